What follows belongs to an exercise in optimizing a design on an open flow for small area, a short achievable clock period and few clock cycles; a production flow would make more cautious choices.
Where RTL was checked, it was by simulation tests only, not by an equivalence proof against the original.
Runs are listed by start time; runs that overlapped did not see each other's results, and the first one shown may already differ from the original design.
Not every run is shown, and edits may drop behaviour that the tests do not exercise.
Only the layout flow was run in runs 2 to 10, 13, 16, 18, 20, 22 and 29 to 31; the RTL was not checked for function there.

### flow/run.sh
#!/bin/bash
# synth_recipe.tcl (not shown) runs the flow's synth.tcl, then flattens the netlist and writes it again
# the make line also repeats each setting of config.mk as NAME=value (left out here)
make -C /OpenROAD-flow-scripts/flow DESIGN_CONFIG=/design/flow/config.mk WORK_HOME=/design/flow/orfs CLKGATE_MAP_FILE= SYNTH_SCRIPT=/design/flow/synth_recipe.tcl finish
### flow/config.mk
export PLATFORM = sky130hd
export DESIGN_NAME = uint_to_decimal_ascii_core
export DESIGN_NICKNAME = uint_to_decimal_ascii_core
export VERILOG_FILES = /design/flow/design.v
export SDC_FILE = /design/flow/constraint.sdc
export NUM_CORES = 4
export LEC_CHECK = 0
export CAP_MARGIN = 20
export CORE_MARGIN = 2
export CORE_UTILIZATION = 40
export PLACE_DENSITY = 0.6
export SLEW_MARGIN = 20
### flow/constraint.sdc
create_clock -name core_clock -period 11.0 [get_ports {i_clk}]
set_input_delay 2.2000 -clock core_clock [delete_from_list [all_inputs] [get_ports {i_clk}]]
set_output_delay 2.2000 -clock core_clock [all_outputs]
set_load 0.01 [all_outputs]
### flow/design.v
package udec_pkg;
    localparam int VALUE_W  = 32;
    localparam int CHAR_W   = 6;
    localparam int PLACES   = 10;
    localparam int PLACE_W  = 4;
    localparam int WIDE_W   = 34;
    localparam int ENTRY_W  = VALUE_W + PLACE_W;
    localparam logic [CHAR_W-1:0] ASCII_ZERO = 6'd48;
    typedef logic [PLACE_W-1:0] t_place;
    typedef logic [WIDE_W-1:0]  t_wide;
    typedef struct packed {
        logic [VALUE_W-1:0] value;
        t_place             top;
    } t_queue_entry;
    typedef struct packed {
        logic full;
        logic empty;
    } t_queue_status;
    localparam logic [PLACES*PLACES*WIDE_W-1:0] MULT_TAB = {
        34'd9000000000, 34'd8000000000, 34'd7000000000, 34'd6000000000, 34'd5000000000, 34'd4000000000, 34'd3000000000, 34'd2000000000, 34'd1000000000, 34'd0,
        34'd900000000, 34'd800000000, 34'd700000000, 34'd600000000, 34'd500000000, 34'd400000000, 34'd300000000, 34'd200000000, 34'd100000000, 34'd0,
        34'd90000000, 34'd80000000, 34'd70000000, 34'd60000000, 34'd50000000, 34'd40000000, 34'd30000000, 34'd20000000, 34'd10000000, 34'd0,
        34'd9000000, 34'd8000000, 34'd7000000, 34'd6000000, 34'd5000000, 34'd4000000, 34'd3000000, 34'd2000000, 34'd1000000, 34'd0,
        34'd900000, 34'd800000, 34'd700000, 34'd600000, 34'd500000, 34'd400000, 34'd300000, 34'd200000, 34'd100000, 34'd0,
        34'd90000, 34'd80000, 34'd70000, 34'd60000, 34'd50000, 34'd40000, 34'd30000, 34'd20000, 34'd10000, 34'd0,
        34'd9000, 34'd8000, 34'd7000, 34'd6000, 34'd5000, 34'd4000, 34'd3000, 34'd2000, 34'd1000, 34'd0,
        34'd900, 34'd800, 34'd700, 34'd600, 34'd500, 34'd400, 34'd300, 34'd200, 34'd100, 34'd0,
        34'd90, 34'd80, 34'd70, 34'd60, 34'd50, 34'd40, 34'd30, 34'd20, 34'd10, 34'd0,
        34'd9, 34'd8, 34'd7, 34'd6, 34'd5, 34'd4, 34'd3, 34'd2, 34'd1, 34'd0
    };
endpackage
module udec_front (
    input  logic                    in_valid,
    output logic                    in_ready,
    input  logic [31:0]             in_value,
    input  udec_pkg::t_queue_status i_status,
    output logic                    o_push,
    output udec_pkg::t_queue_entry  o_entry
);
    logic [udec_pkg::PLACES-1:1] ge;
    udec_pkg::t_place            top;
    logic [udec_pkg::PLACES*udec_pkg::PLACES*udec_pkg::WIDE_W-1:0] mult_tab;
    assign mult_tab = udec_pkg::MULT_TAB;
    always_comb begin
        top = '0;
        for (int k = 1; k < udec_pkg::PLACES; k++) begin
            ge[k] = ({2'b00, in_value} >= mult_tab[(k*udec_pkg::PLACES+1)*udec_pkg::WIDE_W +: udec_pkg::WIDE_W]);
            top   = top + udec_pkg::t_place'(ge[k]);
        end
    end
    assign in_ready    = !i_status.full;
    assign o_push        = in_valid && !i_status.full;
    assign o_entry.value = in_value;
    assign o_entry.top   = top;
endmodule
module udec_queue #(
    parameter int DEPTH = 2
) (
    input  logic                    i_clk,
    input  logic                    i_rst_n,
    input  logic                    i_push,
    input  udec_pkg::t_queue_entry  i_entry,
    input  logic                    i_pop,
    output udec_pkg::t_queue_entry  o_entry,
    output udec_pkg::t_queue_status o_status
);
    localparam int PTR_W = (DEPTH > 1) ? $clog2(DEPTH) : 1;
    localparam int CNT_W = $clog2(DEPTH + 1);
    localparam logic [PTR_W-1:0] LAST_PTR = PTR_W'(DEPTH - 1);
    localparam logic [CNT_W-1:0] FULL_CNT = CNT_W'(DEPTH);
    logic [udec_pkg::ENTRY_W-1:0] r_mem [DEPTH];
    logic [PTR_W-1:0] r_wr_ptr, n_wr_ptr;
    logic [PTR_W-1:0] r_rd_ptr, n_rd_ptr;
    logic [CNT_W-1:0] r_count, n_count;
    logic             do_push, do_pop;
    assign o_status.full  = (r_count == FULL_CNT);
    assign o_status.empty = (r_count == '0);
    assign do_push        = i_push && !o_status.full;
    assign do_pop         = i_pop && !o_status.empty;
    assign o_entry        = r_mem[r_rd_ptr];
    always_comb begin
        n_wr_ptr = r_wr_ptr;
        n_rd_ptr = r_rd_ptr;
        n_count  = r_count;
        if (do_push) begin
            n_wr_ptr = (r_wr_ptr == LAST_PTR) ? '0 : r_wr_ptr + PTR_W'(1);
        end
        if (do_pop) begin
            n_rd_ptr = (r_rd_ptr == LAST_PTR) ? '0 : r_rd_ptr + PTR_W'(1);
        end
        if (do_push && !do_pop) begin
            n_count = r_count + CNT_W'(1);
        end else if (do_pop && !do_push) begin
            n_count = r_count - CNT_W'(1);
        end
    end
    always_ff @(posedge i_clk) begin
        if (!i_rst_n) begin
            r_wr_ptr <= '0;
            r_rd_ptr <= '0;
            r_count  <= '0;
        end else begin
            r_wr_ptr <= n_wr_ptr;
            r_rd_ptr <= n_rd_ptr;
            r_count  <= n_count;
        end
    end
    always_ff @(posedge i_clk) begin
        if (do_push) begin
            r_mem[r_wr_ptr] <= i_entry;
        end
    end
endmodule
module udec_back (
    input  logic                    i_clk,
    input  logic                    i_rst_n,
    input  udec_pkg::t_queue_entry  i_entry,
    input  udec_pkg::t_queue_status i_status,
    output logic                    o_pop,
    output logic                    out_valid,
    input  logic                    out_ready,
    output logic [5:0]              out_char,
    output logic                    out_last
);
    logic [udec_pkg::VALUE_W-1:0] r_rest, n_rest;
    udec_pkg::t_place             r_place, n_place;
    logic [udec_pkg::PLACES*udec_pkg::WIDE_W-1:0] mult_row;
    logic               r_busy, n_busy;
    logic               r_ovalid, n_ovalid;
    logic [udec_pkg::CHAR_W-1:0]  r_char, n_char;
    logic               r_last, n_last;
    logic [udec_pkg::PLACES-1:1]  ge;
    udec_pkg::t_place             digit;
    logic               adv, take_new;
    always_comb begin
        mult_row = '0;
        for (int k = 0; k < udec_pkg::PLACES; k++) begin
            if (r_place == udec_pkg::t_place'(k)) begin
                mult_row = udec_pkg::MULT_TAB[k*udec_pkg::PLACES*udec_pkg::WIDE_W +: udec_pkg::PLACES*udec_pkg::WIDE_W];
            end
        end
    end
    always_comb begin
        digit = '0;
        for (int j = 1; j < udec_pkg::PLACES; j++) begin
            ge[j] = ({2'b00, r_rest} >= mult_row[j*udec_pkg::WIDE_W +: udec_pkg::WIDE_W]);
            digit = digit + udec_pkg::t_place'(ge[j]);
        end
    end
    assign adv      = r_busy && (!r_ovalid || out_ready);
    assign take_new = !r_busy || (adv && (r_place == '0));
    assign o_pop    = take_new && !i_status.empty;
    always_comb begin
        n_rest   = r_rest;
        n_place  = r_place;
        n_busy   = r_busy;
        n_ovalid = r_ovalid;
        n_char   = r_char;
        n_last   = r_last;
        if (adv) begin
            n_ovalid = 1'b1;
            n_char   = udec_pkg::ASCII_ZERO + udec_pkg::CHAR_W'(digit);
            n_last   = (r_place == '0);
            n_rest   = r_rest - mult_row[digit*udec_pkg::WIDE_W +: udec_pkg::VALUE_W];
            n_place  = r_place - udec_pkg::t_place'(1);
        end else if (out_ready) begin
            n_ovalid = 1'b0;
        end
        if (take_new) begin
            n_busy = !i_status.empty;
            if (!i_status.empty) begin
                n_rest  = i_entry.value;
                n_place = i_entry.top;
            end
        end
    end
    always_ff @(posedge i_clk) begin
        if (!i_rst_n) begin
            r_busy   <= 1'b0;
            r_ovalid <= 1'b0;
        end else begin
            r_busy   <= n_busy;
            r_ovalid <= n_ovalid;
        end
    end
    always_ff @(posedge i_clk) begin
        r_rest  <= n_rest;
        r_place <= n_place;
        r_char  <= n_char;
        r_last  <= n_last;
    end
    assign out_valid      = r_ovalid;
    assign out_char = r_char;
    assign out_last       = r_last;
endmodule
module uint_to_decimal_ascii_core #(
    parameter int QUEUE_DEPTH = 2
) (
    input  logic         i_clk,
    input  logic         i_rst_n,
    input  logic         in_valid,
    output logic         in_ready,
    input  logic [31:0]  in_value,
    output logic         out_valid,
    input  logic         out_ready,
    output logic [5:0]   out_char,
    output logic         out_last
);
    logic          push;
    logic          pop;
    udec_pkg::t_queue_entry  push_entry;
    udec_pkg::t_queue_entry  head_entry;
    udec_pkg::t_queue_status status;
    udec_front u_front (
        .in_valid (in_valid),
        .in_ready (in_ready),
        .in_value (in_value),
        .i_status (status),
        .o_push   (push),
        .o_entry  (push_entry)
    );
    udec_queue #(
        .DEPTH (QUEUE_DEPTH)
    ) u_queue (
        .i_clk    (i_clk),
        .i_rst_n  (i_rst_n),
        .i_push   (push),
        .i_entry  (push_entry),
        .i_pop    (pop),
        .o_entry  (head_entry),
        .o_status (status)
    );
    udec_back u_back (
        .i_clk    (i_clk),
        .i_rst_n  (i_rst_n),
        .i_entry  (head_entry),
        .i_status (status),
        .o_pop    (pop),
        .out_valid      (out_valid),
        .out_ready      (out_ready),
        .out_char (out_char),
        .out_last       (out_last)
    );
endmodule
==> results.ini, run 1 <==
[worst_setup_path]
required_ns=11.28
critPathCaptureType=flop
critPathKind=reg -> reg
arrival_ns=10.46
cp-start-kind=flop
critPathMaxFanout=24
slowest_delay_ns=0.60
cp_slowest_cell=fa_1

[timing]
max_freq_mhz=98.27
tightest_slew_ns=1.049
fin_crit_ns=10.18
skew_ns=0.01407
hold_violations=0
setup_viol=0
min_period_over_period_pct=92.51
rsz0062_at_grt=no
slew_viol_final=0
relSlewSlack_pct=29.91
setup_tns_ns=0
hold_slack_ns=0.4880

[placed_design]
gp_congestion=1.017
portBuffers=42
hpwl_um=43340
placed_cells=2285

[outcome]
status=no timing/DRC/antenna violations

[routing]
post-route-drc-count=0
ant_nets=0
vias=14755
wl_um=55100
vias_per_cell=6.365
drtPass1Iterations=5
drtIter0Drc=1493
post_drt_wl_per_cell_um=23.77

[clocking]
cts_hold_buf=0
cts_buffers=17
clkSinkCount=120
cts_buffer_depth=2
clock_latency_ns=0.42
clk_pin_slew_worst_paths_ns=0.06
h-tree-depth=4
cts_resized=0
cts_tree=done
postCtsSetupBuffers=0
cts_root_buf=clkbuf_16

[synthesis]
synthCells=1794
avgSynthCellArea_um2=8.207
synth-seq-area-share_pct=21.55
synthTopCellsByCount=ha_1, a21oi_1, nor2_1
synth_area_leader_cell=ha_1
yosys_warnings=3
ys_ff_latch=120
synth_area_um2=14720
synth_area_leaders=ha_1, edfxtp_1, a21oi_1
yosys.area.top_type_share_pct=22.43
yosysMostFrequentCell=ha_1
synth_edf_count=77
synthFlopType=edfxtp_1
synth_cell_types=83
async_flop_share_pct=0

[hold_path]
min-delay-path-class=reg -> reg

[layout]
fin_util_pct=45.27
drive_gt1_share_pct=7.734
areaGrowthSynthToFinish_pct=12.02
stdcell_count=2318
final_nets=2147

[job]
max-cap-violations=0

[die]
die_w_um=195.9
rows=70
start_util_pct=40.41
core_area_um2=36430
io_pins=45
dieArea_um2=38360
chipHeight_um=195.9

[grt]
grt_max_degree=44
grt_pass1_vias=14251
overflow=0
track_usage_pct=28.47
grt_antenna_before_repair=2
grt_pass1_wl_um=84230

flip-flops by register name, indices dropped and copies added, names as in the netlist, named ones only:
| name | flops |
|---|---|
| u_queue.r_mem | 72 |
| u_back.r_rest | 32 |
| u_back.r_char | 4 |
| u_back.r_place | 4 |
| u_queue.r_count | 2 |
| u_back.r_busy | 1 |
| u_back.r_last | 1 |
| u_back.r_ovalid | 1 |
| u_queue.r_rd_ptr | 1 |
| u_queue.r_wr_ptr | 1 |
per-layer routing:
layer,wire length (um),vias to the layer above,track usage [%],part of all wire (%)
met5,15,-,0,0.027
met4,2771,2,13.97,5.0
met3,4272,153,4.006,7.8
met2,24280,694,45.05,44
met1,23750,6977,38.14,43
li1,-,6929,-,-
area by class of cell:
| type | count | area (um2) |
|---|---|---|
| clock buffers | 17 | 425.4 |
| fillers | 3608 | 19940 |
| multi-input cells | 1524 | 11000 |
| flip-flops and latches | 120 | 3174 |
| repair buffers | 109 | 935.9 |
| clock inverters | 15 | 126.4 |
| inverters | 64 | 240.2 |
| diodes | 1 | 2.502 |
| well taps | 468 | 585.6 |
critical path: cells and delay by family (launching register included):
kind                     cells  cell delay (ns)
flip-flops                   1             0.38
XOR/XNOR                     1             0.14
buffers and inverters        4             0.64
AND/OR/NAND/NOR              9             1.87
AO/OA/AOI/OAI               14             3.01
adder cells (fa/ha/maj)     10             3.98
cell usage in the layout, fill, tap and decap left out, types with 9 or more instances in the layout:
| cell type | instances |
|---|---|
| a21oi_1 | 182 |
| o21a_1 | 19 |
| a31oi_1 | 20 |
| nor2_1 | 155 |
| nand3_1 | 34 |
| o211ai_1 | 25 |
| buf_4 | 66 |
| ha_1 | 263 |
| and2_1 | 9 |
| a221oi_1 | 14 |
| nand2_1 | 129 |
| xnor2_1 | 25 |
| nand2b_1 | 27 |
| nor3_1 | 28 |
| nor2b_1 | 37 |
| mux2i_1 | 32 |
| and3_1 | 9 |
| a22oi_1 | 10 |
| clkbuf_16 | 17 |
| o21bai_1 | 9 |
| a21o_1 | 74 |
| or3_1 | 12 |
| nor4_1 | 13 |
| fa_1 | 10 |
| clkdlybuf4s50_1 | 42 |
| dfxtp_1 | 42 |
| edfxtp_1 | 77 |
| inv_1 | 56 |
| nand4_1 | 51 |
| o21ai_0 | 144 |
| a211oi_1 | 44 |
per-stage QoR:
step	setup WS, ns	instance area, um2
after global placement	0.9130	15940
after floorplan	1.754	14730
final	0.8237	16490
after global routing	0.1428	16490
after detailed placement	0.8856	15940
after CTS	0.8350	16490
final timing paths:
check                                        from                end  slack [ns]  cells past startpoint
worst max register to register  u_back.r_place[0]  u_back.r_rest[28]        0.82                     38
worst max-delay path            u_back.r_place[0]  u_back.r_rest[28]        0.82                     38
worst min register to register      u_back.r_busy    u_back.r_ovalid        0.49                      1
worst min-delay path                u_back.r_busy    u_back.r_ovalid        0.49                      1
kinds of logic after synthesis:
group | share of synthesized area, %
other cells | 0.02547
compound gates | 27.80
buf+inv | 3.977
fa+ha+maj | 23.93
mux | 2.711
xor+xnor | 2.022
simple gates | 17.99
flops | 21.55
Testbench counts, summed over its fixed seeds: cycles 15,923.
Power of run 1 is not shown: default switching activity piles up to over one toggle a cycle in this logic, so the estimate is an artifact.
==> inputs of run 2 (changes only) <==
==> flow/design.v (replaced) <==
module uint_to_decimal_ascii_core #(
    parameter bit USE_MB = 1'b0
) (
    input  logic         i_clk,
    input  logic         i_rst_n,
    input  logic         in_valid,
    output logic         in_ready,
    input  logic [31:0]  in_value,
    output logic         out_valid,
    input  logic         out_ready,
    output logic [5:0]   out_char,
    output logic         out_last
);
    localparam logic [1:0] P_IDLE  = 2'd0;
    localparam logic [1:0] P_FETCH = 2'd1;
    localparam logic [1:0] P_WAITX = 2'd2;
    function automatic logic [39:0] dd4(input logic [39:0] bcd, input logic [3:0] nib);
        logic [39:0] b;
        b = bcd;
        for (int s = 3; s >= 0; s--) begin
            for (int j = 0; j < 10; j++) begin
                if (b[4*j +: 4] >= 4'd5) b[4*j +: 4] = b[4*j +: 4] + 4'd3;
            end
            b = {b[38:0], nib[s]};
        end
        dd4 = b;
    endfunction
    function automatic logic [3:0] lead_digit(input logic [39:0] bcd);
        logic [3:0] k;
        k = '0;
        for (int j = 1; j < 10; j++) begin
            if (bcd[4*j +: 4] != 4'd0) k = 4'(j);
        end
        lead_digit = k;
    endfunction
    logic [1:0]  r_pst;
    logic [2:0]  r_fidx;
    logic        r_in_ready;
    logic [3:0]  r_nib, r_nhi;
    logic        r_nv, r_nfirst, r_nlast;
    logic [2:0]  top;
    always_comb begin
        top = '0;
        for (int k = 2; k < 8; k++) begin
            if (in_value[4*k +: 4] != 4'd0) top = 3'(k - 1);
        end
    end
    logic [39:0] r_cb;
    logic        r_cb_done;
    logic [39:0] r_mb;
    logic [3:0]  r_mb_n;
    logic        r_mb_full;
    logic [39:0] r_ob;
    logic [3:0]  r_ob_ptr;
    logic        r_ob_full;
    logic [3:0]  r_odig;
    logic        r_olast, r_ovalid;
    logic ob_pop, ob_free, ob_load, mb_free, cb_move, dst_full_reg, stall, step, fetch;
    assign ob_pop  = r_ob_full && (!r_ovalid || out_ready);
    assign ob_free = !r_ob_full || (ob_pop && r_ob_ptr == 4'd0);
    generate
        if (USE_MB) begin : g_mb
            assign ob_load      = r_mb_full && ob_free;
            assign mb_free      = !r_mb_full || ob_load;
            assign cb_move      = r_cb_done && mb_free;
            assign dst_full_reg = r_mb_full;
        end else begin : g_nomb
            assign ob_load      = r_cb_done && ob_free;
            assign mb_free      = 1'b0;
            assign cb_move      = ob_load;
            assign dst_full_reg = r_ob_full;
        end
    endgenerate
    assign stall = r_nv && r_nfirst && r_cb_done && !cb_move;
    assign step  = r_nv && !stall;
    assign fetch = (r_pst == P_FETCH || (r_pst == P_IDLE && in_valid)) && !(r_nv && stall);
    logic [1:0] n_pst;
    logic [2:0] n_fidx;
    logic       n_nv, n_nfirst, n_cb_done, n_mb_full, n_ob_full;
    always_comb begin
        n_pst    = r_pst;
        n_fidx   = r_fidx;
        n_nv     = r_nv && stall;
        n_nfirst = r_nfirst;
        if (fetch) begin
            n_nv = 1'b1;
            if (r_pst == P_IDLE) begin
                n_nfirst = 1'b1;
                n_fidx   = top - 3'd1;
                n_pst    = (top == 3'd0) ? P_WAITX : P_FETCH;
            end else begin
                n_nfirst = 1'b0;
                n_fidx   = r_fidx - 3'd1;
                if (r_fidx == 3'd0) n_pst = r_in_ready ? P_IDLE : P_WAITX;
            end
        end else if (r_pst == P_WAITX) begin
            n_pst = P_IDLE;
        end
        n_cb_done = (r_cb_done && !cb_move) || (step && r_nlast);
        n_mb_full = USE_MB && ((r_mb_full && !ob_load) || cb_move);
        n_ob_full = (r_ob_full && !(ob_pop && r_ob_ptr == 4'd0)) || ob_load;
    end
    logic n_in_ready;
    assign n_in_ready = (n_pst == P_WAITX) ||
                        (n_pst == P_FETCH && n_fidx == 3'd0 &&
                         !(n_nv && n_nfirst && n_cb_done && (USE_MB ? n_mb_full : n_ob_full)));
    always_ff @(posedge i_clk) begin
        if (!i_rst_n) begin
            r_pst      <= P_IDLE;
            r_in_ready <= 1'b0;
            r_nv       <= 1'b0;
            r_cb_done  <= 1'b0;
            r_mb_full  <= 1'b0;
            r_ob_full  <= 1'b0;
            r_ovalid   <= 1'b0;
        end else begin
            r_pst      <= n_pst;
            r_in_ready <= n_in_ready;
            r_nv       <= n_nv;
            r_cb_done  <= n_cb_done;
            r_mb_full  <= n_mb_full;
            r_ob_full  <= n_ob_full;
            r_ovalid   <= ob_pop || (r_ovalid && !out_ready);
        end
    end
    always_ff @(posedge i_clk) begin
        r_fidx   <= n_fidx;
        r_nfirst <= n_nfirst;
        if (fetch) begin
            r_nib   <= in_value[4*(r_pst == P_IDLE ? top : r_fidx) +: 4];
            r_nhi   <= in_value[4*top + 4 +: 4];
            r_nlast <= (r_pst == P_IDLE) ? (top == 3'd0) : (r_fidx == 3'd0);
        end
        if (step) begin
            r_cb <= dd4(r_nfirst ? {35'd0, (r_nhi >= 4'd10), r_nhi - ((r_nhi >= 4'd10) ? 4'd10 : 4'd0)} : r_cb, r_nib);
        end
        if (USE_MB && cb_move) begin
            r_mb   <= r_cb;
            r_mb_n <= lead_digit(r_cb);
        end
        if (ob_load) begin
            r_ob     <= USE_MB ? r_mb : r_cb;
            r_ob_ptr <= USE_MB ? r_mb_n : lead_digit(r_cb);
        end else if (ob_pop) begin
            r_ob_ptr <= r_ob_ptr - 4'd1;
        end
        if (ob_pop) begin
            r_odig  <= r_ob[4*r_ob_ptr +: 4];
            r_olast <= (r_ob_ptr == 4'd0);
        end
    end
    assign in_ready  = r_in_ready;
    assign out_valid = r_ovalid;
    assign out_char  = {2'b11, r_odig};
    assign out_last  = r_olast;
endmodule
--- a/flow/config.mk
+++ b/flow/config.mk
@@ -11,2 +11,3 @@
 export PLACE_DENSITY = 0.6
+export SETUP_SLACK_MARGIN = 5
 export SLEW_MARGIN = 20
==> results.ini, run 2 <==
[layout]
areaGrowthSynthToFinish_pct=10.79
postLayoutCellArea_um2=10390
final_nets=1111
n_antenna_cell=0
fillCellCount=2220
drive_gt1_share_pct=9.802
top_regs=r_cb (40), r_ob (40)
stdcell_count=1329
final_common_cell=edfxtp_1
final_cell_mix=edfxtp_1, nand2_1, mux2i_1

[worst_setup_path]
cp-start-kind=input pin
crit_family=simple AND/OR/NAND/NOR gates
cp_slowest_cell=mux2_2
reg2reg_depth=23
arrival_ns=5.80
crit_chain=clkdlybuf4s50_1, nor4_1, a21boi_1, nor2_1, mux2_2, inv_1, ha_1, xnor2_1, nand2_1, nand2_1, nand4bb_1, nor3_1, o21a_1
slowest_delay_ns=0.64
worstPathBufferInverterCount=2
required_ns=11.30
critPathMaxFanout=18
r2r-start=r_nfirst
critPathKind=in -> reg
cp.depth=13
r2r_slack_ns=5.60
critPathCaptureType=flop
cpMostUsedCell=nand2_1
r2r-end=r_cb[36]

[clocking]
cts_root_buf=clkbuf_16
h-tree-depth=3
cts_buffers=9
clk_pin_slew_worst_paths_ns=0.08
cts_buffer_depth=2
clkSinkCount=109
cts_tree=done
clock_latency_ns=0.35

[placed_design]
gp_congestion=0.8096
placed_cells=1312
portBuffers=42
hpwl_um=14860
dpl-instance-area_um2=10100

[die]
die_w_um=157.1
start_util_pct=40.33
core_area_um2=23260
dieArea_um2=24690
io_pins=45
rows=56
chipHeight_um=157.1

[synthesis]
synth_area_um2=9381
synthFlopType=edfxtp_1
synth-seq-area-share_pct=33.72
synth_edf_count=98
yosys.area.top_type_share_pct=31.37
yosysMostFrequentCell=edfxtp_1
synth_area_leader_cell=edfxtp_1
ys_ff_latch=109
async_flop_share_pct=0
synthTopCellsByCount=edfxtp_1, nand2_1, mux2i_1
synth_cell_types=90
synthCells=972
synth_area_leaders=edfxtp_1, ha_1, mux2i_1
avgSynthCellArea_um2=9.652
yosys_warnings=1

[timing]
hold_violations=0
tightest_slew_ns=1.031
slew_viol_final=0
fin_crit_ns=5.493
setup_viol=0
max_freq_mhz=182.1
rsz0062_at_grt=no
setup_tns_ns=0
relSlewSlack_pct=31.30
skew_ns=0.009091
min_period_over_period_pct=49.93

[job]
max-cap-violations=0

[routing]
drtPass1Iterations=5
post_drt_wl_per_cell_um=14.71
post-route-drc-count=0
vias=7166
drtIter0Drc=460
vias_per_cell=5.392
ant_nets=0
wl_um=19550

[grt]
grt_max_degree=52
grt_antenna_before_repair=0
overflow=0
grt_pass1_wl_um=32860
grt_pass1_vias=6607
track_usage_pct=16.44

[outcome]
status=no timing/DRC/antenna violations

[hold_path]
min-delay-path-class=reg -> reg
holdPathEnd=r_cb[0]
worstHoldStart=r_nib[0]
min_delay_path_depth=0

[run 2: cell count changes after synthesis, sizes merged, moves of 32 or more]
cell    previous run  this run
o21ai            155        43
a21oi            184        60
clkbuf            67        13
mux2i             32        80
nand2            129        90
a211oi            45         7
nor2             158        62
mux2               1        38
dfxtp             43        11
ha               264        70
a21o              75         8
nand4             51         5
[run 2: layout make-up]
| class | count | area, um2 | share of cell area, % |
|---|---|---|---|
| multi-input combinational | 763 | 5809 | 55.89 |
| sequential | 109 | 3164 | 30.44 |
| timing repair buffer | 47 | 457.9 | 4.406 |
| tap | 319 | 399.1 | 3.840 |
| inverter | 75 | 281.5 | 2.709 |
| clock buffer | 10 | 229.0 | 2.203 |
| clock inverter | 6 | 52.55 | 0.5056 |
[run 2: logic make-up after synthesis]
kind of cell	after synthesis	share of synthesized area, %
AOI/OAI and AO/OA	221	16.26
DFF	109	33.72
adders and majority gates	70	9.336
muxes	126	15.32
and+or+nand+nor	302	16.70
buffers and inverters	101	4.428
xor gates and xnor gates	42	4.201
other	1	0.03997
[run 2: timing repair]
| item | in CTS | in global routing |
|---|---|---|
| setup buffers | 0 | 1 |
| endpoints found under the setup margin | 0 | 3 |
| hold endpoints to repair | 0 | 0 |
| gates resized for setup | 0 | 1 |
| hold buffers | 0 | 0 |
[run 2: metal layers]
metal	global-route usage, %	vias up	wire length (um)	share of wire, %
met5	0	-	0	0
li1	-	3645	-	-
met4	4.156	0	198	1.0
met3	2.478	14	659	3.4
met2	27.15	116	9149	47
met1	22.61	3391	9540	49
[run 2: how the worst max path moves through the flow]
stage	startpoint	endpoint	slack (ns)
after global placement	in_value[20]	r_in_ready	5.32
after floorplan	r_nfirst	r_cb[36]	5.46
after CTS	r_nfirst	r_cb[36]	5.44
after detailed placement	in_value[20]	r_in_ready	5.22
after global routing	r_nfirst	r_cb[36]	5.02
final	in_value[20]	r_in_ready	5.51
[run 2: metrics by stage]
stage / util [%] / hold slack, ns / setup WS, ns
4_1_cts: 44.64 / 0.4525 / 5.436
3_5_place_dp: 43.43 / 0.4335 / 5.217
6_report: 44.68 / 0.4465 / 5.507
2_1_floorplan: - / 0.4003 / 5.464
3_3_place_gp: 43.43 / 0.4366 / 5.316
5_1_grt: 44.68 / 0.4658 / 5.023
Power of run 2 is not shown: the default activity estimate is doubtful for this run.
==> inputs of run 3 (changes only) <==
==> flow/design.v (replaced) <==
module uint_to_decimal_ascii_core (
    input  logic         i_clk,
    input  logic         i_rst_n,
    input  logic         in_valid,
    output logic         in_ready,
    input  logic [31:0]  in_value,
    output logic         out_valid,
    input  logic         out_ready,
    output logic [5:0]   out_char,
    output logic         out_last
);
    function automatic logic [39:0] dd4(input logic [39:0] bcd, input logic [3:0] nib);
        logic [39:0] b;
        b = bcd;
        for (int s = 3; s >= 0; s--) begin
            for (int j = 0; j < 9; j++) begin
                if (b[4*j +: 4] >= 4'd5) b[4*j +: 4] = b[4*j +: 4] + 4'd3;
            end
            b = {1'b0, b[37:0], nib[s]};
        end
        dd4 = b;
    endfunction
    function automatic logic [3:0] lead_digit(input logic [39:0] bcd);
        logic [3:0] k;
        k = '0;
        for (int j = 1; j < 10; j++) begin
            if (bcd[4*j +: 4] != 4'd0) k = 4'(j);
        end
        lead_digit = k;
    endfunction
    logic [31:0] r_b;         
    logic [2:0]  r_fidx;      
    logic        r_bvalid;    
    logic        r_bfirst;    
    logic        r_in_ready;
    logic [2:0] top;
    always_comb begin
        top = '0;
        for (int k = 2; k < 8; k++) begin
            if (in_value[4*k +: 4] != 4'd0) top = 3'(k - 1);
        end
    end
    logic [39:0] r_cb;
    logic        r_cb_done;
    logic [39:0] r_ob;
    logic [3:0]  r_ob_ptr;
    logic        r_ob_full;
    logic        r_ovalid, r_olast, r_svalid, r_slast;
    logic [3:0]  r_odig, r_sdig;
    logic push, ob_free, cb_move, stall, step, take, o_free;
    logic [3:0] nib, nhi;
    logic [39:0] cb_in;
    assign push    = r_ob_full && !r_svalid;
    assign ob_free = !r_ob_full || (push && r_ob_ptr == 4'd0);
    assign cb_move = r_cb_done && ob_free;
    assign stall   = r_bfirst && r_cb_done && !cb_move;
    assign step    = r_bvalid && !stall;
    assign take    = in_valid && r_in_ready;
    assign nib   = r_b[4*r_fidx +: 4];
    assign nhi   = r_fidx[2:0] == 3'd7 ? 4'd0 : r_b[4*r_fidx + 4 +: 4];
    assign cb_in = r_bfirst ? {35'd0, (nhi >= 4'd10), nhi - ((nhi >= 4'd10) ? 4'd10 : 4'd0)} : r_cb;
    logic n_bvalid, n_bfirst, n_cb_done, n_ob_full, n_stall;
    logic [2:0] n_fidx;
    always_comb begin
        n_bvalid = r_bvalid;
        n_bfirst = r_bfirst;
        n_fidx   = r_fidx;
        if (step) begin
            n_bfirst = 1'b0;
            n_fidx   = r_fidx - 3'd1;
            if (r_fidx == 3'd0) n_bvalid = 1'b0;
        end
        if (take) begin
            n_bvalid = 1'b1;
            n_bfirst = 1'b1;
            n_fidx   = top;
        end
        n_cb_done = (r_cb_done && !cb_move) || (step && r_fidx == 3'd0);
        n_ob_full = (r_ob_full && !(push && r_ob_ptr == 4'd0)) || cb_move;
        n_stall   = n_bfirst && n_cb_done && n_ob_full;
    end
    assign o_free = !r_ovalid || out_ready;
    always_ff @(posedge i_clk) begin
        if (!i_rst_n) begin
            r_bvalid   <= 1'b0;
            r_in_ready <= 1'b0;
            r_cb_done  <= 1'b0;
            r_ob_full  <= 1'b0;
            r_ovalid   <= 1'b0;
            r_svalid   <= 1'b0;
        end else begin
            r_bvalid   <= n_bvalid;
            r_in_ready <= !n_bvalid || (n_fidx == 3'd0 && !n_stall);
            r_cb_done  <= n_cb_done;
            r_ob_full  <= n_ob_full;
            if (o_free) begin
                r_ovalid <= r_svalid || push;
                r_svalid <= 1'b0;
            end else if (push) begin
                r_svalid <= 1'b1;
            end
        end
    end
    always_ff @(posedge i_clk) begin
        if (take) begin
            r_b <= in_value;
        end
        r_fidx   <= n_fidx;
        r_bfirst <= n_bfirst;
        if (step) begin
            r_cb <= dd4(cb_in, nib);
        end
        if (cb_move) begin
            r_ob     <= r_cb;
            r_ob_ptr <= lead_digit(r_cb);
        end else if (push) begin
            r_ob_ptr <= r_ob_ptr - 4'd1;
        end
        if (o_free) begin
            r_odig  <= r_svalid ? r_sdig : r_ob[4*r_ob_ptr +: 4];
            r_olast <= r_svalid ? r_slast : (r_ob_ptr == 4'd0);
        end else if (push) begin
            r_sdig  <= r_ob[4*r_ob_ptr +: 4];
            r_slast <= (r_ob_ptr == 4'd0);
        end
    end
    assign in_ready  = r_in_ready;
    assign out_valid = r_ovalid;
    assign out_char  = {2'b11, r_odig};
    assign out_last  = r_olast;
endmodule
--- a/flow/config.mk
+++ b/flow/config.mk
@@ -11,3 +11,2 @@
 export PLACE_DENSITY = 0.6
-export SETUP_SLACK_MARGIN = 5
 export SLEW_MARGIN = 20
==> results.ini, run 3 <==
[outcome]
status=no timing/DRC/antenna violations

[synthesis]
yosysMostFrequentCell=edfxtp_1
synth_area_leader_cell=edfxtp_1
synthCells=918
ys_ff_latch=134
yosys_warnings=1
synthTopCellsByCount=edfxtp_1, a21oi_1, inv_1
async_flop_share_pct=0
synthFlopType=edfxtp_1
synth_edf_count=124
synth-seq-area-share_pct=41.13
yosys.area.top_type_share_pct=39.03
synth_area_um2=9540
synth_area_leaders=edfxtp_1, ha_1, mux2i_1
avgSynthCellArea_um2=10.39
synth_cell_types=83

[clocking]
cts_tree=done
cts_root_buf=clkbuf_16
clkSinkCount=134
cts_buffers=17
cts_buffer_depth=2
cts_resized=0
h-tree-depth=4
cts_hold_buf=0
clk_pin_slew_worst_paths_ns=0.06
postCtsSetupBuffers=0
clock_latency_ns=0.42

[routing]
drtPass1Iterations=5
vias_per_cell=5.298
ant_nets=0
drtIter0Drc=456
wl_um=19650
vias=6840
post-route-drc-count=0
post_drt_wl_per_cell_um=15.22

[grt]
track_usage_pct=16.36
overflow=0
grt_max_degree=51
grt_pass1_vias=6493
grt_pass1_wl_um=32460
grt_antenna_before_repair=0

[hold_path]
min-delay-path-class=reg -> reg
worstHoldStart=r_cb[38]
min_delay_path_depth=0
holdPathEnd=r_ob[38]

[timing]
skew_ns=0.01030
setup_viol=0
relSlewSlack_pct=40.45
hold_violations=0
fin_crit_ns=6.426
tightest_slew_ns=0.8707
rsz0062_at_grt=no
slew_viol_final=0
setup_tns_ns=0
min_period_over_period_pct=58.42
max_freq_mhz=155.6

[worst_setup_path]
cpMostUsedCell=ha_1
critPathKind=reg -> reg
cp-start-kind=flop
critPathCaptureType=flop
r2r_slack_ns=4.57
arrival_ns=6.59
critPathMaxFanout=18
required_ns=11.17
cp_slowest_cell=dfxtp_1
crit_family=compound AO/OA/AOI/OAI gates
reg2reg_depth=27
slowest_delay_ns=0.80
r2r-start=r_fidx[1]
worstPathBufferInverterCount=2
crit_path_start=r_fidx[1]
r2r-end=r_cb[9]
cp.depth=27

[layout]
final_common_cell=edfxtp_1
final_cell_mix=edfxtp_1, a21oi_1, inv_1
drive_gt1_share_pct=10.39
n_antenna_cell=0
areaGrowthSynthToFinish_pct=14.62
top_regs=r_cb (39), r_ob (39), r_b (32)
final_nets=1060

[die]
rows=56
die_w_um=158.4
core_area_um2=23470
start_util_pct=40.64
chipHeight_um=158.4
dieArea_um2=25100
io_pins=45

[job]
max-cap-violations=0

[placed_design]
hpwl_um=14130
gp_congestion=0.7836
portBuffers=42

-- run 3: cell types whose count changed in the layout (fill, tap and decap cells not counted), moves of 7 or more --
cell,previous run,this run
mux2_2,36,23
a21oi_1,60,73
inv_1,74,67
nand2_1,90,60
clkbuf_16,9,17
edfxtp_1,98,124
nor2b_1,33,23
nand3b_1,1,10
o221ai_1,9,0
mux2i_1,78,46
mux4_2,8,17
nor3b_1,6,16
-- run 3: through the flow --
step / instances / hold slack [ns] / utilization (%) / worst slack [ns] / cell area, um2
after detailed placement: 1259 / 0.4422 / 43.81 / 4.623 / 10280
after floorplan: 919 / 0.4174 / - / 5.623 / 9544
after global placement: 1259 / 0.4264 / 43.81 / 4.813 / 10280
after global routing: 1291 / 0.4657 / 46.59 / 3.964 / 10940
after CTS: 1291 / 0.4470 / 46.58 / 4.616 / 10930
final: 1291 / 0.4461 / 46.59 / 4.574 / 10940
-- run 3: worst max path at each step --
stage               to  slack [ns]
2_1_floorplan  r_cb[9]        5.62
3_3_place_gp   r_cb[9]        4.81
3_5_place_dp   r_cb[9]        4.62
4_1_cts        r_cb[9]        4.62
5_1_grt        r_cb[9]        3.96
6_report       r_cb[9]        4.57
-- run 3: layout make-up --
class                      count  area (um2)
clock buffer                  18       429.2
clock inverter                14       222.7
fill                        2147       12540
inverter                      69       259.0
multi-input combinational    689        5235
sequential                   134        3925
tap                          319       399.1
timing repair buffer          48       465.4
-- run 3: logic make-up (layout without fill, tap and decap cells) --
group                      after synthesis  in the layout  synth area share (%)
AOI/OAI and AO/OA                      224            224                 15.61
xor gates and xnor gates                41             41                 3.961
adders and majority gates               66             66                 8.630
buffers and inverters                   96            149                 4.065
DFF                                    134            134                 41.13
muxes                                   88             88                 11.91
other                                    1              2               0.03931
and+or+nand+nor                        268            268                 14.66
-- run 3: routing by layer --
layer,global-route usage (%),part of all wire [%]
met2,26.02,45
met5,0,0
met4,4.633,0.89
met3,2.695,2.8
met1,23.10,51
Power of run 3 is not shown: default switching activity piles up to over one toggle a cycle in this logic, so the estimate is an artifact.
==> inputs of run 4 (changes only) <==
--- a/flow/config.mk
+++ b/flow/config.mk
@@ -11,2 +11,3 @@
 export PLACE_DENSITY = 0.6
+export SETUP_SLACK_MARGIN = 3
 export SLEW_MARGIN = 20
==> results.ini, run 4 <==
[worst_setup_path]
cp-start-kind=flop
critPathCaptureType=flop
r2r-start=r_fidx[1]
r2r_slack_ns=4.57
critPathKind=reg -> reg
required_ns=11.17
reg2reg_depth=27
r2r-end=r_cb[9]
critPathMaxFanout=18
arrival_ns=6.59

[die]
start_util_pct=40.64
io_pins=45
rows=56
die_w_um=158.4
chipHeight_um=158.4
core_area_um2=23470
dieArea_um2=25100

[timing]
skew_ns=0.01030
relSlewSlack_pct=40.45
setup_viol=0
slew_viol_final=0
min_period_over_period_pct=58.42
rsz0062_at_grt=no
hold_violations=0
fin_crit_ns=6.426
tightest_slew_ns=0.8707
max_freq_mhz=155.6
setup_tns_ns=0

[routing]
drtPass1Iterations=5
ant_nets=0
vias=6840
vias_per_cell=5.298
wl_um=19650
drtIter0Drc=456
post-route-drc-count=0
post_drt_wl_per_cell_um=15.22

[synthesis]
synth_area_um2=9540
synth_edf_count=124
ys_ff_latch=134
synth_comb_area_leader=compound AO/OA/AOI/OAI gates
synth_area_leaders=edfxtp_1, ha_1, mux2i_1
synth_cell_types=83
synth_area_leader_cell=edfxtp_1
synth_compound_area_share_pct=15.61
synth_mux_area_share_pct=11.91
synth-seq-area-share_pct=41.13
synthCells=918
synthTopCellsByCount=edfxtp_1, a21oi_1, inv_1
synthAdderAreaFrac_pct=8.630
synthSimpleGateAreaFrac_pct=14.66
yosys_warnings=1
async_flop_share_pct=0
yosys.area.top_type_share_pct=39.03
yosysMostFrequentCell=edfxtp_1
synthFlopType=edfxtp_1
avgSynthCellArea_um2=10.39
synth-xor-area-share_pct=3.961

[hold_path]
worstHoldStart=r_cb[38]
holdPathEnd=r_ob[38]
min-delay-path-class=reg -> reg
min_delay_path_depth=0

[layout]
final_common_cell=edfxtp_1
areaGrowthSynthToFinish_pct=14.62
drive_gt1_share_pct=10.39
top_regs=r_cb (39), r_ob (39), r_b (32)
final_nets=1060
final_cell_mix=edfxtp_1, a21oi_1, inv_1
n_antenna_cell=0

[clocking]
cts_hold_buf=0
cts_buffer_depth=2
cts_root_buf=clkbuf_16
clkSinkCount=134
cts_tree=done
clock_latency_ns=0.42
cts_resized=0
clk_pin_slew_worst_paths_ns=0.06
postCtsSetupBuffers=0
h-tree-depth=4
cts_buffers=17

[placed_design]
portBuffers=42
gp_congestion=0.7836
hpwl_um=14130

[grt]
grt_pass1_vias=6493
track_usage_pct=16.36
grt_antenna_before_repair=0
grt_pass1_wl_um=32460
overflow=0
grt_max_degree=51

[job]
max-cap-violations=0

[outcome]
status=no timing/DRC/antenna violations

run 4: cell counts in the layout (fill, tap and decap cells not counted):
No cell type changed its count.
run 4: worst max path at each step:
stage | end | slack (ns) | depth (start not counted) | start
2_1_floorplan | r_cb[9] | 5.62 | 24 | r_bfirst
3_3_place_gp | r_cb[9] | 4.81 | 26 | r_fidx[1]
3_5_place_dp | r_cb[9] | 4.62 | 26 | r_fidx[1]
4_1_cts | r_cb[9] | 4.62 | 26 | r_fidx[1]
5_1_grt | r_cb[9] | 3.96 | 24 | r_fidx[1]
6_report | r_cb[9] | 4.57 | 27 | r_fidx[1]
run 4: cell families after synthesis:
family                   Yosys count
AO/OA/AOI/OAI                    224
XOR/XNOR                          41
adder cells (fa/ha/maj)           66
buffers and inverters             96
flip-flops                       134
multiplexers                      88
other                              1
AND/OR/NAND/NOR                  268
run 4: critical path, cell delays in order, from the launching register on:
cell and delay, ns:
dfxtp_1 0.80, ha_1 0.32, and4bb_1 0.27, a22o_1 0.28, nor2_1 0.35, a22oi_1 0.19
mux2_2 0.33, ha_1 0.18, nand2b_1 0.15, a21oi_1 0.31, xor2_1 0.21, nor2_1 0.06
a21o_1 0.20, inv_1 0.08, ha_1 0.21, nor2b_1 0.20, nor2_1 0.07, nand3_1 0.10
mux2i_1 0.13, a221oi_1 0.39, nand3_1 0.22, ha_1 0.32, a21oi_1 0.11, a31oi_1 0.06
o31a_1 0.17, inv_1 0.10, o21ai_0 0.08, mux2_1 0.29
run 4: per-stage QoR:
stage	setup WS, ns	hold slack, ns	std cells	instance area [um2]	util, %
floorplan	5.623	0.4174	919	9544	-
global placement	4.813	0.4264	1259	10280	43.81
detailed placement	4.623	0.4422	1259	10280	43.81
CTS	4.616	0.4470	1291	10930	46.58
global route	3.964	0.4657	1291	10940	46.59
finish	4.574	0.4461	1291	10940	46.59
run 4: layout make-up:
type | instances | area [um2]
Clock buffer | 18 | 429.2
Clock inverter | 14 | 222.7
Fill cell | 2147 | 12540
Inverter | 69 | 259.0
Multi-Input combinational cell | 689 | 5235
Sequential cell | 134 | 3925
Tap cell | 319 | 399.1
Timing Repair Buffer | 48 | 465.4
run 4: per-layer routing:
| layer | global-route usage [%] | part of all wire [%] |
|---|---|---|
| met1 | 23.10 | 51 |
| met2 | 26.02 | 45 |
| met3 | 2.695 | 2.8 |
| met4 | 4.633 | 0.89 |
| met5 | 0 | 0 |
Power of run 4 is left out for the same reason.
==> inputs of run 5 (changes only) <==
--- a/flow/design.v
+++ b/flow/design.v
@@ -42,2 +42,5 @@
     end
+    logic [3:0]  r_nib;       
+    logic [4:0]  r_nhb;       
+    logic        r_nv, r_nfirst, r_nlast;
     logic [39:0] r_cb;
@@ -49,5 +52,5 @@
     logic [3:0]  r_odig, r_sdig;
-    logic push, ob_free, cb_move, stall, step, take, o_free;
-    logic [3:0] nib, nhi;
-    logic [39:0] cb_in;
+    logic push, ob_free, cb_move, stall, step, fetch, take, o_free;
+    logic [3:0]  f_nib, f_nhi;
+    logic [35:0] b_up;    
     assign push    = r_ob_full && !r_svalid;
@@ -55,9 +58,10 @@
     assign cb_move = r_cb_done && ob_free;
-    assign stall   = r_bfirst && r_cb_done && !cb_move;
-    assign step    = r_bvalid && !stall;
+    assign stall   = r_nv && r_nfirst && r_cb_done && !cb_move;
+    assign step    = r_nv && !stall;
+    assign fetch   = r_bvalid && !stall;
     assign take    = in_valid && r_in_ready;
-    assign nib   = r_b[4*r_fidx +: 4];
-    assign nhi   = r_fidx[2:0] == 3'd7 ? 4'd0 : r_b[4*r_fidx + 4 +: 4];
-    assign cb_in = r_bfirst ? {35'd0, (nhi >= 4'd10), nhi - ((nhi >= 4'd10) ? 4'd10 : 4'd0)} : r_cb;
-    logic n_bvalid, n_bfirst, n_cb_done, n_ob_full, n_stall;
+    assign b_up  = {8'd0, r_b[31:4]};
+    assign f_nib = r_b[4*r_fidx +: 4];
+    assign f_nhi = b_up[4*r_fidx +: 4];
+    logic n_bvalid, n_bfirst, n_nv, n_nfirst, n_cb_done, n_ob_full, n_stall;
     logic [2:0] n_fidx;
@@ -67,3 +71,5 @@
         n_fidx   = r_fidx;
-        if (step) begin
+        n_nv     = fetch || (r_nv && stall);
+        n_nfirst = fetch ? r_bfirst : r_nfirst;
+        if (fetch) begin
             n_bfirst = 1'b0;
@@ -77,5 +83,5 @@
         end
-        n_cb_done = (r_cb_done && !cb_move) || (step && r_fidx == 3'd0);
+        n_cb_done = (r_cb_done && !cb_move) || (step && r_nlast);
         n_ob_full = (r_ob_full && !(push && r_ob_ptr == 4'd0)) || cb_move;
-        n_stall   = n_bfirst && n_cb_done && n_ob_full;
+        n_stall   = n_nv && n_nfirst && n_cb_done && n_ob_full;
     end
@@ -85,2 +91,3 @@
             r_bvalid   <= 1'b0;
+            r_nv       <= 1'b0;
             r_in_ready <= 1'b0;
@@ -92,2 +99,3 @@
             r_bvalid   <= n_bvalid;
+            r_nv       <= n_nv;
             r_in_ready <= !n_bvalid || (n_fidx == 3'd0 && !n_stall);
@@ -109,4 +117,10 @@
         r_bfirst <= n_bfirst;
+        r_nfirst <= n_nfirst;
+        if (fetch) begin
+            r_nib   <= f_nib;
+            r_nhb   <= {(f_nhi >= 4'd10), f_nhi - ((f_nhi >= 4'd10) ? 4'd10 : 4'd0)};
+            r_nlast <= (r_fidx == 3'd0);
+        end
         if (step) begin
-            r_cb <= dd4(cb_in, nib);
+            r_cb <= dd4(r_nfirst ? {35'd0, r_nhb} : r_cb, r_nib);
         end
--- a/flow/config.mk
+++ b/flow/config.mk
@@ -11,3 +11,3 @@
 export PLACE_DENSITY = 0.6
-export SETUP_SLACK_MARGIN = 3
+export SETUP_SLACK_MARGIN = 5
 export SLEW_MARGIN = 20
==> results.ini, run 5 <==
[outcome]
status=no timing/DRC/antenna violations

[timing]
hold_violations=0
rsz0062_at_grt=no
slew_viol_final=0
fin_crit_ns=5.369
min_period_over_period_pct=48.81
setup_tns_ns=0
tightest_slew_ns=0.9248
relSlewSlack_pct=37.56
max_freq_mhz=186.3
hold_slack_ns=0.4252
setup_viol=0
skew_ns=0.01341

[die]
core_area_um2=24390
dieArea_um2=26200
chipHeight_um=161.9
io_pins=45
start_util_pct=40.87
rows=57
die_w_um=161.9

[synthesis]
synth_area_um2=9968
synthCells=1014
avgSynthCellArea_um2=9.831
synthFlopType=edfxtp_1
async_flop_share_pct=0
yosys_warnings=1
synth_edf_count=134
synth-seq-area-share_pct=42.78
synthTopCellsByCount=edfxtp_1, nor2_1, nand2_1
synth_area_leaders=edfxtp_1, mux4_2, nor2_1
synth_cell_types=86
synth_area_leader_cell=edfxtp_1
yosys.area.top_type_share_pct=40.37
ys_ff_latch=146
yosysMostFrequentCell=edfxtp_1

[worst_setup_path]
r2r_slack_ns=5.63
reg2reg_depth=16
critPathKind=reg -> reg
critPathMaxFanout=40
arrival_ns=5.51
r2r-end=r_cb[8]
required_ns=11.15
critPathCaptureType=flop
cp-start-kind=flop
r2r-start=r_nfirst

[routing]
vias=7725
wl_um=22440
drtIter0Drc=563
vias_per_cell=5.663
post_drt_wl_per_cell_um=16.45
ant_nets=0
drtPass1Iterations=5
post-route-drc-count=0

[clocking]
cts_tree=done
clock_latency_ns=0.43
cts_buffers=17
clkSinkCount=146
cts_resized=0
postCtsSetupBuffers=0
cts_hold_buf=0
h-tree-depth=4
cts_buffer_depth=2
clk_pin_slew_worst_paths_ns=0.06
cts_root_buf=clkbuf_16

[grt]
grt_max_degree=41
track_usage_pct=17.59
grt_pass1_vias=7196
grt_antenna_before_repair=0
grt_pass1_wl_um=37370
overflow=0

[layout]
postLayoutCellArea_um2=11200
final_nets=1081
areaGrowthSynthToFinish_pct=12.39
final_common_cell=edfxtp_1
drive_gt1_share_pct=11.25
final_cell_mix=edfxtp_1, nor2_1, nand2_1
top_regs=r_cb (39), r_ob (39), r_b (32)
stdcell_count=1364
regArea_um2=4265
fillCellCount=2314
multi_input_area_um2=5339
n_antenna_cell=0

[placed_design]
hpwl_um=15910
gp_congestion=0.7587
placed_cells=1332
dpl-instance-area_um2=10610
portBuffers=42

[hold_path]
worstHoldStart=r_nib[0]
holdPathEnd=r_cb[0]
min-delay-path-class=reg -> reg
min_delay_path_depth=0

[job]
max-cap-violations=0

## run 5: changes by cell type in the layout (fill, tap and decap cells not counted), moves of 9 or more
cell | before | now
mux2i_1 | 46 | 35
o22ai_1 | 8 | 22
nand3_1 | 8 | 17
nor3b_1 | 16 | 7
edfxtp_1 | 124 | 134
o21ai_0 | 37 | 64
nor2_1 | 64 | 115
inv_1 | 67 | 34
nor3_1 | 15 | 26
nand2_1 | 60 | 77
ha_1 | 65 | 18
## run 5: area by class of cell
class / count / area share [%]
Clock buffer: 18 / 3.831
Clock inverter: 14 / 1.497
Inverter: 37 / 1.240
Multi-Input combinational cell: 778 / 47.65
Sequential cell: 146 / 38.07
Tap cell: 324 / 3.619
Timing Repair Buffer: 47 / 4.088
## run 5: worst max-delay path, cell delays in order, from the launching register on
cell	delay, ns
dfxtp_2	0.76
buf_4	0.51
mux2i_1	0.55
ha_1	0.34
nor2b_1	0.29
o21ai_4	0.14
mux2i_4	0.46
o21ai_2	0.13
xor2_2	0.21
inv_2	0.19
ha_1	0.16
a31oi_1	0.04
maj3_2	0.33
o21ai_4	0.26
mux2_1	0.37
a21boi_2	0.16
xor2_1	0.14
## run 5: kinds of logic after synthesis
| family | after synthesis | share of synthesized area, % |
|---|---|---|
| mux | 86 | 11.70 |
| buf+inv | 91 | 3.728 |
| flops | 146 | 42.78 |
| other cells | 1 | 0.03762 |
| fa+ha+maj | 21 | 2.573 |
| xor+xnor | 35 | 3.226 |
| compound gates | 274 | 18.21 |
| simple gates | 360 | 17.75 |
## run 5: how the worst max path moves through the flow
stage / startpoint / endpoint / slack [ns] / cells after the start
final: r_nfirst / r_cb[8] / 5.63 / 16
after CTS: r_nfirst / r_cb[8] / 5.62 / 16
after global placement: r_nfirst / r_cb[8] / 5.79 / 16
after floorplan: r_nfirst / r_cb[11] / 6.74 / 19
after global routing: r_nfirst / r_cb[8] / 5.17 / 16
after detailed placement: r_nfirst / r_cb[8] / 5.63 / 16
## run 5: per-stage QoR
step / util, % / worst slack, ns
6_report: 45.93 / 5.631
4_1_cts: 45.93 / 5.619
3_5_place_dp: 43.48 / 5.629
5_1_grt: 45.93 / 5.173
2_1_floorplan: - / 6.741
3_3_place_gp: 43.48 / 5.791
## run 5: routing by layer
layer	wire, um	global-route usage (%)	vias up	share of wire, %
li1	-	-	3853	-
met1	10670	23.90	3746	48
met2	10920	29.26	104	49
met3	531	2.400	22	2.4
met4	313	5.471	0	1.4
met5	0	0	-	0
Power of run 5 is not shown: the default activity estimate is doubtful for this run.
==> inputs of run 6 (changes only) <==
==> flow/flow/run.sh (new file) <==
#!/bin/bash
# The standard layout (standard.sh: the standard flow's own synthesis and ORFS flow), with its timing
# repair aiming for setup slack of SETUP_SLACK_MARGIN ns beyond the clock period, so that
# the achieved period comes out well below it. The make output goes to flow_make.log.
set -euo pipefail
export SETUP_SLACK_MARGIN=${MARGIN:-7.8}
bash standard.sh > flow_make.log 2>&1
==> flow/standard.sh (new file) <==
#!/bin/bash
# synth_recipe.tcl (not shown) runs the flow's synth.tcl, then flattens the netlist and writes it again
# the make line also repeats each setting of config.mk as NAME=value (left out here)
make -C /OpenROAD-flow-scripts/flow DESIGN_CONFIG=/design/flow/config.mk WORK_HOME=/design/flow/orfs CLKGATE_MAP_FILE= SYNTH_SCRIPT=/design/flow/synth_recipe.tcl "${@:-finish}"
--- a/flow/config.mk
+++ b/flow/config.mk
@@ -11,3 +11,2 @@
 export PLACE_DENSITY = 0.6
-export SETUP_SLACK_MARGIN = 5
 export SLEW_MARGIN = 20
removed: flow/run.sh
==> results.ini, run 6 <==
[outcome]
status=no timing/DRC/antenna violations

[worst_setup_path]
slowest_delay_ns=0.42
reg2reg_depth=18
critPathCaptureType=flop
crit_chain=buf_6, clkinvlp_4, nand2_2, ha_4, o31a_1, nor2_2, nor2_4, xnor2_2, ha_2, o211ai_1, o22ai_2, or4_1, o21a_1, ha_4, a21oi_2, a31oi_4, or3b_1, nand3_1
r2r-end=r_cb[33]
arrival_ns=3.82
cp_slowest_cell=or4_1
required_ns=11.30
cp-start-kind=flop
r2r-start=r_nfirst
r2r_slack_ns=7.48
critPathKind=reg -> reg
cpMostUsedCell=ha_4
critPathMaxFanout=4

[synthesis]
yosys.area.top_type_share_pct=40.37
synth_cell_types=86
synth_area_leader_cell=edfxtp_1
synth_area_leaders=edfxtp_1, mux4_2, nor2_1
synth_edf_count=134
avgSynthCellArea_um2=9.831
synthFlopType=edfxtp_1
ys_ff_latch=146
synthTopCellsByCount=edfxtp_1, nor2_1, nand2_1
async_flop_share_pct=0
synth-seq-area-share_pct=42.78
yosys_warnings=1
synth_area_um2=9968
synthCells=1014
yosysMostFrequentCell=edfxtp_1

[grt]
grt_pass1_wl_um=40340
grt_pass1_vias=7739
grt_antenna_before_repair=0
track_usage_pct=19.16
overflow=0
grt_max_degree=42

[clocking]
cts_buffer_depth=2
cts_root_buf=clkbuf_16
cts_buffers=17
clk_pin_slew_worst_paths_ns=0.07
cts_hold_buf=0
clkSinkCount=146
cts_tree=done
h-tree-depth=4
clock_latency_ns=0.43

[routing]
post-route-drc-count=0
drtPass1Iterations=5
vias_per_cell=5.670
post_drt_wl_per_cell_um=17.66
ant_nets=0
wl_um=26410
drtIter0Drc=763
vias=8482

[layout]
postLayoutCellArea_um2=13220
n_antenna_cell=0
fillCellCount=2074
final_nets=1213
final_cell_mix=edfxtp_1, buf_4, nor2_1
areaGrowthSynthToFinish_pct=32.60
top_regs=r_cb (39), r_ob (39), r_b (32)
final_common_cell=edfxtp_1
drive_gt1_share_pct=33.19

[die]
chipHeight_um=161.9
dieArea_um2=26200
rows=57
core_area_um2=24390
io_pins=45
die_w_um=161.9
start_util_pct=40.87

[hold_path]
min-delay-path-class=reg -> reg
worstHoldStart=r_nib[0]
min_delay_path_depth=0
holdPathEnd=r_cb[0]

[timing]
tightest_slew_ns=1.266
skew_ns=0.01637
fin_crit_ns=3.519
hold_violations=0
max_freq_mhz=284.2
slew_viol_final=0
final.setup.worst_slack_ns=7.481
min_period_over_period_pct=31.99
setup_viol=0
setup_tns_ns=0
relSlewSlack_pct=14.55
rsz0062_at_grt=yes

[placed_design]
dpl-instance-area_um2=10690
hpwl_um=15400
portBuffers=42
gp_congestion=0.8184
dpl_worst_slack_ns=5.958

[job]
max-cap-violations=0

## run 6: how the worst max path moves through the flow
stage / startpoint / end / depth (start not counted)
after floorplan: r_nfirst / r_cb[8] / 21
after global placement: r_nfirst / r_cb[8] / 15
after detailed placement: r_nfirst / r_cb[8] / 15
after CTS: r_nfirst / r_cb[8] / 16
after global routing: r_nfirst / r_cb[8] / 19
final: r_nfirst / r_cb[33] / 18
## run 6: kinds of logic after synthesis
kind of cell             count (synthesis)  synth area share [%]
multiplexers                            86                 11.70
AND/OR/NAND/NOR                        360                 17.75
XOR/XNOR                                35                 3.226
flip-flops                             146                 42.78
adder cells (fa/ha/maj)                 21                 2.573
AO/OA/AOI/OAI                          274                 18.21
buffers and inverters                   91                 3.728
other                                    1               0.03762
## run 6: what timing repair did
action                     in CTS  in global routing
gates cloned                    3                  0
setup endpoints to repair      85                 58
setup buffers                  66                 66
gates resized for setup       168                 94
pin swaps                      49                 40
## run 6: layer usage
| metal | GRT usage [%] | share of wire (%) | vias to the layer above |
|---|---|---|---|
| met5 | 0 | 0 | - |
| met4 | 5.109 | 1.8 | 0 |
| met3 | 2.605 | 3.0 | 31 |
| met2 | 32.98 | 51 | 186 |
| met1 | 25.44 | 44 | 4141 |
| li1 | - | - | 4124 |
## run 6: worst max-delay path, delay by kind of cell, from the launching register on
family	cells	cell delay, ns
flip-flops	1	0.35
XOR/XNOR	1	0.14
buffers and inverters	2	0.21
adder cells (fa/ha/maj)	3	0.61
AND/OR/NAND/NOR	6	1.14
AO/OA/AOI/OAI	6	0.92
## run 6: stage by stage
step / instances / utilization, % / hold WS, ns
3_5_place_dp: 1329 / 43.82 / 0.4298
3_3_place_gp: 1329 / 43.82 / 0.4104
5_1_grt: 1496 / 54.19 / 0.4492
2_1_floorplan: 1015 / - / 0.4003
4_1_cts: 1430 / 50.52 / 0.4470
6_report: 1496 / 54.19 / 0.4440
## run 6: area by class of cell
cell class | count | area (um2) | share of cell area, %
clock buffer | 17 | 425.4 | 3.218
timing repair buffer | 178 | 1550 | 11.73
multi-input combinational | 778 | 6226 | 47.10
timing repair inverter | 1 | 7.507 | 0.05680
clock inverter | 15 | 186.4 | 1.410
tap | 324 | 405.4 | 3.067
inverter | 37 | 147.6 | 1.117
sequential | 146 | 4269 | 32.30
Power of run 6 is not shown: the default activity estimate is doubtful for this run.
==> inputs of run 7 (changes only) <==
--- a/flow/design.v
+++ b/flow/design.v
@@ -38,8 +38,19 @@
         top = '0;
-        for (int k = 2; k < 8; k++) begin
-            if (in_value[4*k +: 4] != 4'd0) top = 3'(k - 1);
+        for (int k = 3; k < 8; k++) begin
+            if (in_value[4*k +: 4] != 4'd0) top = 3'(k - 2);
         end
     end
+    function automatic logic [9:0] bcd8(input logic [7:0] v);
+        logic [11:0] b;
+        b = '0;
+        for (int s = 7; s >= 0; s--) begin
+            for (int j = 0; j < 3; j++) begin
+                if (b[4*j +: 4] >= 4'd5) b[4*j +: 4] = b[4*j +: 4] + 4'd3;
+            end
+            b = {b[10:0], v[s]};
+        end
+        bcd8 = b[9:0];
+    endfunction
     logic [3:0]  r_nib;       
-    logic [4:0]  r_nhb;       
+    logic [9:0]  r_nhb;       
     logic        r_nv, r_nfirst, r_nlast;
@@ -53,3 +64,4 @@
     logic push, ob_free, cb_move, stall, step, fetch, take, o_free;
-    logic [3:0]  f_nib, f_nhi;
+    logic [3:0]  f_nib;
+    logic [7:0]  f_nhi;
     logic [35:0] b_up;    
@@ -64,3 +76,3 @@
     assign f_nib = r_b[4*r_fidx +: 4];
-    assign f_nhi = b_up[4*r_fidx +: 4];
+    assign f_nhi = b_up[4*r_fidx +: 8];
     logic n_bvalid, n_bfirst, n_nv, n_nfirst, n_cb_done, n_ob_full, n_stall;
@@ -120,3 +132,3 @@
             r_nib   <= f_nib;
-            r_nhb   <= {(f_nhi >= 4'd10), f_nhi - ((f_nhi >= 4'd10) ? 4'd10 : 4'd0)};
+            r_nhb   <= bcd8(f_nhi);
             r_nlast <= (r_fidx == 3'd0);
@@ -124,3 +136,3 @@
         if (step) begin
-            r_cb <= dd4(r_nfirst ? {35'd0, r_nhb} : r_cb, r_nib);
+            r_cb <= dd4(r_nfirst ? {30'd0, r_nhb} : r_cb, r_nib);
         end
==> results.ini, run 7 <==
[grt]
track_usage_pct=18.41
grt_pass1_vias=8314
use_met1_pct=22.08
met2_usage_pct=34.46
overflow=0
grt_antenna_before_repair=0
grt_pass1_wl_um=41630
grt_busiest_layer=met2
grt_max_degree=34
use_met3_pct=2.891

[die]
dieArea_um2=28150
chipHeight_um=167.8
core_area_um2=26210
die_w_um=167.8
start_util_pct=40.95
io_pins=45
rows=59

[timing]
tightest_slew_ns=0.8356
slew_viol_final=0
setup_viol=0
min_period_over_period_pct=49.15
skew_ns=0.01352
setup_tns_ns=0
rsz0062_at_grt=yes
fin_crit_ns=5.407
hold_violations=0
relSlewSlack_pct=44.29
max_freq_mhz=185.0

[worst_setup_path]
r2r-end=r_nhb[4]
critPathCaptureType=flop
slowest_delay_ns=0.54
cp-start-kind=flop
critPathMaxFanout=5
reg2reg_depth=29
r2r-start=r_b[29]
critPathKind=reg -> reg
required_ns=11.15
r2r_slack_ns=5.59
arrival_ns=5.56
cp_slowest_cell=mux4_2

[layout]
fillCellCount=2027
regArea_um2=4433
final_cell_mix=buf_4, edfxtp_1, nor2_1
top_regs=r_cb (39), r_ob (39), r_b (32)
n_antenna_cell=0
final_nets=1368
final_common_cell=buf_4
areaGrowthSynthToFinish_pct=48.37
multi_input_area_um2=8275
drive_gt1_share_pct=50.40

[synthesis]
synth-xor-area-share_pct=3.743
synth_mux_area_share_pct=13.46
synth_area_leaders=edfxtp_1, ha_1, mux2i_1
synth_area_um2=10730
synth_edf_count=139
synth_area_leader_cell=edfxtp_1
yosysMostFrequentCell=edfxtp_1
synth_compound_area_share_pct=12.78
avgSynthCellArea_um2=10.38
synthTopCellsByCount=edfxtp_1, ha_1, nor2_1
ys_ff_latch=151
synthFlopType=edfxtp_1
synthAdderAreaFrac_pct=9.911
yosys_warnings=1
synth_cell_types=75
yosys.area.top_type_share_pct=38.90
synthSimpleGateAreaFrac_pct=14.88
synth-seq-area-share_pct=41.14
synth_comb_area_leader=simple AND/OR/NAND/NOR gates
synthCells=1034
async_flop_share_pct=0

[placed_design]
portBuffers=42
gp_congestion=0.8075
hpwl_um=16460

[hold_path]
min-delay-path-class=reg -> reg
min_delay_path_depth=0
worstHoldStart=r_nib[0]
holdPathEnd=r_cb[0]

[routing]
drtIter0Drc=425
ant_nets=0
vias=8510
wl_um=26580
vias_per_cell=5.335
drtPass1Iterations=4
post_drt_wl_per_cell_um=16.66
post-route-drc-count=0

[clocking]
cts_buffer_depth=2
h-tree-depth=4
cts_buffers=17
clkSinkCount=151
clock_latency_ns=0.43
clk_pin_slew_worst_paths_ns=0.07
cts_tree=done
cts_root_buf=clkbuf_16

[outcome]
status=no timing/DRC/antenna violations

[job]
max-cap-violations=0

## run 7: how the worst max path moves through the flow
stage | start | end | slack (ns) | cells past startpoint
after floorplan | r_fidx[0] | r_nhb[7] | 5.61 | 32
after global placement | r_fidx[0] | r_nhb[7] | 4.82 | 31
after detailed placement | r_fidx[0] | r_nhb[7] | 4.65 | 31
after CTS | r_b[29] | r_nhb[7] | 5.67 | 31
after global routing | r_b[29] | r_nhb[7] | 5.37 | 31
final | r_b[29] | r_nhb[4] | 5.59 | 29
## run 7: cell families (layout without fill, tap and decap cells)
group	Yosys count	in the layout
AOI/OAI and AO/OA	219	219
other	1	2
and+or+nand+nor	305	307
DFF	151	151
buffers and inverters	108	331
xor gates and xnor gates	45	45
muxes	120	120
adders and majority gates	85	85
## run 7: metal layers
layer | wire length, um | vias up
li1 | - | 4190
met2 | 14160 | 118
met5 | 0 | -
met4 | 280 | 0
met3 | 662 | 22
met1 | 11470 | 4180
## run 7: per-stage QoR
step | hold WS, ns | setup slack, ns | instances | util (%) | area, um2
after detailed placement | 0.4084 | 4.654 | 1388 | 47.65 | 12490
final | 0.4288 | 5.593 | 1595 | 60.75 | 15920
after global placement | 0.4050 | 4.818 | 1388 | 47.65 | 12490
after floorplan | 0.4003 | 5.613 | 1035 | - | 11840
after CTS | 0.4301 | 5.667 | 1538 | 56.12 | 14710
after global routing | 0.4525 | 5.368 | 1595 | 60.75 | 15920
## run 7: timing repair
item                       CTS  global route
setup buffers              115            56
hold buffers                 0             0
pin swaps                  103            90
gates resized for setup    229           167
cloned                       3             1
setup endpoints to repair  162            51
## run 7: critical path, delay by kind of cell (launching register included)
kind,cells,cell delay [ns]
compound gates,7,1.17
xor+xnor,3,0.40
fa+ha+maj,4,0.75
buf+inv,5,0.59
flops,1,0.43
mux,2,0.88
simple gates,8,0.86
## run 7: cell type report
class | count | area share [%]
inverters | 79 | 1.957
repair buffers | 220 | 11.85
clock inverters | 15 | 1.061
well taps | 335 | 2.633
flip-flops and latches | 151 | 27.84
multi-input cells | 778 | 51.98
clock buffers | 17 | 2.672
Power of run 7 is not shown: default switching activity piles up to over one toggle a cycle in this logic, so the estimate is an artifact.
==> inputs of run 8 (changes only) <==
==> flow/design.v (replaced) <==
module uint_to_decimal_ascii_core (
    input  logic         i_clk,
    input  logic         i_rst_n,
    input  logic         in_valid,
    output logic         in_ready,
    input  logic [31:0]  in_value,
    output logic         out_valid,
    input  logic         out_ready,
    output logic [5:0]   out_char,
    output logic         out_last
);
    localparam logic [1:0] P_IDLE  = 2'd0;    
    localparam logic [1:0] P_FETCH = 2'd1;    
    localparam logic [1:0] P_WAITX = 2'd2;    
    function automatic logic [38:0] dd4(input logic [38:0] bcd, input logic [3:0] nib);
        logic [38:0] b;
        b = bcd;
        for (int s = 3; s >= 0; s--) begin
            for (int j = 0; j < 9; j++) begin
                if (b[4*j +: 4] >= 4'd5) b[4*j +: 4] = b[4*j +: 4] + 4'd3;
            end
            b = {b[37:0], nib[s]};
        end
        dd4 = b;
    endfunction
    function automatic logic [3:0] lead_digit(input logic [39:0] bcd);
        logic [3:0] k;
        k = '0;
        for (int j = 1; j < 10; j++) begin
            if (bcd[4*j +: 4] != 4'd0) k = 4'(j);
        end
        lead_digit = k;
    endfunction
    logic [1:0]  r_pst;
    logic [2:0]  r_fidx;      
    logic        r_in_ready;
    logic [2:0]  top;
    logic [3:0]  top_lo, top_hi;
    logic        found;
    always_comb begin
        top    = 3'd0;
        top_lo = in_value[3:0];
        top_hi = in_value[7:4];
        found  = 1'b0;
        for (int k = 7; k >= 2; k--) begin
            if (!found && in_value[4*k +: 4] != 4'd0) begin
                found  = 1'b1;
                top    = 3'(k - 1);
                top_lo = in_value[4*k - 4 +: 4];
                top_hi = in_value[4*k +: 4];
            end
        end
    end
    logic [3:0]  r_nib;       
    logic [4:0]  r_nhb;       
    logic        r_nv, r_nfirst, r_nlast;
    logic [38:0] r_cb;
    logic        r_cb_done;
    logic [38:0] r_ob;
    logic [3:0]  r_ob_ptr;
    logic        r_ob_full;
    logic        r_ovalid, r_olast, r_svalid, r_slast;
    logic [3:0]  r_odig, r_sdig;
    logic push, ob_free, cb_move, stall, step, fetch, o_free;
    logic [3:0] nib_now, ob_dig;
    logic [39:0] ob_x;
    assign push    = r_ob_full && !r_svalid;
    assign ob_free = !r_ob_full || (push && r_ob_ptr == 4'd0);
    assign cb_move = r_cb_done && ob_free;
    assign stall   = r_nv && r_nfirst && r_cb_done && !cb_move;
    assign step    = r_nv && !stall;
    assign fetch   = (r_pst == P_FETCH || (r_pst == P_IDLE && in_valid)) && !stall;
    assign nib_now = in_value[4*r_fidx +: 4];
    assign ob_x    = {1'b0, r_ob};
    assign ob_dig  = ob_x[4*r_ob_ptr +: 4];
    logic [1:0] n_pst;
    logic [2:0] n_fidx;
    logic       n_nv, n_nfirst, n_cb_done, n_ob_full, n_stall;
    always_comb begin
        n_pst    = r_pst;
        n_fidx   = r_fidx;
        n_nv     = fetch || (r_nv && stall);
        n_nfirst = fetch ? (r_pst == P_IDLE) : r_nfirst;
        if (fetch) begin
            if (r_pst == P_IDLE) begin
                n_fidx = top - 3'd1;
                n_pst  = (top == 3'd0) ? P_WAITX : P_FETCH;
            end else begin
                n_fidx = r_fidx - 3'd1;
                if (r_fidx == 3'd0) n_pst = r_in_ready ? P_IDLE : P_WAITX;
            end
        end else if (r_pst == P_WAITX) begin
            n_pst = P_IDLE;
        end
        n_cb_done = (r_cb_done && !cb_move) || (step && r_nlast);
        n_ob_full = (r_ob_full && !(push && r_ob_ptr == 4'd0)) || cb_move;
        n_stall   = n_nv && n_nfirst && n_cb_done && n_ob_full;
    end
    assign o_free = !r_ovalid || out_ready;
    always_ff @(posedge i_clk) begin
        if (!i_rst_n) begin
            r_pst      <= P_IDLE;
            r_in_ready <= 1'b0;
            r_nv       <= 1'b0;
            r_cb_done  <= 1'b0;
            r_ob_full  <= 1'b0;
            r_ovalid   <= 1'b0;
            r_svalid   <= 1'b0;
        end else begin
            r_pst      <= n_pst;
            r_in_ready <= (n_pst == P_WAITX) || (n_pst == P_FETCH && n_fidx == 3'd0 && !n_stall);
            r_nv       <= n_nv;
            r_cb_done  <= n_cb_done;
            r_ob_full  <= n_ob_full;
            if (o_free) begin
                r_ovalid <= r_svalid || push;
                r_svalid <= 1'b0;
            end else if (push) begin
                r_svalid <= 1'b1;
            end
        end
    end
    always_ff @(posedge i_clk) begin
        r_fidx   <= n_fidx;
        r_nfirst <= n_nfirst;
        if (fetch) begin
            if (r_pst == P_IDLE) begin
                r_nib   <= top_lo;
                r_nhb   <= {(top_hi >= 4'd10), top_hi - ((top_hi >= 4'd10) ? 4'd10 : 4'd0)};
                r_nlast <= (top == 3'd0);
            end else begin
                r_nib   <= nib_now;
                r_nlast <= (r_fidx == 3'd0);
            end
        end
        if (step) begin
            r_cb <= dd4(r_nfirst ? {34'd0, r_nhb} : r_cb, r_nib);
        end
        if (cb_move) begin
            r_ob     <= r_cb;
            r_ob_ptr <= lead_digit({1'b0, r_cb});
        end else if (push) begin
            r_ob_ptr <= r_ob_ptr - 4'd1;
        end
        if (o_free) begin
            r_odig  <= r_svalid ? r_sdig : ob_dig;
            r_olast <= r_svalid ? r_slast : (r_ob_ptr == 4'd0);
        end else if (push) begin
            r_sdig  <= ob_dig;
            r_slast <= (r_ob_ptr == 4'd0);
        end
    end
    assign in_ready  = r_in_ready;
    assign out_valid = r_ovalid;
    assign out_char  = {2'b11, r_odig};
    assign out_last  = r_olast;
endmodule
==> results.ini, run 8 <==
[outcome]
status=no timing/DRC/antenna violations

[timing]
rsz0062_at_grt=yes
min_period_over_period_pct=39.08
setup_tns_ns=0
max_freq_mhz=232.6
slew_viol_final=0
skew_ns=0.009799
fin_crit_ns=4.299
tightest_slew_ns=0.8162
hold_violations=0
setup_viol=0
hold_slack_ns=0.4471
relSlewSlack_pct=45.59

[clocking]
cts_root_buf=clkbuf_16
h-tree-depth=4
clock_latency_ns=0.41
cts_buffers=17
cts_tree=done
cts_buffer_depth=2
clkSinkCount=114
clk_pin_slew_worst_paths_ns=0.06

[synthesis]
synthFlopType=edfxtp_1
synthTopCellsByCount=edfxtp_1, nor2_1, nand2_1
synth_area_um2=9465
synth_area_leader_cell=edfxtp_1
synth_area_leaders=edfxtp_1, a21oi_1, nor2_1
synthCells=1050
async_flop_share_pct=0
avgSynthCellArea_um2=9.015
yosys_warnings=1
synth_cell_types=99
synth-seq-area-share_pct=34.90
synth_edf_count=102
ys_ff_latch=114
yosysMostFrequentCell=edfxtp_1
yosys.area.top_type_share_pct=32.36

[layout]
postLayoutCellArea_um2=13380
regArea_um2=3307
multi_input_area_um2=6920
areaGrowthSynthToFinish_pct=41.40
final_cell_mix=buf_4, edfxtp_1, nor2_1
fillCellCount=1946
final_nets=1291
top_regs=r_cb (39), r_ob (39), r_nhb (5)
drive_gt1_share_pct=37.89
n_antenna_cell=0
final_common_cell=buf_4

[worst_setup_path]
arrival_ns=4.46
critPathKind=in -> reg
r2r-start=r_nfirst
reg2reg_depth=17
critPathMaxFanout=4
r2r-end=r_cb[8]
r2r_slack_ns=7.34
required_ns=11.16
critPathCaptureType=flop
cp-start-kind=input pin

[routing]
vias_per_cell=5.791
post-route-drc-count=0
drtPass1Iterations=6
vias=9092
wl_um=28000
post_drt_wl_per_cell_um=17.83
drtIter0Drc=706
ant_nets=0

[grt]
track_usage_pct=20.91
overflow=0
grt_pass1_vias=8036
grt_pass1_wl_um=41680
grt_max_degree=59
grt_antenna_before_repair=0

[placed_design]
gp_congestion=0.8563
hpwl_um=16310
portBuffers=42
dpl-instance-area_um2=10370

[die]
core_area_um2=23330
chipHeight_um=157.8
dieArea_um2=24910
die_w_um=157.8
start_util_pct=40.57
rows=56
io_pins=45

[hold_path]
holdPathEnd=r_cb[0]
min_delay_path_depth=0
min-delay-path-class=reg -> reg
worstHoldStart=r_nib[0]

[job]
max-cap-violations=0

==> run 8: changes by cell type in the layout (fill, tap and decap cells not counted), moves of 21 or more <==
cell / change
ha_2: -44
nand2b_4: -35
edfxtp_1: -37
nor2_1: +27
inv_2: -22
ha_4: -23
inv_1: -21
nand2_1: +25
==> run 8: cells by family after synthesis <==
group,synth area share [%]
compound gates,23.61
xor+xnor,3.596
fa+ha+maj,2.459
buf+inv,4.600
flops,34.90
mux,9.028
other cells,0.03962
simple gates,21.77
==> run 8: what timing repair did <==
action,4_1_cts,5_1_grt
setup buffers,92,84
pin swaps,54,73
gates cloned,3,4
resized for setup,218,128
setup endpoints to repair,74,72
hold endpoints to repair,0,0
hold buffers,0,0
==> run 8: final cells by class <==
type | instances | area share [%]
Clock buffer | 24 | 4.244
Clock inverter | 8 | 0.3926
Inverter | 33 | 1.000
Multi-Input combinational cell | 842 | 51.71
Sequential cell | 114 | 24.71
Tap cell | 319 | 2.982
Timing Repair Buffer | 230 | 14.97
==> run 8: worst max-delay path by stage <==
| stage | from | endpoint | slack, ns |
|---|---|---|---|
| after floorplan | in_value[18] | r_in_ready | 6.57 |
| after global routing | in_value[21] | r_nhb[3] | 6.66 |
| final | in_value[21] | r_nhb[3] | 6.70 |
| after CTS | in_value[13] | r_in_ready | 6.73 |
| after global placement | in_value[26] | r_in_ready | 5.45 |
| after detailed placement | in_value[26] | r_in_ready | 5.42 |
==> run 8: stage by stage <==
step | cells | setup slack, ns | util, %
2_1_floorplan | 1051 | 6.568 | -
3_3_place_gp | 1355 | 5.455 | 44.43
3_5_place_dp | 1355 | 5.418 | 44.43
4_1_cts | 1482 | 6.728 | 52.00
5_1_grt | 1570 | 6.657 | 57.36
6_report | 1570 | 6.701 | 57.36
==> run 8: worst max-delay path: stages <==
cell	delay, ns
buf_8	0.11
or4_4	0.55
buf_4	0.16
nand3_1	0.10
o22ai_2	0.11
nor3_2	0.21
a211oi_2	0.06
o31ai_2	0.32
a21boi_4	0.27
ha_4	0.16
ha_4	0.13
xnor2_2	0.06
==> run 8: routing by layer <==
metal  track usage [%]  part of all wire [%]
met1             30.36                    46
met2             32.88                    48
met3             3.203                   5.2
met4             4.632                   1.0
met5                 0                     0
Power of run 8 is not shown: the default activity estimate is doubtful for this run.
==> inputs of run 9 (changes only) <==
--- a/flow/design.v
+++ b/flow/design.v
@@ -54,3 +54,3 @@
     logic [3:0]  r_nib;       
-    logic [4:0]  r_nhb;       
+    logic [3:0]  r_nhi;       
     logic        r_nv, r_nfirst, r_nlast;
@@ -128,3 +128,3 @@
                 r_nib   <= top_lo;
-                r_nhb   <= {(top_hi >= 4'd10), top_hi - ((top_hi >= 4'd10) ? 4'd10 : 4'd0)};
+                r_nhi   <= top_hi;
                 r_nlast <= (top == 3'd0);
@@ -136,3 +136,3 @@
         if (step) begin
-            r_cb <= dd4(r_nfirst ? {34'd0, r_nhb} : r_cb, r_nib);
+            r_cb <= dd4(r_nfirst ? {34'd0, (r_nhi >= 4'd10), r_nhi - ((r_nhi >= 4'd10) ? 4'd10 : 4'd0)} : r_cb, r_nib);
         end
--- a/flow/flow/run.sh
+++ b/flow/flow/run.sh
@@ -5,3 +5,3 @@
 set -euo pipefail
-export SETUP_SLACK_MARGIN=${MARGIN:-7.8}
+export SETUP_SLACK_MARGIN=${MARGIN:-7.6}
 bash standard.sh > flow_make.log 2>&1
==> results.ini, run 9 <==
[synthesis]
yosys_warnings=1
ys_ff_latch=113
avgSynthCellArea_um2=9.395
synthCells=1008
async_flop_share_pct=0
synth-seq-area-share_pct=34.56
yosys.area.top_type_share_pct=32.03
synthFlopType=edfxtp_1
synth_cell_types=87
yosysMostFrequentCell=edfxtp_1
synthTopCellsByCount=edfxtp_1, nand2_1, nor2_1
synth_area_leaders=edfxtp_1, ha_1, mux2i_1
synth_area_um2=9470
synth_area_leader_cell=edfxtp_1
synth_edf_count=101

[worst_setup_path]
slowest_delay_ns=0.52
critPathCaptureType=flop
cp_slowest_cell=or4_4
critPathKind=reg -> reg
r2r-end=r_cb[14]
r2r_slack_ns=6.86
r2r-start=r_nfirst
reg2reg_depth=22
critPathMaxFanout=8
crit_chain=inv_16, buf_12, nand2_8, ha_4, nor2b_4, or3_4, a21oi_4, inv_2, ha_4, nor2b_4, nor2_2, a21oi_2, xnor2_2, ha_2, inv_2, nor2_4, o21ba_4, xnor2_4, inv_1, ha_2, or4_4, o211a_1
cp-start-kind=flop
arrival_ns=4.32
required_ns=11.18

[die]
core_area_um2=23330
die_w_um=157.9
start_util_pct=40.59
chipHeight_um=157.9
rows=56
dieArea_um2=24920
io_pins=45

[routing]
drtIter0Drc=532
post_drt_wl_per_cell_um=17.73
wl_um=27640
drtPass1Iterations=6
ant_nets=0
post-route-drc-count=0
vias_per_cell=5.443
vias=8485

[clocking]
cts_tree=done
cts_root_buf=clkbuf_16
clk_pin_slew_worst_paths_ns=0.06
cts_buffers=17
clock_latency_ns=0.42
cts_buffer_depth=2
h-tree-depth=4
clkSinkCount=113
cts_hold_buf=0

[layout]
n_antenna_cell=0
final_cell_mix=buf_4, edfxtp_1, nand2_1
final_common_cell=buf_4
areaGrowthSynthToFinish_pct=52.52
final_nets=1325
drive_gt1_share_pct=47.10
top_regs=r_cb (39), r_ob (39)

[placed_design]
gp_congestion=0.8835
dpl_worst_slack_ns=5.415
hpwl_um=16830
portBuffers=42

[timing]
final.setup.worst_slack_ns=6.859
fin_crit_ns=4.141
tightest_slew_ns=0.8332
min_period_over_period_pct=37.65
setup_viol=0
rsz0062_at_grt=yes
hold_violations=0
skew_ns=0.01111
setup_tns_ns=0
max_freq_mhz=241.5
slew_viol_final=0
hold_slack_ns=0.4269
relSlewSlack_pct=44.46

[hold_path]
min_delay_path_depth=0
min-delay-path-class=reg -> reg
worstHoldStart=r_nib[0]
holdPathEnd=r_cb[0]

[grt]
grt_pass1_wl_um=43250
track_usage_pct=22.09
grt_max_degree=40
overflow=0
grt_antenna_before_repair=0
grt_pass1_vias=8277

[outcome]
status=no timing/DRC/antenna violations

[job]
max-cap-violations=0

## run 9: worst max path at each step
stage	startpoint	end	slack, ns	cells after the start
global placement	in_value[25]	r_in_ready	5.47	13
detailed placement	in_value[25]	r_in_ready	5.41	13
global route	r_nfirst	r_cb[18]	6.64	24
CTS	r_cb[28]	r_cb[31]	6.87	22
floorplan	r_nfirst	r_cb[30]	6.46	27
finish	r_nfirst	r_cb[14]	6.86	22
## run 9: repair_timing
item / in CTS / in global routing
setup endpoints to repair: 63 / 61
setup buffers: 133 / 54
gates resized for setup: 261 / 89
gates cloned: 3 / 1
pin swaps: 113 / 55
## run 9: kinds of logic after synthesis
family	count (synthesis)	synth area share, %
AOI/OAI and AO/OA	248	17.32
xor gates and xnor gates	40	3.937
adders and majority gates	62	8.191
buffers and inverters	106	4.466
DFF	113	34.56
muxes	104	13.59
other	1	0.03960
and+or+nand+nor	334	17.89
## run 9: area by class of cell
cell class	instances	area, um2
clock inverters	5	30.03
well taps	319	399.1
fillers	1902	8889
flip-flops and latches	113	3277
inverters	67	272.8
clock buffers	27	598.1
multi-input cells	790	7762
repair buffers	237	2096
repair inverters	1	8.758
## run 9: layer usage
layer | global-route usage [%] | wire [um] | vias to the layer above
met3 | 3.942 | 1190 | 40
met5 | 0 | 0 | -
met1 | 29.68 | 12440 | 4081
met2 | 36.75 | 13520 | 201
li1 | - | - | 4163
met4 | 5.801 | 495 | 0
## run 9: worst max-delay path, delay by kind of cell, from the launching register on
family | cells | cell delay (ns)
AO/OA/AOI/OAI | 4 | 0.59
XOR/XNOR | 2 | 0.38
adder cells (fa/ha/maj) | 4 | 0.73
buffers and inverters | 5 | 0.44
flip-flops | 1 | 0.39
AND/OR/NAND/NOR | 7 | 1.33
## run 9: through the flow
step	area (um2)	instances	utilization, %
floorplan	10450	1009	-
global placement	11060	1336	47.39
detailed placement	11060	1336	47.39
CTS	13580	1504	58.18
global route	14440	1559	61.90
finish	14440	1559	61.90
Power of run 9 is left out: the tool's default activity adds up to more than one toggle a clock period on the data nets, which glitch-free logic cannot reach.
==> inputs of run 10 (changes only) <==
--- a/flow/design.v
+++ b/flow/design.v
@@ -1,2 +1,4 @@
-module uint_to_decimal_ascii_core (
+module uint_to_decimal_ascii_core #(
+    parameter int TAIL = 4
+) (
     input  logic         i_clk,
@@ -61,9 +63,16 @@
     logic        r_ob_full;
+    logic [4*TAIL-1:0] r_tb;
+    logic [1:0]  r_tb_ptr;
+    logic        r_tb_full;
     logic        r_ovalid, r_olast, r_svalid, r_slast;
     logic [3:0]  r_odig, r_sdig;
-    logic push, ob_free, cb_move, stall, step, fetch, o_free;
-    logic [3:0] nib_now, ob_dig;
+    logic push, push_ob, push_tb, ob_rel, tb_load, dlast, ob_free, cb_move, stall, step, fetch, o_free;
+    logic [3:0] nib_now, ob_dig, dig;
     logic [39:0] ob_x;
-    assign push    = r_ob_full && !r_svalid;
-    assign ob_free = !r_ob_full || (push && r_ob_ptr == 4'd0);
+    assign push    = (r_ob_full || r_tb_full) && !r_svalid;
+    assign push_tb = push && r_tb_full;
+    assign push_ob = push && !r_tb_full;
+    assign ob_rel  = r_ob_full && !r_tb_full && (r_ob_ptr < 4'(TAIL));
+    assign tb_load = ob_rel && !(push_ob && r_ob_ptr == 4'd0);
+    assign ob_free = !r_ob_full || ob_rel;
     assign cb_move = r_cb_done && ob_free;
@@ -75,2 +84,4 @@
     assign ob_dig  = ob_x[4*r_ob_ptr +: 4];
+    assign dig     = r_tb_full ? r_tb[4*r_tb_ptr +: 4] : ob_dig;
+    assign dlast   = r_tb_full ? (r_tb_ptr == 2'd0) : (r_ob_ptr == 4'd0);
     logic [1:0] n_pst;
@@ -95,3 +106,3 @@
         n_cb_done = (r_cb_done && !cb_move) || (step && r_nlast);
-        n_ob_full = (r_ob_full && !(push && r_ob_ptr == 4'd0)) || cb_move;
+        n_ob_full = (r_ob_full && !ob_rel) || cb_move;
         n_stall   = n_nv && n_nfirst && n_cb_done && n_ob_full;
@@ -106,2 +117,3 @@
             r_ob_full  <= 1'b0;
+            r_tb_full  <= 1'b0;
             r_ovalid   <= 1'b0;
@@ -114,2 +126,7 @@
             r_ob_full  <= n_ob_full;
+            if (tb_load) begin
+                r_tb_full <= 1'b1;
+            end else if (push_tb && r_tb_ptr == 2'd0) begin
+                r_tb_full <= 1'b0;
+            end
             if (o_free) begin
@@ -141,11 +158,17 @@
             r_ob_ptr <= lead_digit({1'b0, r_cb});
-        end else if (push) begin
+        end else if (push_ob) begin
             r_ob_ptr <= r_ob_ptr - 4'd1;
         end
+        if (tb_load) begin
+            r_tb     <= r_ob[4*TAIL-1:0];
+            r_tb_ptr <= 2'(push_ob ? r_ob_ptr - 4'd1 : r_ob_ptr);
+        end else if (push_tb) begin
+            r_tb_ptr <= r_tb_ptr - 2'd1;
+        end
         if (o_free) begin
-            r_odig  <= r_svalid ? r_sdig : ob_dig;
-            r_olast <= r_svalid ? r_slast : (r_ob_ptr == 4'd0);
+            r_odig  <= r_svalid ? r_sdig : dig;
+            r_olast <= r_svalid ? r_slast : dlast;
         end else if (push) begin
-            r_sdig  <= ob_dig;
-            r_slast <= (r_ob_ptr == 4'd0);
+            r_sdig  <= dig;
+            r_slast <= dlast;
         end
==> results.ini, run 10 <==
[placed_design]
gp_congestion=0.8865
portBuffers=42
hpwl_um=17260

[timing]
hold_violations=0
setup_viol=0
skew_ns=0.01373
fin_crit_ns=4.275
slew_viol_final=0
setup_tns_ns=0
rsz0062_at_grt=yes
tightest_slew_ns=0.8650
relSlewSlack_pct=42.26
max_freq_mhz=233.9
min_period_over_period_pct=38.87

[synthesis]
yosysMostFrequentCell=edfxtp_1
synthTopCellsByCount=edfxtp_1, nand2_1, a21oi_1
synth_cell_types=90
synth_edf_count=117
yosys_warnings=1
async_flop_share_pct=0
synthFlopType=edfxtp_1
synth_area_um2=10210
yosys.area.top_type_share_pct=34.42
avgSynthCellArea_um2=9.832
synth-seq-area-share_pct=37.37
synth_area_leader_cell=edfxtp_1
ys_ff_latch=132
synth_area_leaders=edfxtp_1, ha_1, mux2i_1
synthCells=1038

[grt]
overflow=0
grt_pass1_wl_um=42850
grt_max_degree=47
grt_pass1_vias=8460
grt_antenna_before_repair=0
track_usage_pct=20.11

[routing]
ant_nets=0
drtPass1Iterations=5
drtIter0Drc=560
vias=8803
vias_per_cell=5.526
wl_um=27360
post-route-drc-count=0
post_drt_wl_per_cell_um=17.18

[clocking]
cts_tree=done
cts_hold_buf=0
cts_buffer_depth=2
clkSinkCount=132
cts_buffers=17
h-tree-depth=4
clk_pin_slew_worst_paths_ns=0.06
cts_root_buf=clkbuf_16
clock_latency_ns=0.42

[die]
rows=58
chipHeight_um=163.7
die_w_um=163.7
core_area_um2=25110
start_util_pct=40.65
io_pins=45
dieArea_um2=26810

[job]
max-cap-violations=0

[worst_setup_path]
slowest_delay_ns=0.53
critPathKind=in -> reg
crit_chain=buf_8, or4_4, and3b_2, and3_4, o41a_4, nor3_2, a21o_1, ha_4, o21ai_4, nand3b_1, a2111o_1, a21boi_2
required_ns=11.36
arrival_ns=4.63
cp_slowest_cell=or4_4
critPathCaptureType=flop
critPathMaxFanout=3
cp-start-kind=input pin

[hold_path]
min-delay-path-class=reg -> reg

[outcome]
status=no timing/DRC/antenna violations

[layout]
n_antenna_cell=0
areaGrowthSynthToFinish_pct=49.23
final_common_cell=buf_4
top_regs=r_cb (39), r_ob (39), r_tb (16)
final_cell_mix=buf_4, edfxtp_1, nand2_1
fin_util_pct=60.66
drive_gt1_share_pct=47.19
final_nets=1349
fillCellCount=2001

-- run 10: cell count changes after synthesis, sizes merged, moves of 9 or more --
cell	change
edfxtp	+16
nand2	-13
nor2	-10
o211ai	-10
o21ai	+9
-- run 10: path summary, 6_finish.rpt --
check | startpoint | endpoint | slack, ns | cells past startpoint
worst min register to register | r_nib[0] | r_cb[0] | 0.42 | 0
worst max register to register | r_nfirst | r_cb[16] | 6.87 | 24
worst min-delay path | r_nib[0] | r_cb[0] | 0.42 | 0
worst max-delay path | in_value[22] | r_in_ready | 6.72 | 12
-- run 10: what timing repair did --
item,in CTS,in global routing
hold endpoints to repair,0,0
setup endpoints to repair,73,63
gates resized for setup,201,119
gates cloned,2,0
pin swaps,104,86
setup buffers,125,57
-- run 10: per-stage QoR --
step	cells	hold slack [ns]	cell area (um2)	setup slack [ns]
6_report	1593	0.4214	15230	6.725
5_1_grt	1593	0.4221	15230	6.637
4_1_cts	1536	0.4226	14290	6.706
3_5_place_dp	1377	0.4167	11880	5.317
3_3_place_gp	1377	0.4042	11880	5.392
2_1_floorplan	1039	0.4003	11250	6.327
-- run 10: cell type report --
type	count	area (um2)	area share (%)
flip-flops and latches	132	3817	25.06
well taps	330	412.9	2.711
inverters	76	325.3	2.136
repair buffers	227	1986	13.04
clock buffers	17	425.4	2.793
multi-input cells	794	8026	52.70
clock inverters	15	209.0	1.372
repair inverters	2	28.78	0.1889
-- run 10: cell families after synthesis --
group                      Yosys count  synth area share (%)
and+or+nand+nor                    309                 15.55
AOI/OAI and AO/OA                  275                 17.92
DFF                                132                 37.37
buffers and inverters              113                 4.438
muxes                              107                 13.30
adders and majority gates           63                 7.723
xor gates and xnor gates            38                 3.666
other                                1               0.03674
-- run 10: metal layers --
layer	global-route usage (%)	vias up	share of wire [%]
met5	0	-	0
met4	5.742	0	1.9
met3	2.879	48	2.9
met2	35.05	156	51
met1	26.03	4311	44
li1	-	4288	-
-- run 10: worst max-delay path: cells and delay by family --
family | cells | cell delay, ns
adders and majority gates | 1 | 0.28
and+or+nand+nor | 5 | 1.20
buffers and inverters | 1 | 0.09
AOI/OAI and AO/OA | 5 | 0.87
Power of run 10 is left out for the same reason.
==> inputs of run 11 (changes only) <==
==> flow/design.v (replaced) <==
module uint_to_decimal_ascii_core (
    input  logic         i_clk,
    input  logic         i_rst_n,
    input  logic         in_valid,
    output logic         in_ready,
    input  logic [31:0]  in_value,
    output logic         out_valid,
    input  logic         out_ready,
    output logic [5:0]   out_char,
    output logic         out_last
);
    function automatic logic [3:0] add3(input logic [3:0] d);
        add3[3] = d[3] | (d[2] & (d[1] | d[0]));
        add3[2] = (d[2] & !d[1] & !d[0]) | (d[3] & d[0]);
        add3[1] = (!d[2] & d[1]) | (d[2] & d[1] & d[0]) | (d[3] & !d[0]);
        add3[0] = (!d[3] & !d[2] & d[0]) | (d[2] & d[1] & !d[0]) | (d[3] & !d[0]);
    endfunction
    function automatic logic [38:0] dd4(input logic [38:0] bcd, input logic [3:0] nib);
        logic [38:0] b;
        b = bcd;
        for (int s = 3; s >= 0; s--) begin
            for (int j = 0; j < 9; j++) b[4*j +: 4] = add3(b[4*j +: 4]);
            b = {b[37:0], nib[s]};
        end
        dd4 = b;
    endfunction
    function automatic logic [3:0] lead_digit(input logic [39:0] bcd);
        logic [3:0] k;
        k = '0;
        for (int j = 1; j < 10; j++) begin
            if (bcd[4*j +: 4] != 4'd0) k = 4'(j);
        end
        lead_digit = k;
    endfunction
    logic [31:0] r_b;         
    logic [2:0]  r_fidx;      
    logic        r_bvalid;    
    logic        r_bfirst;    
    logic        r_in_ready;
    logic [2:0] top;
    always_comb begin
        top = '0;
        for (int k = 2; k < 8; k++) begin
            if (in_value[4*k +: 4] != 4'd0) top = 3'(k - 1);
        end
    end
    logic [3:0]  r_nib;       
    logic [4:0]  r_nhb;       
    logic        r_nv, r_nfirst, r_nlast;
    logic [38:0] r_cb;
    logic        r_cb_done;
    logic [38:0] r_ob;
    logic [3:0]  r_ob_ptr;
    logic        r_ob_full;
    logic        r_ovalid, r_olast, r_svalid, r_slast;
    logic [3:0]  r_odig, r_sdig;
    logic push, ob_free, cb_move, stall, step, fetch, take, o_free;
    logic [3:0]  f_nib, f_nhi;
    logic [3:0]  ob_dig;
    logic [39:0] ob_x;
    logic [35:0] b_up;    
    assign push    = r_ob_full && !r_svalid;
    assign ob_free = !r_ob_full || (push && r_ob_ptr == 4'd0);
    assign cb_move = r_cb_done && ob_free;
    assign stall   = r_nv && r_nfirst && r_cb_done && !cb_move;
    assign step    = r_nv && !stall;
    assign fetch   = r_bvalid && !stall;
    assign take    = in_valid && r_in_ready;
    assign b_up  = {8'd0, r_b[31:4]};
    assign f_nib = r_b[4*r_fidx +: 4];
    assign f_nhi = b_up[4*r_fidx +: 4];
    assign ob_x  = {1'b0, r_ob};
    assign ob_dig = ob_x[4*r_ob_ptr +: 4];
    logic n_bvalid, n_bfirst, n_nv, n_nfirst, n_cb_done, n_ob_full, n_stall;
    logic [2:0] n_fidx;
    always_comb begin
        n_bvalid = r_bvalid;
        n_bfirst = r_bfirst;
        n_fidx   = r_fidx;
        n_nv     = fetch || (r_nv && stall);
        n_nfirst = fetch ? r_bfirst : r_nfirst;
        if (fetch) begin
            n_bfirst = 1'b0;
            n_fidx   = r_fidx - 3'd1;
            if (r_fidx == 3'd0) n_bvalid = 1'b0;
        end
        if (take) begin
            n_bvalid = 1'b1;
            n_bfirst = 1'b1;
            n_fidx   = top;
        end
        n_cb_done = (r_cb_done && !cb_move) || (step && r_nlast);
        n_ob_full = (r_ob_full && !(push && r_ob_ptr == 4'd0)) || cb_move;
        n_stall   = n_nv && n_nfirst && n_cb_done && n_ob_full;
    end
    assign o_free = !r_ovalid || out_ready;
    always_ff @(posedge i_clk) begin
        if (!i_rst_n) begin
            r_bvalid   <= 1'b0;
            r_nv       <= 1'b0;
            r_in_ready <= 1'b0;
            r_cb_done  <= 1'b0;
            r_ob_full  <= 1'b0;
            r_ovalid   <= 1'b0;
            r_svalid   <= 1'b0;
        end else begin
            r_bvalid   <= n_bvalid;
            r_nv       <= n_nv;
            r_in_ready <= !n_bvalid || (n_fidx == 3'd0 && !n_stall);
            r_cb_done  <= n_cb_done;
            r_ob_full  <= n_ob_full;
            if (o_free) begin
                r_ovalid <= r_svalid || push;
                r_svalid <= 1'b0;
            end else if (push) begin
                r_svalid <= 1'b1;
            end
        end
    end
    always_ff @(posedge i_clk) begin
        if (take) begin
            r_b <= in_value;
        end
        r_fidx   <= n_fidx;
        r_bfirst <= n_bfirst;
        r_nfirst <= n_nfirst;
        if (fetch) begin
            r_nib   <= f_nib;
            r_nhb   <= {(f_nhi >= 4'd10), f_nhi - ((f_nhi >= 4'd10) ? 4'd10 : 4'd0)};
            r_nlast <= (r_fidx == 3'd0);
        end
        if (step) begin
            r_cb <= dd4(r_nfirst ? {34'd0, r_nhb} : r_cb, r_nib);
        end
        if (cb_move) begin
            r_ob     <= r_cb;
            r_ob_ptr <= lead_digit({1'b0, r_cb});
        end else if (push) begin
            r_ob_ptr <= r_ob_ptr - 4'd1;
        end
        if (o_free) begin
            r_odig  <= r_svalid ? r_sdig : ob_dig;
            r_olast <= r_svalid ? r_slast : (r_ob_ptr == 4'd0);
        end else if (push) begin
            r_sdig  <= ob_dig;
            r_slast <= (r_ob_ptr == 4'd0);
        end
    end
    assign in_ready  = r_in_ready;
    assign out_valid = r_ovalid;
    assign out_char  = {2'b11, r_odig};
    assign out_last  = r_olast;
endmodule
--- a/flow/flow/run.sh
+++ b/flow/flow/run.sh
@@ -5,3 +5,3 @@
 set -euo pipefail
-export SETUP_SLACK_MARGIN=${MARGIN:-7.6}
+export SETUP_SLACK_MARGIN=${MARGIN:-7.2}
 bash standard.sh > flow_make.log 2>&1
==> results.ini, run 11 <==
[layout]
drive_gt1_share_pct=10.12
final_nets=1164
final_cell_mix=edfxtp_1, nor2_1, nand2_1
top_regs=r_cb (39), r_ob (39), r_b (32)
n_antenna_cell=0
stdcell_count=1471
areaGrowthSynthToFinish_pct=10.58
final_common_cell=edfxtp_1

[synthesis]
synth_edf_count=134
yosysMostFrequentCell=edfxtp_1
synthTopCellsByCount=edfxtp_1, nor2_1, nand2_1
yosys.area.top_type_share_pct=38.23
synth_area_leaders=edfxtp_1, a21oi_1, nor2_1
synth_cell_types=93
synth_area_leader_cell=edfxtp_1
avgSynthCellArea_um2=9.265
ys_ff_latch=146
synth_area_um2=10530
synthCells=1136
yosys_warnings=1
synthFlopType=edfxtp_1
synth-seq-area-share_pct=40.51
async_flop_share_pct=0

[worst_setup_path]
arrival_ns=3.95
critPathMaxFanout=2
cp-start-kind=input pin
required_ns=11.33
critPathKind=in -> reg
critPathCaptureType=flop

[clocking]
cts_buffers=17
cts_hold_buf=0
cts_tree=done
clock_latency_ns=0.43
cts_root_buf=clkbuf_16
cts_buffer_depth=2
h-tree-depth=4
clk_pin_slew_worst_paths_ns=0.07
clkSinkCount=146

[job]
max-cap-violations=0

[timing]
setup_tns_ns=0
hold_slack_ns=0.4297
min_period_over_period_pct=32.89
skew_ns=0.009092
fin_crit_ns=3.618
hold_violations=0
rsz0062_at_grt=no
setup_viol=0
relSlewSlack_pct=29.09
tightest_slew_ns=1.064
slew_viol_final=0
max_freq_mhz=276.4
final.setup.worst_slack_ns=7.382

[grt]
grt_max_degree=65
grt_pass1_wl_um=40910
grt_pass1_vias=8020
track_usage_pct=17.72
overflow=0
grt_antenna_before_repair=0

[routing]
ant_nets=0
wl_um=24590
post-route-drc-count=0
vias=8882
vias_per_cell=6.038
post_drt_wl_per_cell_um=16.71
drtPass1Iterations=5
drtIter0Drc=720

[placed_design]
hpwl_um=16980
dpl_worst_slack_ns=6.474
placed_cells=1436
gp_congestion=0.8428
portBuffers=42

[die]
rows=59
core_area_um2=25910
io_pins=45
chipHeight_um=166.2
start_util_pct=40.62
die_w_um=166.2
dieArea_um2=27630

[outcome]
status=no timing/DRC/antenna violations

[hold_path]
min-delay-path-class=reg -> reg

run 11: changes by cell type after synthesis, sizes merged, moves of 27 or more:
cell    change
ha         -58
mux2i      -42
inv        -55
nor2       +40
nand3      +27
clkbuf     +36
run 11: final timing paths:
| kind | startpoint | endpoint | slack, ns | cells past startpoint |
|---|---|---|---|---|
| worst min-delay path | r_nib[0] | r_cb[0] | 0.43 | 0 |
| worst min register to register | r_nib[0] | r_cb[0] | 0.43 | 0 |
| worst max-delay path | in_value[13] | r_in_ready | 7.38 | 8 |
| worst max register to register | r_nfirst | r_cb[7] | 7.63 | 9 |
run 11: worst max-delay path: stages:
cell and delay (ns):
clkdlybuf4s50_1 0.42, nor4_1 0.47, o41ai_1 0.17, nand2_1 0.11, a21boi_0 0.09, o22ai_1 0.22
a2111oi_1 0.09, o21a_1 0.19
run 11: cells by family after synthesis:
logic type	share of synthesized area [%]
compound gates	26.06
xor+xnor	1.331
fa+ha+maj	0.8797
buf+inv	5.100
flops	40.51
mux	7.156
other cells	0.03563
simple gates	18.93
run 11: cell type report:
| cell class | count | area, um2 |
|---|---|---|
| repair buffers | 55 | 521.8 |
| inverters | 20 | 78.83 |
| well taps | 335 | 419.2 |
| flip-flops and latches | 146 | 4265 |
| clock buffers | 17 | 425.4 |
| fillers | 2437 | 14270 |
| repair inverters | 1 | 5.005 |
| multi-input cells | 882 | 5736 |
| clock inverters | 15 | 187.7 |
run 11: layer usage:
| layer | wire [um] | share of wire, % | track usage [%] | up-vias |
|---|---|---|---|---|
| li1 | - | - | - | 4424 |
| met1 | 11720 | 48 | 25.49 | 4215 |
| met2 | 11420 | 46 | 27.73 | 220 |
| met3 | 1050 | 4.3 | 2.884 | 23 |
| met4 | 393 | 1.6 | 4.910 | 0 |
| met5 | 0 | 0 | 0 | - |
run 11: per-stage QoR:
step | instance area, um2 | util, %
floorplan | 10530 | -
global placement | 11000 | 42.44
detailed placement | 11000 | 42.44
CTS | 11630 | 44.88
global route | 11640 | 44.92
finish | 11640 | 44.92
run 11: what timing repair did:
action                     4_1_cts  5_1_grt
cloned                           1        0
gates resized for setup          0        4
setup endpoints to repair        1        7
setup buffers                    2        0
Testbench counts for the RTL of run 11, summed over its fixed seeds: cycles 17,923.
Power of run 11 is not shown: the default activity estimate is doubtful for this run.
==> inputs of run 12 (changes only) <==
--- a/flow/flow/run.sh
+++ b/flow/flow/run.sh
@@ -5,3 +5,3 @@
 set -euo pipefail
-export SETUP_SLACK_MARGIN=${MARGIN:-7.2}
+export SETUP_SLACK_MARGIN=${MARGIN:-7.6}
 bash standard.sh > flow_make.log 2>&1
==> results.ini, run 12 <==
[outcome]
status=no timing/DRC/antenna violations

[synthesis]
yosysMostFrequentCell=edfxtp_1
synth_area_um2=10530
synth_mux_area_share_pct=7.156
synth_cell_types=93
synth-seq-area-share_pct=40.51
async_flop_share_pct=0
synth_compound_area_share_pct=26.06
synthFlopType=edfxtp_1
synthCells=1136
synthSimpleGateAreaFrac_pct=18.93
ys_ff_latch=146
synth_area_leader_cell=edfxtp_1
synthTopCellsByCount=edfxtp_1, nor2_1, nand2_1
synth_comb_area_leader=compound AO/OA/AOI/OAI gates
avgSynthCellArea_um2=9.265
yosys_warnings=1
synth_area_leaders=edfxtp_1, a21oi_1, nor2_1
synthAdderAreaFrac_pct=0.8797
yosys.area.top_type_share_pct=38.23
synth-xor-area-share_pct=1.331
synth_edf_count=134

[worst_setup_path]
critPathMaxFanout=2
slowest_delay_ns=0.46
critPathKind=in -> reg
cp_slowest_cell=clkdlybuf4s50_1
arrival_ns=3.69
crit_chain=clkdlybuf4s50_1, nor4_4, nand2_2, a21oi_2, a2bb2oi_2, a2111oi_2, o21a_1
cp-start-kind=input pin
worstPathBufferInverterCount=1
required_ns=11.32
critPathCaptureType=flop
crit_family=compound AO/OA/AOI/OAI gates
r2r_slack_ns=7.82

[grt]
grt_antenna_before_repair=0
grt_max_degree=65
track_usage_pct=18.23
overflow=0
grt_pass1_vias=8236
grt_pass1_wl_um=42030

[layout]
fillCellCount=2440
final_cell_mix=edfxtp_1, nor2_1, nand2_1
final_common_cell=edfxtp_1
final_nets=1171
areaGrowthSynthToFinish_pct=13.53
top_regs=r_cb (39), r_ob (39), r_b (32)
drive_gt1_share_pct=12.69
n_antenna_cell=0

[timing]
setup_tns_ns=0
slew_viol_final=0
max_freq_mhz=297.3
setup_viol=0
skew_ns=0.01066
relSlewSlack_pct=36.96
fin_crit_ns=3.363
tightest_slew_ns=0.9443
hold_violations=0
min_period_over_period_pct=30.58
rsz0062_at_grt=no

[clocking]
clock_latency_ns=0.43
clk_pin_slew_worst_paths_ns=0.07
cts_root_buf=clkbuf_16
cts_tree=done
clkSinkCount=146
cts_buffers=17
h-tree-depth=4
cts_buffer_depth=2

[placed_design]
hpwl_um=17150
portBuffers=42
gp_congestion=0.8281

[die]
core_area_um2=25910
io_pins=45
start_util_pct=40.62
chipHeight_um=166.2
rows=59
die_w_um=166.2
dieArea_um2=27630

[routing]
wl_um=25280
ant_nets=0
post_drt_wl_per_cell_um=17.10
post-route-drc-count=0
vias_per_cell=6.095
drtIter0Drc=694
vias=9008
drtPass1Iterations=5

[hold_path]
min-delay-path-class=reg -> reg

[job]
max-cap-violations=0

run 12: cells by family (layout without fill, tap and decap cells):
family | after synthesis | in the layout
XOR/XNOR | 16 | 16
adder cells (fa/ha/maj) | 8 | 8
multiplexers | 53 | 53
AND/OR/NAND/NOR | 408 | 408
other | 1 | 2
flip-flops | 146 | 146
buffers and inverters | 109 | 115
AO/OA/AOI/OAI | 395 | 395
run 12: layout make-up:
class                      count  area (um2)  share of cell area [%]
multi-input combinational    882        5922                   49.56
timing repair inverter         1       7.507                 0.06283
inverter                      20       78.83                  0.6597
timing repair buffer          62       619.3                   5.183
clock buffer                  17       425.4                   3.560
tap                          335       419.2                   3.508
clock inverter                15       210.2                   1.759
sequential                   146        4267                   35.71
run 12: stage by stage:
step	util, %	hold slack (ns)	area, um2	setup WS [ns]	instances
6_report	46.12	0.4244	11950	7.637	1478
5_1_grt	46.12	0.4388	11950	7.588	1478
4_1_cts	45.16	0.4231	11700	7.423	1471
3_5_place_dp	42.51	0.4079	11010	6.616	1436
3_3_place_gp	42.51	0.4053	11010	6.604	1436
2_1_floorplan	-	0.4003	10550	7.480	1137
run 12: worst paths after layout:
path / start / to / depth (start not counted)
hold / removal: r_nib[0] / r_cb[0] / 0
setup / recovery: in_value[22] / r_in_ready / 7
hold reg to reg: r_nib[0] / r_cb[0] / 0
setup reg to reg: r_cb[19] / r_cb[23] / 7
run 12: per-layer routing:
layer	global-route usage (%)	part of all wire, %	up-vias
met5	0	0	-
met2	28.97	46	235
li1	-	-	4425
met3	2.979	4.9	28
met1	26.04	48	4320
met4	4.610	1.4	0
run 12: what timing repair did:
item / 4_1_cts / 5_1_grt
gates resized for setup: 18 / 45
setup endpoints to repair: 64 / 20
pin swaps: 0 / 12
setup buffers: 2 / 7
gates cloned: 1 / 0
hold buffers: 0 / 0
Power of run 12 is not shown: the default activity estimate is doubtful for this run.
==> inputs of run 13 (changes only) <==
--- a/flow/design.v
+++ b/flow/design.v
@@ -1,2 +1,4 @@
-module uint_to_decimal_ascii_core (
+module uint_to_decimal_ascii_core #(
+    parameter int TAIL = 4
+) (
     input  logic         i_clk,
@@ -54,5 +56,9 @@
     logic        r_ob_full;
+    logic [4*TAIL-1:0] r_tb;
+    logic [1:0]  r_tb_ptr;
+    logic        r_tb_full;
     logic        r_ovalid, r_olast, r_svalid, r_slast;
     logic [3:0]  r_odig, r_sdig;
-    logic push, ob_free, cb_move, stall, step, fetch, take, o_free;
+    logic push, push_ob, push_tb, ob_rel, tb_load, dlast, ob_free, cb_move, stall, step, fetch, take, o_free;
+    logic [3:0]  dig;
     logic [3:0]  f_nib, f_nhi;
@@ -61,4 +67,8 @@
     logic [35:0] b_up;    
-    assign push    = r_ob_full && !r_svalid;
-    assign ob_free = !r_ob_full || (push && r_ob_ptr == 4'd0);
+    assign push    = (r_ob_full || r_tb_full) && !r_svalid;
+    assign push_tb = push && r_tb_full;
+    assign push_ob = push && !r_tb_full;
+    assign ob_rel  = r_ob_full && !r_tb_full && (r_ob_ptr < 4'(TAIL));
+    assign tb_load = ob_rel && !(push_ob && r_ob_ptr == 4'd0);
+    assign ob_free = !r_ob_full || ob_rel;
     assign cb_move = r_cb_done && ob_free;
@@ -73,2 +83,4 @@
     assign ob_dig = ob_x[4*r_ob_ptr +: 4];
+    assign dig    = r_tb_full ? r_tb[4*r_tb_ptr +: 4] : ob_dig;
+    assign dlast  = r_tb_full ? (r_tb_ptr == 2'd0) : (r_ob_ptr == 4'd0);
     logic n_bvalid, n_bfirst, n_nv, n_nfirst, n_cb_done, n_ob_full, n_stall;
@@ -92,3 +104,3 @@
         n_cb_done = (r_cb_done && !cb_move) || (step && r_nlast);
-        n_ob_full = (r_ob_full && !(push && r_ob_ptr == 4'd0)) || cb_move;
+        n_ob_full = (r_ob_full && !ob_rel) || cb_move;
         n_stall   = n_nv && n_nfirst && n_cb_done && n_ob_full;
@@ -103,2 +115,3 @@
             r_ob_full  <= 1'b0;
+            r_tb_full  <= 1'b0;
             r_ovalid   <= 1'b0;
@@ -111,2 +124,7 @@
             r_ob_full  <= n_ob_full;
+            if (tb_load) begin
+                r_tb_full <= 1'b1;
+            end else if (push_tb && r_tb_ptr == 2'd0) begin
+                r_tb_full <= 1'b0;
+            end
             if (o_free) begin
@@ -137,11 +155,17 @@
             r_ob_ptr <= lead_digit({1'b0, r_cb});
-        end else if (push) begin
+        end else if (push_ob) begin
             r_ob_ptr <= r_ob_ptr - 4'd1;
         end
+        if (tb_load) begin
+            r_tb     <= r_ob[4*TAIL-1:0];
+            r_tb_ptr <= 2'(push_ob ? r_ob_ptr - 4'd1 : r_ob_ptr);
+        end else if (push_tb) begin
+            r_tb_ptr <= r_tb_ptr - 2'd1;
+        end
         if (o_free) begin
-            r_odig  <= r_svalid ? r_sdig : ob_dig;
-            r_olast <= r_svalid ? r_slast : (r_ob_ptr == 4'd0);
+            r_odig  <= r_svalid ? r_sdig : dig;
+            r_olast <= r_svalid ? r_slast : dlast;
         end else if (push) begin
-            r_sdig  <= ob_dig;
-            r_slast <= (r_ob_ptr == 4'd0);
+            r_sdig  <= dig;
+            r_slast <= dlast;
         end
--- a/flow/config.mk
+++ b/flow/config.mk
@@ -7,2 +7,3 @@
 export LEC_CHECK = 0
+export ABC_AREA = 1
 export CAP_MARGIN = 20
==> results.ini, run 13 <==
[outcome]
status=no timing/DRC/antenna violations

[worst_setup_path]
r2r_slack_ns=7.86
critPathMaxFanout=2
crit_chain=clkdlybuf4s50_1, nor4_4, nand2_1, nand2_1, nand2_1, nand2_1, nand2_1, nor2_1, nand3_1, a21oi_1
cp_slowest_cell=clkdlybuf4s50_1
critPathKind=in -> reg
critPathCaptureType=flop
required_ns=11.36
slowest_delay_ns=0.46
cp-start-kind=input pin
arrival_ns=3.64
cpMostUsedCell=nand2_1

[routing]
drtPass1Iterations=5
vias_per_cell=4.984
post-route-drc-count=0
ant_nets=0
drtIter0Drc=676
post_drt_wl_per_cell_um=13.30
vias=8020
wl_um=21400

[job]
max-cap-violations=0

[synthesis]
synthSimpleGateAreaFrac_pct=29.60
synth_area_leader_cell=edfxtp_1
synth_edf_count=150
yosys.area.top_type_share_pct=46.34
synth_compound_area_share_pct=12.23
synth_comb_area_leader=simple AND/OR/NAND/NOR gates
synth_mux_area_share_pct=0
synthFlopType=edfxtp_1
synth_area_um2=9721
async_flop_share_pct=0
avgSynthCellArea_um2=7.903
synth_area_leaders=edfxtp_1, nand2_1, nand3_1
ys_ff_latch=165
synthAdderAreaFrac_pct=0.7723
yosysMostFrequentCell=nand2_1
synthTopCellsByCount=nand2_1, edfxtp_1, nor2_1
synth-xor-area-share_pct=0.3604
synthCells=1230
synth_cell_types=43
yosys_warnings=1
synth-seq-area-share_pct=49.43

[layout]
drive_gt1_share_pct=9.494
fin_util_pct=45.67
final_common_cell=nand2_1
final_nets=1314
final_cell_mix=nand2_1, edfxtp_1, nor2_1
fillCellCount=2396
top_regs=r_cb (39), r_ob (39), r_b (32)
areaGrowthSynthToFinish_pct=13.26
n_antenna_cell=0

[timing]
skew_ns=0.009176
min_period_over_period_pct=29.79
relSlewSlack_pct=34.31
hold_slack_ns=0.4207
tightest_slew_ns=0.9840
rsz0062_at_grt=no
setup_tns_ns=0
hold_violations=0
final.setup.worst_slack_ns=7.723
fin_crit_ns=3.277
slew_viol_final=0
setup_viol=0
max_freq_mhz=305.1

[clocking]
clk_pin_slew_worst_paths_ns=0.07
cts_buffer_depth=2
cts_tree=done
cts_hold_buf=0
h-tree-depth=4
cts_root_buf=clkbuf_16
clkSinkCount=165
clock_latency_ns=0.43
cts_buffers=17

[die]
core_area_um2=24110
start_util_pct=40.32
io_pins=45
dieArea_um2=25560
die_w_um=159.9
rows=57
chipHeight_um=159.9

[placed_design]
hpwl_um=15890
portBuffers=42
dpl_worst_slack_ns=7.191
gp_congestion=0.8157

[grt]
overflow=0
grt_antenna_before_repair=0
grt_max_degree=46
track_usage_pct=17.45
grt_pass1_wl_um=36430
grt_pass1_vias=7490

[hold_path]
min-delay-path-class=reg -> reg

[run 13: what timing repair did]
| action | in CTS | in global routing |
|---|---|---|
| endpoints found under the setup margin | 7 | 7 |
| setup buffers | 0 | 0 |
| endpoints found under the hold margin | 0 | 0 |
| cloned | 0 | 1 |
| gates resized for setup | 7 | 7 |
[run 13: cell families (layout without fill, tap and decap cells)]
| kind of cell | Yosys count | after routing |
|---|---|---|
| buf+inv | 184 | 238 |
| fa+ha+maj | 6 | 6 |
| other cells | 1 | 2 |
| simple gates | 672 | 672 |
| xor+xnor | 4 | 4 |
| compound gates | 198 | 198 |
| flops | 165 | 165 |
[run 13: critical path: cells and delay by family]
family / cells / cell delay [ns]
simple gates: 8 / 0.86
buf+inv: 1 / 0.46
compound gates: 1 / 0.13
[run 13: layout make-up]
type	count	area (um2)	area share, %
tap	324	405.4	3.682
clock buffer	18	429.2	3.898
sequential	165	4805	43.64
inverter	160	609.3	5.535
timing repair inverter	1	5.005	0.04546
multi-input combinational	882	4218	38.31
clock inverter	14	103.9	0.9433
timing repair buffer	45	434.2	3.944
[run 13: path summary, 6_finish.rpt]
path                 from         end  depth (start not counted)
min reg2reg      r_nib[0]     r_cb[0]                          0
min              r_nib[0]     r_cb[0]                          0
max reg2reg     r_fidx[0]    r_nhb[3]                          9
max          in_value[17]  r_in_ready                         10
[run 13: layer usage]
layer / vias up / routed length (um) / track usage [%]
li1: 4194 / - / -
met2: 152 / 9447 / 27.45
met1: 3653 / 10820 / 25.21
met4: 0 / 270 / 4.300
met5: - / 0 / 0
met3: 21 / 860 / 2.935
[run 13: stage by stage]
| stage | cells | area, um2 |
|---|---|---|
| floorplan | 1231 | 9727 |
| global placement | 1576 | 10450 |
| detailed placement | 1576 | 10450 |
| CTS | 1608 | 10970 |
| global route | 1609 | 11010 |
| finish | 1609 | 11010 |
Power of run 13 is not shown: the default activity estimate is doubtful for this run.
==> inputs of run 14 (changes only) <==
==> flow/design.v: back to that of run 11 <==
==> results.ini, run 14 <==
[layout]
n_antenna_cell=0
top_regs=r_cb (39), r_ob (39), r_b (32)
final_cell_mix=nand2_1, nor2_1, inv_1
areaGrowthSynthToFinish_pct=14.02
fin_util_pct=46.48
final_common_cell=nand2_1
drive_gt1_share_pct=9.484
stdcell_count=1482
final_nets=1230
fillCellCount=2121

[timing]
final.setup.worst_slack_ns=7.707
setup_viol=0
relSlewSlack_pct=43.01
skew_ns=0.008719
min_period_over_period_pct=29.94
hold_violations=0
tightest_slew_ns=0.8539
rsz0062_at_grt=yes
setup_tns_ns=0
slew_viol_final=0
fin_crit_ns=3.293
max_freq_mhz=303.7

[placed_design]
hpwl_um=14580
portBuffers=42
placed_cells=1447
gp_congestion=0.8383
dpl_worst_slack_ns=7.182

[die]
io_pins=45
chipHeight_um=153.1
die_w_um=153.1
start_util_pct=40.76
core_area_um2=21820
dieArea_um2=23450
rows=54

[clocking]
cts_hold_buf=0
h-tree-depth=4
cts_tree=done
cts_buffer_depth=2
cts_root_buf=clkbuf_16
cts_buffers=17
clock_latency_ns=0.42
clkSinkCount=146
clk_pin_slew_worst_paths_ns=0.06

[hold_path]
min_delay_path_depth=0
min-delay-path-class=reg -> reg

[worst_setup_path]
required_ns=11.30
cpMostUsedCell=nand2_1
critPathKind=in -> reg
critPathMaxFanout=8
cp_slowest_cell=clkdlybuf4s50_1
crit_family=simple AND/OR/NAND/NOR gates
cp.depth=8
cp-start-kind=input pin
worstPathBufferInverterCount=1
arrival_ns=3.60
crit_chain=clkdlybuf4s50_1, nand2_1, nor4_2, nand2_1, nand2_1, nor2_1, nand3_1, a21oi_2
critPathCaptureType=flop
reg2reg_depth=13
slowest_delay_ns=0.45

[synthesis]
synth_cell_types=48
avgSynthCellArea_um2=7.776
synth_area_leader_cell=edfxtp_1
synthCells=1144
synth_area_um2=8896
synth_area_leaders=edfxtp_1, nand2_1, inv_1
yosysMostFrequentCell=nand2_1
yosys_warnings=1
synth_edf_count=134
synthTopCellsByCount=nand2_1, inv_1, nor2_1
synth-seq-area-share_pct=47.93
synthFlopType=edfxtp_1
yosys.area.top_type_share_pct=45.23
async_flop_share_pct=0
ys_ff_latch=146

[routing]
vias_per_cell=5.027
ant_nets=0
vias=7450
wl_um=19620
drtPass1Iterations=5
post_drt_wl_per_cell_um=13.24
drtIter0Drc=667
post-route-drc-count=0

[grt]
overflow=0
grt_max_degree=45
grt_antenna_before_repair=0
track_usage_pct=16.91
grt_pass1_wl_um=32420
grt_pass1_vias=6691

[outcome]
status=no timing/DRC/antenna violations

[job]
max-cap-violations=0

[run 14: per-stage QoR]
step,area (um2),hold WS (ns)
floorplan,8902,0.4003
global placement,9568,0.4152
detailed placement,9568,0.4292
CTS,10080,0.4495
global route,10140,0.4509
finish,10140,0.4524
[run 14: routing by layer]
metal / vias up / share of wire (%) / GRT usage (%)
met5: - / 0 / 0
met4: 0 / 0.90 / 4.145
met3: 10 / 4.0 / 3.204
met2: 151 / 44 / 25.66
met1: 3383 / 51 / 24.96
li1: 3906 / - / -
[run 14: final cells by class]
type / instances / area [um2] / share of cell area, %
Clock buffer: 19 / 432.9 / 4.268
Clock inverter: 13 / 88.84 / 0.8758
Inverter: 152 / 579.3 / 5.711
Multi-Input combinational cell: 824 / 3968 / 39.11
Sequential cell: 146 / 4265 / 42.05
Tap cell: 280 / 350.3 / 3.454
Timing Repair Buffer: 47 / 454.2 / 4.478
Timing Repair inverter: 1 / 5.005 / 0.04934
[run 14: timing repair]
item / CTS / global route
gates resized for setup: 7 / 11
setup buffers: 0 / 2
pin swaps: 0 / 2
cloned: 0 / 1
setup endpoints to repair: 7 / 42
[run 14: kinds of logic (layout without fill, tap and decap cells)]
kind of cell | Yosys count | in the layout | share of synthesized area, %
flip-flops | 146 | 146 | 47.93
other | 1 | 2 | 0.04215
AO/OA/AOI/OAI | 184 | 184 | 12.62
adder cells (fa/ha/maj) | 5 | 5 | 0.7032
AND/OR/NAND/NOR | 629 | 629 | 30.38
XOR/XNOR | 4 | 4 | 0.3939
buffers and inverters | 175 | 232 | 7.933
[run 14: worst paths after layout]
path | start | to | slack (ns)
setup / recovery | in_valid | r_in_ready | 7.71
hold / removal | r_nib[0] | r_cb[0] | 0.45
setup reg to reg | r_ob_ptr[0] | r_ob_ptr[2] | 7.91
hold reg to reg | r_nib[0] | r_cb[0] | 0.45
Testbench counts for the RTL of run 14, summed over its fixed seeds: cycles 17,923.
Power of run 14 is not shown: the default activity estimate is doubtful for this run.
==> inputs of run 15 (changes only) <==
==> flow/flow/run.sh (replaced) <==
#!/bin/bash
# The standard layout (standard.sh: the standard flow's own synthesis and ORFS flow) with two changes
# to how it is made: the timing repair aims for SETUP_SLACK_MARGIN ns of setup slack, so
# that the achieved period comes out well below the clock period, and each port gets the
# smallest buffer cell (repair may still resize it). The make output goes to
# flow_make.log.
set -euo pipefail
export SETUP_SLACK_MARGIN=${MARGIN:-7.6}
export BUFFER_PORTS_ARGS="-buffer_cell sky130_fd_sc_hd__buf_1"
bash standard.sh > flow_make.log 2>&1
==> results.ini, run 15 <==
[worst_setup_path]
worstPathBufferInverterCount=1
arrival_ns=0.92
cp_slowest_cell=dfxtp_1
critPathCaptureType=output pin
critPathMaxFanout=2
cp-start-kind=flop
slowest_delay_ns=0.34
critPathKind=reg -> out
crit_chain=buf_1
required_ns=8.80
crit_family=flip-flops

[grt]
grt_max_degree=40
overflow=0
grt_pass1_wl_um=32550
track_usage_pct=17.04
grt_pass1_vias=6833
grt_antenna_before_repair=0

[synthesis]
yosys.area.top_type_share_pct=45.23
yosysMostFrequentCell=nand2_1
synth_cell_types=48
ys_ff_latch=146
synthTopCellsByCount=nand2_1, inv_1, nor2_1
synthCells=1144
synth_area_leaders=edfxtp_1, nand2_1, inv_1
async_flop_share_pct=0
synth_edf_count=134
synth-seq-area-share_pct=47.93
yosys_warnings=1
synth_area_leader_cell=edfxtp_1
synth_area_um2=8896
avgSynthCellArea_um2=7.776
synthFlopType=edfxtp_1

[timing]
max_freq_mhz=320.6
final.setup.worst_slack_ns=7.880
skew_ns=0.006939
slew_viol_final=0
setup_tns_ns=0
rsz0062_at_grt=no
fin_crit_ns=3.120
tightest_slew_ns=0.8611
setup_viol=0
hold_violations=0
min_period_over_period_pct=28.36
relSlewSlack_pct=42.53

[die]
rows=54
dieArea_um2=23450
die_w_um=153.1
start_util_pct=40.76
core_area_um2=21820
chipHeight_um=153.1
io_pins=45

[clocking]
clock_latency_ns=0.42
cts_root_buf=clkbuf_16
cts_buffers=17
cts_buffer_depth=2
clkSinkCount=146
h-tree-depth=4
cts_tree=done
postCtsSetupBuffers=0
clk_pin_slew_worst_paths_ns=0.06

[routing]
post-route-drc-count=0
ant_nets=0
wl_um=19300
drtIter0Drc=539
vias=7421
vias_per_cell=5.014
post_drt_wl_per_cell_um=13.04
drtPass1Iterations=5

[layout]
final_common_cell=nand2_1
n_antenna_cell=0
final_nets=1228
areaGrowthSynthToFinish_pct=11.72
final_cell_mix=nand2_1, nor2_1, inv_1
drive_gt1_share_pct=9.000
top_regs=r_cb (39), r_ob (39), r_b (32)

[placed_design]
gp_congestion=0.8238
dpl_worst_slack_ns=7.416
portBuffers=42
hpwl_um=14120

[job]
max-cap-violations=0

[outcome]
status=no timing/DRC/antenna violations

[hold_path]
min-delay-path-class=reg -> reg

run 15: path summary, 6_finish.rpt:
| check | start | to | slack, ns | cells after the start |
|---|---|---|---|---|
| max | r_in_ready | in_ready | 7.88 | 1 |
| min | r_nib[0] | r_cb[0] | 0.43 | 0 |
| max reg2reg | r_ob_ptr[0] | r_ob_ptr[3] | 7.93 | 11 |
| min reg2reg | r_nib[0] | r_cb[0] | 0.43 | 0 |
run 15: cell type report:
type,count,area [um2]
timing repair buffer,45,180.2
clock buffer,19,432.9
clock inverter,13,183.9
inverter,152,576.8
tap,280,350.3
multi-input combinational,825,3949
sequential,146,4265
fill,2101,11890
run 15: cell families (layout without fill, tap and decap cells):
kind of cell               count (synthesis)  after routing  share of synthesized area [%]
AOI/OAI and AO/OA                        184            184                          12.62
other                                      1              2                        0.04215
buffers and inverters                    175            229                          7.933
adders and majority gates                  5              5                         0.7032
and+or+nand+nor                          629            630                          30.38
xor gates and xnor gates                   4              4                         0.3939
DFF                                      146            146                          47.93
run 15: through the flow:
stage                     hold slack, ns  cells  utilization [%]  area, um2
final                             0.4306   1480            45.54       9938
after global routing              0.4454   1480            45.54       9938
after CTS                         0.4329   1480            45.49       9928
after detailed placement          0.4157   1447            42.64       9305
after global placement            0.4129   1447            42.64       9305
after floorplan                   0.4003   1145                -       8902
run 15: metal layers:
metal | GRT usage [%] | wire (um) | up-vias
met5 | 0 | 0 | -
met3 | 2.779 | 736 | 17
met4 | 4.630 | 231 | 0
met2 | 26.59 | 8463 | 144
met1 | 24.63 | 9870 | 3361
li1 | - | - | 3899
run 15: what timing repair did:
item / CTS / global route
endpoints found under the hold margin: 0 / 0
hold buffers: 0 / 0
gates resized for setup: 0 / 2
setup endpoints to repair: 7 / 10
cloned: 1 / 0
pin swaps: 1 / 0
Power of run 15 is not shown: the default activity estimate is doubtful for this run.
==> inputs of run 16 (changes only) <==
--- a/flow/design.v
+++ b/flow/design.v
@@ -73,4 +73,5 @@
     assign ob_dig = ob_x[4*r_ob_ptr +: 4];
-    logic n_bvalid, n_bfirst, n_nv, n_nfirst, n_cb_done, n_ob_full, n_stall;
+    logic n_bvalid, n_bfirst, n_nv, n_nfirst, n_cb_done, n_ob_full, n_stall, n_ready_nt, fits_first;
     logic [2:0] n_fidx;
+    assign fits_first = (in_value[31:8] == 24'd0);
     always_comb begin
@@ -86,4 +87,3 @@
         end
-        if (take) begin
-            n_bvalid = 1'b1;
+        if (r_in_ready) begin
             n_bfirst = 1'b1;
@@ -94,2 +94,4 @@
         n_stall   = n_nv && n_nfirst && n_cb_done && n_ob_full;
+        n_ready_nt = !n_bvalid || (n_fidx == 3'd0 && !n_stall);
+        if (take) n_bvalid = 1'b1;
     end
@@ -108,3 +110,3 @@
             r_nv       <= n_nv;
-            r_in_ready <= !n_bvalid || (n_fidx == 3'd0 && !n_stall);
+            r_in_ready <= take ? (fits_first && !n_stall) : n_ready_nt;
             r_cb_done  <= n_cb_done;
@@ -120,3 +122,3 @@
     always_ff @(posedge i_clk) begin
-        if (take) begin
+        if (r_in_ready) begin
             r_b <= in_value;
==> results.ini, run 16 <==
[layout]
drive_gt1_share_pct=13.07
regArea_um2=4269
fillCellCount=2142
areaGrowthSynthToFinish_pct=12.00
postLayoutCellArea_um2=10100
final_nets=1237
top_regs=r_cb (39), r_ob (39), r_b (32)
final_common_cell=nand2_1
n_antenna_cell=0
final_cell_mix=nand2_1, nor2_1, edfxtp_1
multi_input_area_um2=4068

[routing]
ant_nets=0
drtPass1Iterations=5
vias_per_cell=5.024
drtIter0Drc=486
post-route-drc-count=0
post_drt_wl_per_cell_um=13.40
wl_um=19950
vias=7481

[worst_setup_path]
cp_slowest_cell=dfxtp_4
worstPathBufferInverterCount=2
reg2reg_depth=9
slowest_delay_ns=0.39
r2r-end=r_cb[17]
crit_family=flip-flops
arrival_ns=1.14
r2r-start=r_ob_ptr[0]
r2r_slack_ns=8.08
crit_path_start=r_in_ready
cp-start-kind=flop
required_ns=8.80
cp.depth=2
critPathKind=reg -> out
critPathMaxFanout=18
critPathCaptureType=output pin
cp-endpoint=in_ready
crit_chain=buf_12, buf_1

[timing]
skew_ns=0.01188
setup_viol=0
rsz0062_at_grt=no
fin_crit_ns=3.343
max_freq_mhz=299.1
slew_viol_final=0
min_period_over_period_pct=30.39
tightest_slew_ns=0.8638
hold_violations=0
setup_tns_ns=0
relSlewSlack_pct=42.35

[placed_design]
gp_congestion=0.8077
portBuffers=42
dpl-instance-area_um2=9407
hpwl_um=14710

[die]
io_pins=45
core_area_um2=21960
chipHeight_um=154.1
die_w_um=154.1
rows=54
dieArea_um2=23760
start_util_pct=41.06

[grt]
met2_usage_pct=27.93
overflow=0
use_met3_pct=3.579
track_usage_pct=17.39
grt_pass1_vias=6926
grt_pass1_wl_um=33480
grt_busiest_layer=met2
grt_antenna_before_repair=0
use_met1_pct=24.35
grt_max_degree=36

[clocking]
clock_latency_ns=0.42
clkSinkCount=146
cts_root_buf=clkbuf_16
cts_tree=done
h-tree-depth=4
clk_pin_slew_worst_paths_ns=0.06
cts_buffers=17
cts_buffer_depth=2

[synthesis]
yosys_warnings=1
yosysMostFrequentCell=nand2_1
synth_area_leader_cell=edfxtp_1
synth-seq-area-share_pct=47.29
synthTopCellsByCount=nand2_1, nor2_1, edfxtp_1
synth_edf_count=134
synth_cell_types=47
avgSynthCellArea_um2=7.833
synthFlopType=edfxtp_1
ys_ff_latch=146
synth_area_leaders=edfxtp_1, nand2_1, nor2_1
synthCells=1151
async_flop_share_pct=0
synth_area_um2=9016
yosys.area.top_type_share_pct=44.63

[job]
max-cap-violations=0

[outcome]
status=no timing/DRC/antenna violations

[hold_path]
min-delay-path-class=reg -> reg
worstHoldStart=r_bfirst

## run 16: worst reg2reg max path, stage by stage (launching register included)
cell and delay (ns):
edfxtp_1 0.61, clkinvlp_4 0.32, ha_1 0.29, inv_1 0.08, nor2_1 0.06, nand3_1 0.14
nand4_1 0.19, nand2_1 0.16, clkinvlp_4 0.39, buf_4 0.39
## run 16: stage by stage
| step | utilization (%) | setup WS (ns) | hold WS, ns | instances |
|---|---|---|---|---|
| final | 45.99 | 7.657 | 0.4534 | 1489 |
| after global routing | 45.99 | 7.610 | 0.4674 | 1489 |
| after CTS | 45.71 | 7.602 | 0.4582 | 1485 |
| after detailed placement | 42.84 | 7.391 | 0.4391 | 1452 |
| after global placement | 42.84 | 7.510 | 0.4261 | 1452 |
| after floorplan | - | 7.738 | 0.4003 | 1152 |
## run 16: worst min-delay path by stage
| stage | endpoint | slack, ns | cells past startpoint |
|---|---|---|---|
| after floorplan | r_cb[0] | 0.40 | 0 |
| after global placement | r_bfirst | 0.43 | 2 |
| after detailed placement | r_cb[0] | 0.44 | 0 |
| after CTS | r_bfirst | 0.46 | 2 |
| after global routing | r_bfirst | 0.47 | 2 |
| final | r_bfirst | 0.45 | 2 |
## run 16: layer usage
metal,vias up,part of all wire (%)
met5,-,0
li1,3948,-
met3,13,3.7
met1,3398,51
met2,122,45
met4,0,0.83
## run 16: timing repair
action | 4_1_cts | 5_1_grt
gates resized for setup | 4 | 4
setup buffers | 0 | 1
hold buffers | 0 | 0
cloned | 1 | 2
endpoints found under the setup margin | 30 | 35
pin swaps | 1 | 0
## run 16: kinds of logic after synthesis
logic type,share of synthesized area (%)
compound gates,12.66
other cells,0.04159
simple gates,31.43
xor+xnor,0.09716
buf+inv,7.785
flops,47.29
fa+ha+maj,0.6939
## run 16: layout make-up
| class | count | area share, % |
|---|---|---|
| clock inverter | 14 | 1.772 |
| multi-input combinational | 836 | 40.28 |
| timing repair buffer | 48 | 2.379 |
| tap | 280 | 3.469 |
| inverter | 146 | 5.526 |
| clock buffer | 18 | 4.250 |
| timing repair inverter | 1 | 0.04956 |
| sequential | 146 | 42.27 |
Power of run 16 is not shown: the default activity estimate is doubtful for this run.
==> inputs of run 17 (changes only) <==
--- a/flow/design.v
+++ b/flow/design.v
@@ -73,5 +73,4 @@
     assign ob_dig = ob_x[4*r_ob_ptr +: 4];
-    logic n_bvalid, n_bfirst, n_nv, n_nfirst, n_cb_done, n_ob_full, n_stall, n_ready_nt, fits_first;
+    logic n_bvalid, n_bfirst, n_nv, n_nfirst, n_cb_done, n_ob_full, n_stall;
     logic [2:0] n_fidx;
-    assign fits_first = (in_value[31:8] == 24'd0);
     always_comb begin
@@ -87,3 +86,4 @@
         end
-        if (r_in_ready) begin
+        if (take) begin
+            n_bvalid = 1'b1;
             n_bfirst = 1'b1;
@@ -94,4 +94,2 @@
         n_stall   = n_nv && n_nfirst && n_cb_done && n_ob_full;
-        n_ready_nt = !n_bvalid || (n_fidx == 3'd0 && !n_stall);
-        if (take) n_bvalid = 1'b1;
     end
@@ -110,3 +108,3 @@
             r_nv       <= n_nv;
-            r_in_ready <= take ? (fits_first && !n_stall) : n_ready_nt;
+            r_in_ready <= !n_bvalid || (n_fidx == 3'd0 && !n_stall);
             r_cb_done  <= n_cb_done;
@@ -122,3 +120,3 @@
     always_ff @(posedge i_clk) begin
-        if (r_in_ready) begin
+        if (take) begin
             r_b <= in_value;
--- a/flow/config.mk
+++ b/flow/config.mk
@@ -10,4 +10,5 @@
 export CORE_MARGIN = 2
-export CORE_UTILIZATION = 40
-export PLACE_DENSITY = 0.6
+export CORE_UTILIZATION = 55
+export CTS_BUF_LIST = sky130_fd_sc_hd__clkbuf_8
+export PLACE_DENSITY = 0.65
 export SLEW_MARGIN = 20
==> results.ini, run 17 <==
[routing]
drtPass1Iterations=5
vias_per_cell=5.339
wl_um=19440
vias=7565
drtIter0Drc=649
post-route-drc-count=0
ant_nets=0
post_drt_wl_per_cell_um=13.72

[job]
max-cap-violations=0

[worst_setup_path]
r2r_slack_ns=8.07
r2r-end=r_cb[17]
critPathMaxFanout=1
crit_family=flip-flops
crit_chain=buf_1
slowest_delay_ns=0.36
worstPathBufferInverterCount=1
cp_slowest_cell=edfxtp_1
crit_path_start=r_olast
critPathKind=reg -> out
required_ns=8.80
cp-start-kind=flop
reg2reg_depth=9
critPathCaptureType=output pin
r2r-start=r_ob_ptr[0]
arrival_ns=0.94

[clocking]
cts_tree=done
h-tree-depth=4
cts_hold_buf=0
clk_pin_slew_worst_paths_ns=0.07
clkSinkCount=146
cts_root_buf=clkbuf_8
cts_buffers=17
clock_latency_ns=0.45
cts_buffer_depth=2

[layout]
fin_util_pct=61.32
drive_gt1_share_pct=9.076
final_cell_mix=nand2_1, inv_1, nor2_1
final_common_cell=nand2_1
areaGrowthSynthToFinish_pct=9.100
top_regs=r_cb (39), r_ob (39), r_b (32)
n_antenna_cell=0
final_nets=1229

[timing]
setup_viol=0
max_freq_mhz=318.2
slew_viol_final=0
relSlewSlack_pct=45.09
fin_crit_ns=3.143
tightest_slew_ns=0.8228
hold_violations=0
skew_ns=0.01217
final.setup.worst_slack_ns=7.857
hold_slack_ns=0.4646
rsz0062_at_grt=no
setup_tns_ns=0
min_period_over_period_pct=28.57

[die]
core_area_um2=15830
io_pins=45
start_util_pct=56.21
dieArea_um2=17210
die_w_um=131.2
chipHeight_um=131.2
rows=46

[synthesis]
synth_area_um2=8896
synth_edf_count=134
yosys.area.top_type_share_pct=45.23
synthFlopType=edfxtp_1
async_flop_share_pct=0
synth_area_leaders=edfxtp_1, nand2_1, inv_1
synth-seq-area-share_pct=47.93
synth_cell_types=48
synthCells=1144
yosysMostFrequentCell=nand2_1
synth_area_leader_cell=edfxtp_1
yosys_warnings=1
avgSynthCellArea_um2=7.776
synthTopCellsByCount=nand2_1, inv_1, nor2_1
ys_ff_latch=146

[hold_path]
min-delay-path-class=reg -> reg
holdPathEnd=r_ob[25]
min_delay_path_depth=0
worstHoldStart=r_cb[25]

[placed_design]
hpwl_um=13840
portBuffers=42
gp_congestion=0.8287
dpl_worst_slack_ns=7.390

[grt]
overflow=0
grt_max_degree=33
track_usage_pct=23.19
grt_pass1_vias=6683
grt_pass1_wl_um=32090
grt_antenna_before_repair=0

[outcome]
status=no timing/DRC/antenna violations

run 17: changes by cell type after synthesis, moves of 6 or more:
| cell | before | now |
|---|---|---|
| nand4_1 | 18 | 12 |
| nand2_2 | 28 | 15 |
| nand2_1 | 314 | 326 |
| inv_2 | 28 | 10 |
| nor2_2 | 13 | 7 |
| o21ai_0 | 66 | 59 |
| inv_1 | 117 | 139 |
run 17: kinds of logic (layout without fill, tap and decap cells):
group	count (synthesis)	after routing	share of synthesized area [%]
and+or+nand+nor	629	630	30.38
DFF	146	146	47.93
buffers and inverters	175	230	7.933
other	1	2	0.04215
adders and majority gates	5	5	0.7032
AOI/OAI and AO/OA	184	184	12.62
xor gates and xnor gates	4	4	0.3939
run 17: routing by layer:
metal  track usage, %  vias to the layer above  share of wire (%)
met4            5.676                        0                1.3
met2            36.11                      177                 45
li1                 -                     3908                  -
met5                0                        -                  0
met1            33.16                     3458                 49
met3            5.285                       22                4.7
run 17: layout make-up:
type	count	area [um2]
Clock buffer	19	261.5
Clock inverter	13	193.9
Fill cell	1405	6122
Inverter	152	580.6
Multi-Input combinational cell	825	3949
Sequential cell	146	4265
Tap cell	216	270.3
Timing Repair Buffer	45	180.2
Timing Repair inverter	1	5.005
run 17: repair_timing:
item	CTS	global route
resized for setup	1	2
pin swaps	1	0
gates cloned	1	1
setup buffers	0	1
endpoints found under the setup margin	15	31
run 17: worst max-delay path by stage:
stage | end | slack, ns | cells after the start
2_1_floorplan | r_b[0] | 7.62 | 2
3_3_place_gp | r_b[8] | 7.25 | 3
3_5_place_dp | r_ob_ptr[2] | 7.39 | 12
4_1_cts | r_ob_ptr[0] | 7.68 | 10
5_1_grt | out_last | 7.78 | 1
6_report | out_last | 7.86 | 1
run 17: per-stage QoR:
step                instance area [um2]  std cells
finish                             9706       1417
global route                       9706       1417
detailed placement                 9218       1382
CTS                                9683       1415
floorplan                          8902       1145
global placement                   9218       1382
Testbench counts for the RTL of run 17, summed over its fixed seeds: cycles 17,923.
Power of run 17 is not shown: the default activity estimate is doubtful for this run.
==> inputs of run 18 (changes only) <==
--- a/flow/design.v
+++ b/flow/design.v
@@ -73,4 +73,7 @@
     assign ob_dig = ob_x[4*r_ob_ptr +: 4];
-    logic n_bvalid, n_bfirst, n_nv, n_nfirst, n_cb_done, n_ob_full, n_stall;
+    logic n_bvalid, n_bfirst, n_nv, n_nfirst, n_cb_done, n_ob_full, n_stall, n_ready_nt, fits_first;
     logic [2:0] n_fidx;
+    assign fits_first = (in_value[31:8] == 24'd0);
+    logic b_free;
+    assign b_free = !r_bvalid || (fetch && r_fidx == 3'd0);
     always_comb begin
@@ -86,4 +89,3 @@
         end
-        if (take) begin
-            n_bvalid = 1'b1;
+        if (b_free) begin
             n_bfirst = 1'b1;
@@ -94,2 +96,4 @@
         n_stall   = n_nv && n_nfirst && n_cb_done && n_ob_full;
+        n_ready_nt = !n_bvalid || (n_fidx == 3'd0 && !n_stall);
+        if (take) n_bvalid = 1'b1;
     end
@@ -108,3 +112,3 @@
             r_nv       <= n_nv;
-            r_in_ready <= !n_bvalid || (n_fidx == 3'd0 && !n_stall);
+            r_in_ready <= take ? (fits_first && !n_stall) : n_ready_nt;
             r_cb_done  <= n_cb_done;
@@ -120,3 +124,3 @@
     always_ff @(posedge i_clk) begin
-        if (take) begin
+        if (b_free) begin
             r_b <= in_value;
--- a/flow/config.mk
+++ b/flow/config.mk
@@ -10,5 +10,4 @@
 export CORE_MARGIN = 2
-export CORE_UTILIZATION = 55
-export CTS_BUF_LIST = sky130_fd_sc_hd__clkbuf_8
-export PLACE_DENSITY = 0.65
+export CORE_UTILIZATION = 40
+export PLACE_DENSITY = 0.6
 export SLEW_MARGIN = 20
==> results.ini, run 18 <==
[worst_setup_path]
worstPathBufferInverterCount=1
cp_slowest_cell=dfxtp_1
critPathKind=reg -> out
required_ns=8.80
arrival_ns=0.92
critPathMaxFanout=2
crit_chain=buf_1
slowest_delay_ns=0.35
crit_family=flip-flops
cp-start-kind=flop
critPathCaptureType=output pin

[timing]
fin_crit_ns=3.124
hold_slack_ns=0.4301
hold_violations=0
relSlewSlack_pct=44.89
setup_tns_ns=0
skew_ns=0.01347
tightest_slew_ns=0.8237
setup_viol=0
slew_viol_final=0
rsz0062_at_grt=yes
min_period_over_period_pct=28.40
max_freq_mhz=320.1

[grt]
grt_max_degree=37
track_usage_pct=17.02
grt_pass1_wl_um=30550
overflow=0
grt_antenna_before_repair=0
grt_pass1_vias=6414

[synthesis]
yosys_warnings=1
synth_area_leader_cell=edfxtp_1
avgSynthCellArea_um2=7.756
synthCells=1107
synth_area_leaders=edfxtp_1, nand2_1, inv_1
yosys.area.top_type_share_pct=46.87
synth_cell_types=42
ys_ff_latch=146
synth_area_um2=8586
synth-seq-area-share_pct=49.66
synthFlopType=edfxtp_1
synth_edf_count=134
yosysMostFrequentCell=nand2_1
async_flop_share_pct=0
synthTopCellsByCount=nand2_1, inv_1, nor2_1

[placed_design]
gp_congestion=0.8047
hpwl_um=13660
portBuffers=42

[routing]
post-route-drc-count=0
drtPass1Iterations=5
post_drt_wl_per_cell_um=12.74
drtIter0Drc=541
wl_um=18380
vias_per_cell=4.971
ant_nets=0
vias=7173

[clocking]
cts_root_buf=clkbuf_16
clock_latency_ns=0.43
cts_buffer_depth=2
cts_buffers=17
clk_pin_slew_worst_paths_ns=0.06
cts_hold_buf=0
h-tree-depth=4
clkSinkCount=146
cts_tree=done

[layout]
areaGrowthSynthToFinish_pct=12.24
final_cell_mix=nand2_1, inv_1, nor2_1
drive_gt1_share_pct=6.678
n_antenna_cell=0
final_nets=1196
final_common_cell=nand2_1
top_regs=r_cb (39), r_ob (39), r_b (32)

[die]
start_util_pct=40.84
rows=53
io_pins=45
core_area_um2=21020
dieArea_um2=22650
chipHeight_um=150.5
die_w_um=150.5

[job]
max-cap-violations=0

[hold_path]
min-delay-path-class=reg -> reg

[outcome]
status=no timing/DRC/antenna violations

## run 18: changes by cell type after synthesis, sizes merged, moves of 3 or more
cell,previous run,this run
o21ai,94,107
a21oi,50,41
nand2,342,308
inv,150,163
o211ai,9,6
o21bai,5,1
o221ai,4,7
o21a,1,5
nand3,108,87
nand3b,1,6
## run 18: stage by stage
step	instance area [um2]	setup WS, ns	cells	util, %
3_3_place_gp	8994	7.405	1405	42.78
3_5_place_dp	8994	7.384	1405	42.78
4_1_cts	9597	7.809	1439	45.65
5_1_grt	9637	7.548	1443	45.84
2_1_floorplan	8589	7.750	1108	-
6_report	9637	7.876	1443	45.84
## run 18: cell type report
cell class	instances	area (um2)
Clock buffer	17	425.4
Clock inverter	15	162.7
Fill cell	2065	11380
Inverter	163	623.1
Multi-Input combinational cell	776	3598
Sequential cell	146	4265
Tap cell	275	344.1
Timing Repair Buffer	49	207.7
Timing Repair inverter	2	10.01
## run 18: metal layers
| layer | wire, um | vias up | global-route usage [%] |
|---|---|---|---|
| li1 | - | 3786 | - |
| met1 | 9454 | 3221 | 24.68 |
| met2 | 7999 | 153 | 26.20 |
| met3 | 717 | 13 | 3.152 |
| met4 | 208 | 0 | 4.528 |
| met5 | 0 | - | 0 |
## run 18: kinds of logic (layout without fill, tap and decap cells)
kind of cell    Yosys count  after routing  synth area share [%]
simple gates            579            579                 28.17
compound gates          188            188                 12.66
buf+inv                 186            246                 8.525
flops                   146            146                 49.66
fa+ha+maj                 5              5                0.7287
xor+xnor                  2              2                0.2041
other cells               1              2               0.04368
## run 18: path summary, 6_finish.rpt
path	startpoint	endpoint	slack (ns)	depth (start not counted)
max reg2reg	r_ob_ptr[0]	r_ob_ptr[1]	7.89	11
min	r_nib[0]	r_cb[0]	0.43	0
min reg2reg	r_nib[0]	r_cb[0]	0.43	0
max	r_in_ready	in_ready	7.88	1
## run 18: repair_timing
action	4_1_cts	5_1_grt
endpoints found under the hold margin	0	0
endpoints found under the setup margin	28	4
gates resized for setup	2	3
setup buffers	1	3
cloned	1	1
Power of run 18 is not shown: the default activity estimate is doubtful for this run.
==> inputs of run 19 (changes only) <==
--- a/flow/design.v
+++ b/flow/design.v
@@ -73,7 +73,4 @@
     assign ob_dig = ob_x[4*r_ob_ptr +: 4];
-    logic n_bvalid, n_bfirst, n_nv, n_nfirst, n_cb_done, n_ob_full, n_stall, n_ready_nt, fits_first;
+    logic n_bvalid, n_bfirst, n_nv, n_nfirst, n_cb_done, n_ob_full, n_stall;
     logic [2:0] n_fidx;
-    assign fits_first = (in_value[31:8] == 24'd0);
-    logic b_free;
-    assign b_free = !r_bvalid || (fetch && r_fidx == 3'd0);
     always_comb begin
@@ -89,3 +86,4 @@
         end
-        if (b_free) begin
+        if (take) begin
+            n_bvalid = 1'b1;
             n_bfirst = 1'b1;
@@ -96,4 +94,2 @@
         n_stall   = n_nv && n_nfirst && n_cb_done && n_ob_full;
-        n_ready_nt = !n_bvalid || (n_fidx == 3'd0 && !n_stall);
-        if (take) n_bvalid = 1'b1;
     end
@@ -112,3 +108,3 @@
             r_nv       <= n_nv;
-            r_in_ready <= take ? (fits_first && !n_stall) : n_ready_nt;
+            r_in_ready <= !n_bvalid || (n_fidx == 3'd0 && !n_stall);
             r_cb_done  <= n_cb_done;
@@ -124,3 +120,3 @@
     always_ff @(posedge i_clk) begin
-        if (b_free) begin
+        if (take) begin
             r_b <= in_value;
==> flow/flow/run.sh (replaced) <==
#!/bin/bash
# The standard layout (standard.sh: the standard flow's synthesis and the ORFS flow), changed in how
# it is made only:
#  - synthesis runs flow/synth.tcl, which is synth_recipe.tcl with ABC's mapping script
#    replaced by flow/abc_area2.script (same registers, smaller logic);
#  - the timing repair aims for SETUP_SLACK_MARGIN ns of setup slack, so that the achieved
#    period comes out well below the clock period;
#  - each port gets the smallest buffer cell (repair may still resize it).
# The make output (all tools) goes to flow_make.log; ORFS keeps each step's log under orfs/logs.
set -euo pipefail
export SETUP_SLACK_MARGIN=${MARGIN:-7.6}
export BUFFER_PORTS_ARGS="-buffer_cell sky130_fd_sc_hd__buf_1"
here=$(pwd)
sed "s#SYNTH_SCRIPT=[^ ]*#SYNTH_SCRIPT=${here}/flow/synth.tcl#" standard.sh > flow_standard.sh
grep -q "SYNTH_SCRIPT=${here}/flow/synth.tcl" flow_standard.sh
bash flow_standard.sh > flow_make.log 2>&1
==> flow/flow/abc_area2.script (new file) <==
strash
dch -f
map -a
mfs2
strash
dch -f
map -a
topo
stime -c
buffer -c
dnsize -c
==> flow/flow/synth.tcl (new file) <==
# The standard flow's synthesis (synth_recipe.tcl in the work folder), with its final ABC mapping run with
# abc_area2.script (an area-oriented script with two choice/mapping rounds and mfs2) in
# place of ORFS's abc_area.script. Registers and everything else are as synth_recipe.tcl makes
# them.
set ::own_flow_dir [file dirname [file normalize [info script]]]
proc abc {args} {
  set i [lsearch -exact $args -script]
  if {$i >= 0} {
    lset args [expr {$i + 1}] [file join $::own_flow_dir abc_area2.script]
  }
  yosys abc {*}$args
}
source [file join [file dirname $::own_flow_dir] synth_recipe.tcl]
--- a/flow/config.mk
+++ b/flow/config.mk
@@ -10,4 +10,5 @@
 export CORE_MARGIN = 2
-export CORE_UTILIZATION = 40
-export PLACE_DENSITY = 0.6
+export CORE_UTILIZATION = 55
+export CTS_BUF_LIST = sky130_fd_sc_hd__clkbuf_8
+export PLACE_DENSITY = 0.65
 export SLEW_MARGIN = 20
==> results.ini, run 19 <==
[layout]
fin_util_pct=63.26
final_nets=1040
fillCellCount=1198
stdcell_count=1192
final_common_cell=nor2_1
final_cell_mix=nor2_1, inv_1, nand2_1
drive_gt1_share_pct=6.324
top_regs=r_cb (39), r_ob (39), r_b (32)
areaGrowthSynthToFinish_pct=11.18
n_antenna_cell=0

[synthesis]
synth_area_leaders=edfxtp_1, nor2_1, inv_1
async_flop_share_pct=0
synthFlopType=edfxtp_1
synth_cell_types=38
yosys_warnings=1
synth_area_um2=7960
synth_edf_count=134
ys_ff_latch=146
synthTopCellsByCount=nor2_1, inv_1, nand2_1
avgSynthCellArea_um2=8.379
yosys.area.top_type_share_pct=50.55
synthCells=950
synth-seq-area-share_pct=53.57
synth_area_leader_cell=edfxtp_1
yosysMostFrequentCell=nor2_1

[routing]
ant_nets=0
post-route-drc-count=0
drtPass1Iterations=6
vias_per_cell=5.712
wl_um=18720
post_drt_wl_per_cell_um=15.70
vias=6809
drtIter0Drc=660

[worst_setup_path]
cp-start-kind=input pin
critPathMaxFanout=2
r2r-start=r_cb[4]
arrival_ns=3.71
r2r-end=r_cb[16]
r2r_slack_ns=7.83
reg2reg_depth=20
critPathCaptureType=flop
required_ns=11.39
critPathKind=in -> reg

[die]
core_area_um2=13990
die_w_um=124.3
chipHeight_um=124.3
rows=43
start_util_pct=56.91
io_pins=45
dieArea_um2=15450

[clocking]
clkSinkCount=146
h-tree-depth=4
cts_root_buf=clkbuf_8
clk_pin_slew_worst_paths_ns=0.08
cts_buffers=17
cts_buffer_depth=2
cts_tree=done
clock_latency_ns=0.46

[hold_path]
worstHoldStart=r_nib[0]
holdPathEnd=r_cb[0]
min_delay_path_depth=0
min-delay-path-class=reg -> reg

[timing]
setup_tns_ns=0
hold_violations=0
setup_viol=0
rsz0062_at_grt=yes
slew_viol_final=0
skew_ns=0.01341
tightest_slew_ns=0.6931
fin_crit_ns=3.311
min_period_over_period_pct=30.10
relSlewSlack_pct=53.44
max_freq_mhz=302.0
final.setup.worst_slack_ns=7.689

[placed_design]
hpwl_um=13370
portBuffers=42
placed_cells=1151
dpl_worst_slack_ns=6.198
gp_congestion=0.8320

[outcome]
status=no timing/DRC/antenna violations

[job]
max-cap-violations=0

[grt]
grt_antenna_before_repair=0
grt_max_degree=42
grt_pass1_wl_um=29940
overflow=0
track_usage_pct=24.16
grt_pass1_vias=6276

## run 19: cells by family after synthesis
group / Yosys count / synth area share, %
fa+ha+maj: 5 / 0.7859
compound gates: 233 / 17.13
buf+inv: 178 / 8.551
xor+xnor: 2 / 0.2201
flops: 146 / 53.57
other cells: 1 / 0.04711
simple gates: 385 / 19.70
## run 19: through the flow
step | instance area [um2] | hold WS [ns]
4_1_cts | 8736 | 0.4385
3_3_place_gp | 8267 | 0.4066
6_report | 8850 | 0.4382
3_5_place_dp | 8294 | 0.4116
5_1_grt | 8850 | 0.4444
2_1_floorplan | 7974 | 0.4003
## run 19: layout make-up
type | count | area (um2) | share of cell area (%)
repair buffers | 52 | 256.5 | 2.898
multi-input cells | 627 | 3095 | 34.98
well taps | 180 | 225.2 | 2.545
clock buffers | 17 | 234.0 | 2.644
clock inverters | 15 | 167.7 | 1.895
flip-flops and latches | 146 | 4269 | 48.24
repair inverters | 1 | 5.005 | 0.05655
inverters | 154 | 596.8 | 6.744
## run 19: how the worst max path moves through the flow
stage | from | end
2_1_floorplan | in_value[9] | r_in_ready
3_3_place_gp | r_nfirst | r_cb[16]
3_5_place_dp | r_nfirst | r_cb[16]
4_1_cts | r_nfirst | r_cb[16]
5_1_grt | r_cb[4] | r_cb[16]
6_report | in_value[9] | r_in_ready
## run 19: what timing repair did
| action | 4_1_cts | 5_1_grt |
|---|---|---|
| pin swaps | 0 | 3 |
| gates cloned | 1 | 0 |
| setup endpoints to repair | 61 | 16 |
| hold buffers | 0 | 0 |
| setup buffers | 1 | 7 |
| gates resized for setup | 10 | 12 |
## run 19: critical path: stages
cell and delay [ns]:
buf_1 0.08, or4_1 0.55, a21boi_2 0.16, o21ai_2 0.09, a32o_2 0.28, a2111oi_4 0.19
nor2_1 0.07, nor2_1 0.08
## run 19: routing by layer
metal / track usage, % / vias up / routed length [um]
met3: 5.241 / 21 / 1127
met4: 7.733 / 0 / 258
met5: 0 / - / 0
li1: - / 3358 / -
met2: 37.19 / 228 / 8457
met1: 34.37 / 3202 / 8872
Testbench counts for the RTL of run 19, summed over its fixed seeds: cycles 17,923.
Power of run 19 is not shown: the default activity estimate is doubtful for this run.
==> inputs of run 20 (changes only) <==
--- a/flow/design.v
+++ b/flow/design.v
@@ -73,4 +73,7 @@
     assign ob_dig = ob_x[4*r_ob_ptr +: 4];
-    logic n_bvalid, n_bfirst, n_nv, n_nfirst, n_cb_done, n_ob_full, n_stall;
+    logic n_bvalid, n_bfirst, n_nv, n_nfirst, n_cb_done, n_ob_full, n_stall, n_ready_nt, fits_first;
     logic [2:0] n_fidx;
+    assign fits_first = (in_value[31:8] == 24'd0);
+    logic b_free;
+    assign b_free = !r_bvalid || (fetch && r_fidx == 3'd0);
     always_comb begin
@@ -86,4 +89,3 @@
         end
-        if (take) begin
-            n_bvalid = 1'b1;
+        if (b_free) begin
             n_bfirst = 1'b1;
@@ -94,2 +96,4 @@
         n_stall   = n_nv && n_nfirst && n_cb_done && n_ob_full;
+        n_ready_nt = !n_bvalid || (n_fidx == 3'd0 && !n_stall);
+        if (take) n_bvalid = 1'b1;
     end
@@ -108,3 +112,3 @@
             r_nv       <= n_nv;
-            r_in_ready <= !n_bvalid || (n_fidx == 3'd0 && !n_stall);
+            r_in_ready <= take ? (fits_first && !n_stall) : n_ready_nt;
             r_cb_done  <= n_cb_done;
@@ -120,3 +124,3 @@
     always_ff @(posedge i_clk) begin
-        if (take) begin
+        if (b_free) begin
             r_b <= in_value;
==> results.ini, run 20 <==
[timing]
setup_tns_ns=0
tightest_slew_ns=0.6980
slew_viol_final=0
setup_viol=0
skew_ns=0.01157
hold_violations=0
max_freq_mhz=294.4
final.setup.worst_slack_ns=7.603
rsz0062_at_grt=yes
relSlewSlack_pct=52.97
hold_slack_ns=0.4319
fin_crit_ns=3.397
min_period_over_period_pct=30.88

[layout]
final_cell_mix=nor2_1, inv_1, edfxtp_1
areaGrowthSynthToFinish_pct=11.26
postLayoutCellArea_um2=8838
final_common_cell=nor2_1
final_nets=1034
n_antenna_cell=0
drive_gt1_share_pct=6.759
top_regs=r_cb (39), r_ob (39), r_b (32)

[routing]
vias=6776
post-route-drc-count=0
ant_nets=0
post_drt_wl_per_cell_um=15.84
vias_per_cell=5.713
drtPass1Iterations=7
drtIter0Drc=539
wl_um=18780

[worst_setup_path]
r2r_slack_ns=7.80
critPathKind=in -> reg
r2r-end=r_in_ready
slowest_delay_ns=0.56
required_ns=11.39
cp-start-kind=input pin
critPathCaptureType=flop
reg2reg_depth=17
r2r-start=r_ob_ptr[0]
crit_chain=buf_1, or4_4, a21boi_1, o22ai_1, o21ai_1, inv_1, nor3_2, nand2_1, a32o_1, a21oi_1
arrival_ns=3.79
critPathMaxFanout=2
cp_slowest_cell=or4_4

[hold_path]
worstHoldStart=r_nib[0]
min_delay_path_depth=0
min-delay-path-class=reg -> reg
holdPathEnd=r_cb[0]

[synthesis]
yosys.area.top_type_share_pct=50.65
synth_cell_types=38
synth_area_leader_cell=edfxtp_1
synth_area_leaders=edfxtp_1, nor2_1, inv_1
yosys_warnings=1
synthFlopType=edfxtp_1
synth_area_um2=7944
yosysMostFrequentCell=nor2_1
async_flop_share_pct=0
avgSynthCellArea_um2=8.478
synthCells=937
ys_ff_latch=146
synthTopCellsByCount=nor2_1, inv_1, edfxtp_1
synth-seq-area-share_pct=53.68
synth_edf_count=134

[clocking]
cts_tree=done
cts_buffers=17
h-tree-depth=4
clkSinkCount=146
cts_buffer_depth=2
clk_pin_slew_worst_paths_ns=0.08
clock_latency_ns=0.46
cts_root_buf=clkbuf_8
cts_hold_buf=0

[grt]
grt_pass1_wl_um=29730
grt_pass1_vias=6111
grt_max_degree=37
overflow=0
grt_antenna_before_repair=0
track_usage_pct=25.37

[placed_design]
dpl-instance-area_um2=8287
dpl_worst_slack_ns=6.873
portBuffers=42
hpwl_um=13530
gp_congestion=0.9396

[die]
rows=43
chipHeight_um=124.2
start_util_pct=56.79
core_area_um2=13990
dieArea_um2=15420
die_w_um=124.2
io_pins=45

[outcome]
status=no timing/DRC/antenna violations

[job]
max-cap-violations=0

## run 20: cell types whose count changed after synthesis, sizes merged, moves of 2 or more
cell / change
inv: -4
a32oi: +3
nand2: -17
a31oi: -2
nor3: +2
o21ai: +12
a21oi: -6
nand4: +3
buf: +3
clkbuf: -5
mux2: +2
a22oi: +2
nand3: -3
o22ai: +2
## run 20: worst max path at each step
| stage | startpoint | to | slack, ns | depth (start not counted) |
|---|---|---|---|---|
| finish | in_value[9] | r_in_ready | 7.60 | 10 |
| global route | in_value[9] | r_in_ready | 7.50 | 10 |
| CTS | r_ob_ptr[0] | r_in_ready | 7.45 | 17 |
| detailed placement | r_ob_ptr[0] | r_in_ready | 6.87 | 17 |
| global placement | in_value[17] | r_in_ready | 7.07 | 10 |
| floorplan | in_value[9] | r_in_ready | 7.37 | 9 |
## run 20: final cells by class
class                      count  area [um2]
fill                        1169        5150
sequential                   146        4265
clock buffer                  17       234.0
timing repair inverter         1       5.005
clock inverter                15       166.4
tap                          180       225.2
inverter                     149       564.3
timing repair buffer          57       277.8
multi-input combinational    621        3100
## run 20: metrics by stage
stage               std cells  util [%]
floorplan                 938         -
global placement         1143     59.24
detailed placement       1143     59.24
CTS                      1177     62.28
global route             1186     63.18
finish                   1186     63.18
## run 20: worst max-delay path, delay by kind of cell
kind	cells	cell delay, ns
buffers and inverters	2	0.16
AOI/OAI and AO/OA	5	0.66
and+or+nand+nor	3	0.75
## run 20: cells by family after synthesis
group | Yosys count | synth area share, %
AO/OA/AOI/OAI | 240 | 17.61
buffers and inverters | 171 | 8.206
adder cells (fa/ha/maj) | 5 | 0.7875
flip-flops | 146 | 53.68
XOR/XNOR | 3 | 0.3308
other | 1 | 0.04721
AND/OR/NAND/NOR | 369 | 19.06
multiplexers | 2 | 0.2835
## run 20: repair_timing
item                                    4_1_cts  5_1_grt
pin swaps                                     0        2
gates cloned                                  1        0
resized for setup                             6       15
endpoints found under the setup margin       48       33
setup buffers                                 1        9
## run 20: metal layers
metal | track usage (%) | part of all wire (%)
met3 | 5.769 | 6.0
met2 | 38.52 | 44
met4 | 7.093 | 1.2
met1 | 36.68 | 48
met5 | 0 | 0
Power of run 20 is not shown: the default activity estimate is doubtful for this run.
==> inputs of run 21 (changes only) <==
--- a/flow/design.v
+++ b/flow/design.v
@@ -73,5 +73,4 @@
     assign ob_dig = ob_x[4*r_ob_ptr +: 4];
-    logic n_bvalid, n_bfirst, n_nv, n_nfirst, n_cb_done, n_ob_full, n_stall, n_ready_nt, fits_first;
+    logic n_bvalid, n_bfirst, n_nv, n_nfirst, n_cb_done, n_ob_full, n_stall, n_ready_nt;
     logic [2:0] n_fidx;
-    assign fits_first = (in_value[31:8] == 24'd0);
     logic b_free;
@@ -96,3 +95,3 @@
         n_stall   = n_nv && n_nfirst && n_cb_done && n_ob_full;
-        n_ready_nt = !n_bvalid || (n_fidx == 3'd0 && !n_stall);
+        n_ready_nt = !n_bvalid || ((fetch ? r_fidx == 3'd1 : r_fidx == 3'd0) && !n_stall);
         if (take) n_bvalid = 1'b1;
@@ -112,3 +111,3 @@
             r_nv       <= n_nv;
-            r_in_ready <= take ? (fits_first && !n_stall) : n_ready_nt;
+            r_in_ready <= !take && n_ready_nt;
             r_cb_done  <= n_cb_done;
==> results.ini, run 21 <==
[outcome]
status=no timing/DRC/antenna violations

[layout]
fillCellCount=1177
final_common_cell=inv_1
n_antenna_cell=0
areaGrowthSynthToFinish_pct=11.79
postLayoutCellArea_um2=8872
top_regs=r_cb (39), r_ob (39), r_b (32)
drive_gt1_share_pct=6.288
stdcell_count=1166
final_cell_mix=inv_1, nor2_1, edfxtp_1
final_nets=1015

[die]
dieArea_um2=15410
rows=43
io_pins=45
start_util_pct=56.74
core_area_um2=13990
chipHeight_um=124.1
die_w_um=124.1

[grt]
track_usage_pct=25.31
overflow=0
grt_max_degree=42
grt_antenna_before_repair=0
grt_pass1_wl_um=29790
grt_pass1_vias=6200

[synthesis]
synthCells=925
synthSimpleGateAreaFrac_pct=18.48
synthFlopType=edfxtp_1
async_flop_share_pct=0
ys_ff_latch=146
synthAdderAreaFrac_pct=0.9459
synth_area_um2=7936
synthTopCellsByCount=inv_1, nor2_1, edfxtp_1
synth-xor-area-share_pct=0.5518
synth_comb_area_leader=simple AND/OR/NAND/NOR gates
yosys.area.top_type_share_pct=51.84
yosys_warnings=1
synth_edf_count=137
synth_mux_area_share_pct=0
synth_area_leaders=edfxtp_1, inv_1, nor2_1
synth_compound_area_share_pct=17.48
synth-seq-area-share_pct=54.11
synth_cell_types=36
yosysMostFrequentCell=inv_1
synth_area_leader_cell=edfxtp_1
avgSynthCellArea_um2=8.580

[clocking]
clkSinkCount=146
cts_buffer_depth=2
h-tree-depth=4
cts_buffers=17
cts_root_buf=clkbuf_8
clock_latency_ns=0.46
cts_tree=done
clk_pin_slew_worst_paths_ns=0.08

[timing]
setup_viol=0
setup_tns_ns=0
slew_viol_final=0
fin_crit_ns=3.174
hold_slack_ns=0.4362
rsz0062_at_grt=no
max_freq_mhz=315.1
hold_violations=0
skew_ns=0.01365
relSlewSlack_pct=35.03
min_period_over_period_pct=28.86
tightest_slew_ns=0.9710

[worst_setup_path]
arrival_ns=3.37
cpMostUsedCell=inv_1
required_ns=11.19
reg2reg_depth=18
critPathMaxFanout=35
critPathKind=reg -> reg
worstPathBufferInverterCount=8
crit_chain=buf_12, clkinv_1, buf_8, nand2_1, nand2_1, inv_1, nand3_2, o21ai_2, buf_4, nor2_1, a21oi_1, inv_1, o22ai_2, inv_2, a21oi_4, inv_1, nor2_1, o21ai_0
r2r_slack_ns=7.83
slowest_delay_ns=0.40
cp-start-kind=flop
critPathCaptureType=flop
cp_slowest_cell=dfxtp_4
r2r-end=r_cb[8]
r2r-start=r_nfirst
crit_family=buffers and inverters

[placed_design]
dpl-instance-area_um2=8285
portBuffers=42
hpwl_um=13390
placed_cells=1128
gp_congestion=0.9110

[routing]
post-route-drc-count=0
wl_met1_um=8973
top_layer=met4
vias=6737
drtIter0Drc=559
ant_nets=0
vias_per_cell=5.778
post_drt_wl_per_cell_um=16.15
wl_met3_um=1227
dr_wl_met2_um=8294
drtPass1Iterations=6
wl_um=18830

[hold_path]
min-delay-path-class=reg -> reg
worstHoldStart=r_nib[0]
min_delay_path_depth=0
holdPathEnd=r_cb[0]

[job]
max-cap-violations=0

-- run 21: cell count changes in the layout (fill, tap and decap cells not counted), sizes merged, moves of 4 or more --
cell    previous run  this run
nor2             164       147
o21ai            110        96
nand2            123       135
nor3              18        11
buf               57        51
o22ai             24        18
a31oi             12        17
clkinv             8         3
clkbuf            17        21
o211ai             3         7
-- run 21: routing by layer --
metal | vias up | GRT usage (%)
li1 | 3297 | -
met1 | 3180 | 37.28
met2 | 232 | 36.65
met3 | 28 | 5.769
met4 | 0 | 9.270
met5 | - | 0
-- run 21: logic make-up (layout without fill, tap and decap cells) --
group	after synthesis	count (layout)
adders and majority gates	6	6
DFF	146	146
AOI/OAI and AO/OA	234	234
buffers and inverters	175	235
other	1	2
and+or+nand+nor	358	358
xor gates and xnor gates	5	5
-- run 21: worst register-to-register path: stages, from the launching register on --
cell and delay (ns):
dfxtp_4 0.40, buf_12 0.16, clkinv_1 0.10, buf_8 0.20, nand2_1 0.09, nand2_1 0.09, inv_1 0.12, nand3_2 0.11
o21ai_2 0.19, buf_4 0.13, nor2_1 0.04, a21oi_1 0.31, inv_1 0.12, o22ai_2 0.19, inv_2 0.09, a21oi_4 0.20
inv_1 0.10, nor2_1 0.15, o21ai_0 0.10
-- run 21: through the flow --
stage	setup WS, ns	util [%]
global placement	6.776	59.03
global route	7.618	63.43
finish	7.826	63.43
CTS	7.596	62.45
floorplan	7.809	-
detailed placement	6.951	59.23
-- run 21: layout make-up --
cell class	instances	area (um2)	share of cell area, %
clock inverters	12	142.6	1.608
well taps	180	225.2	2.538
inverters	150	580.6	6.544
clock buffers	20	275.3	3.103
multi-input cells	605	3058	34.47
flip-flops and latches	146	4298	48.44
repair buffers	52	287.8	3.244
repair inverters	1	5.005	0.05641
-- run 21: what timing repair did --
item	in CTS	in global routing
resized for setup	9	21
setup buffers	1	3
cloned	0	2
hold buffers	0	0
setup endpoints to repair	45	83
pin swaps	0	2
endpoints found under the hold margin	0	0
-- run 21: worst max path at each step --
stage	endpoint	startpoint	slack [ns]	cells after the start
2_1_floorplan	r_sdig[0]	out_ready	7.81	3
3_3_place_gp	r_fidx[0]	r_ob_ptr[0]	6.78	11
3_5_place_dp	r_fidx[0]	r_ob_ptr[0]	6.95	11
4_1_cts	r_cb[5]	r_nfirst	7.60	21
5_1_grt	r_cb[8]	r_nfirst	7.62	21
6_report	r_cb[8]	r_nfirst	7.83	18
Testbench counts for the RTL of run 21, summed over its fixed seeds: cycles 17,925.
Power of run 21 is not shown: the default activity estimate is doubtful for this run.
==> inputs of run 22 (changes only) <==
--- a/flow/design.v
+++ b/flow/design.v
@@ -39,3 +39,3 @@
     logic        r_in_ready;
-    logic [2:0] top;
+    logic [2:0] top, fidx;
     always_comb begin
@@ -43,5 +43,6 @@
         for (int k = 2; k < 8; k++) begin
-            if (in_value[4*k +: 4] != 4'd0) top = 3'(k - 1);
+            if (r_b[4*k +: 4] != 4'd0) top = 3'(k - 1);
         end
     end
+    assign fidx = r_bfirst ? top : r_fidx;
     logic [3:0]  r_nib;       
@@ -69,4 +70,4 @@
     assign b_up  = {8'd0, r_b[31:4]};
-    assign f_nib = r_b[4*r_fidx +: 4];
-    assign f_nhi = b_up[4*r_fidx +: 4];
+    assign f_nib = r_b[4*fidx +: 4];
+    assign f_nhi = b_up[4*fidx +: 4];
     assign ob_x  = {1'b0, r_ob};
@@ -76,3 +77,3 @@
     logic b_free;
-    assign b_free = !r_bvalid || (fetch && r_fidx == 3'd0);
+    assign b_free = !r_bvalid || (fetch && fidx == 3'd0);
     always_comb begin
@@ -85,4 +86,4 @@
             n_bfirst = 1'b0;
-            n_fidx   = r_fidx - 3'd1;
-            if (r_fidx == 3'd0) n_bvalid = 1'b0;
+            n_fidx   = fidx - 3'd1;
+            if (fidx == 3'd0) n_bvalid = 1'b0;
         end
@@ -90,3 +91,2 @@
             n_bfirst = 1'b1;
-            n_fidx   = top;
         end
@@ -95,3 +95,3 @@
         n_stall   = n_nv && n_nfirst && n_cb_done && n_ob_full;
-        n_ready_nt = !n_bvalid || ((fetch ? r_fidx == 3'd1 : r_fidx == 3'd0) && !n_stall);
+        n_ready_nt = !n_bvalid || ((fetch ? fidx == 3'd1 : fidx == 3'd0) && !n_stall);
         if (take) n_bvalid = 1'b1;
@@ -132,3 +132,3 @@
             r_nhb   <= {(f_nhi >= 4'd10), f_nhi - ((f_nhi >= 4'd10) ? 4'd10 : 4'd0)};
-            r_nlast <= (r_fidx == 3'd0);
+            r_nlast <= (fidx == 3'd0);
         end
==> results.ini, run 22 <==
[worst_setup_path]
crit_chain=nor4_4, a21oi_1, o21ai_0, nand2_1, o21ai_2, buf_6, clkinvlp_4, buf_4, nand2_1, o21ai_0, o211ai_1, o21ai_0, a21boi_1, ha_1, ha_1, xnor2_1
cp_slowest_cell=edfxtp_1
required_ns=11.21
cp-start-kind=flop
worstPathBufferInverterCount=3
r2r_slack_ns=7.76
crit_family=compound AO/OA/AOI/OAI gates
critPathMaxFanout=14
critPathKind=reg -> reg
slowest_delay_ns=0.47
reg2reg_depth=16
r2r-start=r_b[15]
cpMostUsedCell=o21ai_0
arrival_ns=3.45
critPathCaptureType=flop
r2r-end=r_nhb[3]

[timing]
hold_violations=0
setup_tns_ns=0
setup_viol=0
relSlewSlack_pct=47.57
min_period_over_period_pct=29.48
fin_crit_ns=3.243
skew_ns=0.01061
slew_viol_final=0
final.setup.worst_slack_ns=7.757
rsz0062_at_grt=yes
max_freq_mhz=308.3
tightest_slew_ns=0.7782

[die]
chipHeight_um=124.4
io_pins=45
start_util_pct=55.49
rows=44
core_area_um2=14370
die_w_um=124.4
dieArea_um2=15480

[synthesis]
ys_ff_latch=146
yosysMostFrequentCell=inv_1
synthFlopType=edfxtp_1
synth_area_um2=7974
avgSynthCellArea_um2=8.492
async_flop_share_pct=0
synth_area_leaders=edfxtp_1, inv_1, nand2_1
synthTopCellsByCount=inv_1, nand2_1, edfxtp_1
synth-seq-area-share_pct=53.85
synthCells=939
synth_edf_count=137
yosys.area.top_type_share_pct=51.59
synth_cell_types=37
synth_area_leader_cell=edfxtp_1
yosys_warnings=1

[layout]
areaGrowthSynthToFinish_pct=13.45
top_regs=r_cb (39), r_ob (39), r_b (32)
n_antenna_cell=0
fillCellCount=1196
multi_input_area_um2=3040
final_nets=1045
stdcell_count=1200
regArea_um2=4298
final_cell_mix=inv_1, nand2_1, edfxtp_1
final_common_cell=inv_1
drive_gt1_share_pct=7.283

[routing]
drtIter0Drc=716
post_drt_wl_per_cell_um=15.94
post-route-drc-count=0
vias=6927
drtPass1Iterations=6
vias_per_cell=5.773
wl_um=19130
ant_nets=0

[placed_design]
dpl_worst_slack_ns=6.765
hpwl_um=13220
gp_congestion=0.8855
portBuffers=42
placed_cells=1147

[grt]
use_met1_pct=33.52
grt_pass1_wl_um=30740
use_met3_pct=5.799
overflow=0
grt_max_degree=43
grt_busiest_layer=met2
grt_pass1_vias=6495
track_usage_pct=24.62
met2_usage_pct=39.15
grt_antenna_before_repair=0

[clocking]
cts_buffer_depth=2
clock_latency_ns=0.45
h-tree-depth=4
cts_root_buf=clkbuf_8
cts_tree=done
clk_pin_slew_worst_paths_ns=0.08
clkSinkCount=146
cts_buffers=17

[hold_path]
min_delay_path_depth=0
worstHoldStart=r_nib[0]
holdPathEnd=r_cb[0]
min-delay-path-class=reg -> reg

[job]
max-cap-violations=0

[outcome]
status=no timing/DRC/antenna violations

-- run 22: cell count changes in the layout (fill, tap and decap cells not counted), sizes merged, moves of 3 or more --
cell	delta
nand3	+18
nor2	-17
inv	+13
buf	+12
nand2	+7
o21ai	+7
clkinvlp	+5
nor4	-5
o22ai	+5
a31oi	-4
a32oi	-4
o21a	+3
or2	-3
-- run 22: worst register-to-register path: stages (launching register included) --
cell and delay [ns]:
edfxtp_1 0.47, nor4_4 0.42, a21oi_1 0.12, o21ai_0 0.16
nand2_1 0.08, o21ai_2 0.10, buf_6 0.15, clkinvlp_4 0.06
buf_4 0.18, nand2_1 0.07, o21ai_0 0.09, o211ai_1 0.26
o21ai_0 0.16, a21boi_1 0.17, ha_1 0.19, ha_1 0.18
xnor2_1 0.12
-- run 22: worst max-delay path by stage --
stage | startpoint | endpoint | slack (ns) | cells after the start
6_report | r_b[15] | r_nhb[3] | 7.76 | 16
3_3_place_gp | r_nfirst | r_cb[6] | 7.03 | 19
5_1_grt | r_nfirst | r_cb[6] | 7.54 | 19
4_1_cts | r_nfirst | r_cb[6] | 7.58 | 19
3_5_place_dp | r_nfirst | r_cb[6] | 6.77 | 19
2_1_floorplan | out_ready | r_sdig[0] | 7.81 | 3
-- run 22: final cells by class --
| type | instances | area share [%] |
|---|---|---|
| Sequential cell | 146 | 47.51 |
| Multi-Input combinational cell | 607 | 33.61 |
| Inverter | 164 | 7.012 |
| Timing Repair Buffer | 63 | 3.762 |
| Clock buffer | 19 | 2.891 |
| Tap cell | 184 | 2.545 |
| Clock inverter | 13 | 2.393 |
| Timing Repair inverter | 4 | 0.2766 |
-- run 22: layer usage --
layer  routed length [um]  share of wire (%)
met3                 1231                6.4
met4                  303                1.6
met1                 8665                 45
met2                 8932                 47
met5                    0                  0
-- run 22: logic make-up after synthesis --
logic type | Yosys count | share of synthesized area, %
other cells | 1 | 0.04703
buf+inv | 187 | 8.975
compound gates | 236 | 17.23
simple gates | 359 | 18.52
xor+xnor | 4 | 0.4394
flops | 146 | 53.85
fa+ha+maj | 6 | 0.9414
-- run 22: repair_timing --
action,CTS,global route
gates cloned,3,2
setup endpoints to repair,110,69
pin swaps,0,1
resized for setup,14,12
hold buffers,0,0
setup buffers,11,5
-- run 22: metrics by stage --
step           instance area [um2]  util (%)  hold slack [ns]
2_1_floorplan                 7980         -           0.4003
3_3_place_gp                  8295     57.73           0.4153
3_5_place_dp                  8323     57.92           0.4291
4_1_cts                       8951     62.30           0.4356
5_1_grt                       9046     62.96           0.4465
6_report                      9046     62.96           0.4447
Power of run 22 is not shown: the default activity estimate is doubtful for this run.
==> inputs of run 23 (changes only) <==
--- a/flow/design.v
+++ b/flow/design.v
@@ -39,3 +39,3 @@
     logic        r_in_ready;
-    logic [2:0] top, fidx;
+    logic [2:0] top;
     always_comb begin
@@ -43,6 +43,5 @@
         for (int k = 2; k < 8; k++) begin
-            if (r_b[4*k +: 4] != 4'd0) top = 3'(k - 1);
+            if (in_value[4*k +: 4] != 4'd0) top = 3'(k - 1);
         end
     end
-    assign fidx = r_bfirst ? top : r_fidx;
     logic [3:0]  r_nib;       
@@ -70,4 +69,4 @@
     assign b_up  = {8'd0, r_b[31:4]};
-    assign f_nib = r_b[4*fidx +: 4];
-    assign f_nhi = b_up[4*fidx +: 4];
+    assign f_nib = r_b[4*r_fidx +: 4];
+    assign f_nhi = b_up[4*r_fidx +: 4];
     assign ob_x  = {1'b0, r_ob};
@@ -77,3 +76,3 @@
     logic b_free;
-    assign b_free = !r_bvalid || (fetch && fidx == 3'd0);
+    assign b_free = !r_bvalid || (fetch && r_fidx == 3'd0);
     always_comb begin
@@ -86,4 +85,4 @@
             n_bfirst = 1'b0;
-            n_fidx   = fidx - 3'd1;
-            if (fidx == 3'd0) n_bvalid = 1'b0;
+            n_fidx   = r_fidx - 3'd1;
+            if (r_fidx == 3'd0) n_bvalid = 1'b0;
         end
@@ -91,2 +90,3 @@
             n_bfirst = 1'b1;
+            n_fidx   = top;
         end
@@ -95,3 +95,3 @@
         n_stall   = n_nv && n_nfirst && n_cb_done && n_ob_full;
-        n_ready_nt = !n_bvalid || ((fetch ? fidx == 3'd1 : fidx == 3'd0) && !n_stall);
+        n_ready_nt = !n_bvalid || ((fetch ? r_fidx == 3'd1 : r_fidx == 3'd0) && !n_stall);
         if (take) n_bvalid = 1'b1;
@@ -132,3 +132,3 @@
             r_nhb   <= {(f_nhi >= 4'd10), f_nhi - ((f_nhi >= 4'd10) ? 4'd10 : 4'd0)};
-            r_nlast <= (fidx == 3'd0);
+            r_nlast <= (r_fidx == 3'd0);
         end
--- a/flow/flow/run.sh
+++ b/flow/flow/run.sh
@@ -10,3 +10,3 @@
 set -euo pipefail
-export SETUP_SLACK_MARGIN=${MARGIN:-7.6}
+export SETUP_SLACK_MARGIN=${MARGIN:-7.85}
 export BUFFER_PORTS_ARGS="-buffer_cell sky130_fd_sc_hd__buf_1"
==> results.ini, run 23 <==
[die]
rows=43
chipHeight_um=124.1
core_area_um2=13990
die_w_um=124.1
dieArea_um2=15410
io_pins=45
start_util_pct=56.74

[timing]
relSlewSlack_pct=50.99
min_period_over_period_pct=28.70
setup_tns_ns=0
skew_ns=0.01238
setup_viol=0
fin_crit_ns=3.157
slew_viol_final=0
tightest_slew_ns=0.7344
hold_violations=0
max_freq_mhz=316.8
rsz0062_at_grt=yes

[routing]
post_drt_wl_per_cell_um=15.88
post-route-drc-count=0
vias_per_cell=5.801
wl_um=18520
ant_nets=0
vias=6764
drtIter0Drc=599
drtPass1Iterations=6

[layout]
fillCellCount=1195
regArea_um2=4300
final_nets=1015
multi_input_area_um2=3067
n_antenna_cell=0
final_cell_mix=inv_1, nor2_1, edfxtp_1
top_regs=r_cb (39), r_ob (39), r_b (32)
final_common_cell=inv_1
drive_gt1_share_pct=7.505
areaGrowthSynthToFinish_pct=11.29
stdcell_count=1166

[synthesis]
synth_cell_types=36
yosys.area.top_type_share_pct=51.84
yosysMostFrequentCell=inv_1
synthCells=925
synth_edf_count=137
synthFlopType=edfxtp_1
synth_area_um2=7936
avgSynthCellArea_um2=8.580
yosys_warnings=1
synth_area_leader_cell=edfxtp_1
synth-seq-area-share_pct=54.11
ys_ff_latch=146
async_flop_share_pct=0
synthTopCellsByCount=inv_1, nor2_1, edfxtp_1
synth_area_leaders=edfxtp_1, inv_1, nor2_1

[grt]
grt_antenna_before_repair=0
grt_max_degree=42
grt_busiest_layer=met2
use_met1_pct=36.43
grt_pass1_vias=6146
met2_usage_pct=37.94
grt_pass1_wl_um=29640
overflow=0
use_met3_pct=6.136
track_usage_pct=25.25

[placed_design]
portBuffers=42
hpwl_um=13360
gp_congestion=0.9003
placed_cells=1128

[clocking]
clkSinkCount=146
cts_buffer_depth=2
cts_tree=done
clock_latency_ns=0.45
h-tree-depth=4
cts_buffers=17
cts_root_buf=clkbuf_8
clk_pin_slew_worst_paths_ns=0.08

[worst_setup_path]
cp-start-kind=flop
cp-endpoint=out_char[1]
critPathCaptureType=output pin
r2r_slack_ns=7.88
r2r-end=r_cb[8]
required_ns=8.80
reg2reg_depth=20
worstPathBufferInverterCount=1
critPathMaxFanout=1
slowest_delay_ns=0.38
cp_slowest_cell=edfxtp_1
crit_family=flip-flops
r2r-start=r_nfirst
crit_path_start=r_odig[1]
cp.depth=1
crit_chain=clkbuf_2
arrival_ns=0.96
critPathKind=reg -> out

[outcome]
status=no timing/DRC/antenna violations

[job]
max-cap-violations=0

[hold_path]
min-delay-path-class=reg -> reg
worstHoldStart=r_nib[0]

run 23: per-stage QoR:
stage	setup WS (ns)	util [%]	cell area, um2	hold slack [ns]
floorplan	7.861	-	7948	0.4003
global placement	6.920	59.07	8263	0.4192
detailed placement	6.984	59.27	8290	0.4232
CTS	7.817	62.48	8740	0.4407
global route	7.651	63.14	8832	0.4546
finish	7.843	63.14	8832	0.4412
run 23: kinds of logic (layout without fill, tap and decap cells):
kind of cell	after synthesis	count (layout)	share of synthesized area [%]
other	1	2	0.04725
DFF	146	146	54.11
buffers and inverters	175	235	8.387
xor gates and xnor gates	5	5	0.5519
and+or+nand+nor	358	358	18.48
AOI/OAI and AO/OA	234	234	17.48
adders and majority gates	6	6	0.9459
run 23: metal layers:
metal | share of wire (%) | routed length [um]
met4 | 1.4 | 264
met5 | 0 | 0
met2 | 44 | 8157
met1 | 46 | 8597
met3 | 8.1 | 1501
run 23: timing repair:
item,4_1_cts,5_1_grt
setup buffers,4,0
endpoints found under the setup margin,115,67
resized for setup,12,27
hold buffers,0,0
gates cloned,1,1
run 23: worst min-delay path by stage:
| stage | to | slack (ns) | depth (start not counted) |
|---|---|---|---|
| floorplan | r_cb[0] | 0.40 | 0 |
| CTS | r_cb[0] | 0.44 | 0 |
| global route | r_cb[0] | 0.45 | 0 |
| detailed placement | r_cb[0] | 0.42 | 0 |
| global placement | r_cb[0] | 0.42 | 0 |
| finish | r_cb[0] | 0.44 | 0 |
run 23: final cells by class:
| class | count | share of cell area, % |
|---|---|---|
| flip-flops and latches | 146 | 48.69 |
| multi-input cells | 605 | 34.72 |
| inverters | 150 | 6.573 |
| repair buffers | 51 | 3.074 |
| clock buffers | 17 | 2.649 |
| well taps | 180 | 2.550 |
| clock inverters | 15 | 1.615 |
| repair inverters | 2 | 0.1275 |
Testbench counts for the RTL of run 23, summed over its fixed seeds: cycles 17,925.
Power of run 23 is not shown: the default activity estimate is doubtful for this run.
==> inputs of run 24 (changes only) <==
--- a/flow/config.mk
+++ b/flow/config.mk
@@ -10,5 +10,5 @@
 export CORE_MARGIN = 2
-export CORE_UTILIZATION = 55
+export CORE_UTILIZATION = 70
 export CTS_BUF_LIST = sky130_fd_sc_hd__clkbuf_8
-export PLACE_DENSITY = 0.65
+export PLACE_DENSITY = 0.75
 export SLEW_MARGIN = 20
==> results.ini, run 24 <==
[worst_setup_path]
arrival_ns=0.96
crit_family=flip-flops
critPathMaxFanout=1
cp-start-kind=flop
reg2reg_depth=16
critPathKind=reg -> out
critPathCaptureType=output pin
crit_chain=clkbuf_2
worstPathBufferInverterCount=1
r2r-end=r_cb[5]
cp_slowest_cell=edfxtp_1
required_ns=8.80
r2r-start=r_nfirst
r2r_slack_ns=7.99
slowest_delay_ns=0.37

[synthesis]
synth_cell_types=36
async_flop_share_pct=0
synth_area_leaders=edfxtp_1, inv_1, nor2_1
yosys_warnings=1
synth_edf_count=137
synthCells=925
synth_area_um2=7936
synth_area_leader_cell=edfxtp_1
synth-seq-area-share_pct=54.11
avgSynthCellArea_um2=8.580
yosysMostFrequentCell=inv_1
synthFlopType=edfxtp_1
yosys.area.top_type_share_pct=51.84
ys_ff_latch=146
synthTopCellsByCount=inv_1, nor2_1, edfxtp_1

[routing]
post-route-drc-count=0
top_layer=met4
dr_wl_met2_um=8905
wl_met1_um=7882
vias=7108
wl_met3_um=1926
vias_per_cell=6.246
post_drt_wl_per_cell_um=16.88
drtPass1Iterations=8
wl_um=19210
drtIter0Drc=828
ant_nets=0

[timing]
final.setup.worst_slack_ns=7.843
hold_violations=0
slew_viol_final=0
skew_ns=0.01065
relSlewSlack_pct=50.37
fin_crit_ns=3.157
rsz0062_at_grt=yes
setup_viol=0
setup_tns_ns=0
max_freq_mhz=316.8
tightest_slew_ns=0.7352
min_period_over_period_pct=28.70

[clocking]
h-tree-depth=4
cts_buffer_depth=2
cts_tree=done
clkSinkCount=146
clk_pin_slew_worst_paths_ns=0.08
cts_root_buf=clkbuf_8
cts_buffers=17
clock_latency_ns=0.45

[placed_design]
gp_congestion=0.9073
hpwl_um=13430
dpl_worst_slack_ns=6.276
portBuffers=42

[die]
dieArea_um2=12210
io_pins=45
start_util_pct=72.57
chipHeight_um=110.5
rows=38
die_w_um=110.5
core_area_um2=10940

[grt]
track_usage_pct=31.55
grt_pass1_wl_um=30950
grt_antenna_before_repair=0
overflow=0
grt_pass1_vias=6697
grt_max_degree=40

[hold_path]
worstHoldStart=r_nib[0]
min-delay-path-class=reg -> reg
min_delay_path_depth=0
holdPathEnd=r_cb[0]

[layout]
final_common_cell=inv_1
areaGrowthSynthToFinish_pct=11.84
final_cell_mix=inv_1, nor2_1, edfxtp_1
top_regs=r_cb (39), r_ob (39), r_b (32)
final_nets=1027
drive_gt1_share_pct=8.417
n_antenna_cell=0
fillCellCount=660

[outcome]
status=no timing/DRC/antenna violations

[job]
max-cap-violations=0

[run 24: cell counts after synthesis]
No cell type changed its count.
[run 24: repair_timing]
action                     CTS  global route
gates resized for setup     16            21
setup endpoints to repair  180            67
hold buffers                 0             0
setup buffers                3            14
pin swaps                    0             1
cloned                       1             0
[run 24: cell families after synthesis]
family	share of synthesized area, %
compound gates	17.48
xor+xnor	0.5519
fa+ha+maj	0.9459
buf+inv	8.387
flops	54.11
other cells	0.04725
simple gates	18.48
[run 24: layout make-up]
| type | instances | area, um2 | area share, % |
|---|---|---|---|
| timing repair buffer | 64 | 356.6 | 4.017 |
| clock buffer | 17 | 234.0 | 2.636 |
| sequential | 146 | 4299 | 48.44 |
| timing repair inverter | 1 | 5.005 | 0.05639 |
| inverter | 150 | 583.1 | 6.569 |
| clock inverter | 15 | 148.9 | 1.677 |
| tap | 140 | 175.2 | 1.973 |
| multi-input combinational | 605 | 3074 | 34.63 |
[run 24: per-stage QoR]
step	hold slack, ns	utilization [%]	cells	instance area [um2]
2_1_floorplan	0.4003	-	926	7948
3_3_place_gp	0.4147	75.03	1086	8205
3_5_place_dp	0.4271	75.17	1087	8220
4_1_cts	0.4420	79.39	1123	8682
5_1_grt	0.4400	81.17	1138	8876
6_report	0.4397	81.17	1138	8876
[run 24: how the worst max path moves through the flow]
stage / from / end / slack (ns) / cells after the start
finish: r_odig[3] / out_char[3] / 7.84 / 1
global route: r_nfirst / r_cb[5] / 7.77 / 19
CTS: r_odig[3] / out_char[3] / 7.82 / 1
detailed placement: r_nfirst / r_cb[5] / 6.28 / 19
global placement: r_nfirst / r_fidx[0] / 6.46 / 6
floorplan: in_value[25] / r_fidx[0] / 7.86 / 3
[run 24: per-layer routing]
layer	track usage [%]	vias up
li1	-	3334
met1	43.79	3255
met2	48.88	463
met3	7.849	56
met4	11.42	0
met5	0	-
[run 24: worst reg2reg max path: cells and delay by family, from the launching register on]
kind	cells	cell delay, ns
buffers and inverters	6	0.82
AO/OA/AOI/OAI	3	0.75
flip-flops	1	0.40
AND/OR/NAND/NOR	7	0.89
Power of run 24 is not shown: the default activity estimate is doubtful for this run.
==> inputs of run 25 (changes only) <==
--- a/flow/config.mk
+++ b/flow/config.mk
@@ -10,5 +10,6 @@
 export CORE_MARGIN = 2
-export CORE_UTILIZATION = 70
+export CORE_UTILIZATION = 55
 export CTS_BUF_LIST = sky130_fd_sc_hd__clkbuf_8
-export PLACE_DENSITY = 0.75
+export CTS_CLUSTER_SIZE = 30
+export PLACE_DENSITY = 0.65
 export SLEW_MARGIN = 20
==> results.ini, run 25 <==
[timing]
hold_slack_ns=0.4412
setup_tns_ns=0
skew_ns=0.01238
tightest_slew_ns=0.7344
slew_viol_final=0
hold_violations=0
rsz0062_at_grt=yes
max_freq_mhz=316.8
relSlewSlack_pct=50.99
fin_crit_ns=3.157
min_period_over_period_pct=28.70
setup_viol=0

[die]
core_area_um2=13990
chipHeight_um=124.1
dieArea_um2=15410
die_w_um=124.1
start_util_pct=56.74
rows=43
io_pins=45

[layout]
top_regs=r_cb (39), r_ob (39), r_b (32)
final_common_cell=inv_1
postLayoutCellArea_um2=8832
n_antenna_cell=0
fillCellCount=1195
drive_gt1_share_pct=7.505
final_nets=1015
areaGrowthSynthToFinish_pct=11.29
final_cell_mix=inv_1, nor2_1, edfxtp_1

[synthesis]
yosysMostFrequentCell=inv_1
ys_ff_latch=146
synth_area_um2=7936
synth_area_leaders=edfxtp_1, inv_1, nor2_1
async_flop_share_pct=0
synthCells=925
avgSynthCellArea_um2=8.580
yosys_warnings=1
synth_cell_types=36
synthFlopType=edfxtp_1
synth_area_leader_cell=edfxtp_1
synth_edf_count=137
synth-seq-area-share_pct=54.11
yosys.area.top_type_share_pct=51.84
synthTopCellsByCount=inv_1, nor2_1, edfxtp_1

[routing]
vias=6764
drtIter0Drc=599
drtPass1Iterations=6
post_drt_wl_per_cell_um=15.88
post-route-drc-count=0
wl_um=18520
vias_per_cell=5.801
ant_nets=0

[worst_setup_path]
cp_slowest_cell=edfxtp_1
cp-start-kind=flop
required_ns=8.80
crit_chain=clkbuf_2
critPathKind=reg -> out
crit_family=flip-flops
critPathMaxFanout=1
critPathCaptureType=output pin
arrival_ns=0.96
slowest_delay_ns=0.38
worstPathBufferInverterCount=1

[clocking]
h-tree-depth=4
cts_tree=done
cts_buffer_depth=2
cts_buffers=17
clock_latency_ns=0.45
cts_root_buf=clkbuf_8
clkSinkCount=146
clk_pin_slew_worst_paths_ns=0.08

[placed_design]
hpwl_um=13360
dpl-instance-area_um2=8290
gp_congestion=0.9003
portBuffers=42

[grt]
grt_pass1_wl_um=29640
grt_pass1_vias=6146
grt_max_degree=42
overflow=0
track_usage_pct=25.25
grt_antenna_before_repair=0

[outcome]
status=no timing/DRC/antenna violations

[job]
max-cap-violations=0

[hold_path]
min-delay-path-class=reg -> reg

[run 25: final cells by class]
type	instances	area (um2)	area share (%)
Sequential cell	146	4300	48.69
Tap cell	180	225.2	2.550
Timing Repair Buffer	51	271.5	3.074
Multi-Input combinational cell	605	3067	34.72
Inverter	150	580.6	6.573
Timing Repair inverter	2	11.26	0.1275
Clock buffer	17	234.0	2.649
Clock inverter	15	142.6	1.615
[run 25: cell families (layout without fill, tap and decap cells)]
group / Yosys count / after routing / share of synthesized area (%)
buf+inv: 175 / 235 / 8.387
simple gates: 358 / 358 / 18.48
xor+xnor: 5 / 5 / 0.5519
other cells: 1 / 2 / 0.04725
compound gates: 234 / 234 / 17.48
fa+ha+maj: 6 / 6 / 0.9459
flops: 146 / 146 / 54.11
[run 25: repair_timing]
action | in CTS | in global routing
pin swaps | 0 | 0
gates resized for setup | 12 | 27
hold buffers | 0 | 0
setup buffers | 4 | 0
setup endpoints to repair | 115 | 67
cloned | 1 | 1
[run 25: worst paths after layout]
path,start,end,slack (ns),cells after the start
hold reg to reg,r_nib[0],r_cb[0],0.44,0
setup reg to reg,r_nfirst,r_cb[8],7.88,20
hold / removal,r_nib[0],r_cb[0],0.44,0
setup / recovery,r_odig[1],out_char[1],7.84,1
[run 25: routing by layer]
metal,global-route usage (%),up-vias,wire (um)
met5,0,-,0
met4,7.444,0,264
met3,6.136,24,1501
met2,37.94,276,8157
met1,36.43,3158,8597
li1,-,3306,-
[run 25: through the flow]
| stage | instances | util (%) | worst slack [ns] |
|---|---|---|---|
| floorplan | 926 | - | 7.861 |
| global placement | 1127 | 59.07 | 6.920 |
| detailed placement | 1128 | 59.27 | 6.984 |
| CTS | 1165 | 62.48 | 7.817 |
| global route | 1166 | 63.14 | 7.651 |
| finish | 1166 | 63.14 | 7.843 |
[run 25: worst register-to-register path: stages (launching register included)]
cell and delay [ns]:
dfxtp_4 0.36, clkinv_1 0.08, buf_8 0.18, nand2_1 0.10, nand2_1 0.09, inv_1 0.10
nand3_1 0.15, o21ai_1 0.24, inv_1 0.07, nor2_1 0.15, inv_1 0.07, o21ai_2 0.10
inv_1 0.07, nor2_1 0.13, inv_1 0.07, o22ai_1 0.19, inv_1 0.16, a21oi_4 0.19
inv_1 0.10, nor2_1 0.15, o21ai_0 0.11
Power of run 25 is not shown: the default activity estimate is doubtful for this run.
==> inputs of run 26 (changes only) <==
==> flow/flow/abc_area2.script (replaced) <==
strash
&get -n
&dch -f
&nf -R 1000
&put
mfs2
strash
dch -f
map -a
topo
stime -c
buffer -c
dnsize -c
--- a/flow/flow/synth.tcl
+++ b/flow/flow/synth.tcl
@@ -1,3 +1,3 @@
 # The standard flow's synthesis (synth_recipe.tcl in the work folder), with its final ABC mapping run with
-# abc_area2.script (an area-oriented script with two choice/mapping rounds and mfs2) in
+# abc_area2.script (an area-oriented script: choice mapping rounds with &nf and map -a, and mfs2) in
 # place of ORFS's abc_area.script. Registers and everything else are as synth_recipe.tcl makes
--- a/flow/config.mk
+++ b/flow/config.mk
@@ -12,3 +12,2 @@
 export CTS_BUF_LIST = sky130_fd_sc_hd__clkbuf_8
-export CTS_CLUSTER_SIZE = 30
 export PLACE_DENSITY = 0.65
==> results.ini, run 26 <==
[timing]
setup_viol=0
hold_violations=0
min_period_over_period_pct=28.77
setup_tns_ns=0
max_freq_mhz=316.0
slew_viol_final=0
rsz0062_at_grt=yes
fin_crit_ns=3.164
relSlewSlack_pct=50.82
tightest_slew_ns=0.7370
skew_ns=0.01181

[routing]
drtIter0Drc=618
post_drt_wl_per_cell_um=16.61
post-route-drc-count=0
wl_um=19300
drtPass1Iterations=6
vias_per_cell=5.850
vias=6798
ant_nets=0

[synthesis]
synth_area_leaders=edfxtp_1, nor2_1, inv_1
yosys.area.top_type_share_pct=51.83
avgSynthCellArea_um2=8.723
synthCells=910
synth_area_um2=7938
yosys_warnings=1
synthFlopType=edfxtp_1
synth_area_leader_cell=edfxtp_1
yosysMostFrequentCell=nor2_1
synth-seq-area-share_pct=54.10
ys_ff_latch=146
async_flop_share_pct=0
synthTopCellsByCount=nor2_1, inv_1, edfxtp_1
synth_cell_types=41
synth_edf_count=137

[worst_setup_path]
critPathMaxFanout=1
crit_family=flip-flops
r2r-start=r_nfirst
worstPathBufferInverterCount=1
required_ns=8.80
crit_chain=clkbuf_2
arrival_ns=0.96
crit_path_start=r_odig[2]
cp_slowest_cell=edfxtp_1
slowest_delay_ns=0.38
critPathCaptureType=output pin
cp-start-kind=flop
critPathKind=reg -> out

[grt]
grt_antenna_before_repair=0
grt_pass1_wl_um=29770
grt_pass1_vias=6071
track_usage_pct=25.69
grt_max_degree=33
overflow=0

[die]
chipHeight_um=124.1
core_area_um2=13990
rows=43
die_w_um=124.1
start_util_pct=56.74
io_pins=45
dieArea_um2=15410

[layout]
areaGrowthSynthToFinish_pct=12.93
top_regs=r_cb (39), r_ob (39), r_b (32)
final_common_cell=nor2_1
fillCellCount=1128
regArea_um2=4300
multi_input_area_um2=3131
final_cell_mix=nor2_1, inv_1, edfxtp_1
n_antenna_cell=0
final_nets=1011
drive_gt1_share_pct=9.776

[clocking]
clock_latency_ns=0.46
h-tree-depth=4
cts_root_buf=clkbuf_8
clk_pin_slew_worst_paths_ns=0.08
clkSinkCount=146
cts_hold_buf=0
cts_tree=done
cts_buffers=17
cts_buffer_depth=2

[hold_path]
min-delay-path-class=reg -> reg
worstHoldStart=r_nib[0]

[job]
max-cap-violations=0

[placed_design]
portBuffers=42
hpwl_um=13510
gp_congestion=0.8762

[outcome]
status=no timing/DRC/antenna violations

[run 26: worst reg2reg max path, cell delays in order, from the launching register on]
cell and delay [ns]:
dfxtp_4 0.42, clkinvlp_4 0.13, or2_2 0.28, o21ai_0 0.16
nand2_1 0.14, a21oi_2 0.25, nand2_1 0.10, nand2_1 0.06
nand2_1 0.10, nor2_1 0.15, inv_1 0.07, o22ai_1 0.23
o21ai_2 0.13, inv_1 0.09, nand2_1 0.07, inv_1 0.06
o21ai_0 0.11, xor2_1 0.17
[run 26: routing by layer]
layer,up-vias,GRT usage [%],routed length (um)
li1,3324,-,-
met1,3170,35.89,8739
met2,275,38.83,8822
met3,29,7.189,1425
met4,0,8.497,310
met5,-,0,0
[run 26: what timing repair did]
| item | CTS | global route |
|---|---|---|
| gates cloned | 2 | 2 |
| hold endpoints to repair | 0 | 0 |
| resized for setup | 15 | 34 |
| pin swaps | 1 | 3 |
| endpoints found under the setup margin | 146 | 147 |
| setup buffers | 2 | 11 |
[run 26: worst paths after layout]
path / endpoint / slack [ns] / cells after the start
max: out_char[2] / 7.84 / 1
min: r_cb[0] / 0.44 / 0
max reg2reg: r_cb[13] / 8.01 / 17
min reg2reg: r_cb[0] / 0.44 / 0
[run 26: cells by family after synthesis]
family	share of synthesized area [%]
and+or+nand+nor	17.67
AOI/OAI and AO/OA	18.49
buffers and inverters	8.307
DFF	54.10
adders and majority gates	0.9458
xor gates and xnor gates	0.4414
other	0.04724
[run 26: cell type report]
class | instances | area share, %
timing repair buffer | 58 | 3.769
clock buffer | 19 | 2.917
timing repair inverter | 2 | 0.1396
sequential | 146 | 47.98
clock inverter | 13 | 1.270
tap | 180 | 2.513
multi-input combinational | 594 | 34.92
inverter | 150 | 6.491
[run 26: through the flow]
stage	cell area [um2]	hold WS, ns	worst slack [ns]	utilization, %	instances
after global routing	8964	0.4587	7.707	64.08	1162
after CTS	8741	0.4423	7.800	62.49	1149
after global placement	8267	0.4018	7.341	59.10	1112
after detailed placement	8294	0.4226	7.121	59.29	1113
final	8964	0.4435	7.836	64.08	1162
after floorplan	7960	0.4003	7.833	-	911
Power of run 26 is not shown: the default activity estimate is doubtful for this run.
==> inputs of run 27 (changes only) <==
--- a/flow/design.v
+++ b/flow/design.v
@@ -11,2 +11,6 @@
 );
+    localparam logic [1:0] P_IDLE  = 2'd0;    
+    localparam logic [1:0] P_FIRST = 2'd3;    
+    localparam logic [1:0] P_FETCH = 2'd1;    
+    localparam logic [1:0] P_WAITX = 2'd2;    
     function automatic logic [3:0] add3(input logic [3:0] d);
@@ -21,3 +25,5 @@
         for (int s = 3; s >= 0; s--) begin
-            for (int j = 0; j < 9; j++) b[4*j +: 4] = add3(b[4*j +: 4]);
+            for (int j = 0; j < 9; j++) begin
+                b[4*j +: 4] = add3(b[4*j +: 4]);
+            end
             b = {b[37:0], nib[s]};
@@ -34,10 +40,8 @@
     endfunction
-    logic [31:0] r_b;         
+    logic [1:0]  r_pst;
     logic [2:0]  r_fidx;      
-    logic        r_bvalid;    
-    logic        r_bfirst;    
     logic        r_in_ready;
-    logic [2:0] top;
+    logic [2:0]  top;
     always_comb begin
-        top = '0;
+        top = 3'd0;
         for (int k = 2; k < 8; k++) begin
@@ -56,7 +60,6 @@
     logic [3:0]  r_odig, r_sdig;
-    logic push, ob_free, cb_move, stall, step, fetch, take, o_free;
-    logic [3:0]  f_nib, f_nhi;
-    logic [3:0]  ob_dig;
+    logic push, ob_free, cb_move, stall, step, fetch, o_free;
+    logic [3:0] nib_now, nhi_now, ob_dig;
     logic [39:0] ob_x;
-    logic [35:0] b_up;    
+    logic [35:0] in_up;
     assign push    = r_ob_full && !r_svalid;
@@ -66,27 +69,27 @@
     assign step    = r_nv && !stall;
-    assign fetch   = r_bvalid && !stall;
-    assign take    = in_valid && r_in_ready;
-    assign b_up  = {8'd0, r_b[31:4]};
-    assign f_nib = r_b[4*r_fidx +: 4];
-    assign f_nhi = b_up[4*r_fidx +: 4];
-    assign ob_x  = {1'b0, r_ob};
-    assign ob_dig = ob_x[4*r_ob_ptr +: 4];
-    logic n_bvalid, n_bfirst, n_nv, n_nfirst, n_cb_done, n_ob_full, n_stall, n_ready_nt;
+    assign fetch   = (r_pst == P_FETCH || r_pst == P_FIRST) && !stall;
+    assign in_up   = {8'd0, in_value[31:4]};
+    assign nib_now = in_value[4*r_fidx +: 4];
+    assign nhi_now = in_up[4*r_fidx +: 4];
+    assign ob_x    = {1'b0, r_ob};
+    assign ob_dig  = ob_x[4*r_ob_ptr +: 4];
+    logic [1:0] n_pst;
     logic [2:0] n_fidx;
-    logic b_free;
-    assign b_free = !r_bvalid || (fetch && r_fidx == 3'd0);
+    logic       n_nv, n_nfirst, n_cb_done, n_ob_full, n_stall;
     always_comb begin
-        n_bvalid = r_bvalid;
-        n_bfirst = r_bfirst;
+        n_pst    = r_pst;
         n_fidx   = r_fidx;
         n_nv     = fetch || (r_nv && stall);
-        n_nfirst = fetch ? r_bfirst : r_nfirst;
-        if (fetch) begin
-            n_bfirst = 1'b0;
-            n_fidx   = r_fidx - 3'd1;
-            if (r_fidx == 3'd0) n_bvalid = 1'b0;
-        end
-        if (b_free) begin
-            n_bfirst = 1'b1;
-            n_fidx   = top;
+        n_nfirst = fetch ? (r_pst == P_FIRST) : r_nfirst;
+        if (r_pst == P_IDLE) begin
+            if (in_valid) begin
+                n_fidx = top;
+                n_pst  = P_FIRST;
+            end
+        end else if (fetch) begin
+            n_fidx = r_fidx - 3'd1;
+            if (r_fidx == 3'd0) n_pst = r_in_ready ? P_IDLE : P_WAITX;
+            else n_pst = P_FETCH;
+        end else if (r_pst == P_WAITX) begin
+            n_pst = P_IDLE;
         end
@@ -95,4 +98,2 @@
         n_stall   = n_nv && n_nfirst && n_cb_done && n_ob_full;
-        n_ready_nt = !n_bvalid || ((fetch ? r_fidx == 3'd1 : r_fidx == 3'd0) && !n_stall);
-        if (take) n_bvalid = 1'b1;
     end
@@ -101,5 +102,5 @@
         if (!i_rst_n) begin
-            r_bvalid   <= 1'b0;
+            r_pst      <= P_IDLE;
+            r_in_ready <= 1'b0;
             r_nv       <= 1'b0;
-            r_in_ready <= 1'b0;
             r_cb_done  <= 1'b0;
@@ -109,5 +110,6 @@
         end else begin
-            r_bvalid   <= n_bvalid;
+            r_pst      <= n_pst;
+            r_in_ready <= (n_pst == P_WAITX) ||
+                          ((n_pst == P_FETCH || n_pst == P_FIRST) && n_fidx == 3'd0 && !n_stall);
             r_nv       <= n_nv;
-            r_in_ready <= !take && n_ready_nt;
             r_cb_done  <= n_cb_done;
@@ -123,11 +125,7 @@
     always_ff @(posedge i_clk) begin
-        if (b_free) begin
-            r_b <= in_value;
-        end
         r_fidx   <= n_fidx;
-        r_bfirst <= n_bfirst;
         r_nfirst <= n_nfirst;
         if (fetch) begin
-            r_nib   <= f_nib;
-            r_nhb   <= {(f_nhi >= 4'd10), f_nhi - ((f_nhi >= 4'd10) ? 4'd10 : 4'd0)};
+            r_nib   <= nib_now;
+            r_nhb   <= {(nhi_now >= 4'd10), nhi_now - ((nhi_now >= 4'd10) ? 4'd10 : 4'd0)};
             r_nlast <= (r_fidx == 3'd0);
==> flow/flow/abc_area2.script (replaced) <==
strash
dch -f
map -a
mfs2
strash
dch -f
map -a
topo
stime -c
buffer -c
dnsize -c
--- a/flow/flow/synth.tcl
+++ b/flow/flow/synth.tcl
@@ -1,3 +1,3 @@
 # The standard flow's synthesis (synth_recipe.tcl in the work folder), with its final ABC mapping run with
-# abc_area2.script (an area-oriented script: choice mapping rounds with &nf and map -a, and mfs2) in
+# abc_area2.script (an area-oriented script with two choice/mapping rounds and mfs2) in
 # place of ORFS's abc_area.script. Registers and everything else are as synth_recipe.tcl makes
==> results.ini, run 27 <==
[timing]
setup_viol=0
tightest_slew_ns=0.6460
fin_crit_ns=3.174
slew_viol_final=0
min_period_over_period_pct=28.85
hold_violations=0
skew_ns=0.009681
setup_tns_ns=0
rsz0062_at_grt=yes
relSlewSlack_pct=56.48
max_freq_mhz=315.1

[routing]
post_drt_wl_per_cell_um=14.99
vias=6545
post-route-drc-count=0
drtPass1Iterations=5
wl_um=17460
ant_nets=0
drtIter0Drc=605
vias_per_cell=5.618

[worst_setup_path]
critPathMaxFanout=3
r2r_slack_ns=8.05
worstPathBufferInverterCount=2
cpMostUsedCell=a21oi_2
critPathCaptureType=flop
crit_family=compound AO/OA/AOI/OAI gates
required_ns=11.18
cp_slowest_cell=o22ai_2
reg2reg_depth=15
crit_chain=buf_6, inv_12, a21oi_2, o21ai_1, nand2_1, o22ai_2, a21oi_2, ha_2, ha_4, xor2_1
cp-start-kind=input pin
r2r-end=r_in_ready
arrival_ns=3.35
critPathKind=in -> reg
r2r-start=r_ob_ptr[0]
slowest_delay_ns=0.21

[layout]
multi_input_area_um2=3189
stdcell_count=1165
fillCellCount=1065
drive_gt1_share_pct=9.164
final_common_cell=inv_1
final_nets=1021
final_cell_mix=inv_1, nor2_1, nand2_1
areaGrowthSynthToFinish_pct=14.61
n_antenna_cell=0
top_regs=r_cb (39), r_ob (39), r_nhb (5)
regArea_um2=3308

[clocking]
cts_buffer_depth=2
cts_tree=done
clk_pin_slew_worst_paths_ns=0.07
cts_root_buf=clkbuf_8
h-tree-depth=4
clkSinkCount=114
cts_buffers=17
clock_latency_ns=0.43

[synthesis]
synth-seq-area-share_pct=46.86
yosysMostFrequentCell=inv_1
synth_area_leaders=edfxtp_1, inv_1, nor2_1
synth_area_um2=7049
yosys.area.top_type_share_pct=43.45
ys_ff_latch=114
yosys_warnings=1
synth_area_leader_cell=edfxtp_1
synthFlopType=edfxtp_1
synth_edf_count=102
synthTopCellsByCount=inv_1, nor2_1, nand2_1
synthCells=920
avgSynthCellArea_um2=7.662
async_flop_share_pct=0
synth_cell_types=37

[die]
io_pins=45
chipHeight_um=117.2
start_util_pct=56.09
core_area_um2=12570
dieArea_um2=13740
die_w_um=117.2
rows=41

[hold_path]
worstHoldStart=r_nib[0]
holdPathEnd=r_cb[0]
min_delay_path_depth=0
min-delay-path-class=reg -> reg

[grt]
grt_pass1_wl_um=28060
grt_max_degree=45
grt_pass1_vias=5961
overflow=0
grt_antenna_before_repair=0
track_usage_pct=26.26

[placed_design]
placed_cells=1115
gp_congestion=0.8802
portBuffers=42
hpwl_um=12110

[job]
max-cap-violations=0

[outcome]
status=no timing/DRC/antenna violations

## run 27: cell families after synthesis
| group | synth area share, % |
|---|---|
| AOI/OAI and AO/OA | 20.75 |
| buffers and inverters | 9.869 |
| adders and majority gates | 0.8875 |
| and+or+nand+nor | 21.21 |
| DFF | 46.86 |
| xor gates and xnor gates | 0.3728 |
| other | 0.05320 |
## run 27: what timing repair did
item / CTS / global route
setup buffers: 8 / 8
pin swaps: 4 / 0
resized for setup: 16 / 17
hold buffers: 0 / 0
endpoints found under the setup margin: 122 / 92
gates cloned: 2 / 0
## run 27: worst max-delay path by stage
stage | start | end | slack (ns) | cells past startpoint
detailed placement | r_nfirst | r_cb[16] | 6.92 | 16
floorplan | in_value[17] | r_nhb[3] | 7.60 | 9
CTS | r_olast | out_last | 7.84 | 1
finish | in_value[17] | r_nhb[3] | 7.83 | 10
global placement | r_ob_ptr[0] | r_in_ready | 7.13 | 16
global route | r_ob_ptr[0] | r_in_ready | 7.71 | 15
## run 27: area by class of cell
cell class,instances,area share (%)
Clock buffer,17,2.896
Clock inverter,15,1.874
Inverter,159,7.682
Multi-Input combinational cell,625,39.48
Sequential cell,114,40.95
Tap cell,172,2.664
Timing Repair Buffer,61,4.305
Timing Repair inverter,2,0.1549
## run 27: routing by layer
layer	share of wire (%)	global-route usage [%]	up-vias
li1	-	-	3282
met1	47	35.50	3055
met2	47	42.91	182
met3	4.4	4.995	26
met4	1.5	8.392	0
met5	0	0	-
## run 27: metrics by stage
stage | util, % | cell area [um2] | setup WS [ns] | hold slack (ns)
3_5_place_dp | 59.59 | 7490 | 6.921 | 0.4059
3_3_place_gp | 59.37 | 7462 | 7.133 | 0.4156
4_1_cts | 63.54 | 7986 | 7.839 | 0.4396
2_1_floorplan | - | 7168 | 7.599 | 0.4003
5_1_grt | 64.28 | 8079 | 7.707 | 0.4525
6_report | 64.28 | 8079 | 7.826 | 0.4455
Testbench counts for the RTL of run 27, summed over its fixed seeds: cycles 18,062.
Power of run 27 is not shown: the default activity estimate is doubtful for this run.
==> inputs of run 28 (changes only) <==
--- a/flow/config.mk
+++ b/flow/config.mk
@@ -10,5 +10,5 @@
 export CORE_MARGIN = 2
-export CORE_UTILIZATION = 55
+export CORE_UTILIZATION = 70
 export CTS_BUF_LIST = sky130_fd_sc_hd__clkbuf_8
-export PLACE_DENSITY = 0.65
+export PLACE_DENSITY = 0.75
 export SLEW_MARGIN = 20
==> results.ini, run 28 <==
[layout]
drive_gt1_share_pct=9.321
final_common_cell=inv_1
final_nets=1015
final_cell_mix=inv_1, nor2_1, nand2_1
fillCellCount=625
postLayoutCellArea_um2=8011
top_regs=r_cb (39), r_ob (39), r_nhb (5)
areaGrowthSynthToFinish_pct=13.65
n_antenna_cell=0

[synthesis]
synth_edf_count=102
ys_ff_latch=114
avgSynthCellArea_um2=7.662
synthAdderAreaFrac_pct=0.8875
synth-xor-area-share_pct=0.3727
synth_area_leader_cell=edfxtp_1
synth_comb_area_leader=simple AND/OR/NAND/NOR gates
synth_area_um2=7049
yosys.area.top_type_share_pct=43.45
synthCells=920
synthTopCellsByCount=inv_1, nor2_1, nand2_1
async_flop_share_pct=0
synth-seq-area-share_pct=46.86
synth_mux_area_share_pct=0
synthFlopType=edfxtp_1
synth_compound_area_share_pct=20.75
synthSimpleGateAreaFrac_pct=21.21
yosysMostFrequentCell=inv_1
yosys_warnings=1
synth_cell_types=37
synth_area_leaders=edfxtp_1, inv_1, nor2_1

[worst_setup_path]
r2r-start=r_ob_ptr[0]
cp-start-kind=input pin
r2r-end=r_in_ready
critPathCaptureType=flop
required_ns=11.17
critPathMaxFanout=3
critPathKind=in -> reg
reg2reg_depth=14
arrival_ns=3.43
r2r_slack_ns=7.99

[clocking]
clkSinkCount=114
cts_buffers=17
cts_tree=done
cts_buffer_depth=2
cts_root_buf=clkbuf_8
cts_hold_buf=0
h-tree-depth=4
clk_pin_slew_worst_paths_ns=0.07
clock_latency_ns=0.43

[timing]
relSlewSlack_pct=52.23
fin_crit_ns=3.253
final.setup.worst_slack_ns=7.747
max_freq_mhz=307.4
skew_ns=0.01074
hold_violations=0
rsz0062_at_grt=yes
tightest_slew_ns=0.7148
slew_viol_final=0
setup_viol=0
min_period_over_period_pct=29.57
setup_tns_ns=0

[routing]
post_drt_wl_per_cell_um=16.22
drtPass1Iterations=9
vias=6916
vias_per_cell=6.175
drtIter0Drc=742
post-route-drc-count=0
wl_um=18170
ant_nets=0

[grt]
grt_max_degree=45
track_usage_pct=33.74
overflow=0
grt_pass1_wl_um=29700
grt_pass1_vias=6451
grt_antenna_before_repair=0

[die]
die_w_um=104.4
io_pins=45
dieArea_um2=10890
core_area_um2=9774
rows=36
start_util_pct=72.12
chipHeight_um=104.4

[placed_design]
dpl-instance-area_um2=7413
gp_congestion=0.9317
hpwl_um=12200
portBuffers=42
dpl_worst_slack_ns=6.906

[hold_path]
holdPathEnd=r_cb[0]
worstHoldStart=r_nib[0]
min_delay_path_depth=0
min-delay-path-class=reg -> reg

[job]
max-cap-violations=0

[outcome]
status=no timing/DRC/antenna violations

## run 28: cell counts after synthesis
Identical to the previous run, type by type.
## run 28: final cells by class
class | instances | area (um2) | area share, %
Sequential cell | 114 | 3307 | 41.28
Timing Repair Buffer | 54 | 286.5 | 3.576
Clock buffer | 18 | 247.7 | 3.092
Tap cell | 133 | 166.4 | 2.077
Multi-Input combinational cell | 626 | 3224 | 40.25
Clock inverter | 14 | 150.1 | 1.874
Inverter | 159 | 616.8 | 7.700
Timing Repair inverter | 2 | 12.51 | 0.1562
## run 28: cells by family after synthesis
logic type      count (synthesis)
other cells                     1
compound gates                248
flops                         114
fa+ha+maj                       5
buf+inv                       182
xor+xnor                        3
simple gates                  367
## run 28: timing repair
action / in CTS / in global routing
setup buffers: 5 / 5
cloned: 2 / 1
setup endpoints to repair: 97 / 125
pin swaps: 5 / 6
resized for setup: 17 / 25
## run 28: worst max-delay path, stage by stage
cell and delay (ns):
buf_8 0.11, inv_12 0.04, a21oi_2 0.05, o21ai_2 0.08, nand2_1 0.09, o22ai_2 0.24
a21oi_2 0.10, ha_2 0.21, ha_4 0.17, xor2_2 0.14
## run 28: per-layer routing
layer  global-route usage, %  part of all wire [%]
met2                   55.51                    47
met5                       0                     0
met3                   6.454                   8.6
met4                   11.58                   3.3
met1                   44.97                    41
## run 28: through the flow
| stage | std cells | hold slack (ns) | utilization [%] |
|---|---|---|---|
| floorplan | 921 | 0.4003 | - |
| finish | 1120 | 0.4366 | 81.96 |
| global route | 1120 | 0.4620 | 81.96 |
| CTS | 1114 | 0.4412 | 80.88 |
| global placement | 1075 | 0.4097 | 75.84 |
| detailed placement | 1075 | 0.4186 | 75.84 |
## run 28: worst max-delay path by stage
stage                  from          to  slack [ns]
2_1_floorplan  in_value[17]    r_nhb[3]        7.60
4_1_cts         r_ob_ptr[0]  r_in_ready        7.64
6_report       in_value[17]    r_nhb[3]        7.75
5_1_grt        in_value[17]    r_nhb[3]        7.69
3_3_place_gp    r_ob_ptr[0]  r_in_ready        7.26
3_5_place_dp       r_nfirst    r_cb[16]        6.91
Power of run 28 is not shown: the default activity estimate is doubtful for this run.
==> inputs of run 29 (changes only) <==
--- a/flow/design.v
+++ b/flow/design.v
@@ -62,2 +62,4 @@
     logic [3:0] nib_now, nhi_now, ob_dig;
+    logic [2:0] fidx_e;
+    logic       nz7;
     logic [39:0] ob_x;
@@ -69,6 +71,9 @@
     assign step    = r_nv && !stall;
-    assign fetch   = (r_pst == P_FETCH || r_pst == P_FIRST) && !stall;
+    assign nz7     = (in_value[31:28] != 4'd0);
+    assign fidx_e  = (r_pst == P_IDLE) ? 3'd6 : r_fidx;
+    assign fetch   = (r_pst == P_FETCH || r_pst == P_FIRST || (r_pst == P_IDLE && in_valid && nz7))
+                     && !stall;
     assign in_up   = {8'd0, in_value[31:4]};
-    assign nib_now = in_value[4*r_fidx +: 4];
-    assign nhi_now = in_up[4*r_fidx +: 4];
+    assign nib_now = in_value[4*fidx_e +: 4];
+    assign nhi_now = in_up[4*fidx_e +: 4];
     assign ob_x    = {1'b0, r_ob};
@@ -82,5 +87,8 @@
         n_nv     = fetch || (r_nv && stall);
-        n_nfirst = fetch ? (r_pst == P_FIRST) : r_nfirst;
+        n_nfirst = fetch ? (r_pst == P_FIRST || r_pst == P_IDLE) : r_nfirst;
         if (r_pst == P_IDLE) begin
-            if (in_valid) begin
+            if (fetch) begin
+                n_fidx = 3'd5;
+                n_pst  = P_FETCH;
+            end else if (in_valid && !nz7) begin
                 n_fidx = top;
@@ -130,3 +138,3 @@
             r_nhb   <= {(nhi_now >= 4'd10), nhi_now - ((nhi_now >= 4'd10) ? 4'd10 : 4'd0)};
-            r_nlast <= (r_fidx == 3'd0);
+            r_nlast <= (fidx_e == 3'd0);
         end
--- a/flow/config.mk
+++ b/flow/config.mk
@@ -10,5 +10,5 @@
 export CORE_MARGIN = 2
-export CORE_UTILIZATION = 70
+export CORE_UTILIZATION = 55
 export CTS_BUF_LIST = sky130_fd_sc_hd__clkbuf_8
-export PLACE_DENSITY = 0.75
+export PLACE_DENSITY = 0.65
 export SLEW_MARGIN = 20
==> results.ini, run 29 <==
[outcome]
status=no timing/DRC/antenna violations

[worst_setup_path]
crit_path_start=in_value[29]
crit_family=compound AO/OA/AOI/OAI gates
slowest_delay_ns=0.37
critPathCaptureType=flop
crit_chain=buf_8, nor4_4, inv_2, nor2_4, inv_2, nor2_4, nand3_2, o211ai_1, o21ai_1, a2111oi_2, a22o_1
arrival_ns=3.91
r2r_slack_ns=7.92
r2r-start=r_ob_ptr[0]
critPathKind=in -> reg
cp-start-kind=input pin
critPathMaxFanout=4
cp_slowest_cell=nor4_4
cp.depth=11
r2r-end=r_in_ready
cp-endpoint=r_in_ready
reg2reg_depth=16
worstPathBufferInverterCount=3
required_ns=11.40

[clocking]
clk_pin_slew_worst_paths_ns=0.07
cts_buffers=17
cts_root_buf=clkbuf_8
clock_latency_ns=0.46
clkSinkCount=114
cts_tree=done
cts_hold_buf=0
cts_buffer_depth=2
h-tree-depth=4

[routing]
post-route-drc-count=0
vias=6828
vias_per_cell=5.699
ant_nets=0
post_drt_wl_per_cell_um=15.35
drtIter0Drc=617
wl_um=18390
drtPass1Iterations=8

[die]
die_w_um=117.9
io_pins=45
core_area_um2=12620
dieArea_um2=13900
rows=41
chipHeight_um=117.9
start_util_pct=56.54

[synthesis]
synthFlopType=edfxtp_1
synth-seq-area-share_pct=46.29
avgSynthCellArea_um2=7.623
synth_area_leader_cell=edfxtp_1
yosysMostFrequentCell=nand2_1
yosys.area.top_type_share_pct=42.92
synth_area_um2=7136
ys_ff_latch=114
synthTopCellsByCount=nand2_1, inv_1, nor2_1
synthCells=936
async_flop_share_pct=0
yosys_warnings=1
synth_area_leaders=edfxtp_1, nand2_1, inv_1
synth_cell_types=36
synth_edf_count=102

[grt]
overflow=0
grt_antenna_before_repair=0
grt_pass1_vias=6092
grt_max_degree=43
grt_pass1_wl_um=29200
track_usage_pct=26.27

[layout]
top_regs=r_cb (39), r_ob (39), r_nhb (5)
final_common_cell=nand2_1
final_cell_mix=nand2_1, inv_1, nor2_1
fillCellCount=1047
drive_gt1_share_pct=13.65
final_nets=1058
areaGrowthSynthToFinish_pct=17.62
n_antenna_cell=0

[timing]
setup_viol=0
setup_tns_ns=0
max_freq_mhz=284.8
fin_crit_ns=3.511
rsz0062_at_grt=yes
relSlewSlack_pct=52.27
skew_ns=0.01336
min_period_over_period_pct=31.92
final.setup.worst_slack_ns=7.489
hold_slack_ns=0.4412
slew_viol_final=0
hold_violations=0
tightest_slew_ns=0.7094

[placed_design]
hpwl_um=12850
gp_congestion=0.8723
portBuffers=42
dpl_worst_slack_ns=6.695

[hold_path]
min-delay-path-class=reg -> reg
min_delay_path_depth=0

[job]
max-cap-violations=0

## run 29: cell types whose count changed after synthesis, sizes merged, moves of 3 or more
cell and delta:
a21oi -15, a32oi +6, nor3 +4, or2 +4
nand3 +6, nand4 -3, a211oi -6, o21bai -3
ha +4, nand2 +21
## run 29: what timing repair did
item,CTS,global route
gates cloned,2,0
setup buffers,15,16
pin swaps,15,21
gates resized for setup,32,47
endpoints found under the setup margin,105,79
## run 29: kinds of logic (layout without fill, tap and decap cells)
logic type | Yosys count | after routing | synth area share [%]
buffers and inverters | 181 | 270 | 9.644
AO/OA/AOI/OAI | 227 | 227 | 18.90
other | 1 | 2 | 0.05255
adder cells (fa/ha/maj) | 9 | 9 | 1.578
XOR/XNOR | 5 | 5 | 0.6138
flip-flops | 114 | 114 | 46.29
AND/OR/NAND/NOR | 399 | 399 | 22.92
## run 29: worst min-delay path by stage
stage	startpoint	endpoint
floorplan	r_nib[0]	r_cb[0]
global placement	r_nib[0]	r_cb[0]
detailed placement	r_nib[0]	r_cb[0]
CTS	r_nib[0]	r_cb[0]
global route	r_nib[0]	r_cb[0]
finish	r_nib[0]	r_cb[0]
## run 29: area by class of cell
cell class              count  area [um2]  area share [%]
repair inverters            2       12.51          0.1491
well taps                 172       215.2           2.564
clock inverters            14       120.1           1.431
flip-flops and latches    114        3312           39.46
repair buffers             77       515.5           6.142
clock buffers              18       247.7           2.952
multi-input cells         642        3352           39.94
inverters                 159       618.1           7.364
## run 29: metal layers
metal	share of wire (%)	routed length [um]	track usage [%]	vias to the layer above
met1	45	8364	36.72	3159
met5	0	0	0	-
li1	-	-	-	3359
met3	6.7	1229	5.087	32
met4	1.6	288	8.208	0
met2	46	8510	41.42	278
## run 29: stage by stage
step / instances / area, um2 / util (%)
after floorplan: 937 / 7231 / -
after global placement: 1132 / 7542 / 59.77
after detailed placement: 1133 / 7570 / 59.98
after CTS: 1182 / 8153 / 64.60
after global routing: 1198 / 8393 / 66.51
final: 1198 / 8393 / 66.51
## run 29: worst register-to-register path, delay by kind of cell (launching register included)
kind,cells,cell delay [ns]
simple gates,7,1.07
fa+ha+maj,1,0.30
compound gates,3,0.58
flops,1,0.44
buf+inv,5,0.64
Power of run 29 is not shown: the default activity estimate is doubtful for this run.
==> inputs of run 30 (changes only) <==
--- a/flow/design.v
+++ b/flow/design.v
@@ -1,2 +1,4 @@
-module uint_to_decimal_ascii_core (
+module uint_to_decimal_ascii_core #(
+    parameter int TAIL = 4
+) (
     input  logic         i_clk,
@@ -58,12 +60,17 @@
     logic        r_ob_full;
+    logic [4*TAIL-1:0] r_tb;
+    logic [1:0]  r_tb_ptr;
+    logic        r_tb_full;
     logic        r_ovalid, r_olast, r_svalid, r_slast;
     logic [3:0]  r_odig, r_sdig;
-    logic push, ob_free, cb_move, stall, step, fetch, o_free;
-    logic [3:0] nib_now, nhi_now, ob_dig;
-    logic [2:0] fidx_e;
-    logic       nz7;
+    logic push, push_ob, push_tb, ob_rel, tb_load, dlast, ob_free, cb_move, stall, step, fetch, o_free;
+    logic [3:0] nib_now, nhi_now, ob_dig, dig;
     logic [39:0] ob_x;
     logic [35:0] in_up;
-    assign push    = r_ob_full && !r_svalid;
-    assign ob_free = !r_ob_full || (push && r_ob_ptr == 4'd0);
+    assign push    = (r_ob_full || r_tb_full) && !r_svalid;
+    assign push_tb = push && r_tb_full;
+    assign push_ob = push && !r_tb_full;
+    assign ob_rel  = r_ob_full && !r_tb_full && (r_ob_ptr < 4'(TAIL));
+    assign tb_load = ob_rel && !(push_ob && r_ob_ptr == 4'd0);
+    assign ob_free = !r_ob_full || ob_rel;
     assign cb_move = r_cb_done && ob_free;
@@ -71,11 +78,10 @@
     assign step    = r_nv && !stall;
-    assign nz7     = (in_value[31:28] != 4'd0);
-    assign fidx_e  = (r_pst == P_IDLE) ? 3'd6 : r_fidx;
-    assign fetch   = (r_pst == P_FETCH || r_pst == P_FIRST || (r_pst == P_IDLE && in_valid && nz7))
-                     && !stall;
+    assign fetch   = (r_pst == P_FETCH || r_pst == P_FIRST) && !stall;
     assign in_up   = {8'd0, in_value[31:4]};
-    assign nib_now = in_value[4*fidx_e +: 4];
-    assign nhi_now = in_up[4*fidx_e +: 4];
+    assign nib_now = in_value[4*r_fidx +: 4];
+    assign nhi_now = in_up[4*r_fidx +: 4];
     assign ob_x    = {1'b0, r_ob};
     assign ob_dig  = ob_x[4*r_ob_ptr +: 4];
+    assign dig     = r_tb_full ? r_tb[4*r_tb_ptr +: 4] : ob_dig;
+    assign dlast   = r_tb_full ? (r_tb_ptr == 2'd0) : (r_ob_ptr == 4'd0);
     logic [1:0] n_pst;
@@ -87,8 +93,5 @@
         n_nv     = fetch || (r_nv && stall);
-        n_nfirst = fetch ? (r_pst == P_FIRST || r_pst == P_IDLE) : r_nfirst;
+        n_nfirst = fetch ? (r_pst == P_FIRST) : r_nfirst;
         if (r_pst == P_IDLE) begin
-            if (fetch) begin
-                n_fidx = 3'd5;
-                n_pst  = P_FETCH;
-            end else if (in_valid && !nz7) begin
+            if (in_valid) begin
                 n_fidx = top;
@@ -104,3 +107,3 @@
         n_cb_done = (r_cb_done && !cb_move) || (step && r_nlast);
-        n_ob_full = (r_ob_full && !(push && r_ob_ptr == 4'd0)) || cb_move;
+        n_ob_full = (r_ob_full && !ob_rel) || cb_move;
         n_stall   = n_nv && n_nfirst && n_cb_done && n_ob_full;
@@ -115,2 +118,3 @@
             r_ob_full  <= 1'b0;
+            r_tb_full  <= 1'b0;
             r_ovalid   <= 1'b0;
@@ -124,2 +128,7 @@
             r_ob_full  <= n_ob_full;
+            if (tb_load) begin
+                r_tb_full <= 1'b1;
+            end else if (push_tb && r_tb_ptr == 2'd0) begin
+                r_tb_full <= 1'b0;
+            end
             if (o_free) begin
@@ -138,3 +147,3 @@
             r_nhb   <= {(nhi_now >= 4'd10), nhi_now - ((nhi_now >= 4'd10) ? 4'd10 : 4'd0)};
-            r_nlast <= (fidx_e == 3'd0);
+            r_nlast <= (r_fidx == 3'd0);
         end
@@ -146,11 +155,17 @@
             r_ob_ptr <= lead_digit({1'b0, r_cb});
-        end else if (push) begin
+        end else if (push_ob) begin
             r_ob_ptr <= r_ob_ptr - 4'd1;
         end
+        if (tb_load) begin
+            r_tb     <= r_ob[4*TAIL-1:0];
+            r_tb_ptr <= 2'(push_ob ? r_ob_ptr - 4'd1 : r_ob_ptr);
+        end else if (push_tb) begin
+            r_tb_ptr <= r_tb_ptr - 2'd1;
+        end
         if (o_free) begin
-            r_odig  <= r_svalid ? r_sdig : ob_dig;
-            r_olast <= r_svalid ? r_slast : (r_ob_ptr == 4'd0);
+            r_odig  <= r_svalid ? r_sdig : dig;
+            r_olast <= r_svalid ? r_slast : dlast;
         end else if (push) begin
-            r_sdig  <= ob_dig;
-            r_slast <= (r_ob_ptr == 4'd0);
+            r_sdig  <= dig;
+            r_slast <= dlast;
         end
==> results.ini, run 30 <==
[clocking]
cts_hold_buf=0
clock_latency_ns=0.45
cts_buffer_depth=2
cts_tree=done
cts_buffers=17
clk_pin_slew_worst_paths_ns=0.07
h-tree-depth=4
clkSinkCount=133
cts_root_buf=clkbuf_8

[synthesis]
synth_cell_types=40
synthFlopType=edfxtp_1
ys_ff_latch=133
async_flop_share_pct=0
synthCells=996
avgSynthCellArea_um2=7.874
synth-seq-area-share_pct=49.01
synth_edf_count=118
yosys.area.top_type_share_pct=45.18
synth_area_leaders=edfxtp_1, inv_1, nand2_1
synthTopCellsByCount=inv_1, nand2_1, nor2_1
synth_area_um2=7843
synth_area_leader_cell=edfxtp_1
yosys_warnings=1

[grt]
grt_antenna_before_repair=0
grt_pass1_wl_um=28840
grt_pass1_vias=6009
grt_max_degree=44
track_usage_pct=24.50
overflow=0

[timing]
rsz0062_at_grt=yes
hold_violations=0
setup_viol=0
slew_viol_final=0
skew_ns=0.008672
fin_crit_ns=3.374
relSlewSlack_pct=53.66
min_period_over_period_pct=30.68
max_freq_mhz=296.4
setup_tns_ns=0
tightest_slew_ns=0.6951

[layout]
final_cell_mix=inv_1, nand2_1, nor2_1
final_nets=1090
top_regs=r_cb (39), r_ob (39), r_tb (16)
final_common_cell=inv_1
n_antenna_cell=0
drive_gt1_share_pct=9.915
areaGrowthSynthToFinish_pct=13.66
fillCellCount=1211

[worst_setup_path]
crit_family=simple AND/OR/NAND/NOR gates
cp_slowest_cell=nor4_4
critPathMaxFanout=2
critPathCaptureType=flop
cp-start-kind=input pin
cpMostUsedCell=nand2_1
arrival_ns=3.75
worstPathBufferInverterCount=1
crit_chain=buf_8, nor4_4, o21ai_1, a21boi_1, o22ai_1, a21oi_1, nand2_1, nor4_1, nand2_1, a21oi_2
slowest_delay_ns=0.30
required_ns=11.38
critPathKind=in -> reg

[outcome]
status=no timing/DRC/antenna violations

[placed_design]
portBuffers=42
hpwl_um=12710
gp_congestion=0.8834

[routing]
post-route-drc-count=0
ant_nets=0
wl_um=18090
vias=6894
drtIter0Drc=728
drtPass1Iterations=5
post_drt_wl_per_cell_um=14.60
vias_per_cell=5.564

[die]
die_w_um=123.4
rows=43
io_pins=45
core_area_um2=13880
dieArea_um2=15230
chipHeight_um=123.4
start_util_pct=56.50

[job]
max-cap-violations=0

[hold_path]
min-delay-path-class=reg -> reg

[run 30: cell types whose count changed in the layout (fill, tap and decap cells not counted), moves of 7 or more]
cell | before | now
a21oi_1 | 34 | 62
a31oi_1 | 11 | 18
buf_4 | 32 | 15
edfxtp_1 | 102 | 118
inv_1 | 152 | 165
nand3_1 | 52 | 44
nor2_1 | 137 | 157
o221ai_1 | 8 | 0
o22ai_1 | 18 | 25
[run 30: cell families (layout without fill, tap and decap cells)]
kind of cell / after synthesis / in the layout / synth area share, %
xor gates and xnor gates: 4 / 4 / 0.4468
muxes: 2 / 2 / 0.2553
AOI/OAI and AO/OA: 261 / 261 / 19.50
DFF: 133 / 133 / 49.01
buffers and inverters: 190 / 252 / 9.205
adders and majority gates: 6 / 6 / 0.9572
and+or+nand+nor: 399 / 399 / 20.58
other: 1 / 2 / 0.04782
[run 30: what timing repair did]
item                                   CTS  global route
setup endpoints to repair               14            29
gates resized for setup                 17            64
pin swaps                                8            19
endpoints found under the hold margin    0             0
cloned                                   0             1
setup buffers                            3             6
[run 30: per-layer routing]
layer	share of wire (%)	GRT usage, %	routed length, um	vias up
li1	-	-	-	3541
met1	49	36.13	8935	3137
met2	44	36.47	7971	194
met3	5.2	5.258	932	22
met4	1.4	6.889	248	0
met5	0	0	0	-
[run 30: cell type report]
type / count / area [um2] / share of cell area (%)
Multi-Input combinational cell: 674 / 3510 / 39.37
Clock buffer: 17 / 234.0 / 2.625
Timing Repair inverter: 1 / 5.005 / 0.05615
Inverter: 164 / 619.3 / 6.948
Clock inverter: 13 / 105.1 / 1.179
Timing Repair Buffer: 57 / 369.1 / 4.141
Tap cell: 180 / 225.2 / 2.527
Sequential cell: 133 / 3846 / 43.15
[run 30: path summary, 6_finish.rpt]
check                                  start         end  slack [ns]  cells past startpoint
worst max-delay path            in_value[18]  r_in_ready        7.63                     10
worst min-delay path                r_nib[0]     r_cb[0]        0.44                      0
worst max register to register      r_nfirst    r_cb[16]        7.99                     17
worst min register to register      r_nib[0]     r_cb[0]        0.44                      0
[run 30: through the flow]
| stage | area (um2) | util (%) | hold WS [ns] | setup slack [ns] | std cells |
|---|---|---|---|---|---|
| after floorplan | 7901 | - | 0.4003 | 7.482 | 997 |
| after global placement | 8239 | 59.36 | 0.4282 | 7.242 | 1199 |
| after detailed placement | 8248 | 59.42 | 0.4099 | 7.179 | 1199 |
| after CTS | 8663 | 62.41 | 0.4327 | 7.734 | 1232 |
| after global routing | 8914 | 64.21 | 0.4401 | 7.611 | 1239 |
| final | 8914 | 64.21 | 0.4377 | 7.626 | 1239 |
Power of run 30 is not shown: the default activity estimate is doubtful for this run.
==> inputs of run 31 (changes only) <==
--- a/flow/design.v
+++ b/flow/design.v
@@ -1,3 +1,3 @@
 module uint_to_decimal_ascii_core #(
-    parameter int TAIL = 4
+    parameter int TAIL = 3
 ) (
==> results.ini, run 31 <==
[layout]
fillCellCount=1214
fin_util_pct=63.52
drive_gt1_share_pct=10.24
postLayoutCellArea_um2=8783
stdcell_count=1235
n_antenna_cell=0
areaGrowthSynthToFinish_pct=13.63
final_common_cell=inv_1
final_nets=1086
top_regs=r_cb (39), r_ob (39), r_tb (12)
final_cell_mix=inv_1, nor2_1, nand2_1

[synthesis]
synth_edf_count=114
synth-seq-area-share_pct=48.17
synth_cell_types=38
synthFlopType=edfxtp_1
yosys.area.top_type_share_pct=44.29
yosysMostFrequentCell=inv_1
async_flop_share_pct=0
synth_area_leaders=edfxtp_1, inv_1, nand2_1
synth_area_leader_cell=edfxtp_1
yosys_warnings=1
synth_area_um2=7730
ys_ff_latch=129
avgSynthCellArea_um2=7.784
synthCells=993
synthTopCellsByCount=inv_1, nand2_1, nor2_1

[timing]
min_period_over_period_pct=28.99
fin_crit_ns=3.189
hold_violations=0
rsz0062_at_grt=yes
tightest_slew_ns=0.8842
slew_viol_final=0
relSlewSlack_pct=40.99
max_freq_mhz=313.6
setup_viol=0
setup_tns_ns=0
skew_ns=0.01595

[routing]
wl_um=17330
post-route-drc-count=0
drtIter0Drc=705
post_drt_wl_per_cell_um=14.03
vias=6816
vias_per_cell=5.519
drtPass1Iterations=5
ant_nets=0

[grt]
grt_pass1_vias=5823
track_usage_pct=24.01
overflow=0
grt_max_degree=45
grt_antenna_before_repair=0
grt_pass1_wl_um=28120

[die]
chipHeight_um=122.6
start_util_pct=55.90
io_pins=45
dieArea_um2=15020
rows=43
die_w_um=122.6
core_area_um2=13830

[placed_design]
dpl-instance-area_um2=8130
hpwl_um=12380
placed_cells=1196
portBuffers=42
gp_congestion=0.8753

[clocking]
clock_latency_ns=0.46
cts_root_buf=clkbuf_8
clkSinkCount=129
h-tree-depth=4
clk_pin_slew_worst_paths_ns=0.07
cts_buffers=17
cts_tree=done
cts_buffer_depth=2

[worst_setup_path]
critPathCaptureType=flop
arrival_ns=3.58
cp-start-kind=input pin
r2r-start=r_nfirst
reg2reg_depth=13
critPathMaxFanout=3
required_ns=11.39
r2r_slack_ns=8.05
critPathKind=in -> reg
r2r-end=r_cb[5]

[hold_path]
worstHoldStart=r_nib[0]
holdPathEnd=r_cb[0]
min_delay_path_depth=0
min-delay-path-class=reg -> reg

[outcome]
status=no timing/DRC/antenna violations

[job]
max-cap-violations=0

## run 31: layout make-up
cell class | instances | area, um2 | area share, %
sequential | 129 | 3727 | 42.44
multi-input combinational | 673 | 3485 | 39.67
inverter | 168 | 646.9 | 7.365
timing repair buffer | 53 | 307.8 | 3.504
clock buffer | 18 | 247.7 | 2.821
tap | 180 | 225.2 | 2.564
clock inverter | 14 | 143.9 | 1.638
## run 31: repair_timing
| action | 4_1_cts | 5_1_grt |
|---|---|---|
| hold buffers | 0 | 0 |
| pin swaps | 3 | 20 |
| endpoints found under the setup margin | 24 | 27 |
| resized for setup | 15 | 53 |
| setup buffers | 2 | 5 |
## run 31: metal layers
metal	global-route usage, %	part of all wire [%]	up-vias
li1	-	-	3475
met1	36.09	49	3151
met2	34.90	44	172
met3	4.879	5.8	18
met4	7.471	1.4	0
met5	0	0	-
## run 31: worst max-delay path by stage
| stage | start | endpoint | slack, ns | cells past startpoint |
|---|---|---|---|---|
| 6_report | in_value[19] | r_in_ready | 7.81 | 9 |
| 5_1_grt | in_value[19] | r_in_ready | 7.75 | 9 |
| 4_1_cts | r_odig[0] | out_char[0] | 7.81 | 1 |
| 3_5_place_dp | in_value[10] | r_nhb[3] | 7.12 | 10 |
| 3_3_place_gp | in_value[10] | r_nhb[3] | 7.13 | 10 |
| 2_1_floorplan | in_value[10] | r_nhb[3] | 7.58 | 9 |
## run 31: per-stage QoR
step / hold slack [ns] / setup WS [ns]
finish: 0.4479 / 7.811
global route: 0.4572 / 7.748
CTS: 0.4515 / 7.806
detailed placement: 0.4062 / 7.118
global placement: 0.4288 / 7.129
floorplan: 0.4003 / 7.580
## run 31: critical path, cell delays in order
cell,delay (ns)
buf_8,0.10
nor4_4,0.27
a21boi_2,0.19
o21ai_1,0.08
a22oi_1,0.21
o22ai_2,0.13
nor3_2,0.19
nand2_1,0.08
a21oi_2,0.12
## run 31: logic make-up (layout without fill, tap and decap cells)
family	count (synthesis)	in the layout	synth area share [%]
other	1	2	0.04851
xor gates and xnor gates	7	7	0.7932
AOI/OAI and AO/OA	254	254	18.84
DFF	129	129	48.17
adders and majority gates	8	8	1.295
buffers and inverters	192	253	9.469
and+or+nand+nor	400	400	21.12
muxes	2	2	0.2590
Power of run 31 is not shown: the default activity estimate is doubtful for this run.
==> inputs of run 32 (changes only) <==
==> flow/design.v: back to that of run 27 <==
--- a/flow/flow/run.sh
+++ b/flow/flow/run.sh
@@ -10,3 +10,3 @@
 set -euo pipefail
-export SETUP_SLACK_MARGIN=${MARGIN:-7.85}
+export SETUP_SLACK_MARGIN=${MARGIN:-8.0}
 export BUFFER_PORTS_ARGS="-buffer_cell sky130_fd_sc_hd__buf_1"
--- a/flow/config.mk
+++ b/flow/config.mk
@@ -10,5 +10,5 @@
 export CORE_MARGIN = 2
-export CORE_UTILIZATION = 55
+export CORE_UTILIZATION = 60
 export CTS_BUF_LIST = sky130_fd_sc_hd__clkbuf_8
-export PLACE_DENSITY = 0.65
+export PLACE_DENSITY = 0.68
 export SLEW_MARGIN = 20
==> results.ini, run 32 <==
[synthesis]
synth-xor-area-share_pct=0.3727
avgSynthCellArea_um2=7.662
yosys.area.top_type_share_pct=43.45
synthAdderAreaFrac_pct=0.8875
synth-seq-area-share_pct=46.86
synthTopCellsByCount=inv_1, nor2_1, nand2_1
synth_area_um2=7049
synth_edf_count=102
async_flop_share_pct=0
ys_ff_latch=114
synth_compound_area_share_pct=20.75
synth_area_leader_cell=edfxtp_1
synthCells=920
synthSimpleGateAreaFrac_pct=21.21
synth_mux_area_share_pct=0
synth_comb_area_leader=simple AND/OR/NAND/NOR gates
synth_cell_types=37
synth_area_leaders=edfxtp_1, inv_1, nor2_1
yosys_warnings=1
synthFlopType=edfxtp_1
yosysMostFrequentCell=inv_1

[timing]
hold_violations=0
final.setup.worst_slack_ns=7.834
slew_viol_final=0
min_period_over_period_pct=28.78
max_freq_mhz=315.9
relSlewSlack_pct=55.05
tightest_slew_ns=0.6672
setup_tns_ns=0
skew_ns=0.01417
fin_crit_ns=3.166
rsz0062_at_grt=yes
setup_viol=0

[layout]
drive_gt1_share_pct=10.32
n_antenna_cell=0
postLayoutCellArea_um2=8155
stdcell_count=1141
fillCellCount=897
final_common_cell=inv_1
final_nets=1026
top_regs=r_cb (39), r_ob (39), r_nhb (5)
final_cell_mix=inv_1, nor2_1, nand2_1
areaGrowthSynthToFinish_pct=15.69

[clocking]
cts_tree=done
clk_pin_slew_worst_paths_ns=0.06
h-tree-depth=4
clkSinkCount=114
cts_hold_buf=0
clock_latency_ns=0.43
cts_buffer_depth=2
cts_root_buf=clkbuf_8
cts_buffers=17

[worst_setup_path]
required_ns=11.18
r2r-start=r_ob_ptr[1]
worstPathBufferInverterCount=2
critPathCaptureType=flop
reg2reg_depth=16
cpMostUsedCell=ha_4
r2r_slack_ns=8.12
crit_family=compound AO/OA/AOI/OAI gates
cp_slowest_cell=o32ai_2
cp-start-kind=input pin
critPathMaxFanout=3
crit_chain=buf_6, nor2_1, o32ai_2, o22ai_2, buf_4, ha_4, ha_4, xor2_1
critPathKind=in -> reg
r2r-end=r_in_ready
slowest_delay_ns=0.28
arrival_ns=3.34

[placed_design]
portBuffers=42
hpwl_um=12120
placed_cells=1086
dpl_worst_slack_ns=6.980
gp_congestion=0.9034
dpl-instance-area_um2=7460

[routing]
drtIter0Drc=752
wl_um=17180
ant_nets=0
post_drt_wl_per_cell_um=15.06
post-route-drc-count=0
vias_per_cell=5.833
vias=6656
drtPass1Iterations=5

[hold_path]
holdPathEnd=r_cb[0]
min-delay-path-class=reg -> reg
worstHoldStart=r_nib[0]
min_delay_path_depth=0

[grt]
track_usage_pct=27.85
overflow=0
grt_pass1_wl_um=28280
grt_pass1_vias=6199
grt_antenna_before_repair=0
grt_max_degree=45

[die]
start_util_pct=61.74
chipHeight_um=112.4
die_w_um=112.4
dieArea_um2=12630
rows=39
io_pins=45
core_area_um2=11420

[job]
max-cap-violations=0

[outcome]
status=no timing/DRC/antenna violations

[run 32: cell count changes after synthesis, moves of 7 or more]
cell | previous run | this run
nand2_1 | 158 | 141
edfxtp_1 | 114 | 102
nor2_1 | 158 | 147
inv_1 | 165 | 157
o221ai_1 | 3 | 10
[run 32: how the worst max path moves through the flow]
stage | from | slack [ns] | depth (start not counted) | end
6_report | in_value[21] | 7.83 | 8 | r_nhb[3]
5_1_grt | in_value[17] | 7.80 | 10 | r_nhb[3]
4_1_cts | r_odig[3] | 7.82 | 1 | out_char[3]
3_5_place_dp | r_nfirst | 6.98 | 16 | r_cb[16]
3_3_place_gp | r_ob_ptr[0] | 7.21 | 16 | r_in_ready
2_1_floorplan | in_value[17] | 7.60 | 9 | r_nhb[3]
[run 32: cell families (layout without fill, tap and decap cells)]
logic type / count (synthesis) / count (layout)
flops: 114 / 114
fa+ha+maj: 5 / 5
compound gates: 248 / 248
xor+xnor: 3 / 3
other cells: 1 / 2
buf+inv: 182 / 259
simple gates: 367 / 367
[run 32: area by class of cell]
class	instances	area (um2)	share of cell area, %
multi-input combinational	625	3214	39.41
tap	143	178.9	2.194
sequential	114	3309	40.58
inverter	159	620.6	7.610
timing repair buffer	66	431.7	5.293
clock inverter	11	98.84	1.212
clock buffer	21	289.0	3.544
timing repair inverter	2	12.51	0.1534
[run 32: metrics by stage]
| stage | util [%] | hold WS, ns |
|---|---|---|
| global route | 71.42 | 0.4650 |
| CTS | 69.91 | 0.4356 |
| floorplan | - | 0.4003 |
| global placement | 65.09 | 0.4184 |
| finish | 71.42 | 0.4469 |
| detailed placement | 65.33 | 0.4077 |
[run 32: routing by layer]
metal | up-vias | part of all wire [%] | track usage (%)
li1 | 3298 | - | -
met1 | 3075 | 44 | 37.44
met2 | 255 | 48 | 45.90
met3 | 28 | 7.1 | 5.886
met4 | 0 | 1.4 | 8.374
met5 | - | 0 | 0
[run 32: worst reg2reg max path: cells and delay by family (launching register included)]
family	cells	cell delay [ns]
buffers and inverters	3	0.46
DFF	1	0.54
and+or+nand+nor	9	1.17
adders and majority gates	1	0.26
AOI/OAI and AO/OA	3	0.38
[run 32: what timing repair did]
| action | 4_1_cts | 5_1_grt |
|---|---|---|
| pin swaps | 7 | 8 |
| gates resized for setup | 26 | 23 |
| setup buffers | 8 | 13 |
| gates cloned | 2 | 0 |
| setup endpoints to repair | 128 | 67 |
Testbench counts for the RTL of run 32, summed over its fixed seeds: cycles 18,062.
Power of run 32 is not shown: the default activity estimate is doubtful for this run.

## afterwards: timing with drivers on the ports
In the flow no input, the clock included, has a driving cell. The finished layouts below were timed again as built, in two steps.
Step 1, drivers: a clkbuf_16 drives i_clk and a buf_2 each remaining input, both assumed.
Step 2 adds t to the input delays and takes it off the output delays; t is the mean of the earliest and latest rising clock arrival at the registers after step 1. Input paths then give back, and output paths get back, about the clock's delay inside the block.
Three values: ideal ports, drivers, drivers and shift; two values: the first two.
| run | t, ns | setup WS [ns] | worst setup path at the end | latest minus earliest clock arrival (ns) |
|---|---|---|---|---|
| run 1 | 0.453 | 0.824 / 0.824 / 0.824 | register to register | 0.014 / 0.014 |
| run 2 | 0.394 | 5.507 / 5.530 / 5.136 | input to register | 0.010 / 0.010 |
| run 3 | 0.461 | 4.574 / 4.574 / 4.574 | register to register | 0.011 / 0.011 |
| run 4 | 0.461 | 4.574 / 4.574 / 4.574 | register to register | 0.011 / 0.011 |
| run 5 | 0.470 | 5.631 / 5.631 / 5.631 | register to register | 0.016 / 0.016 |
| run 6 | 0.465 | 7.481 / 7.481 / 7.229 | input to register | 0.017 / 0.017 |
| run 7 | 0.474 | 5.593 / 5.593 / 5.593 | register to register | 0.014 / 0.013 |
| run 8 | 0.456 | 6.701 / 6.707 / 6.252 | input to register | 0.011 / 0.011 |
| run 9 | 0.461 | 6.859 / 6.859 / 6.428 | input to register | 0.011 / 0.011 |
| run 10 | 0.457 | 6.725 / 6.728 / 6.271 | input to register | 0.013 / 0.014 |
| run 11 | 0.476 | 7.382 / 7.407 / 6.931 | input to register | 0.011 / 0.011 |
| run 12 | 0.468 | 7.637 / 7.645 / 7.197 | input to register | 0.014 / 0.015 |
| run 13 | 0.468 | 7.723 / 7.685 / 7.278 | input to register | 0.011 / 0.011 |
| run 14 | 0.461 | 7.707 / 7.689 / 7.265 | input to register | 0.010 / 0.010 |
| run 15 | 0.461 | 7.880 / 7.837 / 7.593 | input to register | 0.008 / 0.007 |
| run 16 | 0.458 | 7.657 / 7.615 / 7.568 | input to register | 0.014 / 0.014 |
| run 17 | 0.479 | 7.857 / 7.822 / 7.514 | input to register | 0.015 / 0.014 |
| run 18 | 0.469 | 7.876 / 7.829 / 7.504 | input to register | 0.014 / 0.014 |
| run 19 | 0.491 | 7.689 / 7.710 / 7.218 | input to register | 0.013 / 0.013 |
| run 20 | 0.488 | 7.603 / 7.620 / 7.132 | input to register | 0.011 / 0.012 |
| run 21 | 0.489 | 7.826 / 7.809 / 7.419 | input to register | 0.015 / 0.014 |
| run 22 | 0.486 | 7.757 / 7.757 / 7.494 | input to register | 0.011 / 0.011 |
| run 23 | 0.480 | 7.843 / 7.804 / 7.507 | input to register | 0.013 / 0.013 |
| run 24 | 0.483 | 7.843 / 7.807 / 7.560 | input to register | 0.012 / 0.012 |
| run 25 | 0.480 | 7.843 / 7.804 / 7.507 | input to register | 0.013 / 0.013 |
| run 26 | 0.493 | 7.836 / 7.796 / 7.533 | input to register | 0.013 / 0.013 |
| run 27 | 0.463 | 7.826 / 7.829 / 7.366 | input to register | 0.011 / 0.010 |
| run 28 | 0.461 | 7.747 / 7.742 / 7.282 | input to register | 0.010 / 0.011 |
| run 29 | 0.485 | 7.489 / 7.482 / 6.997 | input to register | 0.014 / 0.014 |
| run 30 | 0.481 | 7.626 / 7.619 / 7.138 | input to register | 0.009 / 0.008 |
| run 31 | 0.483 | 7.811 / 7.806 / 7.324 | input to register | 0.016 / 0.017 |
| run 32 | 0.466 | 7.834 / 7.811 / 7.361 | input to register | 0.016 / 0.016 |
After both steps every run listed still meets setup and hold. For run 29, which loses most, drivers alone change the setup slack by -0.007 ns; drivers and shift together by -0.492 ns.
